Source: an optimization exercise on an open RTL-to-GDS flow (aim: small area). Production flows keep margins and buffers that such runs may drop. The RTL was checked by simulation tests, not by an equivalence proof against the original design. Runs are listed by start time; runs that overlapped did not see each other's results, and the first one shown may already differ from the original design. Some runs may be left out. An edit can pass the tests and still lose a function that they never use. The clock cells of runs 9 to 14 come from the design's own scripts or RTL, not from TritonCTS. The clock port is modelled as an ideal driver, which makes a skipped or thinned clock tree look cheaper than it is; a real chip needs a root buffer or a tree.

$ cat flow/design.v
`default_nettype none
package sky_pkg;
	localparam int COLUMNS = 30;
	localparam int ROWS = 28;
	localparam int BLOCK = 4;
	localparam int SUBPIXELS = 16;
	typedef logic [4:0] column_t;
	typedef logic [4:0] row_t;
	typedef logic [3:0] subpixel_t;
	typedef logic [1:0] cell_t;
	localparam cell_t CELL_EMPTY = 2'b00;
	localparam cell_t CELL_MEATBALL = 2'b10;
	typedef logic [7:0] x_t;
	typedef logic [6:0] y_t;
	typedef logic [2:0] color_t;
	localparam color_t COLOR_SKY = 3'd0;
	localparam color_t COLOR_MEATBALL = 3'd7;
	typedef logic [11:0] lfsr_t;
	localparam lfsr_t LFSR_SEED = 12'hACE;
	localparam lfsr_t LFSR_TAPS = 12'b1000_0010_1001;
endpackage
`default_nettype wire
`default_nettype none
module spawn_lfsr (
	input wire logic clock,
	input wire logic reset,
	output sky_pkg::lfsr_t lfsr_state
);
	logic feedback;
	assign feedback = ^(lfsr_state & sky_pkg::LFSR_TAPS);
	always_ff @(posedge clock) begin
		if (!reset) begin
			lfsr_state <= sky_pkg::LFSR_SEED;
		end else begin
			lfsr_state <= {lfsr_state[10:0], feedback};
		end
	end
endmodule
`default_nettype wire
`default_nettype none
module meatball_grid (
	input wire logic clock,
	input wire logic reset,
	input wire logic update_req,
	output logic update_ack,
	input wire logic drawing,
	input wire sky_pkg::lfsr_t lfsr_state,
	input wire sky_pkg::column_t read_column,
	input wire sky_pkg::row_t read_row,
	output sky_pkg::cell_t read_cell
);
	sky_pkg::cell_t cells [sky_pkg::COLUMNS][sky_pkg::ROWS];
	logic accept;
	logic [4:0] spawn_value;
	assign accept = update_req && !update_ack && !drawing;
	assign spawn_value = lfsr_state[4:0];
	always_ff @(posedge clock) begin
		if (!reset) begin
			update_ack <= 1'b0;
		end else if (accept) begin
			update_ack <= 1'b1;
		end else if (!update_req) begin
			update_ack <= 1'b0;
		end
	end
	always_ff @(posedge clock) begin
		if (!reset) begin
			for (int c = 0; c < sky_pkg::COLUMNS; c++) begin
				for (int r = 0; r < sky_pkg::ROWS; r++) begin
					cells[c][r] <= sky_pkg::CELL_EMPTY;
				end
			end
		end else if (accept) begin
			for (int c = 0; c < sky_pkg::COLUMNS; c++) begin
				for (int r = sky_pkg::ROWS - 1; r > 0; r--) begin
					cells[c][r] <= cells[c][r - 1];
				end
				if (spawn_value == c + 1) begin
					cells[c][0] <= sky_pkg::CELL_MEATBALL;
				end else begin
					cells[c][0] <= sky_pkg::CELL_EMPTY;
				end
			end
		end
	end
	always_comb begin
		if (read_column < sky_pkg::COLUMNS && read_row < sky_pkg::ROWS) begin
			read_cell = cells[read_column][read_row];
		end else begin
			read_cell = sky_pkg::CELL_EMPTY;
		end
	end
endmodule
`default_nettype wire
`default_nettype none
module frame_scanner (
	input wire logic clock,
	input wire logic reset,
	input wire logic draw_req,
	output logic draw_ack,
	output logic drawing,
	output sky_pkg::column_t read_column,
	output sky_pkg::row_t read_row,
	output logic cell_valid,
	output sky_pkg::x_t pixel_x,
	output sky_pkg::y_t pixel_y,
	input wire logic cell_take,
	input wire logic painter_idle
);
	sky_pkg::column_t column;
	sky_pkg::row_t row;
	sky_pkg::subpixel_t subpixel;
	logic scan_done;
	logic last_subpixel;
	logic last_row;
	logic last_column;
	assign last_subpixel = subpixel == sky_pkg::SUBPIXELS - 1;
	assign last_row = row == sky_pkg::ROWS - 1;
	assign last_column = column == sky_pkg::COLUMNS - 1;
	assign cell_valid = drawing && !scan_done;
	assign read_column = column;
	assign read_row = row;
	assign pixel_x = sky_pkg::x_t'(column * sky_pkg::BLOCK + subpixel / sky_pkg::BLOCK);
	assign pixel_y = sky_pkg::y_t'(row * sky_pkg::BLOCK + subpixel % sky_pkg::BLOCK);
	always_ff @(posedge clock) begin
		if (!reset) begin
			drawing <= 1'b0;
			draw_ack <= 1'b0;
			scan_done <= 1'b0;
			column <= '0;
			row <= '0;
			subpixel <= '0;
		end else if (!drawing) begin
			if (draw_req && !draw_ack) begin
				drawing <= 1'b1;
				scan_done <= 1'b0;
				column <= '0;
				row <= '0;
				subpixel <= '0;
			end
		end else if (draw_ack) begin
			if (!draw_req) begin
				draw_ack <= 1'b0;
				drawing <= 1'b0;
			end
		end else if (scan_done) begin
			if (painter_idle) begin
				draw_ack <= 1'b1;
			end
		end else if (cell_take) begin
			if (last_subpixel) begin
				subpixel <= '0;
				if (last_row) begin
					row <= '0;
					if (last_column) begin
						column <= '0;
						scan_done <= 1'b1;
					end else begin
						column <= column + 1'b1;
					end
				end else begin
					row <= row + 1'b1;
				end
			end else begin
				subpixel <= subpixel + 1'b1;
			end
		end
	end
endmodule
`default_nettype wire
`default_nettype none
module pixel_painter (
	input wire logic clock,
	input wire logic reset,
	input wire logic cell_valid,
	input wire sky_pkg::x_t pixel_x,
	input wire sky_pkg::y_t pixel_y,
	input wire sky_pkg::cell_t read_cell,
	output logic cell_take,
	output logic painter_idle,
	output logic pixel_req,
	input wire logic pixel_ack,
	output sky_pkg::x_t x,
	output sky_pkg::y_t y,
	output sky_pkg::color_t color
);
	sky_pkg::color_t cell_color;
	assign painter_idle = !pixel_req && !pixel_ack;
	assign cell_take = cell_valid && painter_idle;
	always_comb begin
		if (read_cell != sky_pkg::CELL_EMPTY) begin
			cell_color = sky_pkg::COLOR_MEATBALL;
		end else begin
			cell_color = sky_pkg::COLOR_SKY;
		end
	end
	always_ff @(posedge clock) begin
		if (!reset) begin
			pixel_req <= 1'b0;
		end else if (cell_take) begin
			pixel_req <= 1'b1;
		end else if (pixel_req && pixel_ack) begin
			pixel_req <= 1'b0;
		end
	end
	always_ff @(posedge clock) begin
		if (!reset) begin
			x <= '0;
			y <= '0;
			color <= sky_pkg::COLOR_SKY;
		end else if (cell_take) begin
			x <= pixel_x;
			y <= pixel_y;
			color <= cell_color;
		end
	end
endmodule
`default_nettype wire
`default_nettype none
module sky (
	input wire logic clock,
	input wire logic reset,
	input wire logic update_req,
	output logic update_ack,
	input wire logic draw_req,
	output logic draw_ack,
	output logic pixel_req,
	input wire logic pixel_ack,
	output sky_pkg::x_t x,
	output sky_pkg::y_t y,
	output sky_pkg::color_t color
);
	sky_pkg::lfsr_t lfsr_state;
	sky_pkg::column_t read_column;
	sky_pkg::row_t read_row;
	sky_pkg::cell_t read_cell;
	logic drawing;
	logic cell_valid;
	logic cell_take;
	logic painter_idle;
	sky_pkg::x_t pixel_x;
	sky_pkg::y_t pixel_y;
	spawn_lfsr i_spawn_lfsr (
		.clock(clock),
		.reset(reset),
		.lfsr_state(lfsr_state)
	);
	meatball_grid i_meatball_grid (
		.clock(clock),
		.reset(reset),
		.update_req(update_req),
		.update_ack(update_ack),
		.drawing(drawing),
		.lfsr_state(lfsr_state),
		.read_column(read_column),
		.read_row(read_row),
		.read_cell(read_cell)
	);
	frame_scanner i_frame_scanner (
		.clock(clock),
		.reset(reset),
		.draw_req(draw_req),
		.draw_ack(draw_ack),
		.drawing(drawing),
		.read_column(read_column),
		.read_row(read_row),
		.cell_valid(cell_valid),
		.pixel_x(pixel_x),
		.pixel_y(pixel_y),
		.cell_take(cell_take),
		.painter_idle(painter_idle)
	);
	pixel_painter i_pixel_painter (
		.clock(clock),
		.reset(reset),
		.cell_valid(cell_valid),
		.pixel_x(pixel_x),
		.pixel_y(pixel_y),
		.read_cell(read_cell),
		.cell_take(cell_take),
		.painter_idle(painter_idle),
		.pixel_req(pixel_req),
		.pixel_ack(pixel_ack),
		.x(x),
		.y(y),
		.color(color)
	);
endmodule
`default_nettype wire
$ cat flow/run.sh
#!/bin/bash
# synth_recipe.tcl (not shown) runs the flow's synth.tcl, then flattens the netlist and writes it again
# the make line also repeats each setting of config.mk as NAME=value (left out here)
make -C /OpenROAD-flow-scripts/flow DESIGN_CONFIG=/design/flow/config.mk WORK_HOME=/design/flow/orfs CLKGATE_MAP_FILE= SYNTH_SCRIPT=/design/flow/synth_recipe.tcl finish
$ cat flow/config.mk
export PLATFORM = sky130hd
export DESIGN_NAME = sky
export DESIGN_NICKNAME = sky
export VERILOG_FILES = /design/flow/design.v
export SDC_FILE = /design/flow/constraint.sdc
export NUM_CORES = 4
export LEC_CHECK = 0
export CAP_MARGIN = 20
export CORE_MARGIN = 2
export CORE_UTILIZATION = 30
export SLEW_MARGIN = 20
$ cat flow/constraint.sdc
create_clock -name core_clock -period 8.0 [get_ports {clock}]
set_input_delay 1.6000 -clock core_clock [delete_from_list [all_inputs] [get_ports {clock}]]
set_output_delay 1.6000 -clock core_clock [all_outputs]
set_load 0.01 [all_outputs]
==> summary.md, run 1 <==
| Metric | Value |
|---|---|
| Status | `no timing/DRC/antenna violations` |
| CORE AREA | `0.150 mm2` |
| Ports | `26` |
| Min-Delay Path Class | `reg2reg` |
| Drt total wl | `351000 um` |
| Final Non-Filler Cells | `8051` |
| Number of global-route vias before repair | `46900` |
| Synthesis-to-layout area growth | `17.3%` |
| Port buffer count | `24` |
| Setup TNS | `0 ns` |
| Final Hold Viols | `0` |
| Tcrit/Tclk final | `90.5%` |
| CTS Buf Count | `96` |
| WL/cell | `43.6 um` |
| Crit. End Element | `register` |
| RSZ-0062 raised after global routing | `no` |
| Number of synthesized flops with an enable pin | `0` |
| Worst path required time | `8.66 ns` |
| Hold_buf cts | `0` |
| Critical path buffer and inverter count | `3` |
| Netlist cell types | `92` |
| Worst Path Class, Setup | `reg2reg` |
| Crit path launch type | `register` |
| Standard-cell row count | `142` |
| CTS Buffer Depth | `3` |
| Gpl congestion | `1.12` |
| Slew at the pin with the worst max-slew slack | `1.35 ns` |
| First-pass GRT wire length | `456000 um` |
| Mapped Area | `0.0453 mm2` |
| Die Wd | `393 um` |
| Mean post-synth cell area | `7.58 um2` |
| Mean number of vias per cell | `6.44` |
| Count of state elements after synthesis | `886` |
| Cell family with most CP delay | `compound AO/OA/AOI/OAI gates` |
| Drc violations | `0` |
| Share of cells above drive strength 1 | `11.5%` |
| CTS-repair resized insts | `0` |
| CTS Root Cell | `clkbuf_16` |
| Post-synth ARST share | `0%` |
| Dpl hpwl | `257000 um` |
| Total number of vias | `51900` |
| Nets | `5950` |
| Slew headroom | `9.95%` |
| Initial antenna violation count | `55` |
| Fin crit period | `7.24 ns` |
| Mapped Cells | `5977` |
| Grt total ovfl | `0` |
| Top_reg_cell synth | `dfxtp_1` |
| Placed insts | `7838` |
| Max Freq | `0.138 GHz` |
| CTS tree | `done` |
| Die area | `0.154 mm2` |
| Yosys warning count | `5` |
| Largest net degree at the start of global routing | `218` |
| Most frequent cells in the layout | `nand2_1 (1807), dfxtp_1 (886), a21boi_0 (828)` |
| Largest stage delay, worst path | `0.82 ns` |
| Worst path slowest cell | `fa_1` |
| Remaining antenna violation count | `0` |
| Post-CTS setup buffer count | `0` |
| CP Max Fanout | `15` |
| Syn nets | `6007` |
| DR iter-0 viols | `7885` |
| CTS H-tree depth | `3` |
| Critical Path AT | `7.90 ns` |
| Crit-path cells | `fa_1 -> ha_1 -> fa_1 -> nand2_1 -> xnor2_4 -> buf_4 -> nand2_1 -> buf_4 -> a21oi_2 -> buf_12 -> a32oi_1 -> a31oi_1 -> a211oi_1 -> nand4_1 -> or3_1 -> nor4_1 -> nand4_1 -> and4_1` |
| Initial Utilization | `30.2%` |
| Finish-stage setup viols | `0` |
| Max cap viols | `0` |
| Commonest non-fill, non-tap cell in the layout | `nand2_1` |
| Fin Clk Skew | `0.0320 ns` |
| Die Y-Extent | `393 um` |
| Max Slew Vio Count | `0` |
| Clock slew at reported path FFs | `0.07 ns` |
| GRT Total Usage | `44.5%` |
| Num Clock Sinks | `886` |
| Seq/Total Area, Yosys | `39.2%` |
| Later-pin clock latency in the skew report | `0.76 ns` |
| Drt first pass iters | `7` |
[state kept, by name, indices dropped and copies added, names as in the netlist, 4 cells and up]
name                      count
i_frame_scanner.subpixel      4
i_meatball_grid.cells       840
i_pixel_painter.x             7
i_frame_scanner.column        5
i_frame_scanner.row           5
i_spawn_lfsr.lfsr_state      12
i_pixel_painter.y             7
[layer usage]
metal | share of wire (%) | GRT usage (%) | routed length, um
met1 | 40 | 56.0 | 140000
met2 | 39 | 61.3 | 138000
met3 | 12 | 16.8 | 41800
met4 | 8.8 | 32.7 | 31100
met5 | 0.094 | 0 | 330
[cell type report]
cell class,count,area (um2)
Fill cell,15900,96700
Multi-Input combinational cell,4514,25900
Sequential cell,886,17700
Timing Repair Buffer,407,3450
Clock buffer,133,2810
Tap cell,2016,2520
Clock inverter,44,562
Antenna cell,36,90.1
Inverter,15,56.3
[through the flow]
step	utilization, %	setup slack, ns	hold slack, ns	area, um2
after CTS	35.4	1.10	0.410	53000
final	35.5	0.758	0.406	53100
after global placement	33.1	0.381	0.394	49600
after detailed placement	33.2	1.12	0.392	49700
after global routing	35.4	0.728	0.434	53000
after floorplan	-	3.11	0.386	45300
[cell families (layout without fill, tap and decap cells)]
family	after synthesis	after routing	synth area share, %
xor gates and xnor gates	19	19	0.475
DFF	886	886	39.2
muxes	7	7	0.160
AOI/OAI and AO/OA	1895	1895	30.7
adders and majority gates	25	25	0.790
other	1	37	0.00828
and+or+nand+nor	2567	2567	23.8
buffers and inverters	577	599	4.92
[Yosys cell counts (21+ instances only)]
cell type	n	area [um2]
a211oi_1	33	248
o21ai_0	148	741
nor4_1	30	188
dfxtp_1	886	17700
a31oi_1	88	551
a221oi_1	42	368
clkbuf_1	478	1790
a311oi_1	35	307
and3_1	40	250
a32oi_1	51	447
a22o_1	55	482
nor2_1	180	676
o22ai_1	33	206
nand2_1	1814	6810
nor3_1	89	445
a21boi_0	828	6220
a2111oi_0	24	210
a21oi_1	157	786
a222oi_1	21	210
nand4_1	59	369
a22oi_1	162	1220
nand2b_1	23	144
a32o_1	25	250
buf_1	46	173
nor2b_1	43	269
nand3_1	213	1070
o211ai_1	29	218
buf_2	34	170
[worst paths after layout]
| kind | from | end | slack, ns | cells past startpoint |
|---|---|---|---|---|
| worst max register to register | i_frame_scanner.column[2] | i_pixel_painter.color[1] | 0.76 | 18 |
| worst min register to register | i_spawn_lfsr.lfsr_state[8] | i_spawn_lfsr.lfsr_state[9] | 0.41 | 1 |
| worst min-delay path | i_spawn_lfsr.lfsr_state[8] | i_spawn_lfsr.lfsr_state[9] | 0.41 | 1 |
| worst max-delay path | i_frame_scanner.column[2] | i_pixel_painter.color[1] | 0.76 | 18 |
Power of run 1 is not shown: the default activity estimate is doubtful for this run.
==> inputs of run 2 (changes only) <==
==> flow/design.v (replaced) <==
`default_nettype none
package sky_pkg;
	localparam int COLUMNS = 30;
	localparam int ROWS = 28;
	localparam int BLOCK = 4;
	localparam int SUBPIXELS = 16;
	typedef logic [4:0] column_t;
	typedef logic [4:0] row_t;
	typedef logic [3:0] subpixel_t;
	typedef logic [1:0] cell_t;
	localparam cell_t CELL_EMPTY = 2'b00;
	localparam cell_t CELL_MEATBALL = 2'b10;
	typedef logic [7:0] x_t;
	typedef logic [6:0] y_t;
	typedef logic [2:0] color_t;
	localparam color_t COLOR_SKY = 3'd0;
	localparam color_t COLOR_MEATBALL = 3'd7;
	typedef logic [11:0] lfsr_t;
	localparam lfsr_t LFSR_SEED = 12'hACE;
	localparam lfsr_t LFSR_TAPS = 12'b1000_0010_1001;
endpackage
`default_nettype wire
`default_nettype none
module sky (
	input wire logic clock,
	input wire logic reset,
	input wire logic update_req,
	output logic update_ack,
	input wire logic draw_req,
	output logic draw_ack,
	output logic pixel_req,
	input wire logic pixel_ack,
	output logic [7:0] x,
	output logic [6:0] y,
	output logic [2:0] color
);
	localparam int ROWS = 28;
	logic [11:0] lfsr;
	logic [4:0] rows [ROWS];
	logic [4:0] filled;
	logic [4:0] rotate_count;
	logic drawing;
	logic scan_done;
	logic [4:0] column;
	logic [4:0] row;
	logic [3:0] subpixel;
	logic meatball;
	logic accept;
	logic rotating;
	logic painter_idle;
	logic take;
	logic pixel_done;
	logic cell_now;
	assign accept = update_req && !update_ack && !drawing;
	assign rotating = rotate_count != 5'd0;
	assign painter_idle = !pixel_req && !pixel_ack;
	assign take = drawing && !scan_done && painter_idle;
	assign pixel_done = pixel_req && pixel_ack;
	assign cell_now = (row < filled) && (rows[0] == column + 5'd1);
	assign x = {column, subpixel[3:2]};
	assign y = {row, subpixel[1:0]};
	assign color = {3{meatball}};
	always_ff @(posedge clock) begin
		if (!reset) begin
			lfsr <= 12'hACE;
		end else begin
			lfsr <= {lfsr[10:0], lfsr[11] ^ lfsr[5] ^ lfsr[3] ^ lfsr[0]};
		end
	end
	always_ff @(posedge clock) begin
		if (!reset) begin
			update_ack <= 1'b0;
		end else if (accept) begin
			update_ack <= 1'b1;
		end else if (!update_req) begin
			update_ack <= 1'b0;
		end
	end
	always_ff @(posedge clock) begin
		if (!reset) begin
			filled <= '0;
		end else if (accept && filled != 5'(ROWS)) begin
			filled <= filled + 5'd1;
		end
	end
	always_ff @(posedge clock) begin
		if (accept || rotating) begin
			rows[0] <= accept ? lfsr[4:0] : rows[ROWS - 1];
			for (int r = 1; r < ROWS; r++) begin
				rows[r] <= rows[r - 1];
			end
		end
	end
	always_ff @(posedge clock) begin
		if (!reset) begin
			rotate_count <= '0;
		end else if (take && subpixel == 4'd0) begin
			rotate_count <= 5'(ROWS - 1);
		end else if (rotating) begin
			rotate_count <= rotate_count - 5'd1;
		end
	end
	always_ff @(posedge clock) begin
		if (take && subpixel == 4'd0) begin
			meatball <= cell_now;
		end
	end
	always_ff @(posedge clock) begin
		if (!reset) begin
			drawing <= 1'b0;
			draw_ack <= 1'b0;
			scan_done <= 1'b0;
		end else if (!drawing) begin
			if (draw_req) begin
				drawing <= 1'b1;
			end
		end else if (draw_ack) begin
			if (!draw_req) begin
				draw_ack <= 1'b0;
				drawing <= 1'b0;
				scan_done <= 1'b0;
			end
		end else if (scan_done) begin
			if (painter_idle) begin
				draw_ack <= 1'b1;
			end
		end else if (pixel_done && subpixel == 4'd15 && row == 5'(ROWS - 1) && column == 5'd29) begin
			scan_done <= 1'b1;
		end
	end
	always_ff @(posedge clock) begin
		if (!reset) begin
			column <= '0;
			row <= '0;
			subpixel <= '0;
		end else if (pixel_done) begin
			subpixel <= subpixel + 4'd1;
			if (subpixel == 4'd15) begin
				if (row == 5'(ROWS - 1)) begin
					row <= '0;
					column <= column == 5'd29 ? 5'd0 : column + 5'd1;
				end else begin
					row <= row + 5'd1;
				end
			end
		end
	end
	always_ff @(posedge clock) begin
		if (!reset) begin
			pixel_req <= 1'b0;
		end else if (take) begin
			pixel_req <= 1'b1;
		end else if (pixel_done) begin
			pixel_req <= 1'b0;
		end
	end
endmodule
`default_nettype wire
==> run 2 against run 1 <==
Against the previous run:
- global-route usage shrank 35 points
- highest routed layer is now met4
- critical path depth shrank 14
- count of clock-buffer cells in the layout shrank 113
==> summary.md, run 2 <==
| Metric | Value |
|---|---|
| Netlist cell types | `43 (was 92)` |
| Mapped Cells | `369 (was 5977)` |
| Fin crit period | `3.65 ns (was 7.24 ns)` |
| Largest registers | `rows (140), lfsr (12) (was i_meatball_grid.cells (840), i_spawn_lfsr.lfsr_state (12))` |
| Post-synth ARST share | `0% (unchanged)` |
| Initial Utilization | `30.3% (was 30.2%)` |
| Cell taking the most area after synthesis | `edfxtp_1 (was dfxtp_1)` |
| Drt first pass iters | `4 (was 7)` |
| Die Wd | `149 um (was 393 um)` |
| GRT Total Usage | `9.03% (was 44.5%)` |
| Number of synthesized flops with an enable pin | `141 (was 0)` |
| Max Freq | `0.274 GHz (was 0.138 GHz)` |
| Cell depth of the worst hold path | `1 (unchanged)` |
| Finish-stage setup viols | `0 (unchanged)` |
| Largest stage delay, worst path | `0.57 ns (was 0.82 ns)` |
| Worst Path Class, Setup | `in2reg (was reg2reg)` |
| Ports | `26 (unchanged)` |
| Status | `no timing/DRC/antenna violations (unchanged)` |
| Number of global-route vias before repair | `2877 (was 46900)` |
| Cell family with most CP delay | `simple AND/OR/NAND/NOR gates (was compound AO/OA/AOI/OAI gates)` |
| Post-synth top cells | `edfxtp_1 (141), dfxtp_1 (41), nand2_1 (18), inv_1 (16), xnor2_1 (13) (was nand2_1 (1814), dfxtp_1 (886), a21boi_0 (828), clkbuf_1 (478), nand3_1 (213))` |
| Dominant cells by area after synthesis | `edfxtp_1 (67%), dfxtp_1 (13%), ha_1 (2.4%) (was dfxtp_1 (39%), nand2_1 (15%), a21boi_0 (14%))` |
| Crit-path cells | `clkdlybuf4s50_1 -> nor3b_2 -> nand2b_4 -> buf_4 (was fa_1 -> ha_1 -> fa_1 -> nand2_1 -> xnor2_4 -> buf_4 -> nand2_1 -> buf_4 -> a21oi_2 -> buf_12 -> a32oi_1 -> a31oi_1 -> a211oi_1 -> nand4_1 -> or3_1 -> nor4_1 -> nand4_1 -> and4_1)` |
| Final Hold Viols | `0 (unchanged)` |
| CTS Buf Count | `17 (was 96)` |
| Hold_buf cts | `0 (unchanged)` |
| Adder-cell share of the synthesized area | `2.38% (was 0.790%)` |
| Mean number of vias per cell | `4.26 (was 6.44)` |
| Xor and xnor area share after synthesis | `2.50% (was 0.475%)` |
| Crit. End Element | `register (unchanged)` |
| Die Y-Extent | `149 um (was 393 um)` |
| Area of the multi-input gates | `0.00114 mm2 (was 0.0259 mm2)` |
| Tcrit/Tclk final | `45.7% (was 90.5%)` |
| Later-pin clock latency in the skew report | `0.43 ns (was 0.76 ns)` |
| RSZ-0062 raised after global routing | `no (unchanged)` |
| Max cap viols | `0 (unchanged)` |
| Setup TNS | `0 ns (unchanged)` |
| Slew at the pin with the worst max-slew slack | `0.599 ns (was 1.35 ns)` |
| Mapped Area | `0.00631 mm2 (was 0.0453 mm2)` |
| Post-synth top area share | `67.1% (was 39.2%)` |
| Register-to-Register Path Depth | `3 (was 18)` |
| Drc violations | `0 (unchanged)` |
| Critical path buffer and inverter count | `2 (was 3)` |
| Nets | `421 (was 5950)` |
| CP Max Fanout | `43 (was 15)` |
| Commonest non-fill, non-tap cell in the layout | `edfxtp_1 (was nand2_1)` |
| Largest net degree at the start of global routing | `63 (was 218)` |
| Total number of vias | `2950 (was 51900)` |
| Min-Delay Path Class | `reg2reg (unchanged)` |
| Clock slew at reported path FFs | `0.07 ns (about the same)` |
| Top-count cell post-synth | `edfxtp_1 (was nand2_1)` |
| Remaining antenna violation count | `0 (unchanged)` |
| Post-CTS setup buffer count | `0 (unchanged)` |
| Num Clock Sinks | `182 (was 886)` |
| Initial antenna violation count | `0 (was 55)` |
| Worst path required time | `8.06 ns (was 8.66 ns)` |
| Port buffer count | `24 (unchanged)` |
| Drt total wl | `9460 um (was 351000 um)` |
| Reg-to-Reg Start | `drawing (was i_frame_scanner.column[2])` |
| DR iter-0 viols | `166 (was 7885)` |
| Grt total ovfl | `0 (unchanged)` |
| R2r setup slk | `5.62 ns (was 0.76 ns)` |
| Mux cell area share after synthesis | `1.21% (was 0.160%)` |
| Critical Path AT | `3.72 ns (was 7.90 ns)` |
| Fin Clk Skew | `0.00947 ns (was 0.0320 ns)` |
| Synthesis-to-layout area growth | `19.1% (was 17.3%)` |
| Share of cells above drive strength 1 | `11.0% (was 11.5%)` |
| Most frequent cells in the layout | `edfxtp_1 (141), dfxtp_1 (41), clkdlybuf4s50_1 (24) (was nand2_1 (1807), dfxtp_1 (886), a21boi_0 (828))` |
| Dpl hpwl | `5480 um (was 257000 um)` |
| Max reg flops | `140 (was 840)` |
| Slew headroom | `59.9% (was 9.95%)` |
| Top_reg_cell synth | `edfxtp_1 (was dfxtp_1)` |
| Largest family of logic cells by synthesized area | `simple AND/OR/NAND/NOR gates (was compound AO/OA/AOI/OAI gates)` |
| Mean post-synth cell area | `17.1 um2 (was 7.58 um2)` |
| Yosys warning count | `2 (was 5)` |
| CTS Root Cell | `clkbuf_16 (unchanged)` |
| CTS Buffer Depth | `2 (was 3)` |
| Gpl congestion | `0.759 (was 1.12)` |
| Fillers | `1951 (was 15900)` |
| Syn nets | `386 (was 6007)` |
| Worst path slowest cell | `nand2b_4 (was fa_1)` |
| CTS-repair resized insts | `0 (unchanged)` |
| First-pass GRT wire length | `15100 um (was 456000 um)` |
| Standard-cell row count | `53 (was 142)` |
| ANT cells | `0 (was 36)` |
| Seq/Total Area, Yosys | `80.1% (was 39.2%)` |
| Worst Hold Launch | `lfsr[8] (was i_spawn_lfsr.lfsr_state[8])` |
| Register area | `0.00505 mm2 (was 0.0177 mm2)` |
| CTS tree | `done (unchanged)` |
| Count of state elements after synthesis | `182 (was 886)` |
| WHS Endpoint | `lfsr[9] (was i_spawn_lfsr.lfsr_state[9])` |
| Max Slew Vio Count | `0 (unchanged)` |
| CORE AREA | `0.0208 mm2 (was 0.150 mm2)` |
| CTS H-tree depth | `4 (was 3)` |
| Die area | `0.0222 mm2 (was 0.154 mm2)` |
| Crit path launch type | `input pin (was register)` |
| WL/cell | `13.7 um (was 43.6 um)` |
| Post-synthesis compound-gate area fraction | `4.26% (was 30.7%)` |
| Post-synthesis simple-gate area fraction | `7.47% (was 23.8%)` |
| Worst r2r dst | `rows[10][0] (was i_pixel_painter.color[1])` |
| Reg with most FFs | `rows (was i_meatball_grid.cells)` |
[run 2: cell types whose count changed after synthesis, moves of 153 or more]
| cell | before | now |
|---|---|---|
| dfxtp_1 | 886 | 41 |
| a21oi_1 | 157 | 4 |
| nand3_1 | 213 | 7 |
| nand2_1 | 1814 | 18 |
| clkbuf_1 | 478 | 7 |
| a21boi_0 | 828 | 9 |
| a22oi_1 | 162 | 0 |
| nor2_1 | 180 | 9 |
[run 2: cell type report]
cell class / count / area share [%]
inverter: 16 / 0.799
clock inverter: 12 / 2.20
tap: 275 / 4.58
clock buffer: 20 / 5.94
multi-input combinational: 159 / 15.1
timing repair buffer: 28 / 4.13
sequential: 182 / 67.2
[run 2: cells by family (layout without fill, tap and decap cells)]
group,Yosys count,after routing
buf+inv,28,76
xor+xnor,18,18
simple gates,83,83
flops,182,182
compound gates,38,38
other cells,1,1
mux,7,7
fa+ha+maj,12,12
[run 2: stage by stage]
stage	instances	worst slack, ns	instance area, um2	utilization, %	hold WS (ns)
3_3_place_gp	658	3.39	6850	32.9	0.398
4_1_cts	692	4.31	7520	36.1	0.400
2_1_floorplan	369	2.03	6310	-	0.386
3_5_place_dp	660	3.85	6910	33.2	0.401
5_1_grt	692	4.18	7520	36.1	0.421
6_report	692	4.35	7520	36.1	0.398
[run 2: worst reg2reg max path: stages (launching register included)]
cell and delay [ns]:
dfxtp_1 0.35, nor3b_2 0.54, nand2b_4 0.58, buf_4 0.55
[run 2: metal layers]
layer  wire (um)  GRT usage, %  up-vias
li1            -             -     1430
met2        4130          12.7       38
met5           0             0        -
met4         133          3.62        0
met3         358          3.82       10
met1        4840          12.3     1472
[run 2: worst max path at each step]
stage,startpoint,cells past startpoint,slack (ns),endpoint
floorplan,update_req,2,2.03,rows[0][0]
global placement,update_req,4,3.39,rows[13][0]
detailed placement,update_req,4,3.85,rows[17][0]
CTS,update_req,4,4.31,rows[10][0]
global route,update_req,4,4.18,rows[8][0]
finish,update_req,4,4.35,rows[10][0]
Power of run 2 is not shown: the default activity estimate is doubtful for this run.
==> inputs of run 3 (changes only) <==
--- a/flow/design.v
+++ b/flow/design.v
@@ -38,5 +38,6 @@
 	logic [11:0] lfsr;
-	logic [4:0] rows [ROWS];
-	logic [4:0] filled;
-	logic [4:0] rotate_count;
+	logic [4:0] ring [ROWS];
+	logic clearing;
+	logic [4:0] age_out;
+	logic write_late;
 	logic drawing;
@@ -47,4 +48,4 @@
 	logic meatball;
+	logic next_meatball;
 	logic accept;
-	logic rotating;
 	logic painter_idle;
@@ -52,5 +53,9 @@
 	logic pixel_done;
-	logic cell_now;
+	logic cell_done;
+	logic [4:0] next_column;
+	logic [4:0] next_row;
+	logic write;
+	logic clear;
+	logic [4:0] write_value;
 	assign accept = update_req && !update_ack && !drawing;
-	assign rotating = rotate_count != 5'd0;
 	assign painter_idle = !pixel_req && !pixel_ack;
@@ -58,3 +63,5 @@
 	assign pixel_done = pixel_req && pixel_ack;
-	assign cell_now = (row < filled) && (rows[0] == column + 5'd1);
+	assign cell_done = pixel_done && subpixel == 4'd15;
+	assign next_row = row == 5'(ROWS - 1) ? 5'd0 : row + 5'd1;
+	assign next_column = row != 5'(ROWS - 1) ? column : column == 5'd29 ? 5'd0 : column + 5'd1;
 	assign x = {column, subpixel[3:2]};
@@ -79,13 +86,25 @@
 	always_ff @(posedge clock) begin
+		clearing <= !reset;
+	end
+	always_ff @(posedge clock) begin
 		if (!reset) begin
-			filled <= '0;
-		end else if (accept && filled != 5'(ROWS)) begin
-			filled <= filled + 5'd1;
+			age_out <= 5'(ROWS - 1);
+			write_late <= 1'b0;
+		end else begin
+			if (!accept) begin
+				age_out <= age_out == 5'd0 ? 5'(ROWS - 1) : age_out - 5'd1;
+			end
+			write_late <= accept && age_out[0];
 		end
 	end
+	assign write = (accept && !age_out[0]) || write_late;
+	assign clear = !reset || clearing;
+	assign write_value = clear ? 5'd0 : write_late ? lfsr[5:1] : lfsr[4:0];
 	always_ff @(posedge clock) begin
-		if (accept || rotating) begin
-			rows[0] <= accept ? lfsr[4:0] : rows[ROWS - 1];
-			for (int r = 1; r < ROWS; r++) begin
-				rows[r] <= rows[r - 1];
+		ring[0] <= ring[ROWS - 1];
+		for (int p = 1; p < ROWS; p++) begin
+			if (p % 2 == 1 && (clear || (write && age_out[4:1] == 4'((ROWS - 1 - p) / 2)))) begin
+				ring[p] <= write_value;
+			end else begin
+				ring[p] <= ring[p - 1];
 			end
@@ -94,8 +113,4 @@
 	always_ff @(posedge clock) begin
-		if (!reset) begin
-			rotate_count <= '0;
-		end else if (take && subpixel == 4'd0) begin
-			rotate_count <= 5'(ROWS - 1);
-		end else if (rotating) begin
-			rotate_count <= rotate_count - 5'd1;
+		if (age_out == next_row) begin
+			next_meatball <= ring[ROWS - 1] == next_column + 5'd1;
 		end
@@ -103,4 +118,8 @@
 	always_ff @(posedge clock) begin
-		if (take && subpixel == 4'd0) begin
-			meatball <= cell_now;
+		if (!reset) begin
+			meatball <= 1'b0;
+		end else if (accept) begin
+			meatball <= lfsr[4:0] == 5'd1;
+		end else if (cell_done) begin
+			meatball <= next_meatball;
 		end
@@ -126,3 +145,3 @@
 			end
-		end else if (pixel_done && subpixel == 4'd15 && row == 5'(ROWS - 1) && column == 5'd29) begin
+		end else if (cell_done && row == 5'(ROWS - 1) && column == 5'd29) begin
 			scan_done <= 1'b1;
@@ -138,8 +157,4 @@
 			if (subpixel == 4'd15) begin
-				if (row == 5'(ROWS - 1)) begin
-					row <= '0;
-					column <= column == 5'd29 ? 5'd0 : column + 5'd1;
-				end else begin
-					row <= row + 5'd1;
-				end
+				row <= next_row;
+				column <= next_column;
 			end
==> run 3 against run 2 <==
Against the previous run:
- count of clock-buffer cells in the layout decreased by 1
- synthesized cell count increased by 44%
- register-to-register slack got worse by 0.59 ns
==> summary.md, run 3 <==
| Metric | Value |
|---|---|
| Status | `no timing/DRC/antenna violations (unchanged)` |
| Placed insts | `793 (was 660)` |
| Initial antenna violation count | `0 (unchanged)` |
| Post-CTS setup buffer count | `0 (unchanged)` |
| Mean number of vias per cell | `4.48 (was 4.26)` |
| WL/cell | `13.0 um (was 13.7 um)` |
| Critical Path AT | `4.19 ns (was 3.72 ns)` |
| Mapped Area | `0.00583 mm2 (was 0.00631 mm2)` |
| Commonest non-fill, non-tap cell in the layout | `dfxtp_1 (was edfxtp_1)` |
| Final Hold Viols | `0 (unchanged)` |
| Mapped Cells | `532 (was 369)` |
| Synthesis-to-layout area growth | `18.5% (was 19.1%)` |
| CTS-repair resized insts | `0 (unchanged)` |
| Num Clock Sinks | `180 (was 182)` |
| GRT Total Usage | `11.3% (was 9.03%)` |
| R2r setup slk | `5.03 ns (was 5.62 ns)` |
| Count of state elements after synthesis | `180 (was 182)` |
| CTS Buf Count | `17 (unchanged)` |
| CP Max Fanout | `40 (was 43)` |
| Drc violations | `0 (unchanged)` |
| Hold_buf cts | `0 (unchanged)` |
| CORE AREA | `0.0189 mm2 (was 0.0208 mm2)` |
| Post-synth ARST share | `0% (unchanged)` |
| Number of global-route vias before repair | `3657 (was 2877)` |
| Later-pin clock latency in the skew report | `0.42 ns (was 0.43 ns)` |
| Most frequent cells in the layout | `dfxtp_1 (179), nand2_1 (54), nand3_1 (43) (was edfxtp_1 (141), dfxtp_1 (41), clkdlybuf4s50_1 (24))` |
| DR iter-0 viols | `220 (was 166)` |
| Fin Clk Skew | `0.0106 ns (was 0.00947 ns)` |
| Largest registers | `ring (140), lfsr (12) (was rows (140), lfsr (12))` |
| Max Slew Vio Count | `0 (unchanged)` |
| Nets | `563 (was 421)` |
| Port buffer count | `24 (unchanged)` |
| Tcrit/Tclk final | `48.2% (was 45.7%)` |
| ANT cells | `0 (unchanged)` |
| Post-synth top area share | `61.5% (was 67.1%)` |
| Netlist cell types | `52 (was 43)` |
| Yosys warning count | `2 (unchanged)` |
| Remaining antenna violation count | `0 (unchanged)` |
| Seq/Total Area, Yosys | `62.0% (was 80.1%)` |
| Top-count cell post-synth | `dfxtp_1 (was edfxtp_1)` |
| Dpl hpwl | `7120 um (was 5480 um)` |
| CTS Root Cell | `clkbuf_16 (unchanged)` |
| Area of the multi-input gates | `0.00208 mm2 (was 0.00114 mm2)` |
| Register area | `0.00361 mm2 (was 0.00505 mm2)` |
| Fillers | `1895 (was 1951)` |
| Max reg flops | `140 (unchanged)` |
| First-pass GRT wire length | `18100 um (was 15100 um)` |
| Cell taking the most area after synthesis | `dfxtp_1 (was edfxtp_1)` |
| Drt total wl | `10700 um (was 9460 um)` |
| Fin crit period | `3.86 ns (was 3.65 ns)` |
| Die Wd | `143 um (was 149 um)` |
| Setup TNS | `0 ns (unchanged)` |
| Post-synth top cells | `dfxtp_1 (179), nand2_1 (54), nand3_1 (43), mux2_2 (40), o21ai_0 (39) (was edfxtp_1 (141), dfxtp_1 (41), nand2_1 (18), inv_1 (16), xnor2_1 (13))` |
| Die area | `0.0206 mm2 (was 0.0222 mm2)` |
| Max cap viols | `0 (unchanged)` |
| Min-Delay Path Class | `reg2reg (unchanged)` |
| Die Y-Extent | `143 um (was 149 um)` |
| Slew at the pin with the worst max-slew slack | `0.685 ns (was 0.599 ns)` |
| Initial Utilization | `30.9% (was 30.3%)` |
| Clock slew at reported path FFs | `0.07 ns (about the same)` |
| Ports | `26 (unchanged)` |
| Share of cells above drive strength 1 | `15.2% (was 11.0%)` |
| CTS H-tree depth | `4 (unchanged)` |
| Worst path required time | `8.33 ns (was 8.06 ns)` |
| Drt first pass iters | `4 (unchanged)` |
| Total number of vias | `3693 (was 2950)` |
| Number of synthesized flops with an enable pin | `1 (was 141)` |
| Dominant cells by area after synthesis | `dfxtp_1 (61%), mux2_2 (7.7%), nand3_1 (3.7%) (was edfxtp_1 (67%), dfxtp_1 (13%), ha_1 (2.4%))` |
| Reg with most FFs | `ring (was rows)` |
| RSZ-0062 raised after global routing | `no (unchanged)` |
| Crit path launch type | `input pin (unchanged)` |
| Slew headroom | `54.3% (was 59.9%)` |
| Max Freq | `0.259 GHz (was 0.274 GHz)` |
| Syn nets | `543 (was 386)` |
| Mean post-synth cell area | `11.0 um2 (was 17.1 um2)` |
| Final Non-Filler Cells | `824 (was 692)` |
| Grt total ovfl | `0 (unchanged)` |
| Crit. End Element | `register (unchanged)` |
| CTS tree | `done (unchanged)` |
| Finish-stage setup viols | `0 (unchanged)` |
| Top_reg_cell synth | `dfxtp_1 (was edfxtp_1)` |
| Largest net degree at the start of global routing | `41 (was 63)` |
| Gpl congestion | `0.778 (was 0.759)` |
| CTS Buffer Depth | `2 (unchanged)` |
| Worst Path Class, Setup | `in2reg (unchanged)` |
| Standard-cell row count | `50 (was 53)` |
## run 3: kinds of logic after synthesis
logic type,count (synthesis),synth area share [%]
adder cells (fa/ha/maj),6,1.29
buffers and inverters,33,2.53
multiplexers,45,8.67
flip-flops,180,62.0
other,1,0.0643
AO/OA/AOI/OAI,79,8.05
XOR/XNOR,20,3.00
AND/OR/NAND/NOR,168,14.4
## run 3: worst paths after layout
path                                  start            end  cells after the start
worst max register to register       row[0]  next_meatball                      9
worst max-delay path                  reset     ring[5][4]                      6
worst min-delay path            ring[23][4]    ring[24][4]                      0
worst min register to register  ring[23][4]    ring[24][4]                      0
## run 3: area by class of cell
class                   count  area share, %
flip-flops and latches    180           52.3
multi-input cells         319           30.0
clock buffers              19           6.41
well taps                 260           4.71
repair buffers             25           3.59
clock inverters            12           2.45
inverters                   9          0.489
## run 3: through the flow
stage               instance area, um2  hold WS (ns)  util [%]  setup WS (ns)
floorplan                         5830         0.310         -           5.07
global placement                  6290         0.310      33.3           3.80
detailed placement                6290         0.312      33.3           3.68
CTS                               6900         0.322      36.5           4.11
global route                      6910         0.329      36.6           3.93
finish                            6910         0.323      36.6           4.14
## run 3: worst max-delay path: stages
cell	delay [ns]
clkdlybuf4s50_1	0.82
inv_1	0.48
nor2_2	0.20
buf_4	0.37
nand2_1	0.38
o21ai_0	0.30
## run 3: routing by layer
metal	vias to the layer above	global-route usage, %	routed length (um)
met4	0	4.33	164
li1	1856	-	-
met1	1789	14.0	5130
met2	35	18.3	5040
met5	-	0	0
met3	13	3.80	363
Power of run 3 is not shown: the default activity estimate is doubtful for this run.
==> inputs of run 4 (changes only) <==
==> flow/flow/run.sh (new file) <==
#!/bin/bash
# The standard layout, with two changes: clock tree synthesis adds no
# dummy loads and uses smaller clock buffers, and ports get the smallest buffer.
set -euo pipefail
export CTS_ARGS="-sink_clustering_enable -repair_clock_nets -dont_use_dummy_load -buf_list {sky130_fd_sc_hd__clkbuf_8}"
export BUFFER_PORTS_ARGS="-buffer_cell sky130_fd_sc_hd__buf_1"
bash standard.sh > standard.log 2>&1
==> flow/standard.sh (new file) <==
#!/bin/bash
# synth_recipe.tcl (not shown) runs the flow's synth.tcl, then flattens the netlist and writes it again
# the make line also repeats each setting of config.mk as NAME=value (left out here)
make -C /OpenROAD-flow-scripts/flow DESIGN_CONFIG=/design/flow/config.mk WORK_HOME=/design/flow/orfs CLKGATE_MAP_FILE= SYNTH_SCRIPT=/design/flow/synth_recipe.tcl "${@:-finish}"
removed: flow/run.sh
==> run 4 against run 3 <==
Against the previous run:
- routed wire length shrank 2.0%
- highest routed layer unchanged
- final cell count shrank 1.7%
- clock skew grew 0.020 ns
- critical path depth is the same
- register-to-register slack gained 0.06 ns
- critical endpoint is now ring[3][4]
- synthesized cell count is the same
- first-iteration DRC count grew 20%
- critical path type unchanged
==> summary.md, run 4 <==
| Metric | Value |
|---|---|
| CTS Buf Count | `17 (unchanged)` |
| Commonest non-fill, non-tap cell in the layout | `dfxtp_1 (unchanged)` |
| Largest family of logic cells by synthesized area | `simple AND/OR/NAND/NOR gates (unchanged)` |
| Post-synthesis simple-gate area fraction | `14.4% (unchanged)` |
| Placed insts | `793 (unchanged)` |
| Mean post-synth cell area | `11.0 um2 (unchanged)` |
| Reg with most FFs | `ring (unchanged)` |
| Setup TNS | `0 ns (unchanged)` |
| Initial Utilization | `30.9% (unchanged)` |
| Num Clock Sinks | `180 (unchanged)` |
| Worst Hold Launch | `ring[3][0] (was ring[23][4])` |
| Final Hold Viols | `0 (unchanged)` |
| Top_reg_cell synth | `dfxtp_1 (unchanged)` |
| Port buffer count | `24 (unchanged)` |
| Total number of vias | `3673 (was 3693)` |
| Drt first pass iters | `4 (unchanged)` |
| CTS-repair resized insts | `0 (unchanged)` |
| Reg-to-Reg Start | `row[0] (unchanged)` |
| Status | `no timing/DRC/antenna violations (unchanged)` |
| Die area | `0.0206 mm2 (unchanged)` |
| CTS H-tree depth | `4 (unchanged)` |
| Fin Clk Skew | `0.0301 ns (was 0.0106 ns)` |
| Cell taking the most area after synthesis | `dfxtp_1 (unchanged)` |
| Hold_buf cts | `0 (unchanged)` |
| Finish-stage setup viols | `0 (unchanged)` |
| Fin crit period | `3.56 ns (was 3.86 ns)` |
| Max Slew Vio Count | `0 (unchanged)` |
| Number of global-route vias before repair | `3644 (was 3657)` |
| Tcrit/Tclk final | `44.5% (was 48.2%)` |
| Most frequent cells in the layout | `dfxtp_1 (179), nand2_1 (54), nand3_1 (43) (unchanged)` |
| Gpl congestion | `0.772 (was 0.778)` |
| GRT Total Usage | `11.0% (was 11.3%)` |
| Post-synth top area share | `61.5% (unchanged)` |
| Min-Delay Path Class | `reg2reg (unchanged)` |
| Die Wd | `143 um (unchanged)` |
| Remaining antenna violation count | `0 (unchanged)` |
| Worst Path Class, Setup | `in2reg (unchanged)` |
| Drt total wl | `10500 um (was 10700 um)` |
| Clock slew at reported path FFs | `0.09 ns (was 0.07 ns)` |
| WL/cell | `12.9 um (was 13.0 um)` |
| R2r setup slk | `5.09 ns (was 5.03 ns)` |
| Grt total ovfl | `0 (unchanged)` |
| Seq/Total Area, Yosys | `62.0% (unchanged)` |
| Worst path required time | `8.34 ns (was 8.33 ns)` |
| Yosys warning count | `2 (unchanged)` |
| Slew headroom | `47.1% (was 54.3%)` |
| CORE AREA | `0.0189 mm2 (unchanged)` |
| Synthesis-to-layout area growth | `9.44% (was 18.5%)` |
| Nets | `563 (unchanged)` |
| DR iter-0 viols | `263 (was 220)` |
| Final Non-Filler Cells | `810 (was 824)` |
| Largest net degree at the start of global routing | `41 (unchanged)` |
| Count of state elements after synthesis | `180 (unchanged)` |
| Mean number of vias per cell | `4.53 (was 4.48)` |
| Xor and xnor area share after synthesis | `3.00% (unchanged)` |
| First-pass GRT wire length | `17700 um (was 18100 um)` |
| Core Util, Final | `33.8% (was 36.6%)` |
| ANT cells | `0 (unchanged)` |
| Mapped Cells | `532 (unchanged)` |
| RSZ-0062 raised after global routing | `no (unchanged)` |
| Largest registers | `ring (140), lfsr (12) (unchanged)` |
| Register-to-Register Path Depth | `9 (unchanged)` |
| CTS Buffer Depth | `2 (unchanged)` |
| Share of cells above drive strength 1 | `13.3% (was 15.2%)` |
| Crit. End Element | `register (unchanged)` |
| Ports | `26 (unchanged)` |
| Final Hold Slack | `0.305 ns (was 0.323 ns)` |
| Die Y-Extent | `143 um (unchanged)` |
| Standard-cell row count | `50 (unchanged)` |
| Top-count cell post-synth | `dfxtp_1 (unchanged)` |
| Slew at the pin with the worst max-slew slack | `0.791 ns (was 0.685 ns)` |
| Post-synthesis compound-gate area fraction | `8.05% (unchanged)` |
| Later-pin clock latency in the skew report | `0.44 ns (was 0.42 ns)` |
| Netlist cell types | `52 (unchanged)` |
| Crit path launch type | `input pin (unchanged)` |
| Max Freq | `0.281 GHz (was 0.259 GHz)` |
| Dpl hpwl | `7120 um (about the same)` |
| Dominant cells by area after synthesis | `dfxtp_1 (61%), mux2_2 (7.7%), nand3_1 (3.7%) (unchanged)` |
| WHS Endpoint | `ring[4][0] (was ring[24][4])` |
| Number of synthesized flops with an enable pin | `1 (unchanged)` |
| Mux cell area share after synthesis | `8.67% (unchanged)` |
| Cell depth of the worst hold path | `0 (unchanged)` |
| Post-synth ARST share | `0% (unchanged)` |
| CP Max Fanout | `40 (unchanged)` |
| Mapped Area | `0.00583 mm2 (unchanged)` |
| Max reg flops | `140 (unchanged)` |
| Adder-cell share of the synthesized area | `1.29% (unchanged)` |
| Critical Path AT | `3.90 ns (was 4.19 ns)` |
| Drc violations | `0 (unchanged)` |
| Post-CTS setup buffer count | `0 (unchanged)` |
| Syn nets | `543 (unchanged)` |
| Max cap viols | `0 (unchanged)` |
| CTS Root Cell | `clkbuf_8 (was clkbuf_16)` |
| Worst r2r dst | `next_meatball (unchanged)` |
| Initial antenna violation count | `0 (unchanged)` |
| Post-synth top cells | `dfxtp_1 (179), nand2_1 (54), nand3_1 (43), mux2_2 (40), o21ai_0 (39) (unchanged)` |
| CTS tree | `done (unchanged)` |
## run 4: stage by stage
stage | cell area, um2 | setup WS, ns
2_1_floorplan | 5830 | 5.07
3_3_place_gp | 6140 | 4.13
3_5_place_dp | 6140 | 4.02
4_1_cts | 6370 | 4.46
5_1_grt | 6380 | 4.15
6_report | 6380 | 4.44
## run 4: worst max-delay path by stage
stage | startpoint | cells after the start | slack (ns) | end
after CTS | reset | 6 | 4.46 | ring[3][4]
after global routing | reset | 6 | 4.15 | ring[17][4]
after floorplan | update_req | 5 | 5.07 | ring[11][0]
after global placement | reset | 6 | 4.13 | ring[3][4]
after detailed placement | reset | 6 | 4.02 | ring[25][4]
final | reset | 6 | 4.44 | ring[3][4]
## run 4: area by class of cell
type                    instances  area (um2)
multi-input cells             319        2080
inverters                       9        33.8
flip-flops and latches        180        3610
well taps                     260         325
clock buffers                  17         234
repair buffers                 25        97.6
fillers                      1909       12500
## run 4: layer usage
layer	global-route usage (%)	routed length, um
met5	0	0
met4	4.64	164
met3	3.10	359
met2	17.5	4940
met1	14.1	5020
## run 4: critical path, stage by stage
cell	delay, ns
buf_1	0.48
inv_1	0.52
nor2_2	0.20
buf_4	0.37
nand2_1	0.40
o21ai_0	0.32
## run 4: logic make-up (layout without fill, tap and decap cells)
logic type	count (synthesis)	in the layout
adders and majority gates	6	6
buffers and inverters	33	51
AOI/OAI and AO/OA	79	79
other	1	1
DFF	180	180
xor gates and xnor gates	20	20
and+or+nand+nor	168	168
muxes	45	45
Power of run 4 is not shown: the default activity estimate is doubtful for this run.
==> inputs of run 5 (changes only) <==
--- a/flow/flow/run.sh
+++ b/flow/flow/run.sh
@@ -4,3 +4,3 @@
 set -euo pipefail
-export CTS_ARGS="-sink_clustering_enable -repair_clock_nets -dont_use_dummy_load -buf_list {sky130_fd_sc_hd__clkbuf_8}"
+export CTS_ARGS="-sink_clustering_enable -repair_clock_nets -dont_use_dummy_load -buf_list {sky130_fd_sc_hd__clkbuf_16} -sink_clustering_size 30"
 export BUFFER_PORTS_ARGS="-buffer_cell sky130_fd_sc_hd__buf_1"
==> run 5 against run 4 <==
Against the previous run:
- largest cell class unchanged
- critical path type unchanged
- sequential cell count unchanged
- register-to-register slack worse by 0.05 ns
- synthesized cell count is the same
==> summary.md, run 5 <==
| Metric | Value |
|---|---|
| DR iter-0 viols | `244 (was 263)` |
| Yosys warning count | `2 (unchanged)` |
| Min-Delay Path Class | `reg2reg (unchanged)` |
| WL/cell | `13.1 um (was 12.9 um)` |
| Standard-cell row count | `50 (unchanged)` |
| Worst Path Class, Setup | `in2reg (unchanged)` |
| Met1 Wirelength | `5110 um (was 5020 um)` |
| Status | `no timing/DRC/antenna violations (unchanged)` |
| WL met3 | `346 um (was 359 um)` |
| Number of global-route vias before repair | `3698 (was 3644)` |
| Slew at the pin with the worst max-slew slack | `0.797 ns (was 0.791 ns)` |
| Post-synth ARST share | `0% (unchanged)` |
| CP Max Fanout | `40 (unchanged)` |
| Seq/Total Area, Yosys | `62.0% (unchanged)` |
| Num Clock Sinks | `180 (unchanged)` |
| Largest registers | `ring (140), lfsr (12) (unchanged)` |
| Critical Path AT | `3.87 ns (was 3.90 ns)` |
| Reg with most FFs | `ring (unchanged)` |
| Most frequent cells in the layout | `dfxtp_1 (179), nand2_1 (54), nand3_1 (43) (unchanged)` |
| Top Layer Used | `met4 (unchanged)` |
| CORE AREA | `0.0189 mm2 (unchanged)` |
| Top-count cell post-synth | `dfxtp_1 (unchanged)` |
| Netlist cell types | `52 (unchanged)` |
| Final Non-Filler Cells | `810 (unchanged)` |
| Mean number of vias per cell | `4.52 (was 4.53)` |
| Initial antenna violation count | `0 (unchanged)` |
| Commonest non-fill, non-tap cell in the layout | `dfxtp_1 (unchanged)` |
| Post-synth top cells | `dfxtp_1 (179), nand2_1 (54), nand3_1 (43), mux2_2 (40), o21ai_0 (39) (unchanged)` |
| Hold_buf cts | `0 (unchanged)` |
| Placed insts | `793 (unchanged)` |
| Synthesis-to-layout area growth | `12.7% (was 9.44%)` |
| Share of cells above drive strength 1 | `13.3% (unchanged)` |
| Crit path launch type | `input pin (unchanged)` |
| Detailed-routed wire length on met2 | `5020 um (was 4940 um)` |
| Count of state elements after synthesis | `180 (unchanged)` |
| Drt total wl | `10600 um (was 10500 um)` |
| First-pass GRT wire length | `17900 um (was 17700 um)` |
| Max Slew Vio Count | `0 (unchanged)` |
| Post-synth top area share | `61.5% (unchanged)` |
| ANT cells | `0 (unchanged)` |
| Setup TNS | `0 ns (unchanged)` |
| Die area | `0.0206 mm2 (unchanged)` |
| Drt first pass iters | `5 (was 4)` |
| Number of synthesized flops with an enable pin | `1 (unchanged)` |
| Ports | `26 (unchanged)` |
| Syn nets | `543 (unchanged)` |
| Mean post-synth cell area | `11.0 um2 (unchanged)` |
| Mapped Area | `0.00583 mm2 (unchanged)` |
| CTS tree | `done (unchanged)` |
| Grt total ovfl | `0 (unchanged)` |
| Largest net degree at the start of global routing | `41 (unchanged)` |
| Crit. End Element | `register (unchanged)` |
| CTS-repair resized insts | `0 (unchanged)` |
| Initial Utilization | `30.9% (unchanged)` |
| Max cap viols | `0 (unchanged)` |
| RSZ-0062 raised after global routing | `no (unchanged)` |
| CTS Buf Count | `17 (unchanged)` |
| CTS Buffer Depth | `2 (unchanged)` |
| Later-pin clock latency in the skew report | `0.41 ns (was 0.44 ns)` |
| Gpl congestion | `0.772 (unchanged)` |
| Max Freq | `0.281 GHz (about the same)` |
| Top_reg_cell synth | `dfxtp_1 (unchanged)` |
| Fin Clk Skew | `0.0216 ns (was 0.0301 ns)` |
| GRT Total Usage | `11.2% (was 11.0%)` |
| Max reg flops | `140 (unchanged)` |
| Dpl hpwl | `7120 um (unchanged)` |
| Nets | `563 (unchanged)` |
| CTS H-tree depth | `4 (unchanged)` |
| Clock slew at reported path FFs | `0.06 ns (was 0.09 ns)` |
| Dominant cells by area after synthesis | `dfxtp_1 (61%), mux2_2 (7.7%), nand3_1 (3.7%) (unchanged)` |
| Finish-stage setup viols | `0 (unchanged)` |
| CTS Root Cell | `clkbuf_16 (was clkbuf_8)` |
| Mapped Cells | `532 (unchanged)` |
| Final Hold Viols | `0 (unchanged)` |
| Slew headroom | `46.8% (was 47.1%)` |
| Drc violations | `0 (unchanged)` |
| Remaining antenna violation count | `0 (unchanged)` |
| Cell taking the most area after synthesis | `dfxtp_1 (unchanged)` |
| Total number of vias | `3659 (was 3673)` |
| Worst path required time | `8.31 ns (was 8.34 ns)` |
| Port buffer count | `24 (unchanged)` |
| Fin crit period | `3.56 ns (about the same)` |
| Post-CTS setup buffer count | `0 (unchanged)` |
| Die Wd | `143 um (unchanged)` |
| Die Y-Extent | `143 um (unchanged)` |
| Tcrit/Tclk final | `44.6% (was 44.5%)` |
[run 5: cell counts after synthesis]
No cell type changed its count.
[run 5: critical path: stages]
cell and delay (ns):
buf_1 0.48, inv_1 0.51, nor2_2 0.20, buf_4 0.36, nand2_1 0.39, o21ai_0 0.32
[run 5: area by class of cell]
cell class / count / area [um2]
flip-flops and latches: 180 / 3610
repair buffers: 25 / 97.6
inverters: 9 / 33.8
fillers: 1888 / 12300
clock buffers: 17 / 425
multi-input cells: 319 / 2080
well taps: 260 / 325
[run 5: path summary, 6_finish.rpt]
check	slack, ns	end	cells past startpoint	from
hold reg to reg	0.31	ring[4][0]	0	ring[3][0]
setup / recovery	4.44	ring[3][4]	6	reset
hold / removal	0.31	ring[4][0]	0	ring[3][0]
setup reg to reg	5.04	next_meatball	9	row[0]
[run 5: cells by family after synthesis]
| family | synth area share, % |
|---|---|
| adder cells (fa/ha/maj) | 1.29 |
| AND/OR/NAND/NOR | 14.4 |
| multiplexers | 8.67 |
| AO/OA/AOI/OAI | 8.05 |
| buffers and inverters | 2.53 |
| other | 0.0643 |
| flip-flops | 62.0 |
| XOR/XNOR | 3.00 |
[run 5: stage by stage]
stage	setup slack, ns	utilization, %	area (um2)	hold slack, ns
floorplan	5.07	-	5830	0.310
global placement	4.13	32.5	6140	0.310
detailed placement	4.02	32.5	6140	0.312
CTS	4.42	34.8	6570	0.319
global route	4.10	34.8	6570	0.318
finish	4.44	34.8	6570	0.310
[run 5: metal layers]
| metal | vias to the layer above | track usage, % |
|---|---|---|
| met5 | - | 0 |
| li1 | 1844 | - |
| met1 | 1742 | 14.2 |
| met3 | 11 | 3.07 |
| met4 | 0 | 4.75 |
| met2 | 62 | 18.0 |
Power of run 5 is not shown: the default activity estimate is doubtful for this run.
==> inputs of run 6 (changes only) <==
==> flow/flow/run.sh (replaced) <==
#!/bin/bash
# The standard layout (standard.sh) with three changes:
# - synthesis maps the logic with an area-oriented abc script (flow/area.abc)
#   instead of ORFS's speed script; everything else in synth_recipe.tcl,
#   including the flip-flop mapping, is unchanged;
# - clock tree synthesis inserts no dummy loads and uses clkbuf_8 only;
# - ports are buffered with the smallest buffer.
set -euo pipefail
here=$PWD
{
	cat <<TCL
proc abc {args} {
  set i [lsearch -exact \$args -script]
  lset args [expr {\$i + 1}] $here/flow/area.abc
  yosys abc {*}\$args
}
TCL
	cat synth_recipe.tcl
} > own_synth.tcl
sed "s#SYNTH_SCRIPT=$here/synth_recipe.tcl #SYNTH_SCRIPT=$here/own_synth.tcl #" standard.sh > own_standard.sh
grep -q "SYNTH_SCRIPT=$here/own_synth.tcl " own_standard.sh
export CTS_ARGS="-sink_clustering_enable -repair_clock_nets -dont_use_dummy_load -buf_list {sky130_fd_sc_hd__clkbuf_8}"
export BUFFER_PORTS_ARGS="-buffer_cell sky130_fd_sc_hd__buf_1"
bash own_standard.sh > standard.log 2>&1
==> flow/flow/area.abc (new file) <==
strash
dch
map -a
topo
==> run 6 against run 5 <==
Against the previous run:
- final area decreased by 8.9%
- clock skew rose by 0.0028 ns
- critical path depth is the same
- first-iteration DRC count decreased by 9.8%
- fmax down 15%
- hold slack better by 0.010 ns
- die area down 7.6%
- count of clock-buffer cells in the layout did not move
- non-clock buffer count is 4 higher
- area after synthesis is 7.9% lower
- sequential share of layout area is 5.4 points higher
- synthesized cell count up 2.1%
- largest cell class unchanged
==> summary.md, run 6 <==
| Metric | Value |
|---|---|
| Status | `no timing/DRC/antenna violations (unchanged)` |
| CTS Buffer Depth | `2 (unchanged)` |
| Drc violations | `0 (unchanged)` |
| Worst path slowest cell | `a21oi_1 (was inv_1)` |
| Num Clock Sinks | `180 (unchanged)` |
| Dominant cells by area after synthesis | `dfxtp_1 (67%), o21ai_0 (8.7%), nand2_1 (6.4%) (was dfxtp_1 (61%), mux2_2 (7.7%), nand3_1 (3.7%))` |
| Max Slew Vio Count | `0 (unchanged)` |
| Cell mode on critical path | `clkinv_1` |
| Port buffer count | `24 (unchanged)` |
| CTS H-tree depth | `4 (unchanged)` |
| Post-synth top area share | `66.7% (was 61.5%)` |
| Largest registers | `ring (140), lfsr (12) (unchanged)` |
| Dpl hpwl | `5930 um (was 7120 um)` |
| Post-synth ARST share | `0% (unchanged)` |
| CTS Buf Count | `17 (unchanged)` |
| Min-Delay Path Class | `reg2reg (unchanged)` |
| Netlist cell types | `26 (was 52)` |
| RSZ-0062 raised after global routing | `no (unchanged)` |
| Critical path buffer and inverter count | `3 (unchanged)` |
| Gpl congestion | `0.766 (was 0.772)` |
| Worst path required time | `8.30 ns (was 8.31 ns)` |
| Drt first pass iters | `4 (was 5)` |
| CP Max Fanout | `21 (was 40)` |
| Synthesis-to-layout area growth | `11.4% (was 12.7%)` |
| Worst Path Class, Setup | `in2reg (unchanged)` |
| Fin crit period | `4.18 ns (was 3.56 ns)` |
| Crit. End Element | `register (unchanged)` |
| Grt total ovfl | `0 (unchanged)` |
| Slew headroom | `51.8% (was 46.8%)` |
| Crit path launch type | `input pin (unchanged)` |
| Yosys warning count | `2 (unchanged)` |
| Cell family with most CP delay | `buffers and inverters (unchanged)` |
| DR iter-0 viols | `220 (was 244)` |
| Remaining antenna violation count | `0 (unchanged)` |
| DP Area | `0.00574 mm2 (was 0.00614 mm2)` |
| Initial antenna violation count | `0 (unchanged)` |
| Mapped Area | `0.00537 mm2 (was 0.00583 mm2)` |
| CORE AREA | `0.0174 mm2 (was 0.0189 mm2)` |
| CTS tree | `done (unchanged)` |
| Slew at the pin with the worst max-slew slack | `0.723 ns (was 0.797 ns)` |
| Max cap viols | `0 (unchanged)` |
| Max Freq | `0.239 GHz (was 0.281 GHz)` |
| Final Hold Viols | `0 (unchanged)` |
| Most frequent cells in the layout | `dfxtp_1 (179), o21ai_0 (93), nand2_1 (92) (was dfxtp_1 (179), nand2_1 (54), nand3_1 (43))` |
| CTS Root Cell | `clkbuf_8 (was clkbuf_16)` |
| Fin area | `0.00598 mm2 (was 0.00657 mm2)` |
| Seq/Total Area, Yosys | `67.3% (was 62.0%)` |
| Drt total wl | `9300 um (was 10600 um)` |
| Mapped Cells | `543 (was 532)` |
| Share of cells above drive strength 1 | `4.44% (was 13.3%)` |
| Initial Utilization | `30.8% (was 30.9%)` |
| Max reg flops | `140 (unchanged)` |
| Post-CTS setup buffer count | `0 (unchanged)` |
| Largest stage delay, worst path | `0.69 ns (was 0.51 ns)` |
| Core Util, Final | `34.4% (was 34.8%)` |
| Die Wd | `138 um (was 143 um)` |
| Number of synthesized flops with an enable pin | `1 (unchanged)` |
| Post-synth top cells | `dfxtp_1 (179), o21ai_0 (93), nand2_1 (92), clkinv_1 (41), nor2_1 (36) (was dfxtp_1 (179), nand2_1 (54), nand3_1 (43), mux2_2 (40), o21ai_0 (39))` |
| Hold_buf cts | `0 (unchanged)` |
| Reg with most FFs | `ring (unchanged)` |
| CTS-repair resized insts | `0 (unchanged)` |
| Nets | `598 (was 563)` |
| Count of state elements after synthesis | `180 (unchanged)` |
| ANT cells | `0 (unchanged)` |
| Fin Clk Skew | `0.0244 ns (was 0.0216 ns)` |
| Total number of vias | `3510 (was 3659)` |
| Later-pin clock latency in the skew report | `0.44 ns (was 0.41 ns)` |
| Die area | `0.0190 mm2 (was 0.0206 mm2)` |
| Cell taking the most area after synthesis | `dfxtp_1 (unchanged)` |
| Top_reg_cell synth | `dfxtp_1 (unchanged)` |
| Mean number of vias per cell | `4.33 (was 4.52)` |
| First-pass GRT wire length | `15800 um (was 17900 um)` |
| Clock slew at reported path FFs | `0.09 ns (was 0.06 ns)` |
| Tcrit/Tclk final | `52.2% (was 44.6%)` |
| Mean post-synth cell area | `9.89 um2 (was 11.0 um2)` |
| GRT Total Usage | `11.0% (was 11.2%)` |
| Crit-path cells | `buf_1 -> clkinv_1 -> nor2_1 -> clkinv_1 -> a21oi_1 -> o21ai_0 (was buf_1 -> inv_1 -> nor2_2 -> buf_4 -> nand2_1 -> o21ai_0)` |
| Die Y-Extent | `138 um (was 143 um)` |
| Standard-cell row count | `48 (was 50)` |
| Top-count cell post-synth | `dfxtp_1 (unchanged)` |
| Largest net degree at the start of global routing | `22 (was 41)` |
| WL/cell | `11.5 um (was 13.1 um)` |
| Number of global-route vias before repair | `3246 (was 3698)` |
| Critical Path AT | `4.48 ns (was 3.87 ns)` |
| Setup TNS | `0 ns (unchanged)` |
| Finish-stage setup viols | `0 (unchanged)` |
| Commonest non-fill, non-tap cell in the layout | `dfxtp_1 (unchanged)` |
| Syn nets | `554 (was 543)` |
| Ports | `26 (unchanged)` |
## run 6: changes by cell type after synthesis, sizes merged, moves of 9 or more
cell,change
nand3,-31
inv,-9
a21oi,+13
nand2,+38
clkinv,+41
mux2,-41
nor2,+14
nand2b,-11
o21ai,+54
clkbuf,-18
## run 6: metal layers
metal,vias to the layer above,wire length [um],share of wire [%],global-route usage [%]
met1,1592,4940,53,15.0
met3,8,328,3.5,4.08
met4,0,117,1.3,4.42
li1,1877,-,-,-
met2,33,3910,42,15.7
met5,-,0,0,0
## run 6: through the flow
stage | hold WS, ns | cells | setup WS, ns
6_report | 0.321 | 810 | 3.82
5_1_grt | 0.325 | 810 | 3.35
2_1_floorplan | 0.310 | 543 | 4.76
4_1_cts | 0.322 | 809 | 3.80
3_3_place_gp | 0.310 | 792 | 3.35
3_5_place_dp | 0.312 | 792 | 3.30
## run 6: area by class of cell
cell class,count,area (um2)
fill,1775,11400
sequential,180,3610
multi-input combinational,318,1570
tap,225,282
clock buffer,17,234
inverter,41,154
timing repair buffer,29,128
## run 6: logic make-up (layout without fill, tap and decap cells)
kind of cell,after synthesis,in the layout,synth area share [%]
AO/OA/AOI/OAI,141,141,13.8
XOR/XNOR,15,15,2.45
adder cells (fa/ha/maj),6,6,1.40
buffers and inverters,45,87,3.42
flip-flops,180,180,67.3
other,1,1,0.0698
AND/OR/NAND/NOR,155,155,11.6
## run 6: worst paths after layout
check	from	endpoint	slack (ns)	depth (start not counted)
setup reg to reg	row[0]	next_meatball	4.97	12
hold reg to reg	ring[11][0]	ring[12][0]	0.32	0
setup / recovery	reset	ring[9][4]	3.82	6
hold / removal	ring[11][0]	ring[12][0]	0.32	0
Power of run 6 is not shown: the default activity estimate is doubtful for this run.
==> inputs of run 7 (changes only) <==
==> flow/flow/run.sh (replaced) <==
#!/bin/bash
# The standard layout, with two changes: clock tree synthesis adds no
# dummy loads and uses smaller clock buffers, and ports get the smallest buffer.
set -euo pipefail
export CTS_ARGS="-sink_clustering_enable -repair_clock_nets -dont_use_dummy_load -buf_list {sky130_fd_sc_hd__clkbuf_8} -sink_clustering_size 20"
export BUFFER_PORTS_ARGS="-buffer_cell sky130_fd_sc_hd__buf_1"
bash standard.sh > standard.log 2>&1
removed: flow/flow/area.abc
==> run 7 against run 6 <==
Against the previous run:
- core utilization shrank 0.59 points
- die area is 8.3% higher
- largest cell class unchanged
- first-iteration DRC count rose by 20%
- synthesized cell count shrank 2.0%
- clock skew grew 0.0058 ns
- count of clock-buffer cells in the layout unchanged
- highest routed layer unchanged
- setup slack gained 0.61 ns
- hold slack got worse by 0.016 ns
- still clean on timing, DRC and antenna
==> summary.md, run 7 <==
| Metric | Value |
|---|---|
| DR iter-0 viols | `263 (was 220)` |
| Number of global-route vias before repair | `3644 (was 3246)` |
| Cell family with most CP delay | `buffers and inverters (unchanged)` |
| Max cap viols | `0 (unchanged)` |
| Ports | `26 (unchanged)` |
| Netlist cell types | `52 (was 26)` |
| Post-CTS setup buffer count | `0 (unchanged)` |
| Die Y-Extent | `143 um (was 138 um)` |
| Gpl congestion | `0.772 (was 0.766)` |
| Final Non-Filler Cells | `810 (unchanged)` |
| Dpl hpwl | `7120 um (was 5930 um)` |
| Final Hold Viols | `0 (unchanged)` |
| Crit. End Element | `register (unchanged)` |
| Mean number of vias per cell | `4.53 (was 4.33)` |
| Remaining antenna violation count | `0 (unchanged)` |
| Finish-stage setup viols | `0 (unchanged)` |
| Mapped Cells | `532 (was 543)` |
| Number of cells on the critical path | `6 (unchanged)` |
| Total number of vias | `3673 (was 3510)` |
| Die area | `0.0206 mm2 (was 0.0190 mm2)` |
| Register-to-Register Path Depth | `9 (was 12)` |
| Count of state elements after synthesis | `180 (unchanged)` |
| Top-count cell post-synth | `dfxtp_1 (unchanged)` |
| Largest stage delay, worst path | `0.52 ns (was 0.69 ns)` |
| Syn nets | `543 (was 554)` |
| Commonest non-fill, non-tap cell in the layout | `dfxtp_1 (unchanged)` |
| Port buffer count | `24 (unchanged)` |
| Drt first pass iters | `4 (unchanged)` |
| Placed insts | `793 (was 792)` |
| Post-synth ARST share | `0% (unchanged)` |
| Post-synth top cells | `dfxtp_1 (179), nand2_1 (54), nand3_1 (43), mux2_2 (40), o21ai_0 (39) (was dfxtp_1 (179), o21ai_0 (93), nand2_1 (92), clkinv_1 (41), nor2_1 (36))` |
| Setup TNS | `0 ns (unchanged)` |
| Hold_buf cts | `0 (unchanged)` |
| Standard-cell row count | `50 (was 48)` |
| GRT Total Usage | `11.0% (about the same)` |
| Top_reg_cell synth | `dfxtp_1 (unchanged)` |
| Largest net degree at the start of global routing | `41 (was 22)` |
| Min-Delay Path Class | `reg2reg (unchanged)` |
| Mapped Area | `0.00583 mm2 (was 0.00537 mm2)` |
| ANT cells | `0 (unchanged)` |
| Slew headroom | `47.1% (was 51.8%)` |
| Nets | `563 (was 598)` |
| Max Slew Vio Count | `0 (unchanged)` |
| CTS Root Cell | `clkbuf_8 (unchanged)` |
| Crit path launch type | `input pin (unchanged)` |
| Initial antenna violation count | `0 (unchanged)` |
| Most frequent cells in the layout | `dfxtp_1 (179), nand2_1 (54), nand3_1 (43) (was dfxtp_1 (179), o21ai_0 (93), nand2_1 (92))` |
| CTS Buffer Depth | `2 (unchanged)` |
| Mean post-synth cell area | `11.0 um2 (was 9.89 um2)` |
| Max reg flops | `140 (unchanged)` |
| RSZ-0062 raised after global routing | `no (unchanged)` |
| Num Clock Sinks | `180 (unchanged)` |
| Seq/Total Area, Yosys | `62.0% (was 67.3%)` |
| First-pass GRT wire length | `17700 um (was 15800 um)` |
| Die Wd | `143 um (was 138 um)` |
| Drc violations | `0 (unchanged)` |
| Clock slew at reported path FFs | `0.09 ns (about the same)` |
| CTS Buf Count | `17 (unchanged)` |
| Later-pin clock latency in the skew report | `0.44 ns (about the same)` |
| Worst Path Class, Setup | `in2reg (unchanged)` |
| Post-synth top area share | `61.5% (was 66.7%)` |
| Fin Clk Skew | `0.0301 ns (was 0.0244 ns)` |
| Worst path slowest cell | `inv_1 (was a21oi_1)` |
| Share of cells above drive strength 1 | `13.3% (was 4.44%)` |
| Largest registers | `ring (140), lfsr (12) (unchanged)` |
| CTS tree | `done (unchanged)` |
| CTS H-tree depth | `4 (unchanged)` |
| Synthesis-to-layout area growth | `9.44% (was 11.4%)` |
| Yosys warning count | `2 (unchanged)` |
| Slew at the pin with the worst max-slew slack | `0.791 ns (was 0.723 ns)` |
| Critical Path AT | `3.90 ns (was 4.48 ns)` |
| Crit-path cells | `buf_1 -> inv_1 -> nor2_2 -> buf_4 -> nand2_1 -> o21ai_0 (was buf_1 -> clkinv_1 -> nor2_1 -> clkinv_1 -> a21oi_1 -> o21ai_0)` |
| Worst path required time | `8.34 ns (was 8.30 ns)` |
| Status | `no timing/DRC/antenna violations (unchanged)` |
| Grt total ovfl | `0 (unchanged)` |
| Initial Utilization | `30.9% (was 30.8%)` |
| Number of synthesized flops with an enable pin | `1 (unchanged)` |
| Reg with most FFs | `ring (unchanged)` |
| Drt total wl | `10500 um (was 9300 um)` |
| Dominant cells by area after synthesis | `dfxtp_1 (61%), mux2_2 (7.7%), nand3_1 (3.7%) (was dfxtp_1 (67%), o21ai_0 (8.7%), nand2_1 (6.4%))` |
| Max Freq | `0.281 GHz (was 0.239 GHz)` |
| Critical path buffer and inverter count | `3 (unchanged)` |
| Fin crit period | `3.56 ns (was 4.18 ns)` |
| WL/cell | `12.9 um (was 11.5 um)` |
| Tcrit/Tclk final | `44.5% (was 52.2%)` |
| CORE AREA | `0.0189 mm2 (was 0.0174 mm2)` |
| CTS-repair resized insts | `0 (unchanged)` |
| Cell depth of the worst hold path | `0 (unchanged)` |
| CP Max Fanout | `40 (was 21)` |
| Cell taking the most area after synthesis | `dfxtp_1 (unchanged)` |
==> run 7: cell families after synthesis <==
| group | count (synthesis) | share of synthesized area, % |
|---|---|---|
| buf+inv | 33 | 2.53 |
| xor+xnor | 20 | 3.00 |
| flops | 180 | 62.0 |
| fa+ha+maj | 6 | 1.29 |
| compound gates | 79 | 8.05 |
| mux | 45 | 8.67 |
| other cells | 1 | 0.0643 |
| simple gates | 168 | 14.4 |
==> run 7: layout make-up <==
class,instances,area (um2)
Timing Repair Buffer,25,97.6
Clock buffer,17,234
Multi-Input combinational cell,319,2080
Fill cell,1909,12500
Inverter,9,33.8
Tap cell,260,325
Sequential cell,180,3610
==> run 7: final timing paths <==
kind / from / to / slack, ns
worst max-delay path: reset / ring[3][4] / 4.44
worst min-delay path: ring[3][0] / ring[4][0] / 0.30
worst max register to register: row[0] / next_meatball / 5.09
worst min register to register: ring[3][0] / ring[4][0] / 0.30
==> run 7: per-layer routing <==
| layer | vias to the layer above | track usage (%) | share of wire [%] |
|---|---|---|---|
| met5 | - | 0 | 0 |
| met4 | 0 | 4.64 | 1.6 |
| met3 | 13 | 3.10 | 3.4 |
| met2 | 63 | 17.5 | 47 |
| met1 | 1748 | 14.1 | 48 |
| li1 | 1849 | - | - |
==> run 7: metrics by stage <==
step	hold slack [ns]	util (%)	area, um2	setup slack [ns]
floorplan	0.310	-	5830	5.07
global placement	0.310	32.5	6140	4.13
detailed placement	0.312	32.5	6140	4.02
CTS	0.314	33.7	6370	4.46
global route	0.312	33.8	6380	4.15
finish	0.305	33.8	6380	4.44
Power of run 7 is not shown: the default activity estimate is doubtful for this run.
==> inputs of run 8 (changes only) <==
--- a/flow/design.v
+++ b/flow/design.v
@@ -59,2 +59,3 @@
 	logic [4:0] write_value;
+	assign scan_done = column[4:1] == 4'b1111;
 	assign accept = update_req && !update_ack && !drawing;
@@ -113,4 +114,4 @@
 	always_ff @(posedge clock) begin
-		if (age_out == next_row) begin
-			next_meatball <= ring[ROWS - 1] == next_column + 5'd1;
+		if (age_out == row) begin
+			next_meatball <= ring[0] == next_column + 5'd1;
 		end
@@ -130,3 +131,2 @@
 			draw_ack <= 1'b0;
-			scan_done <= 1'b0;
 		end else if (!drawing) begin
@@ -139,10 +139,5 @@
 				drawing <= 1'b0;
-				scan_done <= 1'b0;
 			end
-		end else if (scan_done) begin
-			if (painter_idle) begin
-				draw_ack <= 1'b1;
-			end
-		end else if (cell_done && row == 5'(ROWS - 1) && column == 5'd29) begin
-			scan_done <= 1'b1;
+		end else if (scan_done && painter_idle) begin
+			draw_ack <= 1'b1;
 		end
@@ -150,3 +145,3 @@
 	always_ff @(posedge clock) begin
-		if (!reset) begin
+		if (!drawing) begin
 			column <= '0;
@@ -158,3 +153,3 @@
 				row <= next_row;
-				column <= next_column;
+				column <= row == 5'(ROWS - 1) ? column + 5'd1 : column;
 			end
==> flow/flow/run.sh (replaced) <==
#!/bin/bash
# The standard layout (standard.sh) with three changes:
# - synthesis maps the logic with an area-oriented abc script (flow/area.abc)
#   instead of ORFS's speed script; everything else in synth_recipe.tcl,
#   including the flip-flop mapping, is unchanged;
# - clock tree synthesis inserts no dummy loads and uses clkbuf_8 only;
# - ports are buffered with the smallest buffer.
set -euo pipefail
here=$PWD
{
	cat <<TCL
proc abc {args} {
  set i [lsearch -exact \$args -script]
  lset args [expr {\$i + 1}] $here/flow/area.abc
  yosys abc {*}\$args
}
TCL
	cat synth_recipe.tcl
} > own_synth.tcl
sed "s#SYNTH_SCRIPT=$here/synth_recipe.tcl #SYNTH_SCRIPT=$here/own_synth.tcl #" standard.sh > own_standard.sh
grep -q "SYNTH_SCRIPT=$here/own_synth.tcl " own_standard.sh
export CTS_ARGS="-sink_clustering_enable -repair_clock_nets -dont_use_dummy_load -buf_list {sky130_fd_sc_hd__clkbuf_8}"
export BUFFER_PORTS_ARGS="-buffer_cell sky130_fd_sc_hd__buf_1"
bash own_standard.sh > standard.log 2>&1
==> flow/flow/area.abc (new file) <==
strash
dch
map -a
strash
dch
amap
topo
==> run 8 against run 7 <==
Against the previous run:
- hold slack about the same
- final area decreased by 7.6%
- sequential share of layout area is 4.3 points higher
- core utilization increased by 0.43 points
- non-clock buffer count increased by 4
- register-to-register slack gained 0.03 ns
- fmax decreased by 1.6%
- critical path depth up 2
- area after synthesis down 9.6%
- die area shrank 9.3%
- critical endpoint is now ring[1][0]
==> summary.md, run 8 <==
| Metric | Value |
|---|---|
| Status | `no timing/DRC/antenna violations (unchanged)` |
| Max Slew Vio Count | `0 (unchanged)` |
| Post-synthesis simple-gate area fraction | `11.6% (was 14.4%)` |
| Cell taking the most area after synthesis | `dfxtp_1 (unchanged)` |
| Synthesis-to-layout area growth | `11.8% (was 9.44%)` |
| Drt total wl | `9860 um (was 10500 um)` |
| Commonest non-fill, non-tap cell in the layout | `dfxtp_1 (unchanged)` |
| Mean number of vias per cell | `4.61 (was 4.53)` |
| Initial antenna violation count | `0 (unchanged)` |
| Fin crit period | `3.62 ns (was 3.56 ns)` |
| Crit. End Element | `register (unchanged)` |
| Post-synthesis compound-gate area fraction | `15.7% (was 8.05%)` |
| Final Hold Viols | `0 (unchanged)` |
| Mux cell area share after synthesis | `0% (was 8.67%)` |
| Fin Clk Skew | `0.0456 ns (was 0.0301 ns)` |
| WL/cell | `12.7 um (was 12.9 um)` |
| Post-synth top cells | `dfxtp_1 (178), nand2_1 (65), o21ai_0 (63), nor2_1 (47), clkinv_1 (35) (was dfxtp_1 (179), nand2_1 (54), nand3_1 (43), mux2_2 (40), o21ai_0 (39))` |
| Share of cells above drive strength 1 | `4.34% (was 13.3%)` |
| CTS-repair resized insts | `0 (unchanged)` |
| WL met3 | `409 um (was 359 um)` |
| Dpl hpwl | `6720 um (was 7120 um)` |
| Met1 Wirelength | `4830 um (was 5020 um)` |
| Slew headroom | `31.1% (was 47.1%)` |
| Mapped Area | `0.00527 mm2 (was 0.00583 mm2)` |
| Netlist cell types | `29 (was 52)` |
| Max cap viols | `0 (unchanged)` |
| Mapped Cells | `511 (was 532)` |
| Worst Path Class, Setup | `in2reg (unchanged)` |
| Fin area | `0.00589 mm2 (was 0.00638 mm2)` |
| Number of synthesized flops with an enable pin | `1 (unchanged)` |
| Setup TNS | `0 ns (unchanged)` |
| Most frequent cells in the layout | `dfxtp_1 (178), nand2_1 (65), o21ai_0 (62) (was dfxtp_1 (179), nand2_1 (54), nand3_1 (43))` |
| Remaining antenna violation count | `0 (unchanged)` |
| Grt total ovfl | `0 (unchanged)` |
| Adder-cell share of the synthesized area | `1.42% (was 1.29%)` |
| Top Layer Used | `met4 (unchanged)` |
| Seq/Total Area, Yosys | `68.2% (was 62.0%)` |
| Top-count cell post-synth | `dfxtp_1 (unchanged)` |
| GRT Total Usage | `11.1% (was 11.0%)` |
| Crit path launch type | `input pin (unchanged)` |
| Post-synth ARST share | `0% (unchanged)` |
| CTS Buffer Depth | `2 (unchanged)` |
| Later-pin clock latency in the skew report | `0.45 ns (was 0.44 ns)` |
| Max Freq | `0.276 GHz (was 0.281 GHz)` |
| Total number of vias | `3586 (was 3673)` |
| Largest registers | `ring (140), lfsr (12) (unchanged)` |
| Post-synth top area share | `67.6% (was 61.5%)` |
| Tcrit/Tclk final | `45.2% (was 44.5%)` |
| Drc violations | `0 (unchanged)` |
| Die area | `0.0187 mm2 (was 0.0206 mm2)` |
| Area of the multi-input gates | `0.00153 mm2 (was 0.00208 mm2)` |
| CTS Buf Count | `17 (unchanged)` |
| CP Max Fanout | `7 (was 40)` |
| Ports | `26 (unchanged)` |
| Initial Utilization | `30.6% (was 30.9%)` |
| RSZ-0062 raised after global routing | `no (unchanged)` |
| Num Clock Sinks | `179 (was 180)` |
| Fillers | `1729 (was 1909)` |
| Slew at the pin with the worst max-slew slack | `1.02 ns (was 0.791 ns)` |
| Crit-path cells | `buf_1 -> clkinv_1 -> nor3_1 -> a21oi_1 -> or3_1 -> o31ai_1 -> clkinv_1 -> o21ai_0 (was buf_1 -> inv_1 -> nor2_2 -> buf_4 -> nand2_1 -> o21ai_0)` |
| Die Wd | `137 um (was 143 um)` |
| Standard-cell row count | `48 (was 50)` |
| Die Y-Extent | `137 um (was 143 um)` |
| Post-CTS setup buffer count | `0 (unchanged)` |
| DR iter-0 viols | `169 (was 263)` |
| Reg with most FFs | `ring (unchanged)` |
| Largest stage delay, worst path | `0.48 ns (was 0.52 ns)` |
| Yosys warning count | `2 (unchanged)` |
| Min-Delay Path Class | `reg2reg (unchanged)` |
| Clock slew at reported path FFs | `0.09 ns (about the same)` |
| Max reg flops | `140 (unchanged)` |
| Worst path required time | `8.33 ns (was 8.34 ns)` |
| Largest net degree at the start of global routing | `20 (was 41)` |
| Dominant cells by area after synthesis | `dfxtp_1 (68%), o21ai_0 (6.0%), nand2_1 (4.6%) (was dfxtp_1 (61%), mux2_2 (7.7%), nand3_1 (3.7%))` |
| Count of state elements after synthesis | `179 (was 180)` |
| Critical Path AT | `3.95 ns (was 3.90 ns)` |
| Drt first pass iters | `4 (unchanged)` |
| Port buffer count | `24 (unchanged)` |
| Top_reg_cell synth | `dfxtp_1 (unchanged)` |
| Hold_buf cts | `0 (unchanged)` |
| Syn nets | `522 (was 543)` |
| Nets | `566 (was 563)` |
| Worst path slowest cell | `o31ai_1 (was inv_1)` |
| Largest family of logic cells by synthesized area | `compound AO/OA/AOI/OAI gates (was simple AND/OR/NAND/NOR gates)` |
| Finish-stage setup viols | `0 (unchanged)` |
| Cell mode on critical path | `clkinv_1` |
| Cell family with most CP delay | `compound AO/OA/AOI/OAI gates (was buffers and inverters)` |
| Register area | `0.00359 mm2 (was 0.00361 mm2)` |
| Gpl congestion | `0.754 (was 0.772)` |
| Xor and xnor area share after synthesis | `0% (was 3.00%)` |
| Critical path buffer and inverter count | `3 (unchanged)` |
| Number of global-route vias before repair | `3360 (was 3644)` |
| CORE AREA | `0.0172 mm2 (was 0.0189 mm2)` |
| Mean post-synth cell area | `10.3 um2 (was 11.0 um2)` |
| CTS tree | `done (unchanged)` |
| ANT cells | `0 (unchanged)` |
| CTS Root Cell | `clkbuf_8 (unchanged)` |
| First-pass GRT wire length | `16200 um (was 17700 um)` |
| Detailed-routed wire length on met2 | `4470 um (was 4940 um)` |
| DP Area | `0.00565 mm2 (was 0.00614 mm2)` |
| CTS H-tree depth | `4 (unchanged)` |
run 8: layer usage:
layer,track usage [%],up-vias
met1,14.0,1685
met4,3.36,0
met2,18.0,62
met5,0,-
li1,-,1824
met3,3.78,15
run 8: path summary, 6_finish.rpt:
path / startpoint / endpoint / slack, ns / depth (start not counted)
max reg2reg: row[0] / next_meatball / 5.12 / 13
max: update_req / ring[1][0] / 4.38 / 8
min reg2reg: ring[19][2] / ring[20][2] / 0.30 / 0
min: ring[19][2] / ring[20][2] / 0.30 / 0
run 8: cells by family (layout without fill, tap and decap cells):
| group | after synthesis | after routing |
|---|---|---|
| compound gates | 140 | 140 |
| fa+ha+maj | 6 | 6 |
| buf+inv | 39 | 81 |
| flops | 179 | 179 |
| other cells | 1 | 1 |
| simple gates | 146 | 146 |
run 8: worst register-to-register path, stage by stage (launching register included):
cell and delay, ns:
dfxtp_1 0.46, ha_1 0.20, clkinv_1 0.07, nor4_1 0.17, buf_4 0.19, o21ai_0 0.19, o22ai_1 0.36, ha_1 0.23
clkinv_1 0.08, o22ai_1 0.20, nor2_1 0.06, a21oi_1 0.13, o2111ai_1 0.13, a211oi_1 0.22
run 8: stage by stage:
stage	instances	setup slack (ns)	util, %	hold slack (ns)
detailed placement	761	3.58	32.8	0.312
CTS	778	4.02	34.1	0.308
floorplan	511	4.59	-	0.310
finish	778	4.38	34.2	0.305
global route	778	4.05	34.2	0.307
global placement	761	3.87	32.8	0.310
run 8: final cells by class:
cell class / instances / share of cell area, %
Sequential cell: 179 / 61.0
Tap cell: 225 / 4.78
Timing Repair Buffer: 29 / 2.17
Multi-Input combinational cell: 293 / 25.9
Clock buffer: 17 / 3.97
Inverter: 35 / 2.23
Power of run 8 is not shown: the default activity estimate is doubtful for this run.
==> inputs of run 9 (changes only) <==
--- a/flow/flow/run.sh
+++ b/flow/flow/run.sh
@@ -5,3 +5,5 @@
 #   including the flip-flop mapping, is unchanged;
-# - clock tree synthesis inserts no dummy loads and uses clkbuf_8 only;
+# - clock tree synthesis is replaced by flow/own_cts.tcl (sourced as ORFS's
+#   PRE_CTS_TCL hook): the clock port drives 4 clkbuf_1, each driving 4
+#   clkbuf_4, each driving a group of about 11 registers that are close together;
 # - ports are buffered with the smallest buffer.
@@ -21,3 +23,9 @@
 grep -q "SYNTH_SCRIPT=$here/own_synth.tcl " own_standard.sh
-export CTS_ARGS="-sink_clustering_enable -repair_clock_nets -dont_use_dummy_load -buf_list {sky130_fd_sc_hd__clkbuf_8}"
+export PRE_CTS_TCL=$here/flow/own_cts.tcl
+export OWN_CTS_NET=clock
+export OWN_CTS_BUF=sky130_fd_sc_hd__clkbuf_4
+export OWN_CTS_LEVELS=4
+export OWN_CTS_MID=sky130_fd_sc_hd__clkbuf_1
+export OWN_CTS_MID_LEVELS=2
+export OWN_CTS_ROOT=
 export BUFFER_PORTS_ARGS="-buffer_cell sky130_fd_sc_hd__buf_1"
==> flow/flow/own_cts.tcl (new file) <==
# Sourced before ORFS's CTS step (PRE_CTS_TCL). Replaces TritonCTS with a
# one-level clock tree: the registers are split by recursive bisection of
# their placement into CTS_LEAVES groups of equal size, each driven by one
# clock buffer at the group's centre; the clock port drives those buffers.
# The rest of ORFS's CTS step (legalisation, timing repair) runs as usual.
proc own_cts_split {sinks levels} {
  if {$levels == 0} { return [list $sinks] }
  set xs {}; set ys {}
  foreach s $sinks { lappend xs [lindex $s 1]; lappend ys [lindex $s 2] }
  set dx [expr {[tcl::mathfunc::max {*}$xs] - [tcl::mathfunc::min {*}$xs]}]
  set dy [expr {[tcl::mathfunc::max {*}$ys] - [tcl::mathfunc::min {*}$ys]}]
  set key [expr {$dx >= $dy ? 1 : 2}]
  set sorted [lsort -integer -index $key $sinks]
  set half [expr {[llength $sorted] / 2}]
  return [concat [own_cts_split [lrange $sorted 0 [expr {$half - 1}]] [expr {$levels - 1}]] \
                 [own_cts_split [lrange $sorted $half end] [expr {$levels - 1}]]]
}

# A buffer of master at the centre of kids (buffers), driving their inputs
# through a new clock net.
proc own_cts_driver {block master kids name netname} {
  set sx 0; set sy 0
  foreach b $kids { set l [$b getLocation]; incr sx [lindex $l 0]; incr sy [lindex $l 1] }
  set n [llength $kids]
  set drv [odb::dbInst_create $block $master $name]
  $drv setLocation [expr {$sx / $n}] [expr {$sy / $n}]
  $drv setPlacementStatus PLACED
  set net [odb::dbNet_create $block $netname]
  $net setSigType CLOCK
  [$drv findITerm X] connect $net
  foreach b $kids { [$b findITerm A] connect $net }
  puts "own_cts: $name drives $n buffers"
  return $drv
}

proc clock_tree_synthesis {args} {
  set block [ord::get_db_block]
  set db [ord::get_db]
  set master [$db findMaster $::env(OWN_CTS_BUF)]
  set clk [$block findNet $::env(OWN_CTS_NET)]
  set sinks {}
  foreach it [$clk getITerms] {
    set inst [$it getInst]
    set box [$inst getBBox]
    set x [expr {([$box xMin] + [$box xMax]) / 2}]
    set y [expr {([$box yMin] + [$box yMax]) / 2}]
    lappend sinks [list $it $x $y]
  }
  puts "own_cts: [llength $sinks] sinks, $::env(OWN_CTS_LEVELS) bisection levels, buffer $::env(OWN_CTS_BUF)"
  set groups [own_cts_split $sinks $::env(OWN_CTS_LEVELS)]
  set i 0
  set leaves {}
  foreach g $groups {
    set sx 0; set sy 0
    foreach s $g { incr sx [lindex $s 1]; incr sy [lindex $s 2] }
    set n [llength $g]
    set cx [expr {$sx / $n - [$master getWidth] / 2}]
    set cy [expr {$sy / $n - [$master getHeight] / 2}]
    set buf [odb::dbInst_create $block $master "clkbuf_leaf_$i"]
    $buf setLocation $cx $cy
    $buf setPlacementStatus PLACED
    set net [odb::dbNet_create $block "clknet_leaf_$i"]
    $net setSigType CLOCK
    foreach s $g {
      set it [lindex $s 0]
      $it disconnect
      $it connect $net
    }
    lappend leaves $buf
    [$buf findITerm X] connect $net
    puts "own_cts: clkbuf_leaf_$i drives $n sinks at ([expr {$cx / 1000.0}], [expr {$cy / 1000.0}])"
    incr i
  }
  # with OWN_CTS_MID set, the leaves are grouped by the first OWN_CTS_MID_LEVELS
  # bisections and each group gets one buffer of that type at its centre; with
  # OWN_CTS_ROOT set, one buffer of that type at the centre drives the top
  # level; otherwise the clock port does.
  set top $leaves
  if {[info exists ::env(OWN_CTS_MID)] && $::env(OWN_CTS_MID) ne ""} {
    set mmaster [$db findMaster $::env(OWN_CTS_MID)]
    set per [expr {[llength $leaves] >> $::env(OWN_CTS_MID_LEVELS)}]
    set top {}
    for {set m 0} {$m < [llength $leaves]} {incr m $per} {
      set kids [lrange $leaves $m [expr {$m + $per - 1}]]
      set mid [own_cts_driver $block $mmaster $kids "clkbuf_mid_[llength $top]" "clknet_mid_[llength $top]"]
      lappend top $mid
    }
    set leaves {}
  }
  set src $clk
  if {[info exists ::env(OWN_CTS_ROOT)] && $::env(OWN_CTS_ROOT) ne ""} {
    set rmaster [$db findMaster $::env(OWN_CTS_ROOT)]
    own_cts_driver $block $rmaster $top "clkbuf_root" "clknet_root"
    set top {}
  }
  set leaves $top
  foreach b $leaves { [$b findITerm A] connect $src }
  $clk setSigType CLOCK
  set_propagated_clock [all_clocks]
}
==> run 9 against run 8 <==
Against the previous run:
- first-iteration DRC count down 7.1%
- clock skew increased by 0.030 ns
- sequential cell count stayed put
- sequential share of layout area rose by 1.0 points
- synthesized cell count stayed put
- critical path type unchanged
- global-route usage decreased by 0.86 points
- setup slack improved by 0.037 ns
- core utilization shrank 0.56 points
- final cell count rose by 0.51%
- hold slack got worse by 0.0044 ns
- fmax up 1.0%
- area after synthesis did not move
- still clean on timing, DRC and antenna
==> summary.md, run 9 <==
| Metric | Value |
|---|---|
| Later-pin clock latency in the skew report | `0.50 ns (was 0.45 ns)` |
| Max Freq | `0.279 GHz (was 0.276 GHz)` |
| Post-CTS setup buffer count | `0 (unchanged)` |
| Final Hold Viols | `0 (unchanged)` |
| Count of state elements after synthesis | `179 (unchanged)` |
| Number of global-route vias before repair | `3368 (was 3360)` |
| Ports | `26 (unchanged)` |
| Mean number of vias per cell | `4.58 (was 4.61)` |
| Hold_buf cts | `0 (unchanged)` |
| Post-synth top cells | `dfxtp_1 (178), nand2_1 (65), o21ai_0 (63), nor2_1 (47), clkinv_1 (35) (unchanged)` |
| Tcrit/Tclk final | `44.8% (was 45.2%)` |
| Cell taking the most area after synthesis | `dfxtp_1 (unchanged)` |
| Setup TNS | `0 ns (unchanged)` |
| Standard-cell row count | `48 (unchanged)` |
| Drc violations | `0 (unchanged)` |
| Grt total ovfl | `0 (unchanged)` |
| WL/cell | `12.5 um (was 12.7 um)` |
| Critical Path AT | `3.91 ns (was 3.95 ns)` |
| Slew headroom | `30.6% (was 31.1%)` |
| Post-synth ARST share | `0% (unchanged)` |
| Mapped Cells | `511 (unchanged)` |
| Min-Delay Path Class | `reg2reg (unchanged)` |
| Syn nets | `522 (unchanged)` |
| Finish-stage setup viols | `0 (unchanged)` |
| Drt total wl | `9810 um (was 9860 um)` |
| Seq/Total Area, Yosys | `68.2% (unchanged)` |
| CP Max Fanout | `7 (unchanged)` |
| Pre-CTS setup slack | `3.58 ns (unchanged)` |
| Worst path slowest cell | `o31ai_1 (unchanged)` |
| Die area | `0.0187 mm2 (unchanged)` |
| Mean post-synth cell area | `10.3 um2 (unchanged)` |
| Area of the multi-input gates | `0.00153 mm2 (unchanged)` |
| Remaining antenna violation count | `0 (unchanged)` |
| Fin crit period | `3.58 ns (was 3.62 ns)` |
| Post-synth top area share | `67.6% (unchanged)` |
| Worst path required time | `8.33 ns (about the same)` |
| Fillers | `1742 (was 1729)` |
| DR iter-0 viols | `157 (was 169)` |
| First-pass GRT wire length | `16000 um (was 16200 um)` |
| RSZ-0062 raised after global routing | `no (unchanged)` |
| Register area | `0.00359 mm2 (unchanged)` |
| Gpl congestion | `0.754 (unchanged)` |
| Max Slew Vio Count | `0 (unchanged)` |
| Mapped Area | `0.00527 mm2 (unchanged)` |
| Commonest non-fill, non-tap cell in the layout | `dfxtp_1 (unchanged)` |
| Nets | `569 (was 566)` |
| CTS-repair resized insts | `0 (unchanged)` |
| Cell mode on critical path | `clkinv_1 (unchanged)` |
| GRT Total Usage | `10.2% (was 11.1%)` |
| Share of cells above drive strength 1 | `4.14% (was 4.34%)` |
| Dpl hpwl | `6720 um (unchanged)` |
| Netlist cell types | `29 (unchanged)` |
| Critical path buffer and inverter count | `3 (unchanged)` |
| Placed insts | `761 (unchanged)` |
| Reg with most FFs | `ring (unchanged)` |
| Initial Utilization | `30.6% (unchanged)` |
| Fin Clk Skew | `0.0752 ns (was 0.0456 ns)` |
| Top_reg_cell synth | `dfxtp_1 (unchanged)` |
| Post-route setup slack | `4.42 ns (was 4.38 ns)` |
| Number of synthesized flops with an enable pin | `1 (unchanged)` |
| Core Util, Final | `33.6% (was 34.2%)` |
| Largest stage delay, worst path | `0.48 ns (about the same)` |
| Synthesis-to-layout area growth | `9.97% (was 11.8%)` |
| Top-count cell post-synth | `dfxtp_1 (unchanged)` |
| Largest net degree at the start of global routing | `20 (unchanged)` |
| Port buffer count | `24 (unchanged)` |
| Initial antenna violation count | `0 (unchanged)` |
| Most frequent cells in the layout | `dfxtp_1 (178), nand2_1 (65), o21ai_0 (62) (unchanged)` |
| Crit path launch type | `input pin (unchanged)` |
| Cell family with most CP delay | `compound AO/OA/AOI/OAI gates (unchanged)` |
| Die Wd | `137 um (unchanged)` |
| Slew at the pin with the worst max-slew slack | `1.03 ns (was 1.02 ns)` |
| Max reg flops | `140 (unchanged)` |
| CORE AREA | `0.0172 mm2 (unchanged)` |
| Crit. End Element | `register (unchanged)` |
| Crit-path cells | `buf_1 -> clkinv_1 -> nor3_1 -> a21oi_1 -> or3_1 -> o31ai_1 -> clkinv_1 -> o22ai_1 (was buf_1 -> clkinv_1 -> nor3_1 -> a21oi_1 -> or3_1 -> o31ai_1 -> clkinv_1 -> o21ai_0)` |
| Die Y-Extent | `137 um (unchanged)` |
| Dominant cells by area after synthesis | `dfxtp_1 (68%), o21ai_0 (6.0%), nand2_1 (4.6%) (unchanged)` |
| Max cap viols | `0 (unchanged)` |
| Clock slew at reported path FFs | `0.10 ns (was 0.09 ns)` |
| Final Non-Filler Cells | `782 (was 778)` |
| Status | `no timing/DRC/antenna violations (unchanged)` |
| Total number of vias | `3582 (was 3586)` |
| Yosys warning count | `2 (unchanged)` |
| Drt first pass iters | `4 (unchanged)` |
| Worst Path Class, Setup | `in2reg (unchanged)` |
| Largest registers | `ring (140), lfsr (12) (unchanged)` |
-- run 9: cell counts after synthesis --
No cell type changed its count.
-- run 9: worst paths after layout --
| check | start | depth (start not counted) | end | slack (ns) |
|---|---|---|---|---|
| max | update_req | 8 | ring[1][1] | 4.42 |
| min | ring[23][1] | 0 | ring[24][1] | 0.30 |
| max reg2reg | row[0] | 13 | next_meatball | 5.09 |
| min reg2reg | ring[23][1] | 0 | ring[24][1] | 0.30 |
-- run 9: metrics by stage --
| stage | area (um2) | hold WS [ns] |
|---|---|---|
| 6_report | 5800 | 0.300 |
| 5_1_grt | 5800 | 0.314 |
| 4_1_cts | 5790 | 0.307 |
| 3_5_place_dp | 5650 | 0.312 |
| 3_3_place_gp | 5650 | 0.310 |
| 2_1_floorplan | 5270 | 0.310 |
-- run 9: per-layer routing --
metal,up-vias,global-route usage (%),wire length (um),part of all wire (%)
met4,0,2.26,159,1.6
met2,64,17.6,4490,46
met5,-,0,0,0
li1,1840,-,-,-
met3,12,1.44,405,4.1
met1,1666,13.7,4760,48
-- run 9: layout make-up --
cell class	instances	area share, %
sequential	179	62.0
tap	225	4.86
inverter	35	2.27
buffer	20	2.33
antenna	1	0.0432
multi-input combinational	293	26.3
timing repair buffer	29	2.20
-- run 9: kinds of logic after synthesis --
| family | count (synthesis) | synth area share, % |
|---|---|---|
| adder cells (fa/ha/maj) | 6 | 1.42 |
| AND/OR/NAND/NOR | 146 | 11.6 |
| AO/OA/AOI/OAI | 140 | 15.7 |
| flip-flops | 179 | 68.2 |
| buffers and inverters | 39 | 3.06 |
| other | 1 | 0.0711 |
Power of run 9 is not shown: the default activity estimate is doubtful for this run.
==> inputs of run 10 (changes only) <==
--- a/flow/flow/run.sh
+++ b/flow/flow/run.sh
@@ -6,4 +6,4 @@
 # - clock tree synthesis is replaced by flow/own_cts.tcl (sourced as ORFS's
-#   PRE_CTS_TCL hook): the clock port drives 4 clkbuf_1, each driving 4
-#   clkbuf_4, each driving a group of about 11 registers that are close together;
+#   PRE_CTS_TCL hook): the clock port drives 4 clkbuf_1, each driving 5
+#   clkbuf_4, each driving a group of 9 registers that are close together;
 # - ports are buffered with the smallest buffer.
@@ -26,6 +26,5 @@
 export OWN_CTS_BUF=sky130_fd_sc_hd__clkbuf_4
-export OWN_CTS_LEVELS=4
+export OWN_CTS_LEAVES=20
 export OWN_CTS_MID=sky130_fd_sc_hd__clkbuf_1
-export OWN_CTS_MID_LEVELS=2
-export OWN_CTS_ROOT=
+export OWN_CTS_MIDS=4
 export BUFFER_PORTS_ARGS="-buffer_cell sky130_fd_sc_hd__buf_1"
==> flow/flow/own_cts.tcl (replaced) <==

# Split items ({object x y} lists) into k groups of nearly equal size, cutting
# each time across the longer side of the items' bounding box.
proc own_cts_split {items k} {
  if {$k <= 1} { return [list $items] }
  set xs {}; set ys {}
  foreach s $items { lappend xs [lindex $s 1]; lappend ys [lindex $s 2] }
  set dx [expr {[tcl::mathfunc::max {*}$xs] - [tcl::mathfunc::min {*}$xs]}]
  set dy [expr {[tcl::mathfunc::max {*}$ys] - [tcl::mathfunc::min {*}$ys]}]
  set key [expr {$dx >= $dy ? 1 : 2}]
  set sorted [lsort -integer -index $key $items]
  set k1 [expr {$k / 2}]
  set cut [expr {([llength $sorted] * $k1 + $k / 2) / $k}]
  return [concat [own_cts_split [lrange $sorted 0 [expr {$cut - 1}]] $k1] \
                 [own_cts_split [lrange $sorted $cut end] [expr {$k - $k1}]]]
}

# One buffer of master at the centre of the group, driving the group's
# iterms through a new clock net. Returns {buffer x y}.
proc own_cts_drive {block master group name} {
  set sx 0; set sy 0
  foreach s $group { incr sx [lindex $s 1]; incr sy [lindex $s 2] }
  set n [llength $group]
  set cx [expr {$sx / $n}]
  set cy [expr {$sy / $n}]
  set buf [odb::dbInst_create $block $master $name]
  $buf setLocation [expr {$cx - [$master getWidth] / 2}] [expr {$cy - [$master getHeight] / 2}]
  $buf setPlacementStatus PLACED
  set net [odb::dbNet_create $block "clknet_$name"]
  $net setSigType CLOCK
  foreach s $group {
    set it [lindex $s 0]
    $it disconnect
    $it connect $net
  }
  [$buf findITerm X] connect $net
  puts "own_cts: $name drives $n pins, at ([expr {$cx / 1000.0}], [expr {$cy / 1000.0}])"
  return [list [$buf findITerm A] $cx $cy]
}

proc clock_tree_synthesis {args} {
  set block [ord::get_db_block]
  set db [ord::get_db]
  set clk [$block findNet $::env(OWN_CTS_NET)]
  set sinks {}
  foreach it [$clk getITerms] {
    set box [[$it getInst] getBBox]
    lappend sinks [list $it [expr {([$box xMin] + [$box xMax]) / 2}] [expr {([$box yMin] + [$box yMax]) / 2}]]
  }
  puts "own_cts: [llength $sinks] sinks"
  set leaves {}
  set i 0
  foreach g [own_cts_split $sinks $::env(OWN_CTS_LEAVES)] {
    lappend leaves [own_cts_drive $block [$db findMaster $::env(OWN_CTS_BUF)] $g "clkbuf_leaf_$i"]
    incr i
  }
  set mids {}
  set i 0
  foreach g [own_cts_split $leaves $::env(OWN_CTS_MIDS)] {
    lappend mids [own_cts_drive $block [$db findMaster $::env(OWN_CTS_MID)] $g "clkbuf_mid_$i"]
    incr i
  }
  foreach m $mids { [lindex $m 0] connect $clk }
  $clk setSigType CLOCK
  set_propagated_clock [all_clocks]
}
==> run 10 against run 9 <==
Against the previous run:
- still clean
- area after synthesis stayed put
- via count up 1.1%
- sequential cell count unchanged
- synthesized cell count did not move
- final cell count grew 0.51%
- critical path depth decreased by 1
- largest cell class unchanged
- highest routed layer unchanged
==> summary.md, run 10 <==
| Metric | Value |
|---|---|
| Drc violations | `0 (unchanged)` |
| Commonest non-fill, non-tap cell in the layout | `dfxtp_1 (unchanged)` |
| Reg-to-Reg Start | `row[0] (unchanged)` |
| Nets | `573 (was 569)` |
| Later-pin clock latency in the skew report | `0.51 ns (was 0.50 ns)` |
| Count of state elements after synthesis | `179 (unchanged)` |
| Slew headroom | `30.3% (was 30.6%)` |
| Port buffer count | `24 (unchanged)` |
| Standard-cell row count | `48 (unchanged)` |
| Die area | `0.0187 mm2 (unchanged)` |
| Mapped Cells | `511 (unchanged)` |
| Cell depth of the worst hold path | `0 (unchanged)` |
| Initial antenna violation count | `0 (unchanged)` |
| Die Wd | `137 um (unchanged)` |
| Final Hold Slack | `0.295 ns (was 0.300 ns)` |
| Ports | `26 (unchanged)` |
| DP Area | `0.00565 mm2 (unchanged)` |
| Fin crit period | `3.53 ns (was 3.58 ns)` |
| Final Non-Filler Cells | `786 (was 782)` |
| Worst Path Class, Setup | `in2reg (unchanged)` |
| Crit. End Element | `register (unchanged)` |
| RSZ-0062 raised after global routing | `no (unchanged)` |
| Slew at the pin with the worst max-slew slack | `1.03 ns (about the same)` |
| DR iter-0 viols | `160 (was 157)` |
| Min-Delay Path Class | `reg2reg (unchanged)` |
| WL/cell | `12.5 um (about the same)` |
| Worst path required time | `8.31 ns (was 8.33 ns)` |
| Finish-stage setup viols | `0 (unchanged)` |
| Drt total wl | `9790 um (was 9810 um)` |
| Number of global-route vias before repair | `3372 (was 3368)` |
| Fin Clk Skew | `0.0594 ns (was 0.0752 ns)` |
| Crit path launch type | `input pin (unchanged)` |
| Yosys warning count | `2 (unchanged)` |
| Placed insts | `761 (unchanged)` |
| Share of cells above drive strength 1 | `4.82% (was 4.14%)` |
| Dpl hpwl | `6720 um (unchanged)` |
| Mapped Area | `0.00527 mm2 (unchanged)` |
| Post-synth ARST share | `0% (unchanged)` |
| Crit path from | `update_req (unchanged)` |
| Initial Utilization | `30.6% (unchanged)` |
| Total number of vias | `3620 (was 3582)` |
| Post-synth top area share | `67.6% (unchanged)` |
| Mean number of vias per cell | `4.61 (was 4.58)` |
| Final Hold Viols | `0 (unchanged)` |
| Largest net degree at the start of global routing | `20 (unchanged)` |
| CTS-repair resized insts | `0 (unchanged)` |
| Register-to-Register Path Depth | `13 (unchanged)` |
| R2r setup slk | `5.05 ns (was 5.09 ns)` |
| Gpl congestion | `0.754 (unchanged)` |
| Grt total ovfl | `0 (unchanged)` |
| Syn nets | `522 (unchanged)` |
| CP Max Fanout | `10 (was 7)` |
| Die Y-Extent | `137 um (unchanged)` |
| Max cap viols | `0 (unchanged)` |
| Max Slew Vio Count | `0 (unchanged)` |
| Netlist cell types | `29 (unchanged)` |
| Critical Path AT | `3.84 ns (was 3.91 ns)` |
| Largest registers | `ring (140), lfsr (12) (unchanged)` |
| Reg with most FFs | `ring (unchanged)` |
| Drt first pass iters | `4 (unchanged)` |
| Dominant cells by area after synthesis | `dfxtp_1 (68%), o21ai_0 (6.0%), nand2_1 (4.6%) (unchanged)` |
| Cell taking the most area after synthesis | `dfxtp_1 (unchanged)` |
| Top-count cell post-synth | `dfxtp_1 (unchanged)` |
| Worst r2r dst | `next_meatball (unchanged)` |
| Status | `no timing/DRC/antenna violations (unchanged)` |
| Tcrit/Tclk final | `44.2% (was 44.8%)` |
| Most frequent cells in the layout | `dfxtp_1 (178), nand2_1 (65), o21ai_0 (62) (unchanged)` |
| Clock slew at reported path FFs | `0.10 ns (about the same)` |
| Worst Hold Launch | `ring[1][4] (was ring[23][1])` |
| CORE AREA | `0.0172 mm2 (unchanged)` |
| First-pass GRT wire length | `16000 um (about the same)` |
| Remaining antenna violation count | `0 (unchanged)` |
| Synthesis-to-layout area growth | `10.5% (was 9.97%)` |
| Hold_buf cts | `0 (unchanged)` |
| Max reg flops | `140 (unchanged)` |
| Number of synthesized flops with an enable pin | `1 (unchanged)` |
| Post-synth top cells | `dfxtp_1 (178), nand2_1 (65), o21ai_0 (63), nor2_1 (47), clkinv_1 (35) (unchanged)` |
| WHS Endpoint | `ring[2][4] (was ring[24][1])` |
| Top_reg_cell synth | `dfxtp_1 (unchanged)` |
| Fin area | `0.00583 mm2 (was 0.00580 mm2)` |
| Max Freq | `0.283 GHz (was 0.279 GHz)` |
| Post-CTS setup buffer count | `0 (unchanged)` |
| Seq/Total Area, Yosys | `68.2% (unchanged)` |
| Mean post-synth cell area | `10.3 um2 (unchanged)` |
| Setup TNS | `0 ns (unchanged)` |
| GRT Total Usage | `10.3% (was 10.2%)` |
run 10: worst max path at each step:
stage                  end  slack, ns  cells past startpoint
5_1_grt         ring[1][0]       4.15                      8
2_1_floorplan   ring[1][0]       4.59                      8
3_3_place_gp    ring[3][4]       3.87                      5
4_1_cts        ring[25][3]       4.13                      5
6_report       ring[23][0]       4.47                      7
3_5_place_dp   ring[15][3]       3.58                      5
run 10: cell families after synthesis:
| family | share of synthesized area, % |
|---|---|
| adders and majority gates | 1.42 |
| and+or+nand+nor | 11.6 |
| DFF | 68.2 |
| buffers and inverters | 3.06 |
| AOI/OAI and AO/OA | 15.7 |
| other | 0.0711 |
run 10: through the flow:
stage	worst slack (ns)	util [%]
6_report	4.47	33.8
4_1_cts	4.13	33.7
5_1_grt	4.15	33.8
3_3_place_gp	3.87	32.8
3_5_place_dp	3.58	32.8
2_1_floorplan	4.59	-
run 10: layout make-up:
class	count	area [um2]
Timing Repair Buffer	29	128
Tap cell	225	282
Antenna cell	1	2.50
Multi-Input combinational cell	293	1530
Buffer	24	165
Sequential cell	179	3590
Inverter	35	131
Fill cell	1736	11400
run 10: critical path: stages:
cell	delay [ns]
buf_1	0.08
clkinv_1	0.08
nor3_1	0.46
a21oi_1	0.19
or3_1	0.42
o21ai_0	0.84
a21oi_1	0.17
run 10: layer usage:
| layer | wire length (um) | global-route usage [%] | vias to the layer above |
|---|---|---|---|
| met5 | 0 | 0 | - |
| met4 | 223 | 2.37 | 0 |
| met3 | 420 | 1.67 | 21 |
| met2 | 4420 | 17.7 | 71 |
| met1 | 4720 | 13.6 | 1684 |
| li1 | - | - | 1844 |
Power of run 10 is not shown: the default activity estimate is doubtful for this run.
==> inputs of run 11 (changes only) <==
--- a/flow/design.v
+++ b/flow/design.v
@@ -41,3 +41,4 @@
 	logic [4:0] age_out;
-	logic write_late;
+	logic [3:1] accepted;
+	logic [1:0] write_age;
 	logic drawing;
@@ -87,3 +88,6 @@
 	always_ff @(posedge clock) begin
-		clearing <= !reset;
+		clearing <= !reset || (clearing && !lfsr[0]);
+	end
+	always_ff @(posedge clock) begin
+		accepted <= {accepted[2:1], accept};
 	end
@@ -92,13 +96,28 @@
 			age_out <= 5'(ROWS - 1);
-			write_late <= 1'b0;
-		end else begin
-			if (!accept) begin
-				age_out <= age_out == 5'd0 ? 5'(ROWS - 1) : age_out - 5'd1;
-			end
-			write_late <= accept && age_out[0];
+		end else if (!accept) begin
+			age_out <= age_out == 5'd0 ? 5'(ROWS - 1) : age_out - 5'd1;
 		end
 	end
-	assign write = (accept && !age_out[0]) || write_late;
+	always_comb begin
+		write = 1'b0;
+		write_age = 2'd0;
+		case (age_out[1:0])
+			2'd0: begin
+				write = accept;
+				write_age = 2'd0;
+			end
+			2'd1: begin
+				write = |accepted;
+				write_age = accepted[1] ? 2'd1 : accepted[2] ? 2'd2 : 2'd3;
+			end
+			2'd2: begin
+				write = accepted[1] && accepted[3];
+				write_age = 2'd3;
+			end
+			default: begin
+			end
+		endcase
+	end
 	assign clear = !reset || clearing;
-	assign write_value = clear ? 5'd0 : write_late ? lfsr[5:1] : lfsr[4:0];
+	assign write_value = clear ? 5'd0 : 5'(lfsr[7:0] >> write_age);
 	always_ff @(posedge clock) begin
@@ -106,3 +125,3 @@
 		for (int p = 1; p < ROWS; p++) begin
-			if (p % 2 == 1 && (clear || (write && age_out[4:1] == 4'((ROWS - 1 - p) / 2)))) begin
+			if (p % 4 == 3 && (clear || (write && age_out[4:2] == 3'((ROWS - 1 - p) / 4)))) begin
 				ring[p] <= write_value;
==> run 11 against run 10 <==
Against the previous run:
- final cell count down 7.5%
- clock skew up 0.0074 ns
- register-to-register slack worse by 0.69 ns
- setup slack worse by 0.11 ns
- fmax down 2.9%
- core utilization about the same
- critical path type is now reg2reg
- highest routed layer unchanged
- sequential cell count up 2
- area after synthesis down 3.0%
- final area down 3.5%
==> summary.md, run 11 <==
| Metric | Value |
|---|---|
| Synthesis-to-layout area growth | `9.98% (was 10.5%)` |
| Initial Utilization | `30.7% (was 30.6%)` |
| CTS-repair resized insts | `0 (unchanged)` |
| Drc violations | `0 (unchanged)` |
| Syn nets | `478 (was 522)` |
| Max Freq | `0.275 GHz (was 0.283 GHz)` |
| Max reg flops | `140 (unchanged)` |
| Seq/Total Area, Yosys | `71.0% (was 68.2%)` |
| Max Slew Vio Count | `0 (unchanged)` |
| Post-synth top area share | `70.5% (was 67.6%)` |
| Die Wd | `135 um (was 137 um)` |
| Fin crit period | `3.64 ns (was 3.53 ns)` |
| Worst Hold Launch | `ring[17][2] (was ring[1][4])` |
| Number of global-route vias before repair | `3072 (was 3372)` |
| Nets | `524 (was 573)` |
| Gpl congestion | `0.796 (was 0.754)` |
| Most frequent cells in the layout | `dfxtp_1 (180), nor2_1 (57), a21oi_1 (39) (was dfxtp_1 (178), nand2_1 (65), o21ai_0 (62))` |
| Cell taking the most area after synthesis | `dfxtp_1 (unchanged)` |
| Dpl hpwl | `6120 um (was 6720 um)` |
| Mean post-synth cell area | `11.0 um2 (was 10.3 um2)` |
| Port buffer count | `24 (unchanged)` |
| Cell family with most CP delay | `compound AO/OA/AOI/OAI gates (unchanged)` |
| Top-count cell post-synth | `dfxtp_1 (unchanged)` |
| Remaining antenna violation count | `0 (unchanged)` |
| Dominant cells by area after synthesis | `dfxtp_1 (70%), nor2_1 (4.2%), a21oi_1 (3.8%) (was dfxtp_1 (68%), o21ai_0 (6.0%), nand2_1 (4.6%))` |
| Mapped Cells | `463 (was 511)` |
| Mapped Area | `0.00511 mm2 (was 0.00527 mm2)` |
| Yosys warning count | `2 (unchanged)` |
| Post-synth ARST share | `0% (unchanged)` |
| Status | `no timing/DRC/antenna violations (unchanged)` |
| Critical Path AT | `3.90 ns (was 3.84 ns)` |
| Slew headroom | `36.0% (was 30.3%)` |
| Finish-stage setup viols | `0 (unchanged)` |
| Commonest non-fill, non-tap cell in the layout | `dfxtp_1 (unchanged)` |
| Crit-path cells | `ha_1 -> nand2_1 -> nor3_1 -> o21ai_0 -> o22ai_1 -> ha_1 -> nor2_1 -> a21oi_1 -> a21oi_1 -> o211ai_1 -> a2111oi_0 (was buf_1 -> clkinv_1 -> nor3_1 -> a21oi_1 -> or3_1 -> o21ai_0 -> a21oi_1)` |
| ANT cells | `0 (was 1)` |
| Reg with most FFs | `ring (unchanged)` |
| Critical path buffer and inverter count | `0 (was 2)` |
| Min-Delay Path Class | `reg2reg (unchanged)` |
| Post-synth top cells | `dfxtp_1 (180), nor2_1 (57), a21oi_1 (39), clkinv_1 (36), o21ai_0 (33) (was dfxtp_1 (178), nand2_1 (65), o21ai_0 (63), nor2_1 (47), clkinv_1 (35))` |
| Largest net degree at the start of global routing | `14 (was 20)` |
| Setup TNS | `0 ns (unchanged)` |
| Worst path slowest cell | `nor3_1 (was o21ai_0)` |
| Fin Clk Skew | `0.0668 ns (was 0.0594 ns)` |
| RSZ-0062 raised after global routing | `no (unchanged)` |
| Mean number of vias per cell | `4.54 (was 4.61)` |
| First-pass GRT wire length | `14800 um (was 16000 um)` |
| Worst path required time | `8.26 ns (was 8.31 ns)` |
| Count of state elements after synthesis | `181 (was 179)` |
| Share of cells above drive strength 1 | `4.34% (was 4.82%)` |
| Die area | `0.0181 mm2 (was 0.0187 mm2)` |
| Hold_buf cts | `0 (unchanged)` |
| Post-CTS setup buffer count | `0 (unchanged)` |
| Drt first pass iters | `4 (unchanged)` |
| Tcrit/Tclk final | `45.5% (was 44.2%)` |
| Number of synthesized flops with an enable pin | `1 (unchanged)` |
| Worst Path Class, Setup | `reg2reg (was in2reg)` |
| Standard-cell row count | `47 (was 48)` |
| Crit path launch type | `register (was input pin)` |
| CORE AREA | `0.0166 mm2 (was 0.0172 mm2)` |
| GRT Total Usage | `9.69% (was 10.3%)` |
| Initial antenna violation count | `0 (unchanged)` |
| Clock slew at reported path FFs | `0.10 ns (about the same)` |
| Reg-to-Reg Start | `row[1] (was row[0])` |
| Total number of vias | `3298 (was 3620)` |
| WL/cell | `12.2 um (was 12.5 um)` |
| Worst r2r dst | `next_meatball (unchanged)` |
| Slew at the pin with the worst max-slew slack | `0.949 ns (was 1.03 ns)` |
| WHS Endpoint | `ring[18][2] (was ring[2][4])` |
| Die Y-Extent | `135 um (was 137 um)` |
| Fillers | `1664 (was 1736)` |
| Max cap viols | `0 (unchanged)` |
| Later-pin clock latency in the skew report | `0.54 ns (was 0.51 ns)` |
| Final Hold Viols | `0 (unchanged)` |
| Largest registers | `ring (140), lfsr (12) (unchanged)` |
| Largest stage delay, worst path | `0.60 ns (was 0.84 ns)` |
| DR iter-0 viols | `214 (was 160)` |
| Drt total wl | `8890 um (was 9790 um)` |
| Top_reg_cell synth | `dfxtp_1 (unchanged)` |
| R2r setup slk | `4.36 ns (was 5.05 ns)` |
| Ports | `26 (unchanged)` |
| Register-to-Register Path Depth | `11 (was 13)` |
| Cell depth of the worst hold path | `0 (unchanged)` |
| CP Max Fanout | `7 (was 10)` |
| Grt total ovfl | `0 (unchanged)` |
| Netlist cell types | `33 (was 29)` |
| Crit. End Element | `register (unchanged)` |
[run 11: cell type report]
type | count | area, um2 | area share (%)
inverter | 36 | 135 | 2.40
buffer | 24 | 165 | 2.94
timing repair buffer | 24 | 90.1 | 1.60
tap | 220 | 275 | 4.89
multi-input combinational | 242 | 1330 | 23.6
sequential | 181 | 3630 | 64.6
[run 11: worst max-delay path by stage]
stage	from	end	slack, ns	cells after the start
after CTS	row[1]	next_meatball	4.42	11
after global routing	row[1]	next_meatball	3.89	10
final	row[1]	next_meatball	4.36	11
after detailed placement	reset	ring[11][2]	3.91	6
after floorplan	update_req	ring[15][0]	4.50	7
after global placement	update_req	ring[19][0]	3.80	8
[run 11: worst reg2reg max path: stages, from the launching register on]
cell and delay (ns):
dfxtp_1 0.44, ha_1 0.22, nand2_1 0.06, nor3_1 0.60
o21ai_0 0.42, o22ai_1 0.36, ha_1 0.30, nor2_1 0.10
a21oi_1 0.04, a21oi_1 0.12, o211ai_1 0.12, a2111oi_0 0.58
[run 11: cell families (layout without fill, tap and decap cells)]
group,after synthesis,in the layout,share of synthesized area (%)
DFF,181,181,71.0
and+or+nand+nor,117,117,9.76
AOI/OAI and AO/OA,114,114,13.5
buffers and inverters,40,84,3.23
adders and majority gates,10,10,2.45
other,1,1,0.0733
[run 11: per-stage QoR]
stage          std cells  util [%]  cell area (um2)  hold slack (ns)  setup slack, ns
6_report             727      33.8             5630            0.280             4.36
5_1_grt              727      33.8             5630            0.324             3.89
4_1_cts              727      33.8             5630            0.289             4.42
3_5_place_dp         703      32.8             5460            0.312             3.91
3_3_place_gp         703      32.7             5450            0.310             3.80
2_1_floorplan        463         -             5110            0.310             4.50
[run 11: metal layers]
metal	track usage [%]	vias up	routed length, um
met4	2.63	0	271
met5	0	-	0
met2	15.3	75	3790
met1	13.8	1516	4380
li1	-	1677	-
met3	1.58	30	444
Power of run 11 is not shown: the default activity estimate is doubtful for this run.
==> inputs of run 12 (changes only) <==
--- a/flow/flow/run.sh
+++ b/flow/flow/run.sh
@@ -6,4 +6,5 @@
 # - clock tree synthesis is replaced by flow/own_cts.tcl (sourced as ORFS's
-#   PRE_CTS_TCL hook): the clock port drives 4 clkbuf_1, each driving 5
-#   clkbuf_4, each driving a group of 9 registers that are close together;
+#   PRE_CTS_TCL hook): the clock port drives 4 inv_2, each driving 3 inv_6,
+#   each driving a group of 15 registers that are close together (two
+#   inversions, so the registers see the clock's own polarity);
 # - ports are buffered with the smallest buffer.
@@ -25,5 +26,5 @@
 export OWN_CTS_NET=clock
-export OWN_CTS_BUF=sky130_fd_sc_hd__clkbuf_4
-export OWN_CTS_LEAVES=20
-export OWN_CTS_MID=sky130_fd_sc_hd__clkbuf_1
+export OWN_CTS_BUF=sky130_fd_sc_hd__inv_6
+export OWN_CTS_LEAVES=12
+export OWN_CTS_MID=sky130_fd_sc_hd__inv_2
 export OWN_CTS_MIDS=4
--- a/flow/flow/own_cts.tcl
+++ b/flow/flow/own_cts.tcl
@@ -35,5 +35,9 @@
   }
-  [$buf findITerm X] connect $net
+  set in {}
+  foreach it [$buf getITerms] {
+    if {[$it getSigType] ne "SIGNAL"} { continue }
+    if {[$it getIoType] eq "OUTPUT"} { $it connect $net } else { set in $it }
+  }
   puts "own_cts: $name drives $n pins, at ([expr {$cx / 1000.0}], [expr {$cy / 1000.0}])"
-  return [list [$buf findITerm A] $cx $cy]
+  return [list $in $cx $cy]
 }
==> run 12 against run 11 <==
Against the previous run:
- still clean
- sequential cell count unchanged
- routed wire length shrank 2.0%
- synthesized cell count stayed put
- highest routed layer unchanged
==> summary.md, run 12 <==
| Metric | Value |
|---|---|
| Status | `no timing/DRC/antenna violations (unchanged)` |
| GRT Total Usage | `9.50% (was 9.69%)` |
| Post-synthesis compound-gate area fraction | `13.5% (unchanged)` |
| Setup TNS | `0 ns (unchanged)` |
| Crit path launch type | `input pin (was register)` |
| Drt total wl | `8710 um (was 8890 um)` |
| Cell family with most CP delay | `simple AND/OR/NAND/NOR gates (was compound AO/OA/AOI/OAI gates)` |
| Max cap viols | `0 (unchanged)` |
| Initial antenna violation count | `0 (unchanged)` |
| Remaining antenna violation count | `0 (unchanged)` |
| Dpl hpwl | `6120 um (unchanged)` |
| Top-count cell post-synth | `dfxtp_1 (unchanged)` |
| Number of global-route vias before repair | `2990 (was 3072)` |
| Yosys warning count | `2 (unchanged)` |
| Mean post-synth cell area | `11.0 um2 (unchanged)` |
| Fin crit period | `3.92 ns (was 3.64 ns)` |
| Xor and xnor area share after synthesis | `0% (unchanged)` |
| Worst path slowest cell | `nor2_1 (was nor3_1)` |
| Max reg flops | `140 (unchanged)` |
| Crit-path cells | `buf_1 -> clkinv_1 -> nor2_1 -> o21ai_0 -> nor2_1 -> a21oi_1 (was ha_1 -> nand2_1 -> nor3_1 -> o21ai_0 -> o22ai_1 -> ha_1 -> nor2_1 -> a21oi_1 -> a21oi_1 -> o211ai_1 -> a2111oi_0)` |
| Total number of vias | `3212 (was 3298)` |
| Gpl congestion | `0.796 (unchanged)` |
| Largest family of logic cells by synthesized area | `compound AO/OA/AOI/OAI gates (unchanged)` |
| Grt total ovfl | `0 (unchanged)` |
| Critical path buffer and inverter count | `2 (was 0)` |
| Nets | `516 (was 524)` |
| RSZ-0062 raised after global routing | `no (unchanged)` |
| Die Y-Extent | `135 um (unchanged)` |
| Port buffer count | `24 (unchanged)` |
| Ports | `26 (unchanged)` |
| Number of synthesized flops with an enable pin | `1 (unchanged)` |
| Synthesis-to-layout area growth | `9.10% (was 9.98%)` |
| Worst path required time | `8.05 ns (was 8.26 ns)` |
| Fillers | `1658 (was 1664)` |
| Crit. End Element | `register (unchanged)` |
| Cell taking the most area after synthesis | `dfxtp_1 (unchanged)` |
| Later-pin clock latency in the skew report | `0.22 ns (was 0.54 ns)` |
| CTS-repair resized insts | `0 (unchanged)` |
| Post-synthesis simple-gate area fraction | `9.76% (unchanged)` |
| Fin Clk Skew | `0.0299 ns (was 0.0668 ns)` |
| Drc violations | `0 (unchanged)` |
| Critical Path AT | `3.97 ns (was 3.90 ns)` |
| Die area | `0.0181 mm2 (unchanged)` |
| Tcrit/Tclk final | `49.0% (was 45.5%)` |
| Max Slew Vio Count | `0 (unchanged)` |
| Post-synth ARST share | `0% (unchanged)` |
| Standard-cell row count | `47 (unchanged)` |
| Core Util, Final | `33.5% (was 33.8%)` |
| Mux cell area share after synthesis | `0% (unchanged)` |
| Netlist cell types | `33 (unchanged)` |
| CORE AREA | `0.0166 mm2 (unchanged)` |
| Largest stage delay, worst path | `0.72 ns (was 0.60 ns)` |
| Largest registers | `ring (140), lfsr (12) (unchanged)` |
| Commonest non-fill, non-tap cell in the layout | `dfxtp_1 (unchanged)` |
| Initial Utilization | `30.7% (unchanged)` |
| Largest net degree at the start of global routing | `17 (was 14)` |
| Hold_buf cts | `0 (unchanged)` |
| First-pass GRT wire length | `14500 um (was 14800 um)` |
| DR iter-0 viols | `157 (was 214)` |
| WL/cell | `12.1 um (was 12.2 um)` |
| Slew at the pin with the worst max-slew slack | `0.968 ns (was 0.949 ns)` |
| Min-Delay Path Class | `reg2reg (unchanged)` |
| Post-synth top cells | `dfxtp_1 (180), nor2_1 (57), a21oi_1 (39), clkinv_1 (36), o21ai_0 (33) (unchanged)` |
| Mapped Area | `0.00511 mm2 (unchanged)` |
| Reg with most FFs | `ring (unchanged)` |
| Count of state elements after synthesis | `181 (unchanged)` |
| ANT cells | `0 (unchanged)` |
| Register area | `0.00363 mm2 (unchanged)` |
| Max Freq | `0.255 GHz (was 0.275 GHz)` |
| Mean number of vias per cell | `4.47 (was 4.54)` |
| Final Hold Slack | `0.313 ns (was 0.280 ns)` |
| Cell mode on critical path | `nor2_1` |
| Slew headroom | `34.8% (was 36.0%)` |
| Seq/Total Area, Yosys | `71.0% (unchanged)` |
| Drt first pass iters | `4 (unchanged)` |
| Die Wd | `135 um (unchanged)` |
| Adder-cell share of the synthesized area | `2.45% (unchanged)` |
| Area of the multi-input gates | `0.00133 mm2 (unchanged)` |
| Most frequent cells in the layout | `dfxtp_1 (180), nor2_1 (57), a21oi_1 (39) (unchanged)` |
| Post-CTS setup buffer count | `0 (unchanged)` |
| Share of cells above drive strength 1 | `3.61% (was 4.34%)` |
| CP Max Fanout | `13 (was 7)` |
| Finish-stage setup viols | `0 (unchanged)` |
| Mapped Cells | `463 (unchanged)` |
| Syn nets | `478 (unchanged)` |
| Post-synth top area share | `70.5% (unchanged)` |
| Clock slew at reported path FFs | `0.10 ns (about the same)` |
| Dominant cells by area after synthesis | `dfxtp_1 (70%), nor2_1 (4.2%), a21oi_1 (3.8%) (unchanged)` |
| Top_reg_cell synth | `dfxtp_1 (unchanged)` |
| Final Hold Viols | `0 (unchanged)` |
| Worst Path Class, Setup | `in2reg (was reg2reg)` |
run 12: cell counts after synthesis:
Identical to the previous run, type by type.
run 12: worst paths after layout:
kind,from,endpoint,slack (ns),cells past startpoint
max reg2reg,row[1],next_meatball,4.47,11
min,ring[17][2],ring[18][2],0.31,0
min reg2reg,ring[17][2],ring[18][2],0.31,0
max,reset,ring[11][2],4.08,6
run 12: kinds of logic after synthesis:
| group | Yosys count |
|---|---|
| DFF | 181 |
| and+or+nand+nor | 117 |
| AOI/OAI and AO/OA | 114 |
| buffers and inverters | 40 |
| adders and majority gates | 10 |
| other | 1 |
run 12: layout make-up:
type	count	share of cell area, %
multi-input cells	242	23.8
repair buffers	24	1.61
inverters	52	4.57
well taps	220	4.93
flip-flops and latches	181	65.1
run 12: stage by stage:
stage               setup WS (ns)  instances  area, um2
floorplan                    4.50        463       5110
global placement             3.80        703       5450
detailed placement           3.91        703       5460
CTS                          4.11        719       5580
global route                 3.76        719       5580
finish                       4.08        719       5580
run 12: metal layers:
metal  global-route usage (%)  wire length [um]  vias up
li1                         -                 -     1663
met1                     14.1              4410     1476
met2                     14.9              3770       58
met3                     1.09               353       15
met4                     2.05               179        0
met5                        0                 0        -
Power of run 12 is not shown: the default activity estimate is doubtful for this run.
==> inputs of run 13 (changes only) <==
--- a/flow/flow/run.sh
+++ b/flow/flow/run.sh
@@ -3,4 +3,5 @@
 # - synthesis maps the logic with an area-oriented abc script (flow/area.abc)
-#   instead of ORFS's speed script; everything else in synth_recipe.tcl,
-#   including the flip-flop mapping, is unchanged;
+#   instead of ORFS's speed script, and leaves adders to abc too (no
+#   ADDER_MAP_FILE, so no half/full-adder cells); everything else in
+#   synth_recipe.tcl, including the flip-flop mapping, is unchanged;
 # - clock tree synthesis is replaced by flow/own_cts.tcl (sourced as ORFS's
@@ -22,4 +23,6 @@
 } > own_synth.tcl
-sed "s#SYNTH_SCRIPT=$here/synth_recipe.tcl #SYNTH_SCRIPT=$here/own_synth.tcl #" standard.sh > own_standard.sh
+sed -e "s#SYNTH_SCRIPT=$here/synth_recipe.tcl #SYNTH_SCRIPT=$here/own_synth.tcl #" \
+	-e "s#CLKGATE_MAP_FILE= #CLKGATE_MAP_FILE= ADDER_MAP_FILE= #" standard.sh > own_standard.sh
 grep -q "SYNTH_SCRIPT=$here/own_synth.tcl " own_standard.sh
+grep -q "ADDER_MAP_FILE= " own_standard.sh
 export PRE_CTS_TCL=$here/flow/own_cts.tcl
==> flow/flow/area.abc (replaced) <==
strash
dch
amap
strash
dch
amap
topo
==> run 13 against run 12 <==
Against the previous run:
- still clean
- register-to-register slack improved by 0.78 ns
- die area decreased by 3.4%
- clock skew down 0.010 ns
- hold slack gained 0.014 ns
- via count is 4.2% lower
- routed wire length fell by 4.3%
- final cell count down 3.2%
- global-route usage is 0.37 points lower
- sequential share of layout area grew 2.3 points
- core utilization grew 0.15 points
- critical endpoint is now ring[3][3]
- largest cell class unchanged
==> summary.md, run 13 <==
| Metric | Value |
|---|---|
| Status | `no timing/DRC/antenna violations (unchanged)` |
| Nets | `487 (was 516)` |
| Top-count cell post-synth | `dfxtp_1 (unchanged)` |
| CORE AREA | `0.0160 mm2 (was 0.0166 mm2)` |
| Grt total ovfl | `0 (unchanged)` |
| Drc violations | `0 (unchanged)` |
| Max cap viols | `0 (unchanged)` |
| Fin Clk Skew | `0.0198 ns (was 0.0299 ns)` |
| Most frequent cells in the layout | `dfxtp_1 (180), nor2_1 (51), nand2_1 (36) (was dfxtp_1 (180), nor2_1 (57), a21oi_1 (39))` |
| GRT Total Usage | `9.13% (was 9.50%)` |
| Count of state elements after synthesis | `181 (unchanged)` |
| CP Max Fanout | `16 (was 13)` |
| Die Y-Extent | `132 um (was 135 um)` |
| Crit path launch type | `input pin (unchanged)` |
| Worst path required time | `8.13 ns (was 8.05 ns)` |
| Later-pin clock latency in the skew report | `0.21 ns (was 0.22 ns)` |
| Largest net degree at the start of global routing | `17 (unchanged)` |
| Remaining antenna violation count | `0 (unchanged)` |
| Worst path slowest cell | `or2_0 (was nor2_1)` |
| Worst Path Class, Setup | `in2reg (unchanged)` |
| Post-synth ARST share | `0% (unchanged)` |
| Number of synthesized flops with an enable pin | `1 (unchanged)` |
| Seq/Total Area, Yosys | `73.6% (was 71.0%)` |
| Fin crit period | `3.66 ns (was 3.92 ns)` |
| Number of global-route vias before repair | `2829 (was 2990)` |
| Netlist cell types | `30 (was 33)` |
| Largest registers | `ring (140), lfsr (12) (unchanged)` |
| Post-synth top area share | `73.0% (was 70.5%)` |
| Total number of vias | `3076 (was 3212)` |
| Crit-path cells | `buf_1 -> clkinv_1 -> or2_0 -> a21oi_1 -> o21ai_0 -> o21ai_0 (was buf_1 -> clkinv_1 -> nor2_1 -> o21ai_0 -> nor2_1 -> a21oi_1)` |
| Initial antenna violation count | `0 (unchanged)` |
| Mapped Cells | `444 (was 463)` |
| Drt total wl | `8340 um (was 8710 um)` |
| Final Hold Viols | `0 (unchanged)` |
| Post-route setup slack | `4.34 ns (was 4.08 ns)` |
| Tcrit/Tclk final | `45.7% (was 49.0%)` |
| Top_reg_cell synth | `dfxtp_1 (unchanged)` |
| Mean post-synth cell area | `11.1 um2 (was 11.0 um2)` |
| Share of cells above drive strength 1 | `3.33% (was 3.61%)` |
| Slew at the pin with the worst max-slew slack | `0.945 ns (was 0.968 ns)` |
| Hold_buf cts | `0 (unchanged)` |
| Fillers | `1666 (was 1658)` |
| Cell taking the most area after synthesis | `dfxtp_1 (unchanged)` |
| Die Wd | `132 um (was 135 um)` |
| First-pass GRT wire length | `13600 um (was 14500 um)` |
| Area of the multi-input gates | `0.00117 mm2 (was 0.00133 mm2)` |
| Dpl hpwl | `5710 um (was 6120 um)` |
| Max Slew Vio Count | `0 (unchanged)` |
| Finish-stage setup viols | `0 (unchanged)` |
| Slew headroom | `36.3% (was 34.8%)` |
| Dominant cells by area after synthesis | `dfxtp_1 (73%), nor2_1 (3.9%), a21oi_1 (3.2%) (was dfxtp_1 (70%), nor2_1 (4.2%), a21oi_1 (3.8%))` |
| Setup TNS | `0 ns (unchanged)` |
| RSZ-0062 raised after global routing | `no (unchanged)` |
| Max reg flops | `140 (unchanged)` |
| Commonest non-fill, non-tap cell in the layout | `dfxtp_1 (unchanged)` |
| Min-Delay Path Class | `reg2reg (unchanged)` |
| Die area | `0.0175 mm2 (was 0.0181 mm2)` |
| Standard-cell row count | `46 (was 47)` |
| Post-CTS setup buffer count | `0 (unchanged)` |
| Ports | `26 (unchanged)` |
| Mean number of vias per cell | `4.42 (was 4.47)` |
| Max Freq | `0.273 GHz (was 0.255 GHz)` |
| Syn nets | `449 (was 478)` |
| Clock slew at reported path FFs | `0.10 ns (about the same)` |
| Final Hold Slack | `0.328 ns (was 0.313 ns)` |
| Drt first pass iters | `4 (unchanged)` |
| Pre-CTS setup slack | `4.05 ns (was 3.91 ns)` |
| Gpl congestion | `0.803 (was 0.796)` |
| CTS-repair resized insts | `0 (unchanged)` |
| ANT cells | `0 (unchanged)` |
| Critical Path AT | `3.79 ns (was 3.97 ns)` |
| Critical path buffer and inverter count | `2 (unchanged)` |
| Synthesis-to-layout area growth | `9.12% (was 9.10%)` |
| Cell family with most CP delay | `compound AO/OA/AOI/OAI gates (was simple AND/OR/NAND/NOR gates)` |
| WL/cell | `12.0 um (was 12.1 um)` |
| Mapped Area | `0.00494 mm2 (was 0.00511 mm2)` |
| Post-synth top cells | `dfxtp_1 (180), nor2_1 (51), nand2_1 (36), a21oi_1 (32), o21ai_0 (31) (was dfxtp_1 (180), nor2_1 (57), a21oi_1 (39), clkinv_1 (36), o21ai_0 (33))` |
| Yosys warning count | `2 (unchanged)` |
| DR iter-0 viols | `132 (was 157)` |
| Port buffer count | `24 (unchanged)` |
| Largest stage delay, worst path | `0.55 ns (was 0.72 ns)` |
| Initial Utilization | `30.9% (was 30.7%)` |
| Crit. End Element | `register (unchanged)` |
| Cell mode on critical path | `o21ai_0 (was nor2_1)` |
| Reg with most FFs | `ring (unchanged)` |
| Register area | `0.00363 mm2 (unchanged)` |
-- run 13: cell types whose count changed after synthesis, sizes merged, moves of 7 or more --
cell and delta:
a21oi -7, o22ai +7, nor3 +8, ha -10, nand3 -7, clkinv -7
-- run 13: cell type report --
cell class                      count  share of cell area [%]
Sequential cell                   181                    67.4
Multi-Input combinational cell    230                    21.6
Tap cell                          216                    5.02
Inverter                           45                    4.25
Timing Repair Buffer               24                    1.67
-- run 13: cells by family after synthesis --
family | share of synthesized area, %
AO/OA/AOI/OAI | 13.0
buffers and inverters | 2.81
flip-flops | 73.6
AND/OR/NAND/NOR | 10.5
other | 0.0759
-- run 13: per-stage QoR --
stage               std cells  util, %  instance area (um2)
CTS                       696     33.7                 5390
detailed placement        680     32.9                 5270
finish                    696     33.7                 5390
floorplan                 444        -                 4940
global placement          680     32.9                 5270
global route              696     33.7                 5390
-- run 13: path summary, 6_finish.rpt --
kind | startpoint | cells past startpoint | to | slack [ns]
hold / removal | ring[16][4] | 0 | ring[17][4] | 0.33
setup / recovery | reset | 6 | ring[3][3] | 4.34
hold reg to reg | ring[16][4] | 0 | ring[17][4] | 0.33
setup reg to reg | age_out[1] | 9 | ring[3][0] | 5.25
-- run 13: metal layers --
metal / share of wire (%) / global-route usage, % / routed length (um)
met4: 2.3 / 2.09 / 195
met2: 43 / 14.2 / 3550
met5: 0 / 0 / 0
met1: 52 / 13.6 / 4300
met3: 3.5 / 0.961 / 292
Power of run 13 is not shown: the default activity estimate is doubtful for this run.
==> inputs of run 14 (changes only) <==
--- a/flow/design.v
+++ b/flow/design.v
@@ -67,3 +67,3 @@
 	assign next_row = row == 5'(ROWS - 1) ? 5'd0 : row + 5'd1;
-	assign next_column = row != 5'(ROWS - 1) ? column : column == 5'd29 ? 5'd0 : column + 5'd1;
+	assign next_column = column + 5'(row == 5'(ROWS - 1));
 	assign x = {column, subpixel[3:2]};
@@ -134,3 +134,3 @@
 		if (age_out == row) begin
-			next_meatball <= ring[0] == next_column + 5'd1;
+			next_meatball <= ring[0] == (next_column == 5'd30 ? 5'd1 : next_column + 5'd1);
 		end
@@ -172,3 +172,3 @@
 				row <= next_row;
-				column <= row == 5'(ROWS - 1) ? column + 5'd1 : column;
+				column <= next_column;
 			end
==> run 14 against run 13 <==
Against the previous run:
- die area hardly changed
- register-to-register slack lost 0.40 ns
- core utilization barely moved
- sequential share of layout area hardly changed
- critical path depth did not move
- first-iteration DRC count grew 13%
- final area barely moved
==> summary.md, run 14 <==
| Metric | Value |
|---|---|
| Top_reg_cell synth | `dfxtp_1 (unchanged)` |
| Number of synthesized flops with an enable pin | `1 (unchanged)` |
| Ports | `26 (unchanged)` |
| CTS-repair resized insts | `0 (unchanged)` |
| Fin Clk Skew | `0.0301 ns (was 0.0198 ns)` |
| Top-count cell post-synth | `dfxtp_1 (unchanged)` |
| Remaining antenna violation count | `0 (unchanged)` |
| Crit path launch type | `input pin (unchanged)` |
| Finish-stage setup viols | `0 (unchanged)` |
| Number of cells on the critical path | `6 (unchanged)` |
| Drc violations | `0 (unchanged)` |
| Most frequent cells in the layout | `dfxtp_1 (180), nor2_1 (63), a21oi_1 (36) (was dfxtp_1 (180), nor2_1 (51), nand2_1 (36))` |
| Clock slew at reported path FFs | `0.10 ns (about the same)` |
| Netlist cell types | `32 (was 30)` |
| Min-Delay Path Class | `reg2reg (unchanged)` |
| Largest stage delay, worst path | `0.57 ns (was 0.55 ns)` |
| Worst path slowest cell | `or2_0 (unchanged)` |
| Crit path from | `reset (unchanged)` |
| Worst Hold Launch | `ring[25][1] (was ring[16][4])` |
| Mean post-synth cell area | `11.0 um2 (was 11.1 um2)` |
| Post-synth ARST share | `0% (unchanged)` |
| Post-CTS setup buffer count | `0 (unchanged)` |
| Max Freq | `0.276 GHz (was 0.273 GHz)` |
| GRT Total Usage | `9.72% (was 9.13%)` |
| Register-to-Register Path Depth | `14 (was 9)` |
| Number of global-route vias before repair | `2976 (was 2829)` |
| DR iter-0 viols | `149 (was 132)` |
| Fin crit period | `3.63 ns (was 3.66 ns)` |
| Max cap viols | `0 (unchanged)` |
| Mapped Cells | `447 (was 444)` |
| Count of state elements after synthesis | `181 (unchanged)` |
| Setup TNS | `0 ns (unchanged)` |
| Seq/Total Area, Yosys | `73.6% (about the same)` |
| Die area | `0.0175 mm2 (about the same)` |
| Mean number of vias per cell | `4.40 (was 4.42)` |
| Tcrit/Tclk final | `45.3% (was 45.7%)` |
| CP Max Fanout | `18 (was 16)` |
| Reg-to-Reg Start | `row[4] (was age_out[1])` |
| Largest registers | `ring (140), lfsr (12) (unchanged)` |
| Share of cells above drive strength 1 | `3.51% (was 3.33%)` |
| Cell taking the most area after synthesis | `dfxtp_1 (unchanged)` |
| Crit-path cells | `buf_1 -> clkinv_1 -> or2_0 -> a21oi_1 -> o21ai_1 -> a21oi_1 (was buf_1 -> clkinv_1 -> or2_0 -> a21oi_1 -> o21ai_0 -> o21ai_0)` |
| Later-pin clock latency in the skew report | `0.22 ns (was 0.21 ns)` |
| Max reg flops | `140 (unchanged)` |
| Die Wd | `132 um (about the same)` |
| First-pass GRT wire length | `14400 um (was 13600 um)` |
| Slew at the pin with the worst max-slew slack | `0.793 ns (was 0.945 ns)` |
| Drt first pass iters | `4 (unchanged)` |
| Post-synth top cells | `dfxtp_1 (180), nor2_1 (63), a21oi_1 (36), nand2_1 (34), o21ai_0 (29) (was dfxtp_1 (180), nor2_1 (51), nand2_1 (36), a21oi_1 (32), o21ai_0 (31))` |
| Status | `no timing/DRC/antenna violations (unchanged)` |
| Reg with most FFs | `ring (unchanged)` |
| Commonest non-fill, non-tap cell in the layout | `dfxtp_1 (unchanged)` |
| ANT cells | `0 (unchanged)` |
| CORE AREA | `0.0160 mm2 (unchanged)` |
| Die Y-Extent | `132 um (about the same)` |
| Port buffer count | `24 (unchanged)` |
| Crit. End Element | `register (unchanged)` |
| WL/cell | `12.4 um (was 12.0 um)` |
| Grt total ovfl | `0 (unchanged)` |
| Yosys warning count | `2 (unchanged)` |
| Drt total wl | `8710 um (was 8340 um)` |
| Critical path buffer and inverter count | `2 (unchanged)` |
| Gpl congestion | `0.822 (was 0.803)` |
| Initial Utilization | `30.8% (was 30.9%)` |
| Nets | `491 (was 487)` |
| Initial antenna violation count | `0 (unchanged)` |
| Post-synth top area share | `73.0% (about the same)` |
| Hold_buf cts | `0 (unchanged)` |
| Worst path required time | `8.11 ns (was 8.13 ns)` |
| Worst Path Class, Setup | `in2reg (unchanged)` |
| Cell mode on critical path | `a21oi_1 (was o21ai_0)` |
| Cell depth of the worst hold path | `0 (unchanged)` |
| Slew headroom | `46.6% (was 36.3%)` |
| Total number of vias | `3083 (was 3076)` |
| Dominant cells by area after synthesis | `dfxtp_1 (73%), nor2_1 (4.8%), a21oi_1 (3.7%) (was dfxtp_1 (73%), nor2_1 (3.9%), a21oi_1 (3.2%))` |
| Final Hold Viols | `0 (unchanged)` |
| RSZ-0062 raised after global routing | `no (unchanged)` |
| Largest net degree at the start of global routing | `19 (was 17)` |
| Cell family with most CP delay | `compound AO/OA/AOI/OAI gates (unchanged)` |
| Dpl hpwl | `5890 um (was 5710 um)` |
| Standard-cell row count | `46 (unchanged)` |
| Mapped Area | `0.00493 mm2 (was 0.00494 mm2)` |
| Max Slew Vio Count | `0 (unchanged)` |
| Synthesis-to-layout area growth | `9.28% (was 9.12%)` |
| Critical Path AT | `3.74 ns (was 3.79 ns)` |
| Syn nets | `452 (was 449)` |
[run 14: cell types whose count changed in the layout (fill, tap and decap cells not counted), moves of 2 or more]
cell      delta
nor3_1       -2
clkinv_1     -3
a211oi_1     +2
nor2_1      +12
a221oi_1     -4
nand2_1      -2
a21oi_1      +4
or3_1        +2
o22ai_1      -3
[run 14: final cells by class]
type	count	area [um2]
inverters	42	218
multi-input cells	236	1170
flip-flops and latches	181	3630
fillers	1663	10600
repair buffers	25	97.6
well taps	216	270
[run 14: metal layers]
layer | up-vias | wire [um] | share of wire [%] | track usage [%]
met5 | - | 0 | 0 | 0
met4 | 0 | 233 | 2.7 | 2.75
met3 | 20 | 387 | 4.4 | 1.31
met2 | 74 | 3760 | 43 | 15.6
met1 | 1418 | 4330 | 50 | 13.7
li1 | 1571 | - | - | -
[run 14: per-stage QoR]
step                utilization [%]  area, um2  worst slack [ns]  instances  hold WS, ns
floorplan                         -       4930              4.74        447        0.310
global placement               33.0       5270              4.11        684        0.310
detailed placement             33.0       5270              4.19        684        0.312
CTS                            33.7       5390              4.42        700        0.334
global route                   33.7       5390              4.17        700        0.340
finish                         33.7       5390              4.37        700        0.331
[run 14: kinds of logic after synthesis]
kind of cell | after synthesis | share of synthesized area [%]
compound gates | 102 | 12.1
simple gates | 132 | 11.4
flops | 181 | 73.6
xor+xnor | 1 | 0.178
other cells | 1 | 0.0760
buf+inv | 30 | 2.59
[run 14: final timing paths]
check                           slack, ns       endpoint
worst max-delay path                 4.37    ring[23][3]
worst min-delay path                 0.33    ring[26][1]
worst max register to register       4.85  next_meatball
worst min register to register       0.33    ring[26][1]
Power of run 14 is not shown: the default activity estimate is doubtful for this run.

## separate check: timing with driven ports
How much do the figures lean on ideal ports? The routed layouts below were timed once more, with nothing changed but the port constraints. Step 1 sets driving cells, clkbuf_16 on the clock port and buf_2 on the other inputs (assumed; they add their load-dependent delay and slew). Step 2 times the ports against the registers' clock, not the clock port: input delays grow and output delays shrink by t, the midpoint of the rising clock arrivals with the driver on. Three values: no drivers, after step 1, after step 2; two values: the first two.
| run | t, ns | setup WS [ns] | worst register clock-pin slew, ns | worst slew at a driven data input, ns | pins driven straight from the clock port |
|---|---|---|---|---|---|
| run 1 | 0.848 | 0.758 / 0.758 / 0.758 | 0.08 / 0.08 | 0.05 | 1 |
| run 2 | 0.462 | 4.346 / 4.350 / 3.889 | 0.07 / 0.07 | 0.04 | 1 |
| run 3 | 0.461 | 4.143 / 4.159 / 3.698 | 0.07 / 0.07 | 0.03 | 1 |
| run 4 | 0.466 | 4.438 / 4.448 / 3.982 | 0.09 / 0.09 | 0.03 | 1 |
| run 5 | 0.442 | 4.436 / 4.449 / 4.007 | 0.06 / 0.06 | 0.03 | 1 |
| run 6 | 0.471 | 3.823 / 3.837 / 3.366 | 0.09 / 0.09 | 0.03 | 1 |
| run 7 | 0.466 | 4.438 / 4.448 / 3.982 | 0.09 / 0.09 | 0.03 | 1 |
| run 8 | 0.466 | 4.381 / 4.390 / 3.925 | 0.11 / 0.11 | 0.04 | 1 |
| run 9 | 0.515 | 4.418 / 4.447 / 3.932 | 0.12 / 0.12 | 0.04 | 4 |
| run 10 | 0.538 | 4.465 / 4.497 / 3.958 | 0.10 / 0.10 | 0.04 | 4 |
| run 11 | 0.568 | 4.360 / 4.360 / 3.826 | 0.11 / 0.11 | 0.03 | 4 |
| run 12 | 0.275 | 4.081 / 4.118 / 3.843 | 0.11 / 0.11 | 0.03 | 4 |
| run 13 | 0.273 | 4.341 / 4.386 / 4.113 | 0.10 / 0.10 | 0.03 | 4 |
| run 14 | 0.278 | 4.372 / 4.422 / 4.144 | 0.10 / 0.10 | 0.04 | 4 |
After both steps setup and hold are still met in every run listed. For run 11, which loses most, drivers alone change the setup slack by 0.000 ns; drivers and shift together by -0.534 ns.
